This is an optimization exercise on Yosys and OpenROAD, whose aim is small area, a short achievable clock period and few clock cycles per item, not a production implementation. In this exercise RTL edits were held to simulation tests only and were not proved equivalent to the original. Runs are listed by start time; runs that overlapped did not see each other's results, and the first one shown may already differ from the original design. Not every run is shown, and edits may drop behaviour that the tests do not exercise. No activity file was given, so power comes from the tool's default toggle rates.

$ cat design/flow/config.mk
export PLATFORM = sky130hd
export DESIGN_NAME = round_robin_tick_scheduler
export DESIGN_NICKNAME = round_robin_tick_scheduler
export VERILOG_FILES = /design/flow/design.v
export SDC_FILE = /design/flow/constraint.sdc
export NUM_CORES = 4
export LEC_CHECK = 0
export CAP_MARGIN = 20
export CORE_MARGIN = 2
export CORE_UTILIZATION = 40
export PLACE_DENSITY = 0.6
export SLEW_MARGIN = 20
$ cat design/flow/constraint.sdc
create_clock -name core_clock -period 5.0 [get_ports {clock}]
set_input_delay 1.0000 -clock core_clock [delete_from_list [all_inputs] [get_ports {clock}]]
set_output_delay 1.0000 -clock core_clock [all_outputs]
set_load 0.01 [all_outputs]
$ cat design/flow/design.v
`timescale 1ns / 1ps
package rrts_pkg;
   localparam int TIME_W  = 16;
   localparam int BURST_W = 16;
   localparam int TASK_W  = 5;
   localparam logic [TIME_W-1:0] TIME_MAX = {TIME_W{1'b1}};
   localparam logic OP_LOAD = 1'b0;
   localparam logic OP_TICK = 1'b1;
   typedef logic [TIME_W-1:0]  time_type;
   typedef logic [BURST_W-1:0] burst_type;
   typedef logic [TASK_W-1:0]  task_type;
   typedef struct packed {
      logic empty;
      logic full;
   } fifo_status_type;
endpackage
`timescale 1ns / 1ps
module rrts_task_table #(
   parameter int MAX_TASKS = 32,
   parameter int IW        = 5
) (
   input  logic                 clock,
   input  logic                 load_en,
   input  logic [IW-1:0]        load_addr,
   input  rrts_pkg::time_type   load_arrival,
   input  rrts_pkg::burst_type  load_burst,
   input  logic                 arr_rd_en,
   input  logic [IW-1:0]        arr_rd_addr,
   output rrts_pkg::time_type   arr_rdata,
   input  logic                 rem_rd_en,
   input  logic [IW-1:0]        rem_rd_addr,
   output rrts_pkg::burst_type  rem_rdata,
   input  logic                 rem_wr_en,
   input  logic [IW-1:0]        rem_wr_addr,
   input  rrts_pkg::burst_type  rem_wr_data
);
   rrts_pkg::time_type  arrival_mem   [MAX_TASKS];
   rrts_pkg::burst_type remaining_mem [MAX_TASKS];
   rrts_pkg::time_type  arr_rdata_ff;
   rrts_pkg::burst_type rem_rdata_ff;
   always_ff @(posedge clock) begin
      if (load_en) begin
         arrival_mem[load_addr] <= load_arrival;
      end
      if (arr_rd_en) begin
         arr_rdata_ff <= arrival_mem[arr_rd_addr];
      end
   end
   always_ff @(posedge clock) begin
      if (load_en) begin
         remaining_mem[load_addr] <= load_burst;
      end else if (rem_wr_en) begin
         remaining_mem[rem_wr_addr] <= rem_wr_data;
      end
      if (rem_rd_en) begin
         rem_rdata_ff <= remaining_mem[rem_rd_addr];
      end
   end
   assign arr_rdata = arr_rdata_ff;
   assign rem_rdata = rem_rdata_ff;
endmodule
`timescale 1ns / 1ps
module rrts_ready_fifo #(
   parameter int MAX_TASKS = 32,
   parameter int IW        = 5,
   parameter int CW        = 6
) (
   input  logic                      clock,
   input  logic                      reset,
   input  logic                      push,
   input  logic [IW-1:0]             push_idx,
   input  logic                      pop,
   output logic [IW-1:0]             pop_idx,
   output rrts_pkg::fifo_status_type status
);
   localparam logic [IW-1:0] LAST_PTR = IW'(MAX_TASKS - 1);
   localparam logic [CW-1:0] FULL_CNT = CW'(MAX_TASKS);
   logic [IW-1:0] fifo_mem [MAX_TASKS];
   logic [IW-1:0] head_ff, head_in;
   logic [IW-1:0] tail_ff, tail_in;
   logic [CW-1:0] fill_ff, fill_in;
   logic [IW-1:0] rdata_ff;
   logic          do_push;
   logic          do_pop;
   assign status.empty = (fill_ff == '0);
   assign status.full  = (fill_ff == FULL_CNT);
   assign do_push      = push && !status.full;
   assign do_pop       = pop && !status.empty;
   always_comb begin
      head_in = head_ff;
      tail_in = tail_ff;
      fill_in = fill_ff;
      if (do_push) begin
         tail_in = (tail_ff == LAST_PTR) ? '0 : tail_ff + 1'b1;
      end
      if (do_pop) begin
         head_in = (head_ff == LAST_PTR) ? '0 : head_ff + 1'b1;
      end
      if (do_push && !do_pop) begin
         fill_in = fill_ff + 1'b1;
      end else if (do_pop && !do_push) begin
         fill_in = fill_ff - 1'b1;
      end
   end
   always_ff @(posedge clock) begin
      if (reset) begin
         head_ff <= '0;
         tail_ff <= '0;
         fill_ff <= '0;
      end else begin
         head_ff <= head_in;
         tail_ff <= tail_in;
         fill_ff <= fill_in;
      end
   end
   always_ff @(posedge clock) begin
      if (do_push) begin
         fifo_mem[tail_ff] <= push_idx;
      end
      if (do_pop) begin
         rdata_ff <= fifo_mem[head_ff];
      end
   end
   assign pop_idx = rdata_ff;
endmodule
`timescale 1ns / 1ps
module round_robin_tick_scheduler #(
   parameter int MAX_TASKS = 32
) (
   input  logic                 clock,
   input  logic                 reset,
   input  logic                 req_valid,
   output logic                 req_ready,
   input  logic                 req_operation,
   input  logic [15:0]          req_arrival_time,
   input  logic [15:0]          req_burst_length,
   output logic                 rsp_valid,
   input  logic                 rsp_ready,
   output logic [4:0]           rsp_task_index,
   output logic                 rsp_idle,
   output logic                 rsp_finished,
   output logic [15:0]          rsp_slot_time
);
   localparam int IW = (MAX_TASKS > 1) ? $clog2(MAX_TASKS) : 1;
   localparam int CW = $clog2(MAX_TASKS + 1);
   localparam logic [CW-1:0] FULL_CNT = CW'(MAX_TASKS);
   localparam logic [2:0] S_IDLE  = 3'd0;
   localparam logic [2:0] S_SCAN  = 3'd1;
   localparam logic [2:0] S_POP   = 3'd2;
   localparam logic [2:0] S_RDREM = 3'd3;
   localparam logic [2:0] S_UPD   = 3'd4;
   localparam logic [2:0] S_REQ   = 3'd5;
   localparam logic [2:0] S_DONE  = 3'd6;
   logic [2:0]          state_ff, state_in;
   logic [CW-1:0]       loaded_ff, loaded_in;
   rrts_pkg::time_type  time_ff, time_in;
   rrts_pkg::time_type  slot_ff, slot_in;
   rrts_pkg::time_type  target_ff, target_in;
   logic [CW-1:0]       scan_ff, scan_in;
   logic                first_ff, first_in;
   logic                cmp_vld_ff, cmp_vld_in;
   logic [IW-1:0]       cmp_idx_ff, cmp_idx_in;
   logic [IW-1:0]       idx_ff, idx_in;
   logic                idle_ff, idle_in;
   logic                fin_ff, fin_in;
   logic                rsp_valid_ff, rsp_valid_in;
   rrts_pkg::task_type  rsp_task_ff, rsp_task_in;
   logic                rsp_idle_ff, rsp_idle_in;
   logic                rsp_fin_ff, rsp_fin_in;
   rrts_pkg::time_type  rsp_slot_ff, rsp_slot_in;
   logic                req_accept;
   logic                load_en;
   logic                arr_rd_en;
   rrts_pkg::time_type  arr_rdata;
   logic                rem_rd_en;
   rrts_pkg::burst_type rem_rdata;
   logic                rem_wr_en;
   rrts_pkg::burst_type rem_dec;
   logic                push;
   logic [IW-1:0]       push_idx;
   logic                pop;
   logic [IW-1:0]       pop_idx;
   logic                after_disp;
   rrts_pkg::fifo_status_type fifo_status;
   assign req_ready = (state_ff == S_IDLE);
   assign req_accept   = req_valid && req_ready;
   assign load_en      = req_accept && (req_operation == rrts_pkg::OP_LOAD)
                         && (loaded_ff != FULL_CNT);
   assign rem_dec      = (rem_rdata == '0) ? '0 : rem_rdata - 1'b1;
   rrts_task_table #(
      .MAX_TASKS (MAX_TASKS),
      .IW        (IW)
   ) u_table (
      .clock        (clock),
      .load_en      (load_en),
      .load_addr    (loaded_ff[IW-1:0]),
      .load_arrival (req_arrival_time),
      .load_burst   (req_burst_length),
      .arr_rd_en    (arr_rd_en),
      .arr_rd_addr  (scan_ff[IW-1:0]),
      .arr_rdata    (arr_rdata),
      .rem_rd_en    (rem_rd_en),
      .rem_rd_addr  (pop_idx),
      .rem_rdata    (rem_rdata),
      .rem_wr_en    (rem_wr_en),
      .rem_wr_addr  (idx_ff),
      .rem_wr_data  (rem_dec)
   );
   rrts_ready_fifo #(
      .MAX_TASKS (MAX_TASKS),
      .IW        (IW),
      .CW        (CW)
   ) u_fifo (
      .clock    (clock),
      .reset    (reset),
      .push     (push),
      .push_idx (push_idx),
      .pop      (pop),
      .pop_idx  (pop_idx),
      .status   (fifo_status)
   );
   always_comb begin
      state_in     = state_ff;
      loaded_in    = loaded_ff;
      time_in      = time_ff;
      slot_in      = slot_ff;
      target_in    = target_ff;
      scan_in      = scan_ff;
      first_in     = first_ff;
      cmp_vld_in   = 1'b0;
      cmp_idx_in   = cmp_idx_ff;
      idx_in       = idx_ff;
      idle_in      = idle_ff;
      fin_in       = fin_ff;
      rsp_valid_in = rsp_valid_ff && !rsp_ready;
      rsp_task_in  = rsp_task_ff;
      rsp_idle_in  = rsp_idle_ff;
      rsp_fin_in   = rsp_fin_ff;
      rsp_slot_in  = rsp_slot_ff;
      arr_rd_en    = 1'b0;
      rem_rd_en    = 1'b0;
      rem_wr_en    = 1'b0;
      push         = 1'b0;
      push_idx     = idx_ff;
      pop          = 1'b0;
      after_disp   = 1'b0;
      case (state_ff)
         S_IDLE: begin
            if (load_en) begin
               loaded_in = loaded_ff + 1'b1;
            end
            if (req_accept && (req_operation == rrts_pkg::OP_TICK)) begin
               slot_in = time_ff;
               if (time_ff == '0) begin
                  target_in = '0;
                  scan_in   = '0;
                  first_in  = 1'b1;
                  state_in  = S_SCAN;
               end else begin
                  state_in  = S_POP;
               end
            end
         end
         S_SCAN: begin
            if (cmp_vld_ff && (arr_rdata == target_ff)) begin
               push     = 1'b1;
               push_idx = cmp_idx_ff;
            end
            if (scan_ff < loaded_ff) begin
               arr_rd_en  = 1'b1;
               cmp_vld_in = 1'b1;
               cmp_idx_in = scan_ff[IW-1:0];
               scan_in    = scan_ff + 1'b1;
            end else if (!cmp_vld_ff) begin
               state_in = first_ff ? S_POP : S_REQ;
            end
         end
         S_POP: begin
            if (fifo_status.empty) begin
               idle_in    = 1'b1;
               fin_in     = 1'b0;
               idx_in     = '0;
               after_disp = 1'b1;
            end else begin
               pop      = 1'b1;
               idle_in  = 1'b0;
               state_in = S_RDREM;
            end
         end
         S_RDREM: begin
            idx_in    = pop_idx;
            rem_rd_en = 1'b1;
            state_in  = S_UPD;
         end
         S_UPD: begin
            rem_wr_en  = 1'b1;
            fin_in     = (rem_dec == '0);
            after_disp = 1'b1;
         end
         S_REQ: begin
            push     = !idle_ff && !fin_ff;
            push_idx = idx_ff;
            state_in = S_DONE;
         end
         S_DONE: begin
            if (!rsp_valid_ff || rsp_ready) begin
               rsp_valid_in = 1'b1;
               rsp_task_in  = idle_ff ? '0 : rrts_pkg::task_type'(idx_ff);
               rsp_idle_in  = idle_ff;
               rsp_fin_in   = fin_ff;
               rsp_slot_in  = slot_ff;
               state_in     = S_IDLE;
            end
         end
         default: begin
            state_in = S_IDLE;
         end
      endcase
      if (after_disp) begin
         if (slot_ff != rrts_pkg::TIME_MAX) begin
            target_in = slot_ff + 1'b1;
            time_in   = slot_ff + 1'b1;
            scan_in   = '0;
            first_in  = 1'b0;
            state_in  = S_SCAN;
         end else begin
            state_in  = S_REQ;
         end
      end
   end
   always_ff @(posedge clock) begin
      if (reset) begin
         state_ff     <= S_IDLE;
         loaded_ff    <= '0;
         time_ff      <= '0;
         cmp_vld_ff   <= 1'b0;
         rsp_valid_ff <= 1'b0;
      end else begin
         state_ff     <= state_in;
         loaded_ff    <= loaded_in;
         time_ff      <= time_in;
         cmp_vld_ff   <= cmp_vld_in;
         rsp_valid_ff <= rsp_valid_in;
      end
   end
   always_ff @(posedge clock) begin
      slot_ff     <= slot_in;
      target_ff   <= target_in;
      scan_ff     <= scan_in;
      first_ff    <= first_in;
      cmp_idx_ff  <= cmp_idx_in;
      idx_ff      <= idx_in;
      idle_ff     <= idle_in;
      fin_ff      <= fin_in;
      rsp_task_ff <= rsp_task_in;
      rsp_idle_ff <= rsp_idle_in;
      rsp_fin_ff  <= rsp_fin_in;
      rsp_slot_ff <= rsp_slot_in;
   end
   assign rsp_valid      = rsp_valid_ff;
   assign rsp_task_index = rsp_task_ff;
   assign rsp_idle       = rsp_idle_ff;
   assign rsp_finished   = rsp_fin_ff;
   assign rsp_slot_time  = rsp_slot_ff;
endmodule
$ cat design/flow/run.sh
#!/bin/bash
# synth_recipe.tcl (not shown) runs the flow's synth.tcl, then flattens the netlist and writes it again
# the make line also repeats each setting of config.mk as NAME=value (left out here)
make -C /OpenROAD-flow-scripts/flow DESIGN_CONFIG=/design/flow/config.mk WORK_HOME=/design/flow/orfs CLKGATE_MAP_FILE= SYNTH_SCRIPT=/design/flow/synth_recipe.tcl finish
==> impl_metrics.env, run 1 <==
export IMPL_num_rows=132
export IMPL_dp_cells=4256
export IMPL_cts_tree="built"
export IMPL_drt_drc_violations_left=0
export IMPL_power_density_mw_per_mm2=433
export IMPL_worstPathRequired_ns=5.63
export IMPL_dpl_hpwl_mm=75.5
export IMPL_path_delay_family="simple AND/OR/NAND/NOR gates"
export IMPL_seq_area_mm2=0.0395
export IMPL_cts_htree_levels=4
export IMPL_yosys_top_cells_count="1,272 x edfxtp_1, 370 x mux4_2, 152 x nor2_1"
export IMPL_p_leak_nw=18.5
export IMPL_cts_root_buf="clkbuf_16"
export IMPL_start_kind="flop"
export IMPL_worst_path_max_fanout=13
export IMPL_avgSynthCellArea_um2=21.2
export IMPL_fin_nets=2717
export IMPL_cp_slowest_stage_delay_ns=0.57
export IMPL_yosysTopAreaCellShare_pct=72.9
export IMPL_crit_buf_inv=1
export IMPL_internal_power_w=0.0199
export IMPL_synth_seq_cells=1338
export IMPL_yosys_area_top_type="edfxtp_1"
export IMPL_fmax_ghz=0.265
export IMPL_crit_chain="or3b_1, nor4_2, nand3_1, o21a_1, nor2_1, ha_1, inv_1, fa_1, a21o_1, a21oi_1, xor2_1, nor2_1, a21oi_1, nor2_1"
export IMPL_synth_enable_flop_cells=1272
export IMPL_synthesis_area_mm2=0.0524
export IMPL_grt_pass1_vias=25430
export IMPL_power_net_switching_w=0.00625
export IMPL_viasPerCell=5.59
export IMPL_switching_share_pct=23.9
export IMPL_clockPowerShare_pct=39.0
export IMPL_grt_overflow=0
export IMPL_finalHoldViolCount=0
export IMPL_cts_path_max_buffers=3
export IMPL_post_cts_repair_setup_buffers=0
export IMPL_critPathSlowestCell="or3b_1"
export IMPL_gp_congestion=0.825
export IMPL_die_y_um=366
export IMPL_netlist_top_cells_area="edfxtp_1 73%, mux4_2 16%, dfxtp_1 2.5%, nor2_1 1.1%, mux2_2 0.97%"
export IMPL_ys_flop_type="edfxtp_1"
export IMPL_drt_pass1_iter_count=5
export IMPL_wl_per_cell_um=26.8
export IMPL_clkTransAtPathRegs_ns=0.06
export IMPL_setup_tns_ns=0
export IMPL_insertion_delay_ns=0.78
export IMPL_seqPwrFrac_pct=50.5
export IMPL_comb_power_share_pct=10.5
export IMPL_period_share_pct=75.6
export IMPL_status="complete, no violations"
export IMPL_port_buffers=61
export IMPL_cts_made_buffers=138
export IMPL_skew_ns=0.0337
export IMPL_worst_pin_slew_ns=1.10
export IMPL_area_delta_synth_final_pct=15.3
export IMPL_slew_headroom_pct=26.6
export IMPL_setup_viol=0
export IMPL_ir_drop_v=0.000418
export IMPL_postSynth_asyncResetShare_pct=0
export IMPL_grt_usage_pct=18.0
export IMPL_period_minus_slack_ns=3.78
export IMPL_drt_iter0_markers=2623
export IMPL_criticalPathCategory="flop to flop"
export IMPL_n_fill_cell=10677
export IMPL_grt_pass1_wl_mm=177
export IMPL_multi_input_area_mm2=0.0126
export IMPL_ys_seq_area_share_pct=75.4
export IMPL_final_antenna_net_count=0
export IMPL_critical_path_arrival_ns=4.41
export IMPL_grt_max_degree=63
export IMPL_numClockSinks=1338
export IMPL_start_util_pct=40.3
export IMPL_ys_warn_count=3
export IMPL_drt_wl_total_mm=121
export IMPL_dieArea_mm2=0.134
export IMPL_worst_path_most_repeated_cell="nor2_1"
export IMPL_dieWidth_um=366
export IMPL_maxCapViolCount=0
export IMPL_hold_buffers=0
export IMPL_io_pins=62
export IMPL_via_count=25210
export IMPL_finalMaxSlewViolations=0
export IMPL_rsz0062_at_grt="no"
export IMPL_antenna_found_initial=2
export IMPL_syn_nets=2533
export IMPL_synthMostInstantiatedCell="edfxtp_1"
export IMPL_core_mm2=0.130
export IMPL_hold_class="flop to flop"
export IMPL_layout_cells_non_filler=4508
export IMPL_layout_drive_gt1_share_pct=29.8
export IMPL_synth_cells=2471
export IMPL_diodes=0
export IMPL_endpoint_kind="flop"
export IMPL_yosysUniqueCellTypes=71
export IMPL_cts_resized=0
-- placed cells by master, fill, tap and decap left out, types with 12 or more instances in the layout --
cell	count
buf_4	95
xor2_1	26
mux4_2	370
a21oi_1	43
clkinv_2	21
nand2_1	73
nor3_1	15
ha_1	24
nor4_1	12
inv_1	20
nand3_1	28
clkbuf_16	139
clkdlybuf4s50_1	54
xnor2_1	18
dfxtp_1	60
nor2_1	89
o21ai_0	22
clkinv_1	26
mux2_2	45
bufinv_16	14
clkbuf_1	30
edfxtp_1	1272
nor2_2	64
-- worst register-to-register path, stage by stage, from the launching register on --
cell and delay [ns]:
dfxtp_1 0.43, or3b_1 0.57, nor4_2 0.26, nand3_1 0.16
o21a_1 0.26, nor2_1 0.27, ha_1 0.30, inv_1 0.15
fa_1 0.42, a21o_1 0.19, a21oi_1 0.20, xor2_1 0.20
nor2_1 0.06, a21oi_1 0.13, nor2_1 0.05
-- cell families after synthesis --
| family | share of synthesized area (%) |
|---|---|
| xor gates and xnor gates | 0.736 |
| buffers and inverters | 1.10 |
| muxes | 17.0 |
| AOI/OAI and AO/OA | 1.91 |
| DFF | 75.4 |
| adders and majority gates | 0.612 |
| and+or+nand+nor | 3.23 |
-- power groups by stage --
| stage | registers (W) | clock network [W] | logic, W |
|---|---|---|---|
| 5_1_grt | 0.0132 | 0.0108 | 0.00294 |
| 3_3_place_gp | 0.0134 | 0 | 0.00270 |
| 6_report | 0.0132 | 0.0102 | 0.00274 |
| 4_1_cts | 0.0132 | 0.0104 | 0.00277 |
| 2_1_floorplan | 0.0133 | 0 | 0.00171 |
| 3_5_place_dp | 0.0134 | 0 | 0.00276 |
-- routing by layer --
metal	track usage (%)	share of wire (%)
met1	26.1	43
met2	28.0	47
met3	3.57	7.5
met4	4.70	1.9
met5	0	0
-- final timing paths --
path | depth (start not counted) | from | endpoint | slack (ns)
setup / recovery | 14 | state_ff[2] | u_fifo.fill_ff[4] | 1.22
hold / removal | 0 | time_ff[8] | slot_ff[8] | 0.47
setup reg to reg | 14 | state_ff[2] | u_fifo.fill_ff[4] | 1.22
hold reg to reg | 0 | time_ff[8] | slot_ff[8] | 0.47
-- cell type report --
type	count	area share (%)
tap	1742	3.61
multi-input combinational	993	21.0
inverter	20	0.124
timing repair buffer	164	2.41
clock buffer	172	6.02
sequential	1338	65.5
clock inverter	79	1.41
-- sequential cells by signal, indices dropped and copies added, names as in the netlist, 6 cells and up --
register / flops
loaded_ff: 6
rsp_slot_ff: 16
time_ff: 16
u_fifo.fill_ff: 6
target_ff: 16
u_fifo.fifo_mem: 160
u_table.remaining_mem: 512
scan_ff: 6
u_table.arrival_mem: 512
slot_ff: 16
u_table.rem_rdata_ff: 16
u_table.arr_rdata_ff: 16
-- stage by stage --
step           power (W)  cell area, um^2  hold slack [ns]  worst slack [ns]  util (%)
2_1_floorplan     0.0150            52400            0.428              1.18         -
3_3_place_gp      0.0161            55900            0.441             0.940      43.0
3_5_place_dp      0.0162            55900            0.445             0.803      43.0
4_1_cts           0.0264            60300            0.461              1.22      46.5
5_1_grt           0.0270            60400            0.470             0.886      46.5
6_report          0.0261            60400            0.466              1.22      46.5
Testbench counts, summed over its fixed seeds: cycles 117,160, ticks 3,200.
==> inputs of run 2 (changes only) <==
==> design/flow/design.v (replaced) <==
`timescale 1ns / 1ps
package rrts_pkg;
   localparam int TIME_W  = 16;
   localparam int BURST_W = 16;
   localparam int TASK_W  = 5;
   localparam logic [TIME_W-1:0] TIME_MAX = {TIME_W{1'b1}};
   localparam logic OP_LOAD = 1'b0;
   localparam logic OP_TICK = 1'b1;
   typedef logic [TIME_W-1:0]  time_type;
   typedef logic [BURST_W-1:0] burst_type;
   typedef logic [TASK_W-1:0]  task_type;
   typedef struct packed {
      logic empty;
      logic full;
   } fifo_status_type;
endpackage
`timescale 1ns / 1ps
module rrts_task_table #(
   parameter int MAX_TASKS = 32,
   parameter int IW        = 5
) (
   input  logic                 clock,
   input  logic [MAX_TASKS-1:0] arr_we,
   input  rrts_pkg::time_type   arr_wdata,
   input  logic [MAX_TASKS-1:0] rem_we,
   input  rrts_pkg::burst_type  rem_wdata,
   input  rrts_pkg::time_type   cmp_time,
   output logic [MAX_TASKS-1:0] arr_match,
   input  logic [IW-1:0]        rem_rd_addr,
   output rrts_pkg::burst_type  rem_rdata
);
   rrts_pkg::time_type  arrival_mem   [MAX_TASKS];
   rrts_pkg::burst_type remaining_mem [MAX_TASKS];
   always_ff @(posedge clock) begin
      for (int i = 0; i < MAX_TASKS; i++) begin
         if (arr_we[i]) begin
            arrival_mem[i] <= arr_wdata;
         end
         if (rem_we[i]) begin
            remaining_mem[i] <= rem_wdata;
         end
      end
   end
   always_comb begin
      for (int i = 0; i < MAX_TASKS; i++) begin
         arr_match[i] = (arrival_mem[i] == cmp_time);
      end
   end
   assign rem_rdata = remaining_mem[rem_rd_addr];
endmodule
`timescale 1ns / 1ps
module rrts_ready_fifo #(
   parameter int MAX_TASKS = 32,
   parameter int IW        = 5,
   parameter int CW        = 6
) (
   input  logic           clock,
   input  logic           reset,
   input  logic           pop,
   input  logic [1:0]     npush,
   input  logic [IW-1:0]  push_a,
   input  logic [IW-1:0]  push_b,
   output logic [IW-1:0]  head,
   output logic           empty
);
   logic [IW-1:0] q_ff [MAX_TASKS];
   logic [CW-1:0] fill_ff;
   logic [CW-1:0] base;
   assign empty = (fill_ff == '0);
   assign head  = q_ff[0];
   assign base  = fill_ff - CW'(pop);
   always_ff @(posedge clock) begin
      for (int k = 0; k < MAX_TASKS; k++) begin
         if (CW'(k) < base) begin
            if (pop) begin
               q_ff[k] <= (k < MAX_TASKS - 1) ? q_ff[(k + 1) % MAX_TASKS] : q_ff[k];
            end
         end else if (CW'(k) == base) begin
            q_ff[k] <= push_a;
         end else begin
            q_ff[k] <= push_b;
         end
      end
   end
   always_ff @(posedge clock) begin
      if (reset) begin
         fill_ff <= '0;
      end else begin
         fill_ff <= base + CW'(npush);
      end
   end
endmodule
`timescale 1ns / 1ps
module round_robin_tick_scheduler #(
   parameter int MAX_TASKS = 32
) (
   input  logic                 clock,
   input  logic                 reset,
   input  logic                 req_valid,
   output logic                 req_ready,
   input  logic                 req_operation,
   input  logic [15:0]          req_arrival_time,
   input  logic [15:0]          req_burst_length,
   output logic                 rsp_valid,
   input  logic                 rsp_ready,
   output logic [4:0]           rsp_task_index,
   output logic                 rsp_idle,
   output logic                 rsp_finished,
   output logic [15:0]          rsp_slot_time
);
   localparam int IW = (MAX_TASKS > 1) ? $clog2(MAX_TASKS) : 1;
   localparam int CW = $clog2(MAX_TASKS + 1);
   localparam logic [CW-1:0] FULL_CNT = CW'(MAX_TASKS);
   logic                ready_ff;
   logic [CW-1:0]       loaded_ff;
   rrts_pkg::time_type  time_ff;
   logic                tzero_ff;
   logic                tsat_ff;
   logic                stall_ff;
   logic [IW-1:0]       last_ff;
   logic                rj_vld_ff;
   logic [IW-1:0]       rj_idx_ff;
   logic                rsp_valid_ff;
   rrts_pkg::task_type  rsp_task_ff;
   logic                rsp_idle_ff;
   logic                rsp_fin_ff;
   rrts_pkg::time_type  rsp_slot_ff;
   logic                skid_vld_ff;
   rrts_pkg::task_type  skid_task_ff;
   logic                skid_idle_ff;
   logic                skid_fin_ff;
   logic                req_accept;
   logic                is_tick;
   logic                load_ok;
   logic                load_arr0;
   logic [MAX_TASKS-1:0] ld_sel;
   logic [MAX_TASKS-1:0] run_sel;
   logic [MAX_TASKS-1:0] rem_we;
   rrts_pkg::burst_type rem_wdata;
   logic [MAX_TASKS-1:0] arr_match;
   rrts_pkg::burst_type rem_rdata;
   rrts_pkg::burst_type rem_dec;
   logic [IW-1:0]       head;
   logic                q_empty;
   logic                pop;
   logic [1:0]          npush;
   logic [IW-1:0]       push_a;
   logic [IW-1:0]       push_b;
   logic                ran;
   logic                fin;
   logic                rejoin;
   logic [MAX_TASKS-1:0] arr_mask;
   logic                arr_any;
   logic                arr_more;
   logic [IW-1:0]       arr_idx;
   logic                step_done;
   logic                stall_in;
   assign req_ready  = ready_ff;
   assign req_accept = req_valid && ready_ff;
   assign is_tick    = req_accept && (req_operation == rrts_pkg::OP_TICK);
   assign load_ok    = req_accept && (req_operation == rrts_pkg::OP_LOAD)
                       && (loaded_ff != FULL_CNT);
   assign load_arr0  = load_ok && tzero_ff && (req_arrival_time == '0);
   assign pop     = is_tick && !q_empty;
   assign ran     = pop;
   assign fin     = ran && (rem_rdata[15:1] == '0);
   assign rejoin  = ran && !fin;
   assign rem_dec = (rem_rdata == '0) ? '0 : rem_rdata - 1'b1;
   always_comb begin
      for (int i = 0; i < MAX_TASKS; i++) begin
         ld_sel[i]  = load_ok && (loaded_ff[IW-1:0] == IW'(i));
         run_sel[i] = ran && (head == IW'(i));
      end
   end
   assign rem_we    = ld_sel | run_sel;
   assign rem_wdata = is_tick ? rem_dec : req_burst_length;
   rrts_task_table #(
      .MAX_TASKS (MAX_TASKS),
      .IW        (IW)
   ) u_table (
      .clock       (clock),
      .arr_we      (ld_sel),
      .arr_wdata   (req_arrival_time - 1'b1),
      .rem_we      (rem_we),
      .rem_wdata   (rem_wdata),
      .cmp_time    (time_ff),
      .arr_match   (arr_match),
      .rem_rd_addr (head),
      .rem_rdata   (rem_rdata)
   );
   always_comb begin
      for (int i = 0; i < MAX_TASKS; i++) begin
         arr_mask[i] = arr_match[i] && (CW'(i) < loaded_ff) && !tsat_ff
                       && (is_tick || (stall_ff && (IW'(i) > last_ff)));
      end
      arr_any  = 1'b0;
      arr_more = 1'b0;
      arr_idx  = '0;
      for (int i = MAX_TASKS - 1; i >= 0; i--) begin
         if (arr_mask[i]) begin
            arr_more = arr_any;
            arr_any  = 1'b1;
            arr_idx  = IW'(i);
         end
      end
   end
   always_comb begin
      npush    = 2'd0;
      push_a   = head;
      push_b   = head;
      stall_in = 1'b0;
      if (stall_ff) begin
         push_a = arr_idx;
         push_b = rj_idx_ff;
         if (arr_more) begin
            npush    = 2'd1;
            stall_in = 1'b1;
         end else begin
            npush    = rj_vld_ff ? 2'd2 : 2'd1;
         end
      end else if (is_tick) begin
         if (arr_any) begin
            push_a = arr_idx;
            if (arr_more) begin
               npush    = 2'd1;
               stall_in = 1'b1;
            end else begin
               npush    = rejoin ? 2'd2 : 2'd1;
            end
         end else begin
            npush = rejoin ? 2'd1 : 2'd0;
         end
      end else if (load_arr0) begin
         push_a = loaded_ff[IW-1:0];
         npush  = 2'd1;
      end
   end
   assign step_done = (is_tick || stall_ff) && !stall_in;
   rrts_ready_fifo #(
      .MAX_TASKS (MAX_TASKS),
      .IW        (IW),
      .CW        (CW)
   ) u_fifo (
      .clock  (clock),
      .reset  (reset),
      .pop    (pop),
      .npush  (npush),
      .push_a (push_a),
      .push_b (push_b),
      .head   (head),
      .empty  (q_empty)
   );
   always_ff @(posedge clock) begin
      if (reset) begin
         loaded_ff <= '0;
         time_ff   <= '0;
         tzero_ff  <= 1'b1;
         tsat_ff   <= 1'b0;
         stall_ff  <= 1'b0;
      end else begin
         if (load_ok) begin
            loaded_ff <= loaded_ff + 1'b1;
         end
         if (step_done && !tsat_ff) begin
            time_ff  <= time_ff + 1'b1;
            tzero_ff <= 1'b0;
            tsat_ff  <= (time_ff == (rrts_pkg::TIME_MAX - 1'b1));
         end
         stall_ff <= stall_in;
      end
   end
   always_ff @(posedge clock) begin
      if (arr_any) begin
         last_ff <= arr_idx;
      end
      if (is_tick) begin
         rj_vld_ff <= rejoin;
         rj_idx_ff <= head;
      end
   end
   logic take;
   logic skid_vld_in;
   assign take = rsp_valid_ff && rsp_ready;
   always_comb begin
      skid_vld_in = skid_vld_ff;
      if (skid_vld_ff) begin
         if (take) skid_vld_in = 1'b0;
      end else if (is_tick && rsp_valid_ff && !take) begin
         skid_vld_in = 1'b1;
      end
   end
   always_ff @(posedge clock) begin
      if (reset) begin
         rsp_valid_ff <= 1'b0;
         skid_vld_ff  <= 1'b0;
         ready_ff     <= 1'b1;
      end else begin
         if (skid_vld_ff) begin
            rsp_valid_ff <= 1'b1;
         end else if (is_tick) begin
            rsp_valid_ff <= 1'b1;
         end else if (take) begin
            rsp_valid_ff <= 1'b0;
         end
         skid_vld_ff <= skid_vld_in;
         ready_ff    <= !stall_in && !skid_vld_in;
      end
   end
   always_ff @(posedge clock) begin
      if (skid_vld_ff) begin
         if (take) begin
            rsp_task_ff <= skid_task_ff;
            rsp_idle_ff <= skid_idle_ff;
            rsp_fin_ff  <= skid_fin_ff;
            rsp_slot_ff <= (rsp_slot_ff == rrts_pkg::TIME_MAX) ? rsp_slot_ff
                                                              : rsp_slot_ff + 1'b1;
         end
      end else if (is_tick) begin
         if (!rsp_valid_ff || take) begin
            rsp_task_ff <= q_empty ? '0 : head;
            rsp_idle_ff <= q_empty;
            rsp_fin_ff  <= fin;
            rsp_slot_ff <= time_ff;
         end else begin
            skid_task_ff <= q_empty ? '0 : head;
            skid_idle_ff <= q_empty;
            skid_fin_ff  <= fin;
         end
      end
   end
   assign rsp_valid      = rsp_valid_ff;
   assign rsp_task_index = rsp_task_ff;
   assign rsp_idle       = rsp_idle_ff;
   assign rsp_finished   = rsp_fin_ff;
   assign rsp_slot_time  = rsp_slot_ff;
endmodule
==> impl_metrics.env, run 2 <==
export IMPL_worst_pin_slew_ns=1.02
export IMPL_die_y_um=380
export IMPL_final_antenna_net_count=0
export IMPL_grt_pass1_wl_mm=281
export IMPL_crit_chain="buf_6, buf_8, buf_6, nand3b_1, nor2_2, a22oi_2, nand3_1, or4_4, o32a_1, nor4_2, nand3b_1, nor4b_2, buf_4, nand2b_4, o31ai_2, nand2_1, o21a_1, ha_2, inv_2, fa_2, or3_1, a21oi_2"
export IMPL_cts_made_buffers=135
export IMPL_criticalPathCategory="flop to flop"
export IMPL_grt_pass1_vias=38981
export IMPL_setup_viol=3
export IMPL_drt_drc_violations_left=0
export IMPL_drt_iter0_markers=4900
export IMPL_core_mm2=0.140
export IMPL_finalWorstSetupSlack_ns=-0.143
export IMPL_wl_per_cell_um=28.9
export IMPL_final_cell_mix="1,225 x edfxtp_1, 556 x buf_4, 332 x nand2_1, 292 x xor2_1, 274 x xnor2_1"
export IMPL_critPathSlowestCell="or4_4"
export IMPL_cts_root_buf="clkbuf_16"
export IMPL_yosysUniqueCellTypes=100
export IMPL_finalMaxSlewViolations=0
export IMPL_period_share_pct=103
export IMPL_worstPathRequired_ns=5.73
export IMPL_cts_tree="built"
export IMPL_gp_congestion=0.940
export IMPL_viasPerCell=5.86
export IMPL_synth_enable_flop_cells=1225
export IMPL_yosys_top_cells_count="1,225 x edfxtp_1, 335 x nand2_1, 300 x xor2_1"
export IMPL_ys_flop_type="edfxtp_1"
export IMPL_hold_ws_ns=0.493
export IMPL_start_util_pct=40.4
export IMPL_mostFrequentLayoutCell="edfxtp_1"
export IMPL_synthesis_area_mm2=0.0565
export IMPL_insertion_delay_ns=0.81
export IMPL_layout_drive_gt1_share_pct=20.9
export IMPL_p_leak_nw=24.5
export IMPL_cts_path_max_buffers=3
export IMPL_drt_pass1_iter_count=5
export IMPL_antenna_found_initial=1
export IMPL_dieWidth_um=380
export IMPL_maxCapViolCount=0
export IMPL_ys_warn_count=6
export IMPL_start_kind="flop"
export IMPL_clkTransAtPathRegs_ns=0.06
export IMPL_via_count=40168
export IMPL_dpl_hpwl_mm=128
export IMPL_endpoint_kind="flop"
export IMPL_yosys_area_top_type="edfxtp_1"
export IMPL_n_fill_cell=12136
export IMPL_path_delay_family="simple AND/OR/NAND/NOR gates"
export IMPL_grt_max_degree=40
export IMPL_area_delta_synth_final_pct=22.5
export IMPL_grt_usage_pct=26.8
export IMPL_syn_nets=4320
export IMPL_top_regs="u_table.arrival_mem: 512 flops, u_table.remaining_mem: 512 flops, u_fifo.q_ff: 160 flops"
export IMPL_fmax_ghz=0.194
export IMPL_status="finished with violations"
export IMPL_yosysTopAreaCellShare_pct=65.1
export IMPL_dieArea_mm2=0.144
export IMPL_cts_htree_levels=4
export IMPL_avgSynthCellArea_um2=13.2
export IMPL_synthMostInstantiatedCell="edfxtp_1"
export IMPL_port_buffers=61
export IMPL_synth_seq_cells=1259
export IMPL_critical_path_arrival_ns=5.87
export IMPL_violations="setup timing"
export IMPL_ir_drop_v=0.000465
export IMPL_worst_path_max_fanout=8
export IMPL_synth_cells=4266
export IMPL_power_density_mw_per_mm2=534
export IMPL_drt_wl_total_mm=198
export IMPL_ys_seq_area_share_pct=66.3
export IMPL_hold_class="flop to flop"
export IMPL_period_minus_slack_ns=5.14
export IMPL_slew_headroom_pct=32.0
export IMPL_grt_overflow=0
export IMPL_netlist_top_cells_area="edfxtp_1 65%, xor2_1 4.6%, xnor2_1 4.4%, a22oi_1 2.6%, nand2_1 2.2%"
export IMPL_rsz0062_at_grt="yes"
export IMPL_numClockSinks=1259
export IMPL_postSynth_asyncResetShare_pct=0
export IMPL_skew_ns=0.0487
export IMPL_dp_slack_ns=-0.780
export IMPL_num_rows=137
export IMPL_fin_nets=4935
export IMPL_cp_slowest_stage_delay_ns=0.56
export IMPL_crit_buf_inv=5
export IMPL_power_total_w=0.0370
export IMPL_finalHoldViolCount=0
export IMPL_io_pins=62
## run 2: cell count changes after synthesis, sizes merged, moves of 59 or more
cell    delta
xor2     +274
nand2    +262
nand3     +59
nand4    +115
nor2     +110
nor4     +102
a21oi    +131
a22oi    +199
nor3      +73
o21ai    +148
clkbuf    +59
mux4     -370
xnor2    +263
## run 2: kinds of logic (layout without fill, tap and decap cells)
group / Yosys count / in the layout / synth area share, %
buffers and inverters: 269 / 986 / 2.18
DFF: 1259 / 1259 / 66.3
xor gates and xnor gates: 581 / 581 / 9.00
and+or+nand+nor: 1297 / 1297 / 11.8
adders and majority gates: 21 / 21 / 0.460
AOI/OAI and AO/OA: 783 / 783 / 9.16
muxes: 56 / 56 / 1.08
other: 0 / 1 / 0
## run 2: power breakdown
part           switching, W  internal, W
combinational       0.00804      0.00454
clock               0.00440      0.00557
sequential         0.000330       0.0141
## run 2: final timing paths
path / cells after the start / from / to / slack, ns
min reg2reg: 1 / tzero_ff / tzero_ff / 0.49
max: 22 / u_fifo.q_ff[0][4] / u_fifo.fill_ff[4] / -0.14
min: 1 / tzero_ff / tzero_ff / 0.49
max reg2reg: 22 / u_fifo.q_ff[0][4] / u_fifo.fill_ff[4] / -0.14
## run 2: final cells by class
class                           count  area (um^2)  share of cell area (%)
Antenna cell                        1         2.50                 0.00361
Clock buffer                      172         3590                    5.18
Clock inverter                     67          785                    1.13
Inverter                           48          180                   0.260
Multi-Input combinational cell   2738        18600                    26.8
Sequential cell                  1259        37500                    54.2
Tap cell                         1876         2350                    3.39
Timing Repair Buffer              699         6280                    9.07
## run 2: timing repair
item / CTS / global route
pin swaps: 19 / 26
setup buffers: 12 / 14
hold buffers: 0 / 0
resized for setup: 36 / 67
setup endpoints to repair: 5 / 24
## run 2: per-stage QoR
stage                     utilization [%]  setup TNS [ns]  instance area [um^2]  instances
final                                49.5          -0.214                 69200       6860
after global routing                 49.5           -1.10                 69200       6859
after floorplan                         -               0                 56600       4266
after detailed placement             45.9          -73.09                 64200       6595
after CTS                            49.2         -0.0275                 68900       6846
after global placement               45.9          -65.15                 64200       6595
## run 2: per-layer routing
| layer | share of wire [%] | vias to the layer above | track usage (%) |
|---|---|---|---|
| li1 | - | 17444 | - |
| met1 | 40 | 20175 | 36.6 |
| met2 | 47 | 2156 | 43.6 |
| met3 | 8.8 | 393 | 3.84 |
| met4 | 3.8 | 0 | 10.2 |
| met5 | 0 | - | 0 |
Testbench counts for the RTL of run 2, summed over its fixed seeds: cycles 3,500, ticks 3,200.
==> inputs of run 3 (changes only) <==
--- a/design/flow/design.v
+++ b/design/flow/design.v
@@ -62,12 +62,16 @@
    input  logic [IW-1:0]  push_b,
    output logic [IW-1:0]  head,
-   output logic           empty
+   output logic [IW-1:0]  second,
+   output logic           empty,
+   output logic           multi
 );
    logic [IW-1:0] q_ff [MAX_TASKS];
    logic [CW-1:0] fill_ff;
    logic [CW-1:0] base;
-   assign empty = (fill_ff == '0);
-   assign head  = q_ff[0];
-   assign base  = fill_ff - CW'(pop);
+   assign empty  = (fill_ff == '0);
+   assign multi  = (fill_ff[CW-1:1] != '0);
+   assign head   = q_ff[0];
+   assign second = q_ff[1];
+   assign base   = fill_ff - CW'(pop);
    always_ff @(posedge clock) begin
       for (int k = 0; k < MAX_TASKS; k++) begin
@@ -112,13 +116,39 @@
    localparam int CW = $clog2(MAX_TASKS + 1);
    localparam logic [CW-1:0] FULL_CNT = CW'(MAX_TASKS);
-   logic                ready_ff;
+   typedef struct packed {
+      logic [MAX_TASKS-1:0] mask;
+      logic                 any;
+      logic                 more;
+      logic [IW-1:0]        low;
+   } arr_set_type;
+   function automatic arr_set_type encode(logic [MAX_TASKS-1:0] m);
+      arr_set_type r;
+      r.mask = m;
+      r.any  = 1'b0;
+      r.more = 1'b0;
+      r.low  = '0;
+      for (int i = MAX_TASKS - 1; i >= 0; i--) begin
+         if (m[i]) begin
+            r.more = r.any;
+            r.any  = 1'b1;
+            r.low  = IW'(i);
+         end
+      end
+      encode = r;
+   endfunction
+   logic                p_vld_ff;
+   logic                p_op_ff;
+   rrts_pkg::time_type  p_arr_ff;
+   rrts_pkg::burst_type p_len_ff;
    logic [CW-1:0]       loaded_ff;
-   rrts_pkg::time_type  time_ff;
+   rrts_pkg::time_type  x1_ff, x2_ff, x3_ff;    
+   logic                x1v_ff, x2v_ff, x3v_ff;  
    logic                tzero_ff;
-   logic                tsat_ff;
+   arr_set_type         arr1_ff;
+   logic [MAX_TASKS-1:0] arr2_ff;
    logic                stall_ff;
-   logic [IW-1:0]       last_ff;
    logic                rj_vld_ff;
    logic [IW-1:0]       rj_idx_ff;
+   rrts_pkg::burst_type head_rem_ff;
    logic                rsp_valid_ff;
    rrts_pkg::task_type  rsp_task_ff;
@@ -130,17 +160,23 @@
    logic                skid_idle_ff;
    logic                skid_fin_ff;
-   logic                req_accept;
+   logic                p_go;
    logic                is_tick;
+   logic                is_load;
    logic                load_ok;
    logic                load_arr0;
+   logic                eq1, eq2;
    logic [MAX_TASKS-1:0] ld_sel;
    logic [MAX_TASKS-1:0] run_sel;
+   logic [MAX_TASKS-1:0] lmask;
+   logic [MAX_TASKS-1:0] arr_match;
    logic [MAX_TASKS-1:0] rem_we;
    rrts_pkg::burst_type rem_wdata;
-   logic [MAX_TASKS-1:0] arr_match;
    rrts_pkg::burst_type rem_rdata;
+   logic [IW-1:0]       rem_rd_addr;
    rrts_pkg::burst_type rem_dec;
    logic [IW-1:0]       head;
+   logic [IW-1:0]       second;
    logic                q_empty;
+   logic                q_multi;
    logic                pop;
    logic [1:0]          npush;
@@ -148,31 +184,49 @@
    logic [IW-1:0]       push_b;
    logic                ran;
+   logic                head_last;
    logic                fin;
    logic                rejoin;
-   logic [MAX_TASKS-1:0] arr_mask;
-   logic                arr_any;
-   logic                arr_more;
-   logic [IW-1:0]       arr_idx;
-   logic                step_done;
+   logic                step;
    logic                stall_in;
-   assign req_ready  = ready_ff;
-   assign req_accept = req_valid && ready_ff;
-   assign is_tick    = req_accept && (req_operation == rrts_pkg::OP_TICK);
-   assign load_ok    = req_accept && (req_operation == rrts_pkg::OP_LOAD)
-                       && (loaded_ff != FULL_CNT);
-   assign load_arr0  = load_ok && tzero_ff && (req_arrival_time == '0);
-   assign pop     = is_tick && !q_empty;
-   assign ran     = pop;
-   assign fin     = ran && (rem_rdata[15:1] == '0);
-   assign rejoin  = ran && !fin;
-   assign rem_dec = (rem_rdata == '0) ? '0 : rem_rdata - 1'b1;
+   logic                consume_more;
+   rrts_pkg::time_type  slot_time;
+   assign p_go      = p_vld_ff && !stall_ff && (!p_op_ff || !skid_vld_ff);
+   assign req_ready = !p_vld_ff || p_go;
+   always_ff @(posedge clock) begin
+      if (reset) begin
+         p_vld_ff <= 1'b0;
+      end else if (req_ready) begin
+         p_vld_ff <= req_valid;
+      end
+   end
+   always_ff @(posedge clock) begin
+      if (req_ready) begin
+         p_op_ff  <= req_operation;
+         p_arr_ff <= req_arrival_time;
+         p_len_ff <= req_burst_length;
+      end
+   end
+   assign is_tick   = p_go && (p_op_ff == rrts_pkg::OP_TICK);
+   assign is_load   = p_go && (p_op_ff == rrts_pkg::OP_LOAD);
+   assign load_ok   = is_load && (loaded_ff != FULL_CNT);
+   assign load_arr0 = load_ok && tzero_ff && (p_arr_ff == '0);
+   assign eq1       = x1v_ff && (p_arr_ff == x1_ff);
+   assign eq2       = x2v_ff && (p_arr_ff == x2_ff);
+   assign pop       = is_tick && !q_empty;
+   assign ran       = pop;
+   assign head_last = (head_rem_ff[15:1] == '0);
+   assign fin       = ran && head_last;
+   assign rejoin    = ran && !head_last;
+   assign rem_dec   = (head_rem_ff == '0) ? '0 : head_rem_ff - 1'b1;
    always_comb begin
       for (int i = 0; i < MAX_TASKS; i++) begin
          ld_sel[i]  = load_ok && (loaded_ff[IW-1:0] == IW'(i));
          run_sel[i] = ran && (head == IW'(i));
+         lmask[i]   = (CW'(i) < loaded_ff);
       end
    end
-   assign rem_we    = ld_sel | run_sel;
-   assign rem_wdata = is_tick ? rem_dec : req_burst_length;
+   assign rem_we      = ld_sel | run_sel;
+   assign rem_wdata   = is_load ? p_len_ff : rem_dec;
+   assign rem_rd_addr = q_multi ? second : arr1_ff.low;
    rrts_task_table #(
       .MAX_TASKS (MAX_TASKS),
@@ -181,50 +235,37 @@
       .clock       (clock),
       .arr_we      (ld_sel),
-      .arr_wdata   (req_arrival_time - 1'b1),
+      .arr_wdata   (p_arr_ff),
       .rem_we      (rem_we),
       .rem_wdata   (rem_wdata),
-      .cmp_time    (time_ff),
+      .cmp_time    (x3_ff),
       .arr_match   (arr_match),
-      .rem_rd_addr (head),
+      .rem_rd_addr (rem_rd_addr),
       .rem_rdata   (rem_rdata)
    );
    always_comb begin
-      for (int i = 0; i < MAX_TASKS; i++) begin
-         arr_mask[i] = arr_match[i] && (CW'(i) < loaded_ff) && !tsat_ff
-                       && (is_tick || (stall_ff && (IW'(i) > last_ff)));
-      end
-      arr_any  = 1'b0;
-      arr_more = 1'b0;
-      arr_idx  = '0;
-      for (int i = MAX_TASKS - 1; i >= 0; i--) begin
-         if (arr_mask[i]) begin
-            arr_more = arr_any;
-            arr_any  = 1'b1;
-            arr_idx  = IW'(i);
-         end
-      end
-   end
-   always_comb begin
-      npush    = 2'd0;
-      push_a   = head;
-      push_b   = head;
-      stall_in = 1'b0;
+      npush        = 2'd0;
+      push_a       = head;
+      push_b       = head;
+      stall_in     = 1'b0;
+      consume_more = 1'b0;
       if (stall_ff) begin
-         push_a = arr_idx;
+         push_a = arr1_ff.low;
          push_b = rj_idx_ff;
-         if (arr_more) begin
-            npush    = 2'd1;
-            stall_in = 1'b1;
+         if (arr1_ff.more) begin
+            npush        = 2'd1;
+            stall_in     = 1'b1;
+            consume_more = 1'b1;
          end else begin
-            npush    = rj_vld_ff ? 2'd2 : 2'd1;
+            npush = rj_vld_ff ? 2'd2 : 2'd1;
          end
       end else if (is_tick) begin
-         if (arr_any) begin
-            push_a = arr_idx;
-            if (arr_more) begin
-               npush    = 2'd1;
-               stall_in = 1'b1;
+         if (arr1_ff.any) begin
+            push_a = arr1_ff.low;
+            if (arr1_ff.more) begin
+               npush        = 2'd1;
+               stall_in     = 1'b1;
+               consume_more = 1'b1;
             end else begin
-               npush    = rejoin ? 2'd2 : 2'd1;
+               npush = rejoin ? 2'd2 : 2'd1;
             end
          end else begin
@@ -236,5 +277,5 @@
       end
    end
-   assign step_done = (is_tick || stall_ff) && !stall_in;
+   assign step = (is_tick || stall_ff) && !consume_more;
    rrts_ready_fifo #(
       .MAX_TASKS (MAX_TASKS),
@@ -249,37 +290,75 @@
       .push_b (push_b),
       .head   (head),
-      .empty  (q_empty)
+      .second (second),
+      .empty  (q_empty),
+      .multi  (q_multi)
    );
    always_ff @(posedge clock) begin
       if (reset) begin
          loaded_ff <= '0;
-         time_ff   <= '0;
+         x1_ff     <= 16'd1;
+         x2_ff     <= 16'd2;
+         x3_ff     <= 16'd3;
+         x1v_ff    <= 1'b1;
+         x2v_ff    <= 1'b1;
+         x3v_ff    <= 1'b1;
          tzero_ff  <= 1'b1;
-         tsat_ff   <= 1'b0;
          stall_ff  <= 1'b0;
+         arr1_ff   <= '0;
+         arr2_ff   <= '0;
       end else begin
          if (load_ok) begin
             loaded_ff <= loaded_ff + 1'b1;
          end
-         if (step_done && !tsat_ff) begin
-            time_ff  <= time_ff + 1'b1;
+         if (step) begin
             tzero_ff <= 1'b0;
-            tsat_ff  <= (time_ff == (rrts_pkg::TIME_MAX - 1'b1));
+            if (x1v_ff) begin
+               x1_ff  <= x2_ff;
+               x2_ff  <= x3_ff;
+               x3_ff  <= x3_ff + 1'b1;
+               x1v_ff <= x2v_ff;
+               x2v_ff <= x3v_ff;
+               x3v_ff <= x3v_ff && (x3_ff != rrts_pkg::TIME_MAX);
+            end
          end
          stall_ff <= stall_in;
+         if (consume_more) begin
+            arr1_ff <= encode(arr1_ff.mask & ~(MAX_TASKS'(1) << arr1_ff.low));
+         end else if (step) begin
+            arr1_ff <= encode(arr2_ff);
+         end else if (load_ok && eq1) begin
+            arr1_ff.mask <= arr1_ff.mask | ld_sel;
+            arr1_ff.any  <= 1'b1;
+            arr1_ff.more <= arr1_ff.any;
+            if (!arr1_ff.any) begin
+               arr1_ff.low <= loaded_ff[IW-1:0];
+            end
+         end
+         if (step) begin
+            arr2_ff <= x3v_ff ? (arr_match & lmask) : '0;
+         end else if (load_ok && eq2) begin
+            arr2_ff <= arr2_ff | ld_sel;
+         end
       end
    end
    always_ff @(posedge clock) begin
-      if (arr_any) begin
-         last_ff <= arr_idx;
-      end
       if (is_tick) begin
          rj_vld_ff <= rejoin;
          rj_idx_ff <= head;
       end
+      if (is_tick) begin
+         if (q_multi || arr1_ff.any) begin
+            head_rem_ff <= rem_rdata;
+         end else if (rejoin) begin
+            head_rem_ff <= rem_dec;
+         end
+      end else if (load_arr0 && q_empty) begin
+         head_rem_ff <= p_len_ff;
+      end
    end
    logic take;
    logic skid_vld_in;
-   assign take = rsp_valid_ff && rsp_ready;
+   assign take      = rsp_valid_ff && rsp_ready;
+   assign slot_time = x1v_ff ? (x1_ff - 1'b1) : rrts_pkg::TIME_MAX;
    always_comb begin
       skid_vld_in = skid_vld_ff;
@@ -294,5 +373,4 @@
          rsp_valid_ff <= 1'b0;
          skid_vld_ff  <= 1'b0;
-         ready_ff     <= 1'b1;
       end else begin
          if (skid_vld_ff) begin
@@ -304,5 +382,4 @@
          end
          skid_vld_ff <= skid_vld_in;
-         ready_ff    <= !stall_in && !skid_vld_in;
       end
    end
@@ -321,5 +398,5 @@
             rsp_idle_ff <= q_empty;
             rsp_fin_ff  <= fin;
-            rsp_slot_ff <= time_ff;
+            rsp_slot_ff <= slot_time;
          end else begin
             skid_task_ff <= q_empty ? '0 : head;
==> impl_metrics.env, run 3 <==
export IMPL_critPathSlowestCell="or4_1"
export IMPL_power_density_mw_per_mm2=421
export IMPL_ir_drop_v=0.000326
export IMPL_worstPathRequired_ns=5.56
export IMPL_grt_overflow=0
export IMPL_setup_viol=0
export IMPL_crit_chain="or4_1, nor2_2, nand2_1, nand2_1, inv_1, ha_1, ha_1, nor3b_1, xnor2_1, nand2_1, nand2_1, nand2_1, mux2_2"
export IMPL_cts_htree_levels=4
export IMPL_skew_ns=0.0547
export IMPL_port_buffers=61
export IMPL_hold_buffers=0
export IMPL_post_cts_repair_setup_buffers=0
export IMPL_cts_root_buf="clkbuf_16"
export IMPL_viasPerCell=6.08
export IMPL_power_net_switching_w=0.00856
export IMPL_dieArea_mm2=0.159
export IMPL_grt_pass1_wl_mm=301
export IMPL_synth_cells=4916
export IMPL_p_leak_nw=23.5
export IMPL_maxCapViolCount=0
export IMPL_start_util_pct=40.1
export IMPL_finalMaxSlewViolations=0
export IMPL_die_y_um=399
export IMPL_synthesis_area_mm2=0.0625
export IMPL_synth_enable_flop_cells=1269
export IMPL_crit_path_start="u_fifo.fill_ff[4]"
export IMPL_area_delta_synth_final_pct=15.0
export IMPL_cts_tree="built"
export IMPL_wl_met2_mm=93.0
export IMPL_dp_slack_ns=0.565
export IMPL_dp_cells=6948
export IMPL_finalHoldViolCount=0
export IMPL_endpoint_kind="flop"
export IMPL_hold_start="x2_ff[12]"
export IMPL_layout_drive_gt1_share_pct=11.4
export IMPL_clockPowerShare_pct=37.4
export IMPL_synthMostInstantiatedCell="edfxtp_1"
export IMPL_cp_slowest_stage_delay_ns=0.60
export IMPL_syn_nets=4968
export IMPL_seqPwrFrac_pct=48.0
export IMPL_path_delay_family="simple AND/OR/NAND/NOR gates"
export IMPL_switching_share_pct=28.3
export IMPL_finalWorstSetupSlack_ns=0.465
export IMPL_netlist_top_cells_area="edfxtp_1 61%, xnor2_1 4.8%, dfxtp_1 4.5%, xor2_1 3.7%, nand2_1 2.5%"
export IMPL_wl_met3_mm=22.7
export IMPL_drt_iter0_markers=5880
export IMPL_highest_layer="met5"
export IMPL_postSynth_asyncResetShare_pct=0
export IMPL_crit_buf_inv=1
export IMPL_via_count=43910
export IMPL_drt_wl_total_mm=212
export IMPL_mostFrequentLayoutCell="edfxtp_1"
export IMPL_period_minus_slack_ns=4.54
export IMPL_grt_pass1_vias=41149
export IMPL_yosysUniqueCellTypes=89
export IMPL_wl_per_cell_um=29.3
export IMPL_clkTransAtPathRegs_ns=0.06
export IMPL_start_kind="flop"
export IMPL_critical_path_arrival_ns=5.10
export IMPL_status="complete, no violations"
export IMPL_drt_pass1_iter_count=6
export IMPL_hold_class="flop to flop"
export IMPL_synth_seq_cells=1408
export IMPL_setup_tns_ns=0
export IMPL_cts_resized=0
export IMPL_slew_headroom_pct=15.9
export IMPL_worst_path_most_repeated_cell="nand2_1"
export IMPL_cts_path_max_buffers=3
export IMPL_ys_warn_count=6
export IMPL_io_pins=62
export IMPL_dpl_hpwl_mm=131
export IMPL_worst_pin_slew_ns=1.26
export IMPL_cts_made_buffers=149
export IMPL_insertion_delay_ns=0.84
export IMPL_r2r_start="u_fifo.fill_ff[4]"
export IMPL_met1_length_mm=88.6
export IMPL_n_fill_cell=13823
export IMPL_grt_usage_pct=26.2
export IMPL_final_antenna_net_count=0
export IMPL_dieWidth_um=399
export IMPL_yosys_area_top_type="edfxtp_1"
export IMPL_top_regs="u_table.arrival_mem: 512 flops, u_table.remaining_mem: 512 flops, u_fifo.q_ff: 160 flops"
export IMPL_rsz0062_at_grt="no"
export IMPL_fmax_ghz=0.220
export IMPL_final_cell_mix="1,269 x edfxtp_1, 421 x nand2_1, 342 x xnor2_1, 299 x o21ai_0, 276 x nor2_1"
export IMPL_criticalPathCategory="flop to flop"
export IMPL_drt_drc_violations_left=0
export IMPL_numClockSinks=1408
export IMPL_gp_congestion=0.976
export IMPL_yosys_top_cells_count="1,269 x edfxtp_1, 424 x nand2_1, 342 x xnor2_1"
export IMPL_antenna_found_initial=7
export IMPL_grt_max_degree=80
export IMPL_internal_power_w=0.0217
export IMPL_yosysTopAreaCellShare_pct=61.0
export IMPL_worst_path_max_fanout=14
export IMPL_comb_power_share_pct=14.7
export IMPL_layout_cells_non_filler=7225
export IMPL_core_mm2=0.156
export IMPL_ys_seq_area_share_pct=65.5
export IMPL_period_share_pct=90.7
export IMPL_avgSynthCellArea_um2=12.7
export IMPL_fin_nets=5096
export IMPL_num_rows=145
export IMPL_ys_flop_type="edfxtp_1"
run 3: worst min-delay path, cell delays in order (launching register included):
cell and delay [ns]:
dfxtp_1 0.33, nand2_1 0.08, a21oi_1 0.06
run 3: final cells by class:
type	instances	area (um^2)	share of cell area [%]
Antenna cell	1	2.50	0.00348
Clock buffer	203	4070	5.66
Clock inverter	70	936	1.30
Inverter	56	210	0.293
Multi-Input combinational cell	3145	20700	28.8
Sequential cell	1408	40900	57.0
Tap cell	2058	2570	3.58
Timing Repair Buffer	284	2410	3.35
run 3: per-layer routing:
metal	GRT usage, %	vias to the layer above
met4	8.91	12
met5	0	-
met1	37.4	22117
li1	-	18903
met2	39.2	2448
met3	6.08	430
run 3: final timing paths:
path | slack [ns] | depth (start not counted) | endpoint
min reg2reg | 0.48 | 2 | x1_ff[12]
max | 0.46 | 13 | u_fifo.q_ff[18][4]
min | 0.48 | 2 | x1_ff[12]
max reg2reg | 0.46 | 13 | u_fifo.q_ff[18][4]
run 3: power by group through the flow:
stage	logic (W)	registers [W]	clock network (W)
3_5_place_dp	0.00432	0.0147	0
2_1_floorplan	0.00263	0.0144	0
5_1_grt	0.00475	0.0146	0.0119
3_3_place_gp	0.00423	0.0147	0
4_1_cts	0.00433	0.0145	0.0114
6_report	0.00444	0.0145	0.0113
run 3: cell families (layout without fill, tap and decap cells):
kind of cell    Yosys count  after routing  share of synthesized area [%]
mux                      58             58                          0.979
compound gates         1139           1139                           11.9
buf+inv                 363            613                           2.34
xor+xnor                607            607                           8.51
simple gates           1321           1321                           10.4
flops                  1408           1408                           65.5
fa+ha+maj                20             20                          0.395
other cells               0              1                              0
run 3: stage by stage:
step / total power (W) / cell area [um^2] / utilization (%) / hold WS, ns
finish: 0.0303 / 71800 / 46.1 / 0.482
global route: 0.0312 / 71800 / 46.1 / 0.494
CTS: 0.0302 / 71800 / 46.1 / 0.482
detailed placement: 0.0190 / 66800 / 42.9 / 0.473
global placement: 0.0190 / 66700 / 42.8 / 0.468
floorplan: 0.0171 / 62500 / - / 0.418
Testbench counts for the RTL of run 3, summed over its fixed seeds: cycles 3,508, ticks 3,200.
==> inputs of run 4 (changes only) <==
--- a/design/flow/config.mk
+++ b/design/flow/config.mk
@@ -10,3 +10,4 @@
 export CORE_UTILIZATION = 40
 export PLACE_DENSITY = 0.6
+export SETUP_SLACK_MARGIN = 2.2
 export SLEW_MARGIN = 20
==> impl_metrics.env, run 4 <==
export IMPL_status="complete, no violations"
export IMPL_hold_buffers=0
export IMPL_slew_headroom_pct=24.7
export IMPL_yosys_top_cells_count="1,269 x edfxtp_1, 424 x nand2_1, 342 x xnor2_1"
export IMPL_grt_pass1_wl_mm=326
export IMPL_ys_warn_count=6
export IMPL_mostFrequentLayoutCell="edfxtp_1"
export IMPL_criticalPathCategory="flop to flop"
export IMPL_dieWidth_um=399
export IMPL_area_delta_synth_final_pct=31.0
export IMPL_core_mm2=0.156
export IMPL_port_buffers=61
export IMPL_finalWorstSetupSlack_ns=1.24
export IMPL_ys_seq_area_share_pct=65.5
export IMPL_cp_slowest_stage_delay_ns=0.59
export IMPL_synth_seq_cells=1408
export IMPL_dieArea_mm2=0.159
export IMPL_regToRegEndpoint="u_fifo.q_ff[9][3]"
export IMPL_hold_depth=2
export IMPL_drt_iter0_markers=7144
export IMPL_rsz0062_at_grt="yes"
export IMPL_worst_path_max_fanout=6
export IMPL_rr_worst_depth=18
export IMPL_viasPerCell=6.29
export IMPL_start_util_pct=40.1
export IMPL_setup_viol=0
export IMPL_finalMaxSlewViolations=0
export IMPL_ys_flop_type="edfxtp_1"
export IMPL_cts_made_buffers=152
export IMPL_final_cell_mix="1,269 x edfxtp_1, 425 x buf_4, 339 x xnor2_1, 331 x nand2_1, 261 x xor2_1"
export IMPL_syn_nets=4968
export IMPL_hold_class="flop to flop"
export IMPL_top_regs="u_table.arrival_mem: 512 flops, u_table.remaining_mem: 512 flops, u_fifo.q_ff: 160 flops"
export IMPL_maxCapViolCount=0
export IMPL_period_share_pct=75.3
export IMPL_synthMostInstantiatedCell="edfxtp_1"
export IMPL_drt_wl_total_mm=243
export IMPL_endpoint_kind="flop"
export IMPL_insertion_delay_ns=0.85
export IMPL_r2r_start="u_fifo.fill_ff[4]"
export IMPL_antenna_found_initial=9
export IMPL_ir_drop_v=0.000393
export IMPL_setup_tns_ns=0
export IMPL_worstPathRequired_ns=5.57
export IMPL_yosys_area_top_type="edfxtp_1"
export IMPL_wl_per_cell_um=31.3
export IMPL_crit_chain="or4_4, nor2_4, nand2_4, nand2_4, inv_4, ha_4, ha_4, nor3b_4, xor2_4, buf_6, buf_6, buf_12, nor3_4, buf_6, buf_6, buf_4, o211ai_1, o21ai_1"
export IMPL_multi_input_area_mm2=0.0248
export IMPL_worst_pin_slew_ns=1.13
export IMPL_numClockSinks=1408
export IMPL_period_minus_slack_ns=3.76
export IMPL_grt_max_degree=76
export IMPL_dp_slack_ns=0.699
export IMPL_via_count=48812
export IMPL_cts_htree_levels=4
export IMPL_skew_ns=0.0532
export IMPL_final_antenna_net_count=0
export IMPL_drt_drc_violations_left=0
export IMPL_layout_drive_gt1_share_pct=28.8
export IMPL_cts_root_buf="clkbuf_16"
export IMPL_whs_endpoint="x2_ff[6]"
export IMPL_critPathSlowestCell="or4_4"
export IMPL_postSynth_asyncResetShare_pct=0
export IMPL_synthesis_area_mm2=0.0625
export IMPL_synth_enable_flop_cells=1269
export IMPL_grt_pass1_vias=44782
export IMPL_start_kind="flop"
export IMPL_seq_area_mm2=0.0410
export IMPL_fmax_ghz=0.266
export IMPL_regToRegSetupSlack_ns=1.24
export IMPL_num_rows=145
export IMPL_p_leak_nw=27.7
export IMPL_hold_start="x2_ff[6]"
export IMPL_fin_nets=5630
export IMPL_yosysUniqueCellTypes=89
export IMPL_n_fill_cell=12684
export IMPL_finalHoldViolCount=0
export IMPL_worst_path_most_repeated_cell="buf_6"
export IMPL_cts_tree="built"
export IMPL_critical_path_arrival_ns=4.33
export IMPL_clkTransAtPathRegs_ns=0.07
export IMPL_grt_overflow=0
export IMPL_gp_congestion=0.969
export IMPL_netlist_top_cells_area="edfxtp_1 61%, xnor2_1 4.8%, dfxtp_1 4.5%, xor2_1 3.7%, nand2_1 2.5%"
export IMPL_die_y_um=399
export IMPL_grt_usage_pct=28.5
export IMPL_dpl_hpwl_mm=129
export IMPL_yosysTopAreaCellShare_pct=61.0
export IMPL_avgSynthCellArea_um2=12.7
export IMPL_synth_cells=4916
export IMPL_cts_path_max_buffers=3
export IMPL_power_density_mw_per_mm2=409
export IMPL_io_pins=62
export IMPL_drt_pass1_iter_count=9
run 4: layout make-up:
| class | instances | share of cell area (%) |
|---|---|---|
| well taps | 2058 | 3.15 |
| clock inverters | 77 | 1.14 |
| multi-input cells | 3191 | 30.3 |
| clock buffers | 202 | 5.00 |
| diodes | 3 | 0.00917 |
| repair buffers | 769 | 9.99 |
| flip-flops and latches | 1408 | 50.1 |
| inverters | 56 | 0.300 |
run 4: routing by layer:
layer | track usage, % | wire length, um
met4 | 12.7 | 13300
met2 | 41.9 | 104000
met1 | 38.7 | 93000
met5 | 0 | 77
met3 | 8.87 | 32000
run 4: through the flow:
stage	std cells	hold slack (ns)	cell area [um^2]	utilization [%]	total power, W
final	7764	0.486	81900	52.6	0.0335
after global routing	7761	0.512	81800	52.6	0.0342
after CTS	7567	0.486	78400	50.4	0.0320
after detailed placement	6926	0.477	66800	42.9	0.0190
after global placement	6924	0.472	66800	42.9	0.0189
after floorplan	4916	0.418	63000	-	0.0172
run 4: worst max path at each step:
| stage | start | to | slack [ns] | depth (start not counted) |
|---|---|---|---|---|
| finish | u_fifo.fill_ff[4] | u_fifo.q_ff[9][3] | 1.24 | 18 |
| global route | u_fifo.fill_ff[4] | u_fifo.q_ff[9][3] | 1.23 | 18 |
| CTS | u_fifo.fill_ff[4] | u_fifo.q_ff[5][2] | 1.63 | 16 |
| detailed placement | u_fifo.fill_ff[3] | u_fifo.q_ff[13][1] | 0.70 | 11 |
| global placement | u_fifo.fill_ff[3] | u_fifo.q_ff[13][0] | 0.76 | 11 |
| floorplan | u_fifo.fill_ff[3] | u_fifo.q_ff[5][0] | 1.27 | 16 |
run 4: critical path, delay by kind of cell, from the launching register on:
kind / cells / cell delay (ns)
compound gates: 2 / 0.44
buf+inv: 7 / 0.86
fa+ha+maj: 2 / 0.33
simple gates: 6 / 1.14
xor+xnor: 1 / 0.35
flops: 1 / 0.36
run 4: cell families (layout without fill, tap and decap cells):
| group | after synthesis | after routing | share of synthesized area (%) |
|---|---|---|---|
| AO/OA/AOI/OAI | 1139 | 1152 | 11.9 |
| XOR/XNOR | 607 | 607 | 8.51 |
| adder cells (fa/ha/maj) | 20 | 20 | 0.395 |
| buffers and inverters | 363 | 1104 | 2.34 |
| flip-flops | 1408 | 1408 | 65.5 |
| multiplexers | 58 | 59 | 0.979 |
| other | 0 | 3 | 0 |
| AND/OR/NAND/NOR | 1321 | 1353 | 10.4 |
run 4: power breakdown:
part	internal [W]	switching, W
clock	0.00642	0.00499
combinational	0.00293	0.00458
sequential	0.0140	0.000591
total	0.0233	0.0102
run 4: what timing repair did:
action,in CTS,in global routing
setup buffers,317,170
hold endpoints to repair,0,0
setup endpoints to repair,1294,840
gates resized for setup,784,452
pin swaps,226,189
cloned,45,20
==> inputs of run 5 (changes only) <==
--- a/design/flow/design.v
+++ b/design/flow/design.v
@@ -66,30 +66,48 @@
    output logic           multi
 );
-   logic [IW-1:0] q_ff [MAX_TASKS];
-   logic [CW-1:0] fill_ff;
-   logic [CW-1:0] base;
-   assign empty  = (fill_ff == '0);
-   assign multi  = (fill_ff[CW-1:1] != '0);
+   logic [IW-1:0]        q_ff [MAX_TASKS];
+   logic [MAX_TASKS-1:0] vld_ff;
+   logic [MAX_TASKS+1:0] vx;       
+   assign empty  = !vld_ff[0];
+   assign multi  = vld_ff[1];
    assign head   = q_ff[0];
    assign second = q_ff[1];
-   assign base   = fill_ff - CW'(pop);
+   assign vx     = {1'b0, vld_ff, 1'b1};
    always_ff @(posedge clock) begin
       for (int k = 0; k < MAX_TASKS; k++) begin
-         if (CW'(k) < base) begin
-            if (pop) begin
-               q_ff[k] <= (k < MAX_TASKS - 1) ? q_ff[(k + 1) % MAX_TASKS] : q_ff[k];
+         if (pop) begin
+            if (vx[k + 2]) begin
+               q_ff[k] <= q_ff[(k + 1) % MAX_TASKS];
+            end else if (vx[k + 1]) begin
+               q_ff[k] <= push_a;
+            end else begin
+               q_ff[k] <= push_b;
             end
-         end else if (CW'(k) == base) begin
-            q_ff[k] <= push_a;
          end else begin
-            q_ff[k] <= push_b;
+            if (vx[k + 1]) begin
+               q_ff[k] <= q_ff[k];
+            end else if (vx[k]) begin
+               q_ff[k] <= push_a;
+            end else begin
+               q_ff[k] <= push_b;
+            end
          end
       end
    end
+   logic [MAX_TASKS-1:0] vld_dn, vld_up1, vld_up2;
+   assign vld_dn  = {1'b0, vld_ff[MAX_TASKS-1:1]};
+   assign vld_up1 = {vld_ff[MAX_TASKS-2:0], 1'b1};
+   assign vld_up2 = {vld_ff[MAX_TASKS-3:0], 2'b11};
    always_ff @(posedge clock) begin
       if (reset) begin
-         fill_ff <= '0;
+         vld_ff <= '0;
       end else begin
-         fill_ff <= base + CW'(npush);
+         case ({pop, npush})
+            3'b100:         vld_ff <= vld_dn;
+            3'b001, 3'b110: vld_ff <= vld_up1;
+            3'b010:         vld_ff <= vld_up2;
+            3'b111:         vld_ff <= vld_up1;
+            default:        vld_ff <= vld_ff;
+         endcase
       end
    end
@@ -191,11 +209,19 @@
    logic                consume_more;
    rrts_pkg::time_type  slot_time;
-   assign p_go      = p_vld_ff && !stall_ff && (!p_op_ff || !skid_vld_ff);
-   assign req_ready = !p_vld_ff || p_go;
+   logic go_ff;
+   logic p_vld_in;
+   logic p_op_in;
+   logic skid_vld_in;
+   assign p_go      = go_ff;
+   assign req_ready = !p_vld_ff || go_ff;
+   assign p_vld_in  = req_ready ? req_valid : p_vld_ff;
+   assign p_op_in   = req_ready ? req_operation : p_op_ff;
    always_ff @(posedge clock) begin
       if (reset) begin
          p_vld_ff <= 1'b0;
-      end else if (req_ready) begin
-         p_vld_ff <= req_valid;
+         go_ff    <= 1'b0;
+      end else begin
+         p_vld_ff <= p_vld_in;
+         go_ff    <= p_vld_in && !stall_in && (!p_op_in || !skid_vld_in);
       end
    end
@@ -358,5 +384,4 @@
    end
    logic take;
-   logic skid_vld_in;
    assign take      = rsp_valid_ff && rsp_ready;
    assign slot_time = x1v_ff ? (x1_ff - 1'b1) : rrts_pkg::TIME_MAX;
--- a/design/flow/config.mk
+++ b/design/flow/config.mk
@@ -10,4 +10,3 @@
 export CORE_UTILIZATION = 40
 export PLACE_DENSITY = 0.6
-export SETUP_SLACK_MARGIN = 2.2
 export SLEW_MARGIN = 20
==> impl_metrics.env, run 5 <==
export IMPL_layout_cells_non_filler=7327
export IMPL_hold_buffers=0
export IMPL_fin_nets=5164
export IMPL_via_count=44003
export IMPL_critPathSlowestCell="mux2i_4"
export IMPL_io_pins=62
export IMPL_fmax_ghz=0.264
export IMPL_switching_share_pct=26.9
export IMPL_synth_xor_area_share_pct=8.22
export IMPL_synthMostInstantiatedCell="edfxtp_1"
export IMPL_core_mm2=0.158
export IMPL_r2r_start="u_fifo.vld_ff[1]"
export IMPL_setup_viol=0
export IMPL_finalMaxSlewViolations=0
export IMPL_hold_start="x2_ff[12]"
export IMPL_dieWidth_um=404
export IMPL_antenna_found_initial=3
export IMPL_synth_comb_area_leader="compound AO/OA/AOI/OAI gates"
export IMPL_p_leak_nw=23.5
export IMPL_viasPerCell=6.01
export IMPL_clockPowerShare_pct=39.1
export IMPL_period_share_pct=75.8
export IMPL_period_minus_slack_ns=3.79
export IMPL_die_y_um=404
export IMPL_cts_tree="built"
export IMPL_yosys_top_cells_count="1,113 x edfxtp_1, 439 x xnor2_1, 362 x nand2_1"
export IMPL_critical_path_arrival_ns=4.35
export IMPL_synth_cells=5119
export IMPL_cts_root_buf="clkbuf_16"
export IMPL_area_delta_synth_final_pct=13.8
export IMPL_worst_pin_slew_ns=1.21
export IMPL_grt_pass1_wl_mm=295
export IMPL_dp_cells=7027
export IMPL_endpoint_kind="flop"
export IMPL_synth_fa_ha_area_share_pct=0.227
export IMPL_setup_tns_ns=0
export IMPL_cts_resized=0
export IMPL_clkTransAtPathRegs_ns=0.07
export IMPL_regToRegSetupSlack_ns=1.21
export IMPL_synth_simple_gate_area_share_pct=10.1
export IMPL_internal_power_w=0.0224
export IMPL_grt_usage_pct=24.6
export IMPL_mostFrequentLayoutCell="edfxtp_1"
export IMPL_ys_warn_count=6
export IMPL_synth_compound_area_share_pct=11.8
export IMPL_avgSynthCellArea_um2=12.5
export IMPL_maxCapViolCount=0
export IMPL_start_util_pct=40.3
export IMPL_slew_headroom_pct=18.5
export IMPL_netlist_top_cells_area="edfxtp_1 52%, dfxtp_1 10%, xnor2_1 6.0%, mux2_2 2.3%, xor2_1 2.2%"
export IMPL_synth_seq_cells=1435
export IMPL_worstPathRequired_ns=5.56
export IMPL_power_density_mw_per_mm2=421
export IMPL_finalInstanceArea_mm2=0.0726
export IMPL_power_net_switching_w=0.00824
export IMPL_syn_nets=5166
export IMPL_post_cts_repair_setup_buffers=0
export IMPL_rsz0062_at_grt="no"
export IMPL_worst_path_max_fanout=25
export IMPL_grt_overflow=0
export IMPL_gp_congestion=0.956
export IMPL_hold_class="flop to flop"
export IMPL_rr_worst_depth=10
export IMPL_seqPwrFrac_pct=46.8
export IMPL_criticalPathCategory="flop to flop"
export IMPL_whs_endpoint="x2_ff[12]"
export IMPL_dpl_cell_area_mm2=0.0671
export IMPL_crit_chain="mux2i_4, buf_4, a221oi_2, buf_4, a22o_1, a221oi_1, nand4_1, nor4_1, o22a_1, o21ai_1"
export IMPL_numClockSinks=1435
export IMPL_finalHoldViolCount=0
export IMPL_cts_made_buffers=157
export IMPL_worst_path_most_repeated_cell="buf_4"
export IMPL_muxShareOfSynthArea_pct=4.39
export IMPL_skew_ns=0.0714
export IMPL_insertion_delay_ns=0.84
export IMPL_regToRegEndpoint="head_rem_ff[14]"
export IMPL_drt_drc_violations_left=0
export IMPL_ys_flop_type="edfxtp_1"
export IMPL_synthesis_area_mm2=0.0638
export IMPL_ir_drop_v=0.000299
export IMPL_grt_pass1_vias=41996
export IMPL_postSynth_asyncResetShare_pct=0
export IMPL_dieArea_mm2=0.163
export IMPL_num_rows=146
export IMPL_cts_htree_levels=4
export IMPL_final_antenna_net_count=0
export IMPL_status="complete, no violations"
export IMPL_dpl_hpwl_mm=121
export IMPL_ys_seq_area_share_pct=62.4
export IMPL_drt_iter0_markers=5739
export IMPL_start_kind="flop"
export IMPL_grt_max_degree=101
export IMPL_yosys_area_top_type="edfxtp_1"
export IMPL_synth_enable_flop_cells=1113
export IMPL_layout_drive_gt1_share_pct=13.7
export IMPL_drt_pass1_iter_count=6
export IMPL_yosysUniqueCellTypes=90
export IMPL_cp_slowest_stage_delay_ns=0.93
export IMPL_yosysTopAreaCellShare_pct=52.3
export IMPL_wl_per_cell_um=27.8
export IMPL_drt_wl_total_mm=204
export IMPL_cts_path_max_buffers=3
export IMPL_hold_depth=2
export IMPL_crit_path_start="u_fifo.vld_ff[1]"
export IMPL_final_cell_mix="1,113 x edfxtp_1, 439 x xnor2_1, 359 x nand2_1, 305 x dfxtp_1, 267 x nor2_1"
export IMPL_port_buffers=61
export IMPL_comb_power_share_pct=14.1
export IMPL_top_regs="u_table.arrival_mem: 512 flops, u_table.remaining_mem: 512 flops, u_fifo.q_ff: 160 flops"
## run 5: changes by cell type in the layout (fill, tap and decap cells not counted), moves of 44 or more
cell      previous run  this run
mux2i_1             26       131
nand2_2             46         2
buf_6              142         4
nand2b_1            20        74
buf_12              98         1
xnor2_1            339       439
dfxtp_1            107       305
edfxtp_1          1269      1113
buf_4              425       159
mux2_2              17       129
nor2_1             216       267
xor2_1             261       160
## run 5: power by group through the flow
stage               Sequential, W  Clock (W)  Combinational [W]
finish                     0.0143     0.0120            0.00432
global route               0.0144     0.0126            0.00471
CTS                        0.0143     0.0121            0.00429
detailed placement         0.0146          0            0.00427
global placement           0.0145          0            0.00418
floorplan                  0.0143          0            0.00310
## run 5: per-layer routing
layer  GRT usage, %  vias up  part of all wire [%]
li1               -    19335                     -
met3           4.40      412                   9.2
met4           8.44        4                   3.5
met5              0        -                 0.016
met2           38.5     2273                    46
met1           34.5    21979                    42
## run 5: worst max-delay path by stage
| stage | end |
|---|---|
| 2_1_floorplan | u_table.remaining_mem[0][5] |
| 3_3_place_gp | head_rem_ff[14] |
| 3_5_place_dp | head_rem_ff[14] |
| 4_1_cts | head_rem_ff[14] |
| 5_1_grt | head_rem_ff[2] |
| 6_report | head_rem_ff[14] |
## run 5: layout make-up
class,instances,area [um^2]
inverters,63,236
diodes,3,7.51
clock buffers,201,4280
repair buffers,225,1870
flip-flops and latches,1435,39900
multi-input cells,3235,22600
clock inverters,93,1140
well taps,2072,2590
fillers,13976,85700
## run 5: worst max-delay path: cells and delay by family, from the launching register on
family | cells | cell delay, ns
AO/OA/AOI/OAI | 5 | 0.87
buffers and inverters | 2 | 0.56
flip-flops | 1 | 0.64
multiplexers | 1 | 0.93
AND/OR/NAND/NOR | 2 | 0.55
## run 5: cell families after synthesis
logic type / Yosys count
AOI/OAI and AO/OA: 1077
xor gates and xnor gates: 599
adders and majority gates: 12
buffers and inverters: 449
DFF: 1435
muxes: 262
and+or+nand+nor: 1285
## run 5: stage by stage
stage / util, % / total power [W] / hold slack, ns / setup WS [ns]
finish: 45.9 / 0.0306 / 0.484 / 1.21
global route: 45.9 / 0.0317 / 0.514 / 1.07
CTS: 45.8 / 0.0307 / 0.486 / 1.23
detailed placement: 42.4 / 0.0188 / 0.478 / 1.21
global placement: 42.3 / 0.0187 / 0.470 / 1.30
floorplan: - / 0.0174 / 0.418 / 1.81
Testbench counts for the RTL of run 5, summed over its fixed seeds: cycles 3,508, ticks 3,200.
==> inputs of run 6 (changes only) <==
--- a/design/flow/design.v
+++ b/design/flow/design.v
@@ -157,4 +157,7 @@
    logic                p_vld_ff;
    logic                p_op_ff;
+   logic                p_arr0_ff;    
+   logic                p_eq1_ff;     
+   logic                p_eq2_ff;     
    rrts_pkg::time_type  p_arr_ff;
    rrts_pkg::burst_type p_len_ff;
@@ -213,7 +216,9 @@
    logic p_op_in;
    logic skid_vld_in;
+   logic block;
    assign p_go      = go_ff;
-   assign req_ready = !p_vld_ff || go_ff;
-   assign p_vld_in  = req_ready ? req_valid : p_vld_ff;
+   assign block     = arr1_ff.more && (stall_ff || (go_ff && (p_op_ff == rrts_pkg::OP_TICK)));
+   assign req_ready = (!p_vld_ff || go_ff) && !block;
+   assign p_vld_in  = req_ready ? req_valid : (p_vld_ff && !go_ff);
    assign p_op_in   = req_ready ? req_operation : p_op_ff;
    always_ff @(posedge clock) begin
@@ -226,6 +231,13 @@
       end
    end
+   logic shift;
+   assign shift = step && x1v_ff;
    always_ff @(posedge clock) begin
       if (req_ready) begin
+         p_arr0_ff <= (req_arrival_time == '0);
+         p_eq1_ff  <= shift ? (x2v_ff && (req_arrival_time == x2_ff))
+                            : (x1v_ff && (req_arrival_time == x1_ff));
+         p_eq2_ff  <= shift ? (x3v_ff && (req_arrival_time == x3_ff))
+                            : (x2v_ff && (req_arrival_time == x2_ff));
          p_op_ff  <= req_operation;
          p_arr_ff <= req_arrival_time;
@@ -235,8 +247,8 @@
    assign is_tick   = p_go && (p_op_ff == rrts_pkg::OP_TICK);
    assign is_load   = p_go && (p_op_ff == rrts_pkg::OP_LOAD);
-   assign load_ok   = is_load && (loaded_ff != FULL_CNT);
-   assign load_arr0 = load_ok && tzero_ff && (p_arr_ff == '0);
-   assign eq1       = x1v_ff && (p_arr_ff == x1_ff);
-   assign eq2       = x2v_ff && (p_arr_ff == x2_ff);
+   assign load_ok   = is_load && !loaded_ff[CW-1];    
+   assign load_arr0 = load_ok && tzero_ff && p_arr0_ff;
+   assign eq1       = p_eq1_ff;
+   assign eq2       = p_eq2_ff;
    assign pop       = is_tick && !q_empty;
    assign ran       = pop;
@@ -339,5 +351,5 @@
          if (step) begin
             tzero_ff <= 1'b0;
-            if (x1v_ff) begin
+            if (shift) begin
                x1_ff  <= x2_ff;
                x2_ff  <= x3_ff;
--- a/design/flow/config.mk
+++ b/design/flow/config.mk
@@ -8,5 +8,8 @@
 export CAP_MARGIN = 20
 export CORE_MARGIN = 2
-export CORE_UTILIZATION = 40
-export PLACE_DENSITY = 0.6
+export CORE_UTILIZATION = 55
+export CTS_BUF_LIST = sky130_fd_sc_hd__clkbuf_8
+export CTS_CLUSTER_SIZE = 24
+export PLACE_DENSITY = 0.7
+export SETUP_SLACK_MARGIN = 2.5
 export SLEW_MARGIN = 20
==> impl_metrics.env, run 6 <==
export IMPL_layout_drive_gt1_share_pct=25.6
export IMPL_gp_congestion=0.963
export IMPL_yosysTopAreaCellShare_pct=53.4
export IMPL_cts_htree_levels=4
export IMPL_synthMostInstantiatedCell="edfxtp_1"
export IMPL_avgSynthCellArea_um2=12.7
export IMPL_synth_xor_area_share_pct=8.69
export IMPL_hold_buffers=0
export IMPL_setup_viol=0
export IMPL_grt_max_degree=163
export IMPL_worst_pin_slew_ns=0.977
export IMPL_yosys_area_top_type="edfxtp_1"
export IMPL_top_regs="u_table.arrival_mem: 512 flops, u_table.remaining_mem: 512 flops, u_fifo.q_ff: 160 flops"
export IMPL_slew_headroom_pct=34.9
export IMPL_status="complete, no violations"
export IMPL_dp_cells=6291
export IMPL_ys_seq_area_share_pct=63.7
export IMPL_cts_tree="built"
export IMPL_antenna_found_initial=7
export IMPL_ir_drop_v=0.000275
export IMPL_finalMaxSlewViolations=0
export IMPL_muxShareOfSynthArea_pct=2.81
export IMPL_dpl_cell_area_mm2=0.0662
export IMPL_final_antenna_net_count=0
export IMPL_finalHoldViolCount=0
export IMPL_drt_iter0_markers=7875
export IMPL_cts_root_buf="clkbuf_8"
export IMPL_port_buffers=61
export IMPL_synth_compound_area_share_pct=13.2
export IMPL_power_density_mw_per_mm2=385
export IMPL_dpl_hpwl_mm=116
export IMPL_num_rows=123
export IMPL_clkTransAtPathRegs_ns=0.07
export IMPL_criticalPathCategory="flop to flop"
export IMPL_cts_path_max_buffers=3
export IMPL_finalInstanceArea_mm2=0.0776
export IMPL_skew_ns=0.0516
export IMPL_start_kind="flop"
export IMPL_start_util_pct=55.6
export IMPL_numClockSinks=1438
export IMPL_grt_pass1_vias=44378
export IMPL_synth_simple_gate_area_share_pct=8.79
export IMPL_fin_nets=5481
export IMPL_maxCapViolCount=0
export IMPL_grt_overflow=0
export IMPL_grt_pass1_wl_mm=304
export IMPL_netlist_top_cells_area="edfxtp_1 53%, dfxtp_1 10%, xnor2_1 5.2%, xor2_1 3.4%, mux2i_1 2.5%"
export IMPL_synth_cells=4925
export IMPL_wl_per_cell_um=30.8
export IMPL_drt_wl_total_mm=219
export IMPL_viasPerCell=6.77
export IMPL_period_minus_slack_ns=3.25
export IMPL_synth_seq_cells=1438
export IMPL_core_mm2=0.113
export IMPL_mostFrequentLayoutCell="edfxtp_1"
export IMPL_drt_pass1_iter_count=9
export IMPL_cts_made_buffers=225
export IMPL_dieWidth_um=342
export IMPL_grt_usage_pct=35.4
export IMPL_synth_comb_area_leader="compound AO/OA/AOI/OAI gates"
export IMPL_syn_nets=4972
export IMPL_insertion_delay_ns=0.94
export IMPL_area_delta_synth_final_pct=23.8
export IMPL_synth_enable_flop_cells=1116
export IMPL_hold_class="flop to flop"
export IMPL_endpoint_kind="flop"
export IMPL_yosys_top_cells_count="1,116 x edfxtp_1, 375 x xnor2_1, 360 x nor2_1"
export IMPL_p_leak_nw=27.6
export IMPL_yosysUniqueCellTypes=92
export IMPL_worst_path_max_fanout=14
export IMPL_setup_tns_ns=0
export IMPL_synth_fa_ha_area_share_pct=0.313
export IMPL_via_count=48160
export IMPL_dieArea_mm2=0.117
export IMPL_period_share_pct=65.0
export IMPL_final_cell_mix="1,116 x edfxtp_1, 375 x xnor2_1, 362 x buf_4, 324 x nor2_1, 275 x dfxtp_1"
export IMPL_rsz0062_at_grt="yes"
export IMPL_drt_drc_violations_left=0
export IMPL_io_pins=62
export IMPL_synthesis_area_mm2=0.0627
export IMPL_ys_flop_type="edfxtp_1"
export IMPL_critical_path_arrival_ns=3.91
export IMPL_postSynth_asyncResetShare_pct=0
export IMPL_ys_warn_count=6
export IMPL_die_y_um=342
export IMPL_final_util_pct=68.8
export IMPL_layout_cells_non_filler=7117
export IMPL_worstPathRequired_ns=5.66
export IMPL_fmax_ghz=0.308
[run 6: layout make-up]
| type | count | area, um^2 |
|---|---|---|
| Antenna cell | 2 | 5.00 |
| Clock buffer | 250 | 3440 |
| Clock inverter | 158 | 902 |
| Fill cell | 7590 | 35200 |
| Inverter | 28 | 114 |
| Multi-Input combinational cell | 3115 | 24700 |
| Sequential cell | 1438 | 40100 |
| Tap cell | 1500 | 1880 |
| Timing Repair Buffer | 626 | 6510 |
[run 6: where the power goes]
group / total [W] / internal [W] / switching, W
combinational: 0.00583 / 0.00235 / 0.00349
clock: 0.00970 / 0.00495 / 0.00475
sequential: 0.0144 / 0.0138 / 0.000550
total: 0.0299 / 0.0211 / 0.00879
[run 6: layer usage]
metal	vias to the layer above	wire [um]	global-route usage, %
met5	-	38	0
met4	6	14600	17.5
met3	1005	29600	9.43
met2	3841	94800	53.2
met1	23322	80100	47.9
li1	19986	-	-
[run 6: path summary, 6_finish.rpt]
check	from	endpoint	slack, ns	depth (start not counted)
setup / recovery	u_fifo.vld_ff[1]	head_rem_ff[8]	1.75	13
hold reg to reg	x2_ff[6]	x1_ff[6]	0.48	2
setup reg to reg	u_fifo.vld_ff[1]	head_rem_ff[8]	1.75	13
hold / removal	x2_ff[6]	x1_ff[6]	0.48	2
[run 6: repair_timing]
action / in CTS / in global routing
pin swaps: 133 / 69
gates resized for setup: 541 / 242
cloned: 26 / 27
setup endpoints to repair: 1898 / 882
hold endpoints to repair: 0 / 0
setup buffers: 257 / 106
[run 6: cells by family after synthesis]
group	after synthesis
muxes	174
DFF	1438
adders and majority gates	17
and+or+nand+nor	1125
AOI/OAI and AO/OA	1153
buffers and inverters	396
xor gates and xnor gates	622
[run 6: per-stage QoR]
| step | setup slack (ns) | hold slack [ns] | power (W) |
|---|---|---|---|
| 4_1_cts | 2.08 | 0.475 | 0.0292 |
| 6_report | 1.75 | 0.477 | 0.0299 |
| 5_1_grt | 1.77 | 0.510 | 0.0309 |
| 2_1_floorplan | 2.02 | 0.457 | 0.0175 |
| 3_5_place_dp | 1.26 | 0.471 | 0.0189 |
| 3_3_place_gp | 1.34 | 0.464 | 0.0188 |
[run 6: worst max-delay path, cell delays in order, from the launching register on]
cell and delay, ns:
dfxtp_4 0.39, buf_6 0.13, buf_6 0.10, nand3b_1 0.25
buf_4 0.18, buf_6 0.12, a221oi_2 0.08, buf_6 0.20
a22oi_1 0.20, nand2_2 0.15, a21oi_2 0.20, nand4_1 0.45
o41ai_2 0.40, a31oi_1 0.14
==> inputs of run 7 (changes only) <==
--- a/design/flow/design.v
+++ b/design/flow/design.v
@@ -157,7 +157,4 @@
    logic                p_vld_ff;
    logic                p_op_ff;
-   logic                p_arr0_ff;    
-   logic                p_eq1_ff;     
-   logic                p_eq2_ff;     
    rrts_pkg::time_type  p_arr_ff;
    rrts_pkg::burst_type p_len_ff;
@@ -216,9 +213,7 @@
    logic p_op_in;
    logic skid_vld_in;
-   logic block;
    assign p_go      = go_ff;
-   assign block     = arr1_ff.more && (stall_ff || (go_ff && (p_op_ff == rrts_pkg::OP_TICK)));
-   assign req_ready = (!p_vld_ff || go_ff) && !block;
-   assign p_vld_in  = req_ready ? req_valid : (p_vld_ff && !go_ff);
+   assign req_ready = !p_vld_ff || go_ff;
+   assign p_vld_in  = req_ready ? req_valid : p_vld_ff;
    assign p_op_in   = req_ready ? req_operation : p_op_ff;
    always_ff @(posedge clock) begin
@@ -231,13 +226,6 @@
       end
    end
-   logic shift;
-   assign shift = step && x1v_ff;
    always_ff @(posedge clock) begin
       if (req_ready) begin
-         p_arr0_ff <= (req_arrival_time == '0);
-         p_eq1_ff  <= shift ? (x2v_ff && (req_arrival_time == x2_ff))
-                            : (x1v_ff && (req_arrival_time == x1_ff));
-         p_eq2_ff  <= shift ? (x3v_ff && (req_arrival_time == x3_ff))
-                            : (x2v_ff && (req_arrival_time == x2_ff));
          p_op_ff  <= req_operation;
          p_arr_ff <= req_arrival_time;
@@ -247,8 +235,8 @@
    assign is_tick   = p_go && (p_op_ff == rrts_pkg::OP_TICK);
    assign is_load   = p_go && (p_op_ff == rrts_pkg::OP_LOAD);
-   assign load_ok   = is_load && !loaded_ff[CW-1];    
-   assign load_arr0 = load_ok && tzero_ff && p_arr0_ff;
-   assign eq1       = p_eq1_ff;
-   assign eq2       = p_eq2_ff;
+   assign load_ok   = is_load && (loaded_ff != FULL_CNT);
+   assign load_arr0 = load_ok && tzero_ff && (p_arr_ff == '0);
+   assign eq1       = x1v_ff && (p_arr_ff == x1_ff);
+   assign eq2       = x2v_ff && (p_arr_ff == x2_ff);
    assign pop       = is_tick && !q_empty;
    assign ran       = pop;
@@ -351,5 +339,5 @@
          if (step) begin
             tzero_ff <= 1'b0;
-            if (shift) begin
+            if (x1v_ff) begin
                x1_ff  <= x2_ff;
                x2_ff  <= x3_ff;
--- a/design/flow/config.mk
+++ b/design/flow/config.mk
@@ -8,8 +8,6 @@
 export CAP_MARGIN = 20
 export CORE_MARGIN = 2
-export CORE_UTILIZATION = 55
-export CTS_BUF_LIST = sky130_fd_sc_hd__clkbuf_8
-export CTS_CLUSTER_SIZE = 24
-export PLACE_DENSITY = 0.7
+export CORE_UTILIZATION = 40
+export PLACE_DENSITY = 0.6
 export SETUP_SLACK_MARGIN = 2.5
 export SLEW_MARGIN = 20
==> impl_metrics.env, run 7 <==
export IMPL_yosys_area_top_type="edfxtp_1"
export IMPL_clockPowerShare_pct=35.1
export IMPL_critical_path_arrival_ns=3.58
export IMPL_power_net_switching_w=0.00931
export IMPL_start_kind="flop"
export IMPL_gp_congestion=0.958
export IMPL_slew_headroom_pct=15.0
export IMPL_die_y_um=404
export IMPL_dieArea_mm2=0.163
export IMPL_final_util_pct=52.1
export IMPL_area_delta_synth_final_pct=29.2
export IMPL_skew_ns=0.0494
export IMPL_insertion_delay_ns=0.79
export IMPL_dp_slack_ns=1.26
export IMPL_ys_warn_count=6
export IMPL_internal_power_w=0.0239
export IMPL_hold_buffers=0
export IMPL_cts_path_max_buffers=3
export IMPL_cts_made_buffers=156
export IMPL_grt_pass1_wl_mm=319
export IMPL_rsz0062_at_grt="yes"
export IMPL_dieWidth_um=404
export IMPL_synthMostInstantiatedCell="edfxtp_1"
export IMPL_worstPathRequired_ns=5.70
export IMPL_switching_share_pct=28.1
export IMPL_grt_max_degree=101
export IMPL_synth_seq_cells=1435
export IMPL_grt_usage_pct=26.7
export IMPL_setup_tns_ns=0
export IMPL_comb_power_share_pct=21.4
export IMPL_yosys_top_cells_count="1,113 x edfxtp_1, 439 x xnor2_1, 362 x nand2_1"
export IMPL_final_cell_mix="1,113 x edfxtp_1, 436 x xnor2_1, 376 x buf_4, 339 x nand2_1, 287 x dfxtp_1"
export IMPL_cts_htree_levels=4
export IMPL_hold_depth=2
export IMPL_io_pins=62
export IMPL_numClockSinks=1435
export IMPL_drt_wl_total_mm=229
export IMPL_p_leak_nw=27.7
export IMPL_maxCapViolCount=0
export IMPL_hold_class="flop to flop"
export IMPL_wl_per_cell_um=29.3
export IMPL_fin_nets=5664
export IMPL_num_rows=146
export IMPL_period_minus_slack_ns=2.88
export IMPL_viasPerCell=6.18
export IMPL_antenna_found_initial=4
export IMPL_layout_drive_gt1_share_pct=29.0
export IMPL_worst_path_max_fanout=7
export IMPL_postSynth_asyncResetShare_pct=0
export IMPL_finalWorstSetupSlack_ns=2.12
export IMPL_fmax_ghz=0.347
export IMPL_top_regs="u_table.arrival_mem: 512 flops, u_table.remaining_mem: 512 flops, u_fifo.q_ff: 160 flops"
export IMPL_endpoint_kind="flop"
export IMPL_syn_nets=5166
export IMPL_synth_cells=5119
export IMPL_netlist_top_cells_area="edfxtp_1 52%, dfxtp_1 10%, xnor2_1 6.0%, mux2_2 2.3%, xor2_1 2.2%"
export IMPL_rr_worst_depth=10
export IMPL_criticalPathCategory="flop to flop"
export IMPL_core_mm2=0.158
export IMPL_cts_tree="built"
export IMPL_finalHoldViolCount=0
export IMPL_status="complete, no violations"
export IMPL_dpl_cell_area_mm2=0.0674
export IMPL_drt_iter0_markers=6452
export IMPL_finalInstanceArea_mm2=0.0825
export IMPL_clkTransAtPathRegs_ns=0.06
export IMPL_crit_path_start="p_arr_ff[5]"
export IMPL_avgSynthCellArea_um2=12.5
export IMPL_drt_drc_violations_left=0
export IMPL_synthesis_area_mm2=0.0638
export IMPL_ys_seq_area_share_pct=62.4
export IMPL_seqPwrFrac_pct=43.5
export IMPL_grt_overflow=0
export IMPL_finalMaxSlewViolations=0
export IMPL_worst_pin_slew_ns=1.27
export IMPL_hold_start="x2_ff[15]"
export IMPL_synth_enable_flop_cells=1113
export IMPL_cts_root_buf="clkbuf_16"
export IMPL_layout_cells_non_filler=7816
export IMPL_ir_drop_v=0.000319
export IMPL_dp_cells=7042
export IMPL_period_share_pct=57.6
export IMPL_via_count=48338
export IMPL_ys_flop_type="edfxtp_1"
export IMPL_yosysUniqueCellTypes=90
export IMPL_r2r_start="p_arr_ff[5]"
export IMPL_start_util_pct=40.3
export IMPL_setup_viol=0
export IMPL_mostFrequentLayoutCell="edfxtp_1"
export IMPL_grt_pass1_vias=45030
export IMPL_yosysTopAreaCellShare_pct=52.3
export IMPL_drt_pass1_iter_count=6
export IMPL_port_buffers=61
export IMPL_power_density_mw_per_mm2=402
export IMPL_dpl_hpwl_mm=122
export IMPL_final_antenna_net_count=0
-- run 7: changes by cell type after synthesis, sizes merged, moves of 39 or more --
cell,delta
a211oi,-153
o21ai,+180
xor2,-87
nor2,-90
xnor2,+64
nand2b,+54
nand2,+128
a21oi,-102
buf,+57
clkbuf,-39
mux2,+114
-- run 7: repair_timing --
action,in CTS,in global routing
resized for setup,700,470
setup buffers,272,157
setup endpoints to repair,1870,1069
cloned,48,12
pin swaps,171,202
-- run 7: cell families (layout without fill, tap and decap cells) --
family,count (synthesis),after routing,share of synthesized area (%)
and+or+nand+nor,1285,1288,10.1
muxes,262,264,4.39
other,0,1,0
AOI/OAI and AO/OA,1077,1095,11.8
adders and majority gates,12,12,0.227
DFF,1435,1435,62.4
xor gates and xnor gates,599,599,8.22
buffers and inverters,449,1050,2.85
-- run 7: layer usage --
| metal | global-route usage (%) | share of wire [%] | up-vias |
|---|---|---|---|
| met4 | 10.8 | 5.0 | 0 |
| met5 | 0 | 0 | - |
| met2 | 41.1 | 45 | 2982 |
| li1 | - | - | 20418 |
| met1 | 37.0 | 39 | 24260 |
| met3 | 5.22 | 11 | 678 |
-- run 7: final cells by class --
cell class,instances,area (um^2)
Antenna cell,1,2.50
Clock buffer,210,4210
Multi-Input combinational cell,3258,26500
Sequential cell,1435,40000
Fill cell,12979,75900
Clock inverter,74,916
Tap cell,2072,2590
Inverter,63,330
Timing Repair Buffer,703,7950
-- run 7: per-stage QoR --
stage               hold slack (ns)  total power [W]
floorplan                     0.418           0.0176
global placement              0.471           0.0188
detailed placement            0.476           0.0189
CTS                           0.487           0.0321
global route                  0.508           0.0342
finish                        0.485           0.0332
-- run 7: final timing paths --
kind	to	slack (ns)
worst min-delay path	x1_ff[15]	0.49
worst min register to register	x1_ff[15]	0.49
worst max-delay path	u_fifo.vld_ff[14]	2.12
worst max register to register	u_fifo.vld_ff[14]	2.12
-- run 7: critical path, cell delays in order, from the launching register on --
cell,delay (ns)
edfxtp_1,0.47
nor4_4,0.32
nand4_1,0.39
o31ai_4,0.45
a21oi_4,0.16
xnor2_2,0.18
nand2b_4,0.20
buf_12,0.14
buf_16,0.13
o22ai_4,0.07
nor4_2,0.25
-- run 7: power by group through the flow --
| stage | logic (W) | clock network, W | registers [W] |
|---|---|---|---|
| final | 0.00710 | 0.0116 | 0.0144 |
| after global routing | 0.00749 | 0.0122 | 0.0145 |
| after CTS | 0.00604 | 0.0117 | 0.0144 |
| after detailed placement | 0.00433 | 0 | 0.0146 |
| after global placement | 0.00423 | 0 | 0.0146 |
| after floorplan | 0.00330 | 0 | 0.0143 |
Testbench counts for the RTL of run 7, summed over its fixed seeds: cycles 3,508, ticks 3,200.
==> inputs of run 8 (changes only) <==
--- a/design/flow/design.v
+++ b/design/flow/design.v
@@ -157,4 +157,7 @@
    logic                p_vld_ff;
    logic                p_op_ff;
+   logic                p_arr0_ff;    
+   logic                p_eq1_ff;     
+   logic                p_eq2_ff;     
    rrts_pkg::time_type  p_arr_ff;
    rrts_pkg::burst_type p_len_ff;
@@ -213,7 +216,9 @@
    logic p_op_in;
    logic skid_vld_in;
+   logic block;
    assign p_go      = go_ff;
-   assign req_ready = !p_vld_ff || go_ff;
-   assign p_vld_in  = req_ready ? req_valid : p_vld_ff;
+   assign block     = arr1_ff.more && (stall_ff || (go_ff && (p_op_ff == rrts_pkg::OP_TICK)));
+   assign req_ready = (!p_vld_ff || go_ff) && !block;
+   assign p_vld_in  = req_ready ? req_valid : (p_vld_ff && !go_ff);
    assign p_op_in   = req_ready ? req_operation : p_op_ff;
    always_ff @(posedge clock) begin
@@ -226,6 +231,13 @@
       end
    end
+   logic shift;
+   assign shift = step && x1v_ff;
    always_ff @(posedge clock) begin
       if (req_ready) begin
+         p_arr0_ff <= (req_arrival_time == '0);
+         p_eq1_ff  <= shift ? (x2v_ff && (req_arrival_time == x2_ff))
+                            : (x1v_ff && (req_arrival_time == x1_ff));
+         p_eq2_ff  <= shift ? (x3v_ff && (req_arrival_time == x3_ff))
+                            : (x2v_ff && (req_arrival_time == x2_ff));
          p_op_ff  <= req_operation;
          p_arr_ff <= req_arrival_time;
@@ -235,8 +247,8 @@
    assign is_tick   = p_go && (p_op_ff == rrts_pkg::OP_TICK);
    assign is_load   = p_go && (p_op_ff == rrts_pkg::OP_LOAD);
-   assign load_ok   = is_load && (loaded_ff != FULL_CNT);
-   assign load_arr0 = load_ok && tzero_ff && (p_arr_ff == '0);
-   assign eq1       = x1v_ff && (p_arr_ff == x1_ff);
-   assign eq2       = x2v_ff && (p_arr_ff == x2_ff);
+   assign load_ok   = is_load && !loaded_ff[CW-1];    
+   assign load_arr0 = load_ok && tzero_ff && p_arr0_ff;
+   assign eq1       = p_eq1_ff;
+   assign eq2       = p_eq2_ff;
    assign pop       = is_tick && !q_empty;
    assign ran       = pop;
@@ -339,5 +351,5 @@
          if (step) begin
             tzero_ff <= 1'b0;
-            if (x1v_ff) begin
+            if (shift) begin
                x1_ff  <= x2_ff;
                x2_ff  <= x3_ff;
--- a/design/flow/config.mk
+++ b/design/flow/config.mk
@@ -6,8 +6,8 @@
 export NUM_CORES = 4
 export LEC_CHECK = 0
-export CAP_MARGIN = 20
+export CAP_MARGIN = 25
 export CORE_MARGIN = 2
 export CORE_UTILIZATION = 40
 export PLACE_DENSITY = 0.6
-export SETUP_SLACK_MARGIN = 2.5
-export SLEW_MARGIN = 20
+export SETUP_SLACK_MARGIN = 2.8
+export SLEW_MARGIN = 25
==> impl_metrics.env, run 8 <==
export IMPL_avgSynthCellArea_um2=12.7
export IMPL_yosys_top_cells_count="1,116 x edfxtp_1, 375 x xnor2_1, 360 x nor2_1"
export IMPL_slew_headroom_pct=6.03
export IMPL_grt_overflow=0
export IMPL_dpl_hpwl_mm=127
export IMPL_syn_nets=4972
export IMPL_hold_buffers=0
export IMPL_ir_drop_v=0.000349
export IMPL_cts_made_buffers=148
export IMPL_rsz0062_at_grt="yes"
export IMPL_viasPerCell=6.28
export IMPL_finalHoldViolCount=0
export IMPL_dpl_cell_area_mm2=0.0672
export IMPL_setup_tns_ns=0
export IMPL_start_util_pct=40.2
export IMPL_synth_cells=4925
export IMPL_synth_compound_area_share_pct=13.2
export IMPL_insertion_delay_ns=0.81
export IMPL_mostFrequentLayoutCell="edfxtp_1"
export IMPL_synthMostInstantiatedCell="edfxtp_1"
export IMPL_period_minus_slack_ns=3.02
export IMPL_status="complete, no violations"
export IMPL_criticalPathCategory="flop to flop"
export IMPL_ys_flop_type="edfxtp_1"
export IMPL_drt_pass1_iter_count=7
export IMPL_cts_root_buf="clkbuf_16"
export IMPL_grt_pass1_vias=45315
export IMPL_grt_usage_pct=28.3
export IMPL_regToRegSetupSlack_ns=1.98
export IMPL_area_delta_synth_final_pct=36.0
export IMPL_synth_xor_area_share_pct=8.69
export IMPL_ys_seq_area_share_pct=63.7
export IMPL_crit_chain="buf_6, or3b_4, a221oi_4, buf_12, a221oi_2, and4_4, and2_4, buf_4, nor4_4, o32a_1, o21ai_2"
export IMPL_clkTransAtPathRegs_ns=0.06
export IMPL_dieArea_mm2=0.160
export IMPL_fin_nets=5612
export IMPL_die_y_um=400
export IMPL_worstPathRequired_ns=5.55
export IMPL_synth_enable_flop_cells=1116
export IMPL_synth_fa_ha_area_share_pct=0.313
export IMPL_gp_congestion=0.941
export IMPL_drt_iter0_markers=7025
export IMPL_cts_htree_levels=4
export IMPL_antenna_found_initial=8
export IMPL_p_leak_nw=29.7
export IMPL_cts_tree="built"
export IMPL_top_regs="u_table.arrival_mem: 512 flops, u_table.remaining_mem: 512 flops, u_fifo.q_ff: 160 flops"
export IMPL_synth_comb_area_leader="compound AO/OA/AOI/OAI gates"
export IMPL_setup_viol=0
export IMPL_netlist_top_cells_area="edfxtp_1 53%, dfxtp_1 10%, xnor2_1 5.2%, xor2_1 3.4%, mux2i_1 2.5%"
export IMPL_critical_path_arrival_ns=3.57
export IMPL_skew_ns=0.0376
export IMPL_synthesis_area_mm2=0.0627
export IMPL_worst_pin_slew_ns=1.41
export IMPL_fmax_ghz=0.331
export IMPL_period_share_pct=60.4
export IMPL_numClockSinks=1438
export IMPL_cp_slowest_stage_delay_ns=0.50
export IMPL_power_density_mw_per_mm2=395
export IMPL_core_mm2=0.156
export IMPL_synth_simple_gate_area_share_pct=8.79
export IMPL_start_kind="flop"
export IMPL_layout_drive_gt1_share_pct=34.7
export IMPL_wl_per_cell_um=30.7
export IMPL_postSynth_asyncResetShare_pct=0
export IMPL_muxShareOfSynthArea_pct=2.81
export IMPL_drt_wl_total_mm=238
export IMPL_final_util_pct=54.7
export IMPL_finalInstanceArea_mm2=0.0853
export IMPL_drt_drc_violations_left=0
export IMPL_maxCapViolCount=0
export IMPL_num_rows=145
export IMPL_yosysUniqueCellTypes=92
export IMPL_io_pins=62
export IMPL_port_buffers=61
export IMPL_power_total_w=0.0337
export IMPL_dieWidth_um=400
export IMPL_hold_class="flop to flop"
export IMPL_grt_max_degree=58
export IMPL_worst_path_max_fanout=8
export IMPL_final_cell_mix="1,116 x edfxtp_1, 390 x buf_4, 374 x xnor2_1, 299 x nor2_1, 254 x dfxtp_1"
export IMPL_cts_path_max_buffers=3
export IMPL_endpoint_kind="flop"
export IMPL_ys_warn_count=6
export IMPL_grt_pass1_wl_mm=328
export IMPL_via_count=48606
export IMPL_hold_ws_ns=0.507
export IMPL_synth_seq_cells=1438
export IMPL_yosys_area_top_type="edfxtp_1"
export IMPL_critPathSlowestCell="or3b_4"
export IMPL_finalMaxSlewViolations=0
export IMPL_yosysTopAreaCellShare_pct=53.4
export IMPL_final_antenna_net_count=0
[run 8: cell types whose count changed after synthesis, moves of 46 or more]
cell      before  now
a211oi_1      43  196
a21oi_1      187  288
buf_2         65   19
mux2_2       129   16
nand2_1      362  232
nand2b_1      76   22
nor2_1       270  360
o21ai_0      213   85
o21ai_1       80   20
xnor2_1      439  375
xor2_1       160  247
[run 8: kinds of logic after synthesis]
| logic type | Yosys count |
|---|---|
| xor gates and xnor gates | 622 |
| and+or+nand+nor | 1125 |
| DFF | 1438 |
| muxes | 174 |
| AOI/OAI and AO/OA | 1153 |
| buffers and inverters | 396 |
| adders and majority gates | 17 |
[run 8: report_power, final]
part           switching [W]  total, W  leakage (nW)  internal [W]
Clock                0.00481    0.0110          2.33       0.00623
Combinational        0.00450   0.00811          14.5       0.00361
Sequential          0.000712    0.0146          12.8        0.0138
Total                 0.0100    0.0337          29.7        0.0237
[run 8: layout make-up]
class / count / area (um^2)
Fill cell: 12274 / 70700
Sequential cell: 1438 / 40100
Multi-Input combinational cell: 3119 / 27700
Timing Repair Buffer: 830 / 10000
Clock buffer: 186 / 4010
Tap cell: 2058 / 2570
Clock inverter: 82 / 742
Inverter: 28 / 121
Antenna cell: 2 / 5.00
[run 8: repair_timing]
| item | 4_1_cts | 5_1_grt |
|---|---|---|
| pin swaps | 294 | 202 |
| gates resized for setup | 962 | 551 |
| setup buffers | 410 | 153 |
| setup endpoints to repair | 1976 | 1327 |
| gates cloned | 65 | 18 |
[run 8: metrics by stage]
step                      cells  setup slack, ns
after floorplan            4925             2.30
after global placement     6820             1.25
after detailed placement   6827             1.14
after CTS                  7570             2.13
after global routing       7741             1.93
final                      7743             1.98
[run 8: path summary, 6_finish.rpt]
kind	from	to	cells after the start
max	u_fifo.vld_ff[1]	head_rem_ff[11]	11
min	x2_ff[12]	x2_ff[12]	2
max reg2reg	u_fifo.vld_ff[1]	head_rem_ff[11]	11
min reg2reg	x2_ff[12]	x2_ff[12]	2
[run 8: critical path, delay by kind of cell (launching register included)]
kind	cells	cell delay (ns)
AND/OR/NAND/NOR	4	1.08
AO/OA/AOI/OAI	4	0.75
buffers and inverters	3	0.49
flip-flops	1	0.45
[run 8: layer usage]
layer | up-vias | global-route usage [%] | wire, um
met3 | 713 | 6.81 | 29000
met4 | 10 | 11.9 | 12100
li1 | 20162 | - | -
met1 | 24454 | 39.0 | 91500
met5 | - | 0 | 70
met2 | 3267 | 42.8 | 105000
==> inputs of run 9 (changes only) <==
--- a/design/flow/design.v
+++ b/design/flow/design.v
@@ -157,7 +157,4 @@
    logic                p_vld_ff;
    logic                p_op_ff;
-   logic                p_arr0_ff;    
-   logic                p_eq1_ff;     
-   logic                p_eq2_ff;     
    rrts_pkg::time_type  p_arr_ff;
    rrts_pkg::burst_type p_len_ff;
@@ -216,9 +213,7 @@
    logic p_op_in;
    logic skid_vld_in;
-   logic block;
    assign p_go      = go_ff;
-   assign block     = arr1_ff.more && (stall_ff || (go_ff && (p_op_ff == rrts_pkg::OP_TICK)));
-   assign req_ready = (!p_vld_ff || go_ff) && !block;
-   assign p_vld_in  = req_ready ? req_valid : (p_vld_ff && !go_ff);
+   assign req_ready = !p_vld_ff || go_ff;
+   assign p_vld_in  = req_ready ? req_valid : p_vld_ff;
    assign p_op_in   = req_ready ? req_operation : p_op_ff;
    always_ff @(posedge clock) begin
@@ -231,13 +226,6 @@
       end
    end
-   logic shift;
-   assign shift = step && x1v_ff;
    always_ff @(posedge clock) begin
       if (req_ready) begin
-         p_arr0_ff <= (req_arrival_time == '0);
-         p_eq1_ff  <= shift ? (x2v_ff && (req_arrival_time == x2_ff))
-                            : (x1v_ff && (req_arrival_time == x1_ff));
-         p_eq2_ff  <= shift ? (x3v_ff && (req_arrival_time == x3_ff))
-                            : (x2v_ff && (req_arrival_time == x2_ff));
          p_op_ff  <= req_operation;
          p_arr_ff <= req_arrival_time;
@@ -247,8 +235,8 @@
    assign is_tick   = p_go && (p_op_ff == rrts_pkg::OP_TICK);
    assign is_load   = p_go && (p_op_ff == rrts_pkg::OP_LOAD);
-   assign load_ok   = is_load && !loaded_ff[CW-1];    
-   assign load_arr0 = load_ok && tzero_ff && p_arr0_ff;
-   assign eq1       = p_eq1_ff;
-   assign eq2       = p_eq2_ff;
+   assign load_ok   = is_load && (loaded_ff != FULL_CNT);
+   assign load_arr0 = load_ok && tzero_ff && (p_arr_ff == '0);
+   assign eq1       = x1v_ff && (p_arr_ff == x1_ff);
+   assign eq2       = x2v_ff && (p_arr_ff == x2_ff);
    assign pop       = is_tick && !q_empty;
    assign ran       = pop;
@@ -351,5 +339,5 @@
          if (step) begin
             tzero_ff <= 1'b0;
-            if (shift) begin
+            if (x1v_ff) begin
                x1_ff  <= x2_ff;
                x2_ff  <= x3_ff;
--- a/design/flow/config.mk
+++ b/design/flow/config.mk
@@ -6,8 +6,9 @@
 export NUM_CORES = 4
 export LEC_CHECK = 0
-export CAP_MARGIN = 25
+export ABC_AREA = 1
+export CAP_MARGIN = 20
 export CORE_MARGIN = 2
 export CORE_UTILIZATION = 40
 export PLACE_DENSITY = 0.6
-export SETUP_SLACK_MARGIN = 2.8
-export SLEW_MARGIN = 25
+export SETUP_SLACK_MARGIN = 2.5
+export SLEW_MARGIN = 20
==> impl_metrics.env, run 9 <==
export IMPL_status="complete, no violations"
export IMPL_hold_class="flop to flop"
export IMPL_viasPerCell=6.08
export IMPL_grt_max_degree=95
export IMPL_clockPowerShare_pct=36.9
export IMPL_area_delta_synth_final_pct=32.4
export IMPL_synthesis_area_mm2=0.0626
export IMPL_drt_pass1_iter_count=8
export IMPL_worstPathRequired_ns=5.56
export IMPL_io_pins=62
export IMPL_postSynth_asyncResetShare_pct=0
export IMPL_power_total_w=0.0330
export IMPL_slew_headroom_pct=20.2
export IMPL_yosysUniqueCellTypes=66
export IMPL_cts_made_buffers=153
export IMPL_cts_path_max_buffers=3
export IMPL_ir_drop_v=0.000306
export IMPL_rsz0062_at_grt="yes"
export IMPL_drt_iter0_markers=7908
export IMPL_top_regs="u_table.arrival_mem: 512 flops, u_table.remaining_mem: 512 flops, u_fifo.q_ff: 160 flops"
export IMPL_drt_drc_violations_left=0
export IMPL_cts_htree_levels=4
export IMPL_grt_pass1_vias=46774
export IMPL_p_leak_nw=29.5
export IMPL_worst_path_max_fanout=11
export IMPL_die_y_um=400
export IMPL_via_count=52031
export IMPL_port_buffers=61
export IMPL_grt_pass1_wl_mm=322
export IMPL_antenna_found_initial=19
export IMPL_switching_share_pct=29.5
export IMPL_drt_wl_total_mm=240
export IMPL_synth_enable_flop_cells=1113
export IMPL_syn_nets=5878
export IMPL_seqPwrFrac_pct=43.6
export IMPL_clkTransAtPathRegs_ns=0.07
export IMPL_hold_buffers=0
export IMPL_power_net_switching_w=0.00976
export IMPL_gp_congestion=1.02
export IMPL_criticalPathCategory="flop to flop"
export IMPL_mostFrequentLayoutCell="edfxtp_1"
export IMPL_worst_pin_slew_ns=1.20
export IMPL_core_mm2=0.156
export IMPL_seq_area_mm2=0.0399
export IMPL_ys_warn_count=6
export IMPL_synthMostInstantiatedCell="edfxtp_1"
export IMPL_finalHoldViolCount=0
export IMPL_num_rows=145
export IMPL_cts_tree="built"
export IMPL_yosysTopAreaCellShare_pct=53.4
export IMPL_yosys_area_top_type="edfxtp_1"
export IMPL_critical_path_arrival_ns=3.74
export IMPL_avgSynthCellArea_um2=10.7
export IMPL_regToRegSetupSlack_ns=1.83
export IMPL_final_antenna_net_count=0
export IMPL_multi_input_area_mm2=0.0250
export IMPL_synth_seq_cells=1435
export IMPL_layout_drive_gt1_share_pct=28.5
export IMPL_period_share_pct=63.5
export IMPL_period_minus_slack_ns=3.17
export IMPL_setup_tns_ns=0
export IMPL_wl_per_cell_um=28.1
export IMPL_final_cell_mix="1,113 x edfxtp_1, 786 x nand2_1, 329 x o21ai_0, 325 x inv_1, 318 x buf_4"
export IMPL_diodes=0
export IMPL_setup_viol=0
export IMPL_comb_power_share_pct=19.5
export IMPL_synth_cells=5831
export IMPL_power_density_mw_per_mm2=398
export IMPL_dpl_hpwl_mm=137
export IMPL_ys_flop_type="edfxtp_1"
export IMPL_internal_power_w=0.0233
export IMPL_start_kind="flop"
export IMPL_netlist_top_cells_area="edfxtp_1 53%, dfxtp_1 10%, nand2_1 5.2%, o21ai_0 4.1%, a21oi_1 3.3%"
export IMPL_insertion_delay_ns=0.83
export IMPL_fmax_ghz=0.315
export IMPL_endpoint_kind="flop"
export IMPL_cts_root_buf="clkbuf_16"
export IMPL_ys_seq_area_share_pct=63.7
export IMPL_start_util_pct=40.2
export IMPL_fin_nets=6419
export IMPL_numClockSinks=1435
export IMPL_dieArea_mm2=0.160
export IMPL_n_fill_cell=12843
export IMPL_grt_usage_pct=27.5
export IMPL_finalMaxSlewViolations=0
export IMPL_skew_ns=0.0310
export IMPL_yosys_top_cells_count="1,113 x edfxtp_1, 869 x nand2_1, 509 x o21ai_0"
export IMPL_dieWidth_um=400
export IMPL_maxCapViolCount=0
export IMPL_grt_overflow=0
==> run 9: cell count changes after synthesis, sizes merged, moves of 37 or more <==
cell / previous run / this run
o22ai: 30 / 114
a21oi: 290 / 412
a211oi: 196 / 74
mux2i: 158 / 13
o21ai: 114 / 642
o221a: 56 / 19
inv: 26 / 418
nor2: 360 / 474
a22oi: 94 / 37
nand2: 234 / 872
nand3: 73 / 110
xnor2: 375 / 105
clkbuf: 306 / 251
xor2: 247 / 169
==> run 9: path summary, 6_finish.rpt <==
check                   start  cells past startpoint              to
max reg2reg  u_fifo.vld_ff[1]                     14  head_rem_ff[0]
min               arr1_ff[12]                      2     arr1_ff[12]
min reg2reg       arr1_ff[12]                      2     arr1_ff[12]
max          u_fifo.vld_ff[1]                     14  head_rem_ff[0]
==> run 9: power groups by stage <==
stage	Sequential, W	Clock (W)	Combinational (W)
floorplan	0.0143	0	0.00273
global placement	0.0145	0	0.00394
detailed placement	0.0145	0	0.00401
CTS	0.0143	0.0123	0.00486
global route	0.0145	0.0128	0.00686
finish	0.0144	0.0122	0.00644
==> run 9: worst max-delay path, stage by stage, from the launching register on <==
cell      delay (ns)
dfxtp_4         0.39
nand2_1         0.08
inv_2           0.05
a21oi_4         0.28
buf_12          0.16
buf_12          0.10
buf_6           0.09
nor3_2          0.04
buf_6           0.15
a22o_1          0.23
a221oi_2        0.20
nand4_1         0.39
a2111o_1        0.56
o21ai_1         0.14
o21ai_1         0.07
==> run 9: area by class of cell <==
class	count	share of cell area, %
clock buffers	206	5.09
clock inverters	79	1.43
inverters	441	2.40
multi-input cells	3659	30.2
flip-flops and latches	1435	48.2
well taps	2058	3.10
repair buffers	668	9.37
repair inverters	14	0.259
==> run 9: repair_timing <==
action / CTS / global route
endpoints found under the setup margin: 1927 / 1255
gates resized for setup: 672 / 916
gates cloned: 18 / 43
pin swaps: 186 / 260
setup buffers: 253 / 187
==> run 9: metrics by stage <==
stage                     instances  setup slack (ns)  utilization (%)  instance area [um^2]  hold slack, ns
after floorplan                5831              2.35                -                 63500           0.419
after global placement         7773             0.877             42.6                 66400           0.446
after detailed placement       7774             0.822             42.6                 66400           0.450
after CTS                      8330              1.87             49.5                 77100           0.459
after global routing           8560              1.77             53.2                 82900           0.484
final                          8560              1.83             53.2                 82900           0.468
==> run 9: kinds of logic (layout without fill, tap and decap cells) <==
kind of cell	after synthesis	after routing	share of synthesized area, %
adder cells (fa/ha/maj)	10	10	0.200
AO/OA/AOI/OAI	1617	1621	15.7
XOR/XNOR	274	274	3.83
AND/OR/NAND/NOR	1727	1741	11.8
multiplexers	13	13	0.208
buffers and inverters	755	1408	4.62
flip-flops	1435	1435	63.7
==> run 9: layer usage <==
metal	GRT usage [%]	up-vias	part of all wire, %	wire [um]
met3	5.39	681	12	29300
met4	10.0	10	4.6	11000
met2	41.7	3394	44	106000
met1	39.2	25651	39	94400
li1	-	22295	-	-
met5	0	-	0.027	65
Testbench counts for the RTL of run 9, summed over its fixed seeds: cycles 3,508, ticks 3,200.
==> inputs of run 10 (changes only) <==
--- a/design/flow/config.mk
+++ b/design/flow/config.mk
@@ -6,9 +6,8 @@
 export NUM_CORES = 4
 export LEC_CHECK = 0
-export ABC_AREA = 1
 export CAP_MARGIN = 20
 export CORE_MARGIN = 2
-export CORE_UTILIZATION = 40
-export PLACE_DENSITY = 0.6
+export CORE_UTILIZATION = 55
+export PLACE_DENSITY = 0.7
 export SETUP_SLACK_MARGIN = 2.5
 export SLEW_MARGIN = 20
==> impl_metrics.env, run 10 <==
export IMPL_status="complete, no violations"
export IMPL_grt_pass1_vias=44933
export IMPL_netlist_top_cells_area="edfxtp_1 52%, dfxtp_1 10%, xnor2_1 6.0%, mux2_2 2.3%, xor2_1 2.2%"
export IMPL_setup_tns_ns=0
export IMPL_endpoint_kind="flop"
export IMPL_worstPathRequired_ns=5.70
export IMPL_mostFrequentLayoutCell="edfxtp_1"
export IMPL_maxCapViolCount=0
export IMPL_grt_pass1_wl_mm=302
export IMPL_port_buffers=61
export IMPL_grt_max_degree=129
export IMPL_drt_iter0_markers=7747
export IMPL_synth_seq_cells=1435
export IMPL_top_regs="u_table.arrival_mem: 512 flops, u_table.remaining_mem: 512 flops, u_fifo.q_ff: 160 flops"
export IMPL_slew_headroom_pct=14.3
export IMPL_fin_nets=5548
export IMPL_avgSynthCellArea_um2=12.5
export IMPL_start_util_pct=55.6
export IMPL_dpl_hpwl_mm=115
export IMPL_synthesis_area_mm2=0.0638
export IMPL_diodes=0
export IMPL_cts_htree_levels=4
export IMPL_p_leak_nw=26.7
export IMPL_fmax_ghz=0.321
export IMPL_antenna_found_initial=2
export IMPL_drt_wl_total_mm=220
export IMPL_dieArea_mm2=0.119
export IMPL_num_rows=124
export IMPL_dp_slack_ns=0.925
export IMPL_synth_enable_flop_cells=1113
export IMPL_die_y_um=345
export IMPL_wl_per_cell_um=30.9
export IMPL_path_delay_family="simple AND/OR/NAND/NOR gates"
export IMPL_worst_path_most_repeated_cell="buf_6"
export IMPL_cts_path_max_buffers=3
export IMPL_start_kind="flop"
export IMPL_final_antenna_net_count=0
export IMPL_hold_buffers=0
export IMPL_ys_flop_type="edfxtp_1"
export IMPL_postSynth_asyncResetShare_pct=0
export IMPL_critical_path_arrival_ns=3.81
export IMPL_clkTransAtPathRegs_ns=0.06
export IMPL_io_pins=62
export IMPL_yosys_area_top_type="edfxtp_1"
export IMPL_viasPerCell=6.86
export IMPL_cp_slowest_stage_delay_ns=0.59
export IMPL_worst_pin_slew_ns=1.29
export IMPL_yosysUniqueCellTypes=90
export IMPL_insertion_delay_ns=0.83
export IMPL_grt_usage_pct=34.8
export IMPL_cts_root_buf="clkbuf_16"
export IMPL_cts_made_buffers=148
export IMPL_ys_warn_count=6
export IMPL_yosys_top_cells_count="1,113 x edfxtp_1, 439 x xnor2_1, 362 x nand2_1"
export IMPL_via_count=48962
export IMPL_yosysTopAreaCellShare_pct=52.3
export IMPL_ir_drop_v=0.000330
export IMPL_crit_chain="nor3_4, nand4_1, buf_6, a211o_1, a21oi_4, nor3_4, a21oi_2, buf_6, buf_6, clkbuf_16, o22ai_2, nor4_2"
export IMPL_dp_cells=6469
export IMPL_numClockSinks=1435
export IMPL_hold_ws_ns=0.474
export IMPL_syn_nets=5166
export IMPL_final_cell_mix="1,113 x edfxtp_1, 436 x xnor2_1, 339 x nand2_1, 304 x buf_4, 287 x dfxtp_1"
export IMPL_critPathSlowestCell="edfxtp_1"
export IMPL_skew_ns=0.0596
export IMPL_period_share_pct=62.2
export IMPL_dieWidth_um=345
export IMPL_core_mm2=0.115
export IMPL_period_minus_slack_ns=3.11
export IMPL_hold_class="flop to flop"
export IMPL_power_density_mw_per_mm2=400
export IMPL_drt_drc_violations_left=0
export IMPL_area_delta_synth_final_pct=24.6
export IMPL_synth_cells=5119
export IMPL_finalHoldViolCount=0
export IMPL_criticalPathCategory="flop to flop"
export IMPL_drt_pass1_iter_count=14
export IMPL_finalInstanceArea_mm2=0.0795
export IMPL_dpl_cell_area_mm2=0.0666
export IMPL_grt_overflow=0
export IMPL_synthMostInstantiatedCell="edfxtp_1"
export IMPL_cts_tree="built"
export IMPL_crit_buf_inv=4
export IMPL_worst_path_max_fanout=7
export IMPL_ys_seq_area_share_pct=62.4
export IMPL_gp_congestion=0.939
export IMPL_setup_viol=0
export IMPL_layout_drive_gt1_share_pct=26.5
export IMPL_layout_cells_non_filler=7135
export IMPL_finalMaxSlewViolations=0
export IMPL_finalWorstSetupSlack_ns=1.89
export IMPL_rsz0062_at_grt="yes"
run 10: cell types whose count changed after synthesis, moves of 74 or more:
cell      delta
nor2_1     -192
xnor2_1    +334
mux2_2     +129
o21ai_0    -296
nand2b_1    +76
inv_1      -310
nand4_1     +74
nand2_1    -507
mux2i_1    +118
a21oi_1    -221
run 10: path summary, 6_finish.rpt:
| kind | startpoint | to | slack [ns] | cells past startpoint |
|---|---|---|---|---|
| max | head_rem_ff[13] | u_fifo.vld_ff[26] | 1.89 | 12 |
| min reg2reg | tzero_ff | tzero_ff | 0.47 | 1 |
| min | tzero_ff | tzero_ff | 0.47 | 1 |
| max reg2reg | head_rem_ff[13] | u_fifo.vld_ff[26] | 1.89 | 12 |
run 10: power breakdown:
group,switching (W),internal (W),leakage (nW)
registers,0.000642,0.0138,12.8
clock network,0.00489,0.00608,2.31
logic,0.00349,0.00297,11.6
total,0.00902,0.0228,26.7
run 10: kinds of logic (layout without fill, tap and decap cells):
kind of cell | count (synthesis) | in the layout | synth area share [%]
compound gates | 1077 | 1101 | 11.8
xor+xnor | 599 | 599 | 8.22
flops | 1435 | 1435 | 62.4
buf+inv | 449 | 922 | 2.85
mux | 262 | 264 | 4.39
simple gates | 1285 | 1290 | 10.1
fa+ha+maj | 12 | 12 | 0.227
run 10: through the flow:
| step | total power [W] | utilization [%] |
|---|---|---|
| 5_1_grt | 0.0327 | 69.3 |
| 3_5_place_dp | 0.0188 | 58.0 |
| 3_3_place_gp | 0.0187 | 58.0 |
| 2_1_floorplan | 0.0176 | - |
| 6_report | 0.0318 | 69.3 |
| 4_1_cts | 0.0308 | 66.8 |
run 10: final cells by class:
| class | instances | area, um^2 |
|---|---|---|
| clock buffer | 194 | 4000 |
| clock inverter | 78 | 793 |
| fill | 7586 | 35300 |
| inverter | 63 | 343 |
| multi-input combinational | 3266 | 26100 |
| sequential | 1435 | 40000 |
| tap | 1512 | 1890 |
| timing repair buffer | 587 | 6460 |
run 10: per-layer routing:
layer | vias to the layer above | part of all wire, % | global-route usage [%]
li1 | 20179 | - | -
met1 | 24024 | 36 | 48.1
met2 | 3923 | 44 | 52.8
met3 | 836 | 14 | 8.36
met4 | 0 | 5.4 | 14.4
met5 | - | 0 | 0
run 10: repair_timing:
action | in CTS | in global routing
resized for setup | 655 | 370
cloned | 37 | 18
hold endpoints to repair | 0 | 0
pin swaps | 147 | 179
setup buffers | 231 | 108
endpoints found under the setup margin | 1924 | 1230
==> inputs of run 11 (changes only) <==
--- a/design/flow/design.v
+++ b/design/flow/design.v
@@ -64,5 +64,7 @@
    output logic [IW-1:0]  second,
    output logic           empty,
-   output logic           multi
+   output logic           multi,
+   output logic [IW-1:0]  second_in,    
+   output logic           multi_in      
 );
    logic [IW-1:0]        q_ff [MAX_TASKS];
@@ -74,40 +76,51 @@
    assign second = q_ff[1];
    assign vx     = {1'b0, vld_ff, 1'b1};
-   always_ff @(posedge clock) begin
+   logic [IW-1:0] q_in [MAX_TASKS];
+   always_comb begin
       for (int k = 0; k < MAX_TASKS; k++) begin
          if (pop) begin
             if (vx[k + 2]) begin
-               q_ff[k] <= q_ff[(k + 1) % MAX_TASKS];
+               q_in[k] = q_ff[(k + 1) % MAX_TASKS];
             end else if (vx[k + 1]) begin
-               q_ff[k] <= push_a;
+               q_in[k] = push_a;
             end else begin
-               q_ff[k] <= push_b;
+               q_in[k] = push_b;
             end
          end else begin
             if (vx[k + 1]) begin
-               q_ff[k] <= q_ff[k];
+               q_in[k] = q_ff[k];
             end else if (vx[k]) begin
-               q_ff[k] <= push_a;
+               q_in[k] = push_a;
             end else begin
-               q_ff[k] <= push_b;
+               q_in[k] = push_b;
             end
          end
       end
    end
+   always_ff @(posedge clock) begin
+      for (int k = 0; k < MAX_TASKS; k++) begin
+         q_ff[k] <= q_in[k];
+      end
+   end
+   assign second_in = q_in[1];
    logic [MAX_TASKS-1:0] vld_dn, vld_up1, vld_up2;
    assign vld_dn  = {1'b0, vld_ff[MAX_TASKS-1:1]};
    assign vld_up1 = {vld_ff[MAX_TASKS-2:0], 1'b1};
    assign vld_up2 = {vld_ff[MAX_TASKS-3:0], 2'b11};
+   logic [MAX_TASKS-1:0] vld_in;
+   always_comb begin
+      case ({pop, npush})
+         3'b100:         vld_in = vld_dn;
+         3'b001, 3'b110: vld_in = vld_up1;
+         3'b010:         vld_in = vld_up2;
+         default:        vld_in = vld_ff;
+      endcase
+   end
+   assign multi_in = vld_in[1];
    always_ff @(posedge clock) begin
       if (reset) begin
          vld_ff <= '0;
       end else begin
-         case ({pop, npush})
-            3'b100:         vld_ff <= vld_dn;
-            3'b001, 3'b110: vld_ff <= vld_up1;
-            3'b010:         vld_ff <= vld_up2;
-            3'b111:         vld_ff <= vld_up1;
-            default:        vld_ff <= vld_ff;
-         endcase
+         vld_ff <= vld_in;
       end
    end
@@ -254,5 +267,9 @@
    assign rem_we      = ld_sel | run_sel;
    assign rem_wdata   = is_load ? p_len_ff : rem_dec;
-   assign rem_rd_addr = q_multi ? second : arr1_ff.low;
+   logic [IW-1:0] rd_addr_ff;
+   logic [IW-1:0] second_in;
+   logic          multi_in;
+   arr_set_type   arr1_in;
+   assign rem_rd_addr = rd_addr_ff;
    rrts_task_table #(
       .MAX_TASKS (MAX_TASKS),
@@ -317,7 +334,24 @@
       .head   (head),
       .second (second),
-      .empty  (q_empty),
-      .multi  (q_multi)
+      .empty     (q_empty),
+      .multi     (q_multi),
+      .second_in (second_in),
+      .multi_in  (multi_in)
    );
+   always_comb begin
+      arr1_in = arr1_ff;
+      if (consume_more) begin
+         arr1_in = encode(arr1_ff.mask & ~(MAX_TASKS'(1) << arr1_ff.low));
+      end else if (step) begin
+         arr1_in = encode(arr2_ff);
+      end else if (load_ok && eq1) begin
+         arr1_in.mask = arr1_ff.mask | ld_sel;
+         arr1_in.any  = 1'b1;
+         arr1_in.more = arr1_ff.any;
+         if (!arr1_ff.any) begin
+            arr1_in.low = loaded_ff[IW-1:0];
+         end
+      end
+   end
    always_ff @(posedge clock) begin
       if (reset) begin
@@ -333,4 +367,5 @@
          arr1_ff   <= '0;
          arr2_ff   <= '0;
+         rd_addr_ff <= '0;
       end else begin
          if (load_ok) begin
@@ -349,16 +384,6 @@
          end
          stall_ff <= stall_in;
-         if (consume_more) begin
-            arr1_ff <= encode(arr1_ff.mask & ~(MAX_TASKS'(1) << arr1_ff.low));
-         end else if (step) begin
-            arr1_ff <= encode(arr2_ff);
-         end else if (load_ok && eq1) begin
-            arr1_ff.mask <= arr1_ff.mask | ld_sel;
-            arr1_ff.any  <= 1'b1;
-            arr1_ff.more <= arr1_ff.any;
-            if (!arr1_ff.any) begin
-               arr1_ff.low <= loaded_ff[IW-1:0];
-            end
-         end
+         arr1_ff  <= arr1_in;
+         rd_addr_ff <= multi_in ? second_in : arr1_in.low;
          if (step) begin
             arr2_ff <= x3v_ff ? (arr_match & lmask) : '0;
--- a/design/flow/config.mk
+++ b/design/flow/config.mk
@@ -8,6 +8,6 @@
 export CAP_MARGIN = 20
 export CORE_MARGIN = 2
-export CORE_UTILIZATION = 55
-export PLACE_DENSITY = 0.7
+export CORE_UTILIZATION = 40
+export PLACE_DENSITY = 0.6
 export SETUP_SLACK_MARGIN = 2.5
 export SLEW_MARGIN = 20
==> impl_metrics.env, run 11 <==
export IMPL_worstPathRequired_ns=5.66
export IMPL_grt_max_degree=71
export IMPL_final_antenna_net_count=0
export IMPL_wl_per_cell_um=28.4
export IMPL_ys_flop_type="edfxtp_1"
export IMPL_n_fill_cell=13231
export IMPL_via_count=46012
export IMPL_cts_root_buf="clkbuf_16"
export IMPL_die_y_um=400
export IMPL_layout_drive_gt1_share_pct=21.0
export IMPL_drt_iter0_markers=6662
export IMPL_use_met1_pct=37.8
export IMPL_worst_path_max_fanout=5
export IMPL_drt_pass1_iter_count=9
export IMPL_num_rows=145
export IMPL_cts_made_buffers=150
export IMPL_ys_seq_area_share_pct=63.9
export IMPL_yosys_top_cells_count="1,113 x edfxtp_1, 484 x nor2_1, 472 x nand2_1"
export IMPL_grtUsageMet2_pct=41.5
export IMPL_grt_met3_usage_pct=5.22
export IMPL_synth_cells=5150
export IMPL_multi_input_area_mm2=0.0237
export IMPL_p_leak_nw=25.7
export IMPL_insertion_delay_ns=0.81
export IMPL_drt_drc_violations_left=0
export IMPL_finalMaxSlewViolations=0
export IMPL_cts_tree="built"
export IMPL_synth_seq_cells=1440
export IMPL_dieArea_mm2=0.160
export IMPL_avgSynthCellArea_um2=12.1
export IMPL_skew_ns=0.0618
export IMPL_slew_headroom_pct=30.7
export IMPL_yosys_area_top_type="edfxtp_1"
export IMPL_fmax_ghz=0.319
export IMPL_maxCapViolCount=0
export IMPL_grt_overflow=0
export IMPL_area_delta_synth_final_pct=23.8
export IMPL_seq_area_mm2=0.0401
export IMPL_period_share_pct=62.7
export IMPL_cts_htree_levels=4
export IMPL_status="complete, no violations"
export IMPL_worst_pin_slew_ns=1.04
export IMPL_yosysTopAreaCellShare_pct=53.4
export IMPL_dp_slack_ns=1.09
export IMPL_viasPerCell=6.00
export IMPL_ys_warn_count=7
export IMPL_start_util_pct=40.1
export IMPL_fin_nets=5535
export IMPL_critical_path_arrival_ns=3.80
export IMPL_postSynth_asyncResetShare_pct=0
export IMPL_period_minus_slack_ns=3.14
export IMPL_synthesis_area_mm2=0.0626
export IMPL_hold_class="flop to flop"
export IMPL_dieWidth_um=400
export IMPL_finalHoldViolCount=0
export IMPL_cts_path_max_buffers=3
export IMPL_busiest_layer="met2"
export IMPL_netlist_top_cells_area="edfxtp_1 53%, dfxtp_1 10%, xnor2_1 6.4%, a22oi_1 3.1%, mux2i_1 2.9%"
export IMPL_setup_tns_ns=0
export IMPL_start_kind="flop"
export IMPL_core_mm2=0.156
export IMPL_final_cell_mix="1,113 x edfxtp_1, 449 x nand2_1, 449 x xnor2_1, 441 x nor2_1, 285 x dfxtp_1"
export IMPL_drt_wl_total_mm=218
export IMPL_numClockSinks=1440
export IMPL_yosysUniqueCellTypes=78
export IMPL_synth_enable_flop_cells=1113
export IMPL_grt_usage_pct=26.8
export IMPL_top_regs="u_table.arrival_mem: 512 flops, u_table.remaining_mem: 512 flops, u_fifo.q_ff: 160 flops"
export IMPL_rsz0062_at_grt="yes"
export IMPL_clkTransAtPathRegs_ns=0.06
export IMPL_io_pins=62
export IMPL_power_total_w=0.0302
export IMPL_port_buffers=61
export IMPL_gp_congestion=0.903
export IMPL_finalWorstSetupSlack_ns=1.86
export IMPL_setup_viol=0
export IMPL_criticalPathCategory="flop to flop"
export IMPL_ir_drop_v=0.000339
export IMPL_syn_nets=5197
export IMPL_grt_pass1_wl_mm=310
export IMPL_grt_pass1_vias=42861
export IMPL_antenna_found_initial=11
export IMPL_synthMostInstantiatedCell="edfxtp_1"
export IMPL_endpoint_kind="flop"
export IMPL_dpl_hpwl_mm=126
export IMPL_power_density_mw_per_mm2=390
export IMPL_mostFrequentLayoutCell="edfxtp_1"
## run 11: cell types whose count changed after synthesis, sizes merged, moves of 36 or more
| cell | before | now |
|---|---|---|
| nor2 | 270 | 484 |
| a22oi | 100 | 255 |
| nand2 | 362 | 472 |
| a221oi | 98 | 4 |
| mux2 | 130 | 44 |
| a22o | 66 | 0 |
| mux2i | 132 | 182 |
| nand2b | 76 | 33 |
| buf | 119 | 77 |
| o21ai | 294 | 257 |
| o22ai | 42 | 6 |
## run 11: what timing repair did
action,in CTS,in global routing
setup buffers,181,67
resized for setup,629,251
gates cloned,36,5
setup endpoints to repair,1796,1016
endpoints found under the hold margin,0,0
hold buffers,0,0
pin swaps,144,149
## run 11: layer usage
metal,wire length [um],up-vias,part of all wire (%)
li1,-,19759,-
met1,87800,23155,40
met2,98900,2700,45
met3,24200,396,11
met4,7360,2,3.4
met5,13,-,0.0060
## run 11: worst paths after layout
kind	startpoint	endpoint	slack, ns	depth (start not counted)
max	p_arr_ff[0]	u_fifo.q_ff[31][0]	1.86	7
min	tzero_ff	tzero_ff	0.46	1
max reg2reg	p_arr_ff[0]	u_fifo.q_ff[31][0]	1.86	7
min reg2reg	tzero_ff	tzero_ff	0.46	1
## run 11: cells by family after synthesis
group	after synthesis	synth area share, %
AO/OA/AOI/OAI	972	10.2
XOR/XNOR	602	8.43
adder cells (fa/ha/maj)	13	0.248
buffers and inverters	394	2.38
flip-flops	1440	63.9
multiplexers	229	3.81
AND/OR/NAND/NOR	1500	11.1
## run 11: area by class of cell
class                   instances  share of cell area [%]
well taps                    2058                    3.32
repair buffers                509                    7.61
flip-flops and latches       1440                    51.7
clock inverters                65                    1.06
multi-input cells            3328                    30.6
diodes                          4                  0.0129
inverters                      59                   0.441
clock buffers                 210                    5.24
## run 11: critical path, cell delays in order, from the launching register on
cell and delay [ns]:
edfxtp_1 0.46, or4b_4 0.60, nand4bb_4 0.23, or3_4 0.43
a221o_2 0.42, buf_12 0.16, mux2_4 0.26, mux4_2 0.45
## run 11: power breakdown
part           total [W]  internal (W)  switching, W
Clock             0.0112       0.00632       0.00487
Sequential        0.0142        0.0137      0.000427
Combinational    0.00488       0.00213       0.00275
## run 11: stage by stage
| stage | cells | hold slack (ns) | utilization [%] | area, um^2 |
|---|---|---|---|---|
| 6_report | 7673 | 0.461 | 49.7 | 77500 |
| 5_1_grt | 7671 | 0.494 | 49.7 | 77500 |
| 4_1_cts | 7597 | 0.472 | 48.6 | 75800 |
| 3_5_place_dp | 7105 | 0.464 | 42.6 | 66300 |
| 3_3_place_gp | 7105 | 0.446 | 42.5 | 66300 |
| 2_1_floorplan | 5150 | 0.418 | - | 62900 |
Testbench counts for the RTL of run 11, summed over its fixed seeds: cycles 3,508, ticks 3,200.
==> inputs of run 12 (changes only) <==
--- a/design/flow/config.mk
+++ b/design/flow/config.mk
@@ -9,4 +9,6 @@
 export CORE_MARGIN = 2
 export CORE_UTILIZATION = 40
+export CTS_CLUSTER_DIAMETER = 100
+export CTS_CLUSTER_SIZE = 20
 export PLACE_DENSITY = 0.6
 export SETUP_SLACK_MARGIN = 2.5
==> impl_metrics.env, run 12 <==
export IMPL_drt_pass1_iter_count=6
export IMPL_synth_cells=5150
export IMPL_p_leak_nw=24.4
export IMPL_io_pins=62
export IMPL_hold_class="flop to flop"
export IMPL_yosysTopAreaCellShare_pct=53.4
export IMPL_cts_made_buffers=82
export IMPL_top_regs="u_table.arrival_mem: 512 flops, u_table.remaining_mem: 512 flops, u_fifo.q_ff: 160 flops"
export IMPL_dp_cells=7105
export IMPL_yosys_area_top_type="edfxtp_1"
export IMPL_layout_drive_gt1_share_pct=19.2
export IMPL_yosysUniqueCellTypes=78
export IMPL_netlist_top_cells_area="edfxtp_1 53%, dfxtp_1 10%, xnor2_1 6.4%, a22oi_1 3.1%, mux2i_1 2.9%"
export IMPL_worstPathRequired_ns=5.62
export IMPL_ys_flop_type="edfxtp_1"
export IMPL_port_buffers=61
export IMPL_setup_viol=0
export IMPL_regToRegSetupSlack_ns=1.90
export IMPL_clkTransAtPathRegs_ns=0.10
export IMPL_ys_seq_area_share_pct=63.9
export IMPL_hold_depth=1
export IMPL_ir_drop_v=0.000271
export IMPL_final_antenna_net_count=0
export IMPL_yosys_top_cells_count="1,113 x edfxtp_1, 484 x nor2_1, 472 x nand2_1"
export IMPL_finalMaxSlewViolations=0
export IMPL_num_rows=145
export IMPL_ys_warn_count=7
export IMPL_postSynth_asyncResetShare_pct=0
export IMPL_dpl_hpwl_mm=126
export IMPL_via_count=45358
export IMPL_synth_seq_cells=1440
export IMPL_drt_wl_total_mm=214
export IMPL_endpoint_kind="flop"
export IMPL_fmax_ghz=0.323
export IMPL_period_share_pct=62.0
export IMPL_crit_path_start="p_arr_ff[1]"
export IMPL_numClockSinks=1440
export IMPL_dieArea_mm2=0.160
export IMPL_final_cell_mix="1,113 x edfxtp_1, 450 x xnor2_1, 447 x nand2_1, 446 x nor2_1, 284 x dfxtp_1"
export IMPL_cts_path_max_buffers=3
export IMPL_grt_pass1_vias=41943
export IMPL_synth_enable_flop_cells=1113
export IMPL_power_density_mw_per_mm2=347
export IMPL_cts_htree_levels=3
export IMPL_grt_max_degree=71
export IMPL_criticalPathCategory="flop to flop"
export IMPL_dieWidth_um=400
export IMPL_hold_start="tzero_ff"
export IMPL_drt_iter0_markers=6709
export IMPL_maxCapViolCount=0
export IMPL_r2r_start="p_arr_ff[1]"
export IMPL_status="complete, no violations"
export IMPL_syn_nets=5197
export IMPL_whs_endpoint="tzero_ff"
export IMPL_synthMostInstantiatedCell="edfxtp_1"
export IMPL_rsz0062_at_grt="yes"
export IMPL_die_y_um=400
export IMPL_viasPerCell=6.03
export IMPL_hold_buffers=0
export IMPL_cts_root_buf="clkbuf_16"
export IMPL_start_util_pct=40.1
export IMPL_layout_cells_non_filler=7528
export IMPL_regToRegEndpoint="rd_addr_ff[1]"
export IMPL_gp_congestion=0.903
export IMPL_period_minus_slack_ns=3.10
export IMPL_critical_path_arrival_ns=3.72
export IMPL_wl_per_cell_um=28.5
export IMPL_worst_pin_slew_ns=1.00
export IMPL_skew_ns=0.0389
export IMPL_cts_tree="built"
export IMPL_area_delta_synth_final_pct=19.4
export IMPL_mostFrequentLayoutCell="edfxtp_1"
export IMPL_drt_drc_violations_left=0
export IMPL_power_total_w=0.0259
export IMPL_grt_pass1_wl_mm=303
export IMPL_rr_worst_depth=10
export IMPL_worst_path_max_fanout=4
export IMPL_setup_tns_ns=0
export IMPL_core_mm2=0.156
export IMPL_start_kind="flop"
export IMPL_antenna_found_initial=12
export IMPL_grt_usage_pct=26.1
export IMPL_finalHoldViolCount=0
export IMPL_fin_nets=5467
export IMPL_grt_overflow=0
export IMPL_avgSynthCellArea_um2=12.1
export IMPL_slew_headroom_pct=33.0
export IMPL_synthesis_area_mm2=0.0626
export IMPL_insertion_delay_ns=0.74
-- run 12: repair_timing --
item	4_1_cts	5_1_grt
setup endpoints to repair	1797	1090
hold endpoints to repair	0	0
gates cloned	30	7
setup buffers	178	74
gates resized for setup	594	237
pin swaps	141	136
-- run 12: power by group --
group          switching (W)  leakage [nW]  internal, W
sequential          0.000423          12.8       0.0137
clock                0.00395          1.12      0.00313
combinational        0.00270          10.5      0.00201
-- run 12: area by class of cell --
class / instances / area, um^2
fill: 13550 / 81100
inverter: 59 / 342
timing repair buffer: 509 / 5710
antenna: 3 / 7.51
multi-input combinational: 3328 / 23700
clock inverter: 8 / 98.8
clock buffer: 123 / 2240
sequential: 1440 / 40100
tap: 2058 / 2570
-- run 12: through the flow --
| step | hold slack [ns] | worst slack (ns) | util, % | instance area, um^2 |
|---|---|---|---|---|
| after floorplan | 0.418 | 1.97 | - | 62900 |
| after global placement | 0.446 | 1.14 | 42.5 | 66300 |
| after detailed placement | 0.464 | 1.09 | 42.6 | 66300 |
| after CTS | 0.484 | 1.93 | 46.8 | 72900 |
| after global routing | 0.510 | 1.84 | 47.9 | 74700 |
| final | 0.468 | 1.90 | 48.0 | 74700 |
-- run 12: per-layer routing --
layer	GRT usage (%)	wire length, um
met1	37.1	86900
met2	40.6	96800
met3	4.46	23400
met4	8.24	7230
met5	0	25
-- run 12: worst max path at each step --
stage	endpoint
5_1_grt	rd_addr_ff[2]
2_1_floorplan	u_fifo.q_ff[31][0]
3_3_place_gp	rd_addr_ff[3]
4_1_cts	u_fifo.q_ff[31][0]
3_5_place_dp	rd_addr_ff[3]
6_report	rd_addr_ff[1]
-- run 12: cell families after synthesis --
logic type / synth area share, %
AOI/OAI and AO/OA: 10.2
and+or+nand+nor: 11.1
muxes: 3.81
adders and majority gates: 0.248
xor gates and xnor gates: 8.43
DFF: 63.9
buffers and inverters: 2.38
-- run 12: critical path, stage by stage (launching register included) --
cell and delay, ns:
edfxtp_1 0.49, or4b_4 0.57, nand4bb_4 0.23, or3_4 0.37, buf_4 0.16, a21oi_4 0.14, or3_4 0.15, nand4b_1 0.23
buf_4 0.22, a211o_1 0.22, o221a_2 0.23
==> inputs of run 13 (changes only) <==
--- a/design/flow/design.v
+++ b/design/flow/design.v
@@ -170,4 +170,5 @@
    logic                p_vld_ff;
    logic                p_op_ff;
+   logic                p_arr0_ff;    
    rrts_pkg::time_type  p_arr_ff;
    rrts_pkg::burst_type p_len_ff;
@@ -241,4 +242,5 @@
    always_ff @(posedge clock) begin
       if (req_ready) begin
+         p_arr0_ff <= (req_arrival_time == '0);
          p_op_ff  <= req_operation;
          p_arr_ff <= req_arrival_time;
@@ -248,6 +250,6 @@
    assign is_tick   = p_go && (p_op_ff == rrts_pkg::OP_TICK);
    assign is_load   = p_go && (p_op_ff == rrts_pkg::OP_LOAD);
-   assign load_ok   = is_load && (loaded_ff != FULL_CNT);
-   assign load_arr0 = load_ok && tzero_ff && (p_arr_ff == '0);
+   assign load_ok   = is_load && !loaded_ff[CW-1];    
+   assign load_arr0 = load_ok && tzero_ff && p_arr0_ff;
    assign eq1       = x1v_ff && (p_arr_ff == x1_ff);
    assign eq2       = x2v_ff && (p_arr_ff == x2_ff);
--- a/design/flow/config.mk
+++ b/design/flow/config.mk
@@ -9,6 +9,4 @@
 export CORE_MARGIN = 2
 export CORE_UTILIZATION = 40
-export CTS_CLUSTER_DIAMETER = 100
-export CTS_CLUSTER_SIZE = 20
 export PLACE_DENSITY = 0.6
 export SETUP_SLACK_MARGIN = 2.5
==> impl_metrics.env, run 13 <==
export IMPL_worstPathRequired_ns=5.68
export IMPL_start_kind="flop"
export IMPL_rr_worst_depth=9
export IMPL_top_regs="u_table.arrival_mem: 512 flops, u_table.remaining_mem: 512 flops, u_fifo.q_ff: 160 flops"
export IMPL_criticalPathCategory="flop to flop"
export IMPL_setup_viol=0
export IMPL_seqPwrFrac_pct=48.0
export IMPL_final_cell_mix="1,114 x edfxtp_1, 405 x xnor2_1, 337 x nor2_1, 323 x nand2_1, 311 x a21oi_1"
export IMPL_antenna_found_initial=3
export IMPL_period_share_pct=57.0
export IMPL_synthesis_area_mm2=0.0621
export IMPL_yosysTopAreaCellShare_pct=53.9
export IMPL_synth_cells=5006
export IMPL_start_util_pct=40.3
export IMPL_whs_endpoint="x2_ff[8]"
export IMPL_finalMaxSlewViolations=0
export IMPL_dieWidth_um=398
export IMPL_netlist_top_cells_area="edfxtp_1 54%, dfxtp_1 11%, xnor2_1 5.7%, a22oi_1 3.1%, xor2_1 2.7%"
export IMPL_grt_max_degree=101
export IMPL_hold_start="x2_ff[8]"
export IMPL_insertion_delay_ns=0.82
export IMPL_hold_depth=2
export IMPL_period_minus_slack_ns=2.85
export IMPL_worst_pin_slew_ns=1.10
export IMPL_skew_ns=0.0374
export IMPL_grt_usage_pct=25.5
export IMPL_num_rows=144
export IMPL_p_leak_nw=26.1
export IMPL_viasPerCell=5.95
export IMPL_setup_tns_ns=0
export IMPL_critical_path_arrival_ns=3.53
export IMPL_clockPowerShare_pct=38.1
export IMPL_drt_iter0_markers=5737
export IMPL_cts_path_max_buffers=3
export IMPL_gp_congestion=0.963
export IMPL_cts_htree_levels=4
export IMPL_dpl_hpwl_mm=120
export IMPL_power_total_w=0.0293
export IMPL_drt_pass1_iter_count=7
export IMPL_regToRegSetupSlack_ns=2.15
export IMPL_mostFrequentLayoutCell="edfxtp_1"
export IMPL_finalWorstSetupSlack_ns=2.15
export IMPL_io_pins=62
export IMPL_ys_seq_area_share_pct=64.4
export IMPL_worst_path_max_fanout=3
export IMPL_port_buffers=61
export IMPL_area_delta_synth_final_pct=22.4
export IMPL_final_antenna_net_count=0
export IMPL_status="complete, no violations"
export IMPL_fin_nets=5383
export IMPL_dp_slack_ns=1.31
export IMPL_cts_made_buffers=150
export IMPL_avgSynthCellArea_um2=12.4
export IMPL_grt_pass1_wl_mm=296
export IMPL_layout_cells_non_filler=7498
export IMPL_ir_drop_v=0.000275
export IMPL_endpoint_kind="flop"
export IMPL_ys_flop_type="edfxtp_1"
export IMPL_hold_class="flop to flop"
export IMPL_power_density_mw_per_mm2=386
export IMPL_fmax_ghz=0.351
export IMPL_drt_drc_violations_left=0
export IMPL_yosys_area_top_type="edfxtp_1"
export IMPL_wl_per_cell_um=28.0
export IMPL_hold_buffers=0
export IMPL_numClockSinks=1441
export IMPL_clkTransAtPathRegs_ns=0.06
export IMPL_finalHoldViolCount=0
export IMPL_grt_pass1_vias=41943
export IMPL_power_net_switching_w=0.00771
export IMPL_dp_cells=6945
export IMPL_cts_root_buf="clkbuf_16"
export IMPL_drt_wl_total_mm=210
export IMPL_yosys_top_cells_count="1,114 x edfxtp_1, 406 x xnor2_1, 378 x nor2_1"
export IMPL_slew_headroom_pct=26.6
export IMPL_via_count=44593
export IMPL_synthMostInstantiatedCell="edfxtp_1"
export IMPL_cts_tree="built"
export IMPL_yosysUniqueCellTypes=82
export IMPL_comb_power_share_pct=13.9
export IMPL_layout_drive_gt1_share_pct=19.8
export IMPL_switching_share_pct=26.3
export IMPL_n_fill_cell=13218
export IMPL_die_y_um=398
export IMPL_regToRegEndpoint="rd_addr_ff[1]"
export IMPL_internal_power_w=0.0216
export IMPL_synth_seq_cells=1441
export IMPL_r2r_start="head_rem_ff[12]"
export IMPL_grt_overflow=0
export IMPL_maxCapViolCount=0
export IMPL_core_mm2=0.154
export IMPL_postSynth_asyncResetShare_pct=0
export IMPL_final_util_pct=49.3
export IMPL_dieArea_mm2=0.158
export IMPL_rsz0062_at_grt="yes"
export IMPL_ys_warn_count=7
export IMPL_synth_enable_flop_cells=1114
export IMPL_syn_nets=5053
## run 13: cell count changes after synthesis, moves of 14 or more
cell / previous run / this run
buf_1: 67 / 39
a211oi_1: 57 / 182
nand2_1: 472 / 350
mux2i_1: 182 / 163
o211ai_1: 15 / 40
a21oi_1: 194 / 321
clkbuf_1: 258 / 291
xor2_1: 147 / 193
o21ai_0: 239 / 169
o31ai_1: 33 / 9
mux2_2: 44 / 12
o21ai_1: 18 / 4
xnor2_1: 455 / 406
nor2_1: 484 / 378
## run 13: worst max-delay path by stage
stage,start,endpoint,slack [ns],cells after the start
finish,head_rem_ff[12],rd_addr_ff[1],2.15,9
global route,head_rem_ff[12],rd_addr_ff[1],2.06,9
CTS,head_rem_ff[10],rd_addr_ff[1],2.04,9
detailed placement,p_arr_ff[3],rd_addr_ff[1],1.31,10
global placement,p_arr_ff[3],rd_addr_ff[1],1.19,10
floorplan,p_arr_ff[9],rd_addr_ff[1],2.22,9
## run 13: routing by layer
metal | share of wire, % | GRT usage [%]
met5 | 0.012 | 0
met1 | 41 | 35.3
met2 | 46 | 40.4
met3 | 9.8 | 4.59
met4 | 3.7 | 8.66
## run 13: metrics by stage
stage,hold WS (ns),instance area [um^2]
final,0.484,76000
after global placement,0.470,65700
after floorplan,0.444,62300
after global routing,0.497,76000
after CTS,0.486,74100
after detailed placement,0.468,65700
## run 13: worst max-delay path, stage by stage, from the launching register on
cell and delay, ns:
edfxtp_1 0.39, or4_4 0.56, nand2b_4 0.19, nor4_4 0.20, and3_4 0.26, buf_12 0.11
nor2_4 0.03, a211oi_4 0.30, or4b_1 0.46, o221a_1 0.22
## run 13: cells by family (layout without fill, tap and decap cells)
kind of cell,count (synthesis),after routing,synth area share (%)
adder cells (fa/ha/maj),14,14,0.266
buffers and inverters,397,833,2.41
AND/OR/NAND/NOR,1234,1235,9.41
multiplexers,175,178,2.85
AO/OA/AOI/OAI,1146,1153,12.2
other,0,1,0
XOR/XNOR,599,599,8.45
flip-flops,1441,1441,64.4
## run 13: final cells by class
cell class | count | area, um^2 | area share [%]
Sequential cell | 1441 | 40100 | 52.8
Multi-Input combinational cell | 3179 | 22900 | 30.2
Timing Repair Buffer | 501 | 5140 | 6.76
Clock buffer | 193 | 3970 | 5.22
Tap cell | 2044 | 2560 | 3.37
Clock inverter | 76 | 908 | 1.20
Inverter | 63 | 357 | 0.469
Antenna cell | 1 | 2.50 | 0.00329
## run 13: power groups by stage
stage          registers (W)  clock network, W  logic, W
5_1_grt               0.0141            0.0118   0.00443
3_5_place_dp          0.0143                 0   0.00329
3_3_place_gp          0.0143                 0   0.00322
4_1_cts               0.0141            0.0113   0.00387
6_report              0.0141            0.0112   0.00408
2_1_floorplan         0.0142                 0   0.00227
## run 13: repair_timing
action | in CTS | in global routing
hold endpoints to repair | 0 | 0
resized for setup | 502 | 199
setup buffers | 166 | 90
endpoints found under the setup margin | 1895 | 839
gates cloned | 14 | 12
pin swaps | 60 | 94
Testbench counts for the RTL of run 13, summed over its fixed seeds: cycles 3,508, ticks 3,200.
==> inputs of run 14 (changes only) <==
--- a/design/flow/config.mk
+++ b/design/flow/config.mk
@@ -9,4 +9,6 @@
 export CORE_MARGIN = 2
 export CORE_UTILIZATION = 40
+export CTS_CLUSTER_DIAMETER = 100
+export CTS_CLUSTER_SIZE = 20
 export PLACE_DENSITY = 0.6
 export SETUP_SLACK_MARGIN = 2.5
==> impl_metrics.env, run 14 <==
export IMPL_antenna_found_initial=1
export IMPL_hold_class="flop to flop"
export IMPL_yosysUniqueCellTypes=82
export IMPL_cts_htree_levels=3
export IMPL_ys_seq_area_share_pct=64.4
export IMPL_power_net_switching_w=0.00687
export IMPL_synth_cells=5006
export IMPL_grt_overflow=0
export IMPL_rsz0062_at_grt="yes"
export IMPL_critPathSlowestCell="or4b_1"
export IMPL_worst_path_max_fanout=5
export IMPL_dp_slack_ns=1.31
export IMPL_seqPwrFrac_pct=55.7
export IMPL_power_density_mw_per_mm2=346
export IMPL_yosysTopAreaCellShare_pct=53.9
export IMPL_num_rows=144
export IMPL_mostFrequentLayoutCell="edfxtp_1"
export IMPL_cts_path_max_buffers=3
export IMPL_synth_enable_flop_cells=1114
export IMPL_postSynth_asyncResetShare_pct=0
export IMPL_grt_usage_pct=25.3
export IMPL_gp_congestion=0.963
export IMPL_worstPathRequired_ns=5.62
export IMPL_die_y_um=398
export IMPL_drt_pass1_iter_count=7
export IMPL_port_buffers=61
export IMPL_synthesis_area_mm2=0.0621
export IMPL_dieArea_mm2=0.158
export IMPL_criticalPathCategory="flop to flop"
export IMPL_dpl_hpwl_mm=120
export IMPL_ir_drop_v=0.000322
export IMPL_clockPowerShare_pct=28.3
export IMPL_layout_cells_non_filler=7322
export IMPL_via_count=43933
export IMPL_n_fill_cell=13509
export IMPL_start_util_pct=40.3
export IMPL_comb_power_share_pct=16.0
export IMPL_io_pins=62
export IMPL_grt_pass1_vias=41084
export IMPL_syn_nets=5053
export IMPL_clkTransAtPathRegs_ns=0.09
export IMPL_fin_nets=5285
export IMPL_switching_share_pct=27.2
export IMPL_endpoint_kind="flop"
export IMPL_viasPerCell=6.00
export IMPL_crit_chain="buf_12, xnor2_4, nand2_4, nor4b_4, nor4bb_2, buf_4, mux2i_2, nor2_1, or4b_1, o221a_1"
export IMPL_power_total_w=0.0252
export IMPL_ys_flop_type="edfxtp_1"
export IMPL_insertion_delay_ns=0.76
export IMPL_grt_pass1_wl_mm=293
export IMPL_grt_max_degree=101
export IMPL_path_delay_family="simple AND/OR/NAND/NOR gates"
export IMPL_crit_buf_inv=2
export IMPL_p_leak_nw=24.6
export IMPL_drt_drc_violations_left=0
export IMPL_yosys_top_cells_count="1,114 x edfxtp_1, 406 x xnor2_1, 378 x nor2_1"
export IMPL_synthMostInstantiatedCell="edfxtp_1"
export IMPL_cp_slowest_stage_delay_ns=0.49
export IMPL_start_kind="flop"
export IMPL_skew_ns=0.0391
export IMPL_finalMaxSlewViolations=0
export IMPL_area_delta_synth_final_pct=17.6
export IMPL_cts_tree="built"
export IMPL_numClockSinks=1441
export IMPL_drt_wl_total_mm=208
export IMPL_cts_made_buffers=82
export IMPL_netlist_top_cells_area="edfxtp_1 54%, dfxtp_1 11%, xnor2_1 5.7%, a22oi_1 3.1%, xor2_1 2.7%"
export IMPL_ys_warn_count=7
export IMPL_dieWidth_um=398
export IMPL_layout_drive_gt1_share_pct=17.2
export IMPL_slew_headroom_pct=28.9
export IMPL_cts_root_buf="clkbuf_16"
export IMPL_synth_seq_cells=1441
export IMPL_drt_iter0_markers=5726
export IMPL_status="complete, no violations"
export IMPL_top_regs="u_table.arrival_mem: 512 flops, u_table.remaining_mem: 512 flops, u_fifo.q_ff: 160 flops"
export IMPL_wl_per_cell_um=28.4
export IMPL_dp_cells=6945
export IMPL_finalWorstSetupSlack_ns=2.09
export IMPL_period_share_pct=58.2
export IMPL_internal_power_w=0.0184
export IMPL_diodes=0
export IMPL_fmax_ghz=0.344
export IMPL_hold_buffers=0
export IMPL_core_mm2=0.154
export IMPL_setup_viol=0
export IMPL_maxCapViolCount=0
export IMPL_yosys_area_top_type="edfxtp_1"
export IMPL_final_antenna_net_count=0
export IMPL_avgSynthCellArea_um2=12.4
export IMPL_period_minus_slack_ns=2.91
export IMPL_worst_pin_slew_ns=1.06
export IMPL_critical_path_arrival_ns=3.53
export IMPL_final_cell_mix="1,114 x edfxtp_1, 405 x xnor2_1, 338 x nor2_1, 327 x nand2_1, 312 x a21oi_1"
export IMPL_setup_tns_ns=0
export IMPL_finalHoldViolCount=0
[run 14: changes by cell type in the layout (fill, tap and decap cells not counted), moves of 4 or more]
cell           delta
clkbuf_16        -69
clkinv_2         -24
clkinv_1         -20
buf_4            -13
bufinv_16        -12
clkbuf_1          -9
dlygate4sd2_1     +9
buf_6             -8
buf_12            -6
buf_2             -5
clkinvlp_4        -5
dfxtp_1           +5
dfxtp_2           -5
nand2_1           +4
[run 14: per-stage QoR]
stage / utilization [%] / hold slack (ns) / area [um^2]
2_1_floorplan: - / 0.444 / 62300
3_3_place_gp: 42.7 / 0.470 / 65700
3_5_place_dp: 42.7 / 0.468 / 65700
4_1_cts: 46.4 / 0.490 / 71400
5_1_grt: 47.4 / 0.501 / 73000
6_report: 47.4 / 0.487 / 73000
[run 14: worst min-delay path: stages (launching register included)]
cell and delay (ns):
dfxtp_1 0.34, nand2_1 0.06, a21oi_1 0.05
[run 14: final timing paths]
path / from / to / slack (ns) / depth (start not counted)
max: p_arr_ff[3] / rd_addr_ff[1] / 2.09 / 10
min: x2_ff[8] / x2_ff[8] / 0.49 / 2
max reg2reg: p_arr_ff[3] / rd_addr_ff[1] / 2.09 / 10
min reg2reg: x2_ff[8] / x2_ff[8] / 0.49 / 2
[run 14: repair_timing]
action / in CTS / in global routing
setup buffers: 149 / 79
pin swaps: 61 / 60
gates cloned: 14 / 10
gates resized for setup: 462 / 151
setup endpoints to repair: 1897 / 716
[run 14: logic make-up after synthesis]
| family | count (synthesis) | share of synthesized area (%) |
|---|---|---|
| mux | 175 | 2.85 |
| simple gates | 1234 | 9.41 |
| buf+inv | 397 | 2.41 |
| fa+ha+maj | 14 | 0.266 |
| flops | 1441 | 64.4 |
| xor+xnor | 599 | 8.45 |
| compound gates | 1146 | 12.2 |
[run 14: metal layers]
metal,share of wire (%),GRT usage (%)
met1,41,35.4
met2,46,40.4
met3,8.9,4.11
met4,3.5,7.46
met5,0,0
[run 14: final cells by class]
type / count / area (um^2) / share of cell area, %
Timing Repair Buffer: 471 / 4810 / 6.60
Clock inverter: 10 / 188 / 0.257
Inverter: 63 / 353 / 0.483
Multi-Input combinational cell: 3179 / 22800 / 31.2
Tap cell: 2044 / 2560 / 3.50
Sequential cell: 1441 / 40100 / 55.0
Clock buffer: 114 / 2190 / 3.00
[run 14: power groups by stage]
stage	registers, W	logic (W)	clock network (W)
floorplan	0.0142	0.00227	0
global placement	0.0143	0.00322	0
detailed placement	0.0143	0.00329	0
CTS	0.0140	0.00386	0.00722
global route	0.0141	0.00439	0.00763
finish	0.0141	0.00404	0.00713

## separate check: timing with driven ports
The flow's constraints put no driver on any port. The routed layouts listed below were extracted and timed again, unchanged, in two steps. Step 1 sets driving cells, clkbuf_16 on the clock port and buf_2 on the other inputs (assumed; they add their load-dependent delay and slew). Step 2 also shifts input and output timing later by t, the mid clock arrival at the registers, as if the neighbouring blocks saw the same clock. Three values: no drivers, after step 1, after step 2; two values: the first two.
run | t (ns) | setup slack, ns | worst hold slack (ns) | clock arrival spread, ns
run 1 | 0.833 | 1.221 / 1.220 / 0.691 | 0.466 / 0.466 / 0.466 | 0.035 / 0.035
run 2 | 0.869 | -0.143 / -0.143 / -0.689 | 0.493 / 0.493 / 0.493 | 0.049 / 0.049
run 3 | 0.901 | 0.465 / 0.465 / 0.465 | 0.482 / 0.482 / 0.482 | 0.055 / 0.055
run 4 | 0.898 | 1.236 / 1.236 / 1.236 | 0.486 / 0.486 / 0.486 | 0.061 / 0.060
run 5 | 0.883 | 1.209 / 1.209 / 1.209 | 0.484 / 0.484 / 0.484 | 0.072 / 0.072
run 6 | 0.980 | 1.752 / 1.752 / 1.712 | 0.477 / 0.477 / 0.477 | 0.058 / 0.059
run 7 | 0.867 | 2.120 / 2.120 / 1.771 | 0.485 / 0.485 / 0.485 | 0.068 / 0.068
run 8 | 0.883 | 1.981 / 1.981 / 1.981 | 0.507 / 0.507 / 0.507 | 0.041 / 0.041
run 9 | 0.893 | 1.826 / 1.826 / 1.826 | 0.468 / 0.468 / 0.468 | 0.034 / 0.034
run 10 | 0.871 | 1.889 / 1.889 / 1.879 | 0.474 / 0.474 / 0.474 | 0.066 / 0.065
run 11 | 0.860 | 1.863 / 1.863 / 1.863 | 0.461 / 0.461 / 0.461 | 0.067 / 0.068
run 12 | 0.806 | 1.901 / 1.901 / 1.901 | 0.468 / 0.468 / 0.468 | 0.041 / 0.041
run 13 | 0.879 | 2.148 / 2.148 / 2.000 | 0.484 / 0.484 / 0.484 | 0.045 / 0.045
run 14 | 0.821 | 2.089 / 2.089 / 2.089 | 0.487 / 0.487 / 0.487 | 0.041 / 0.042
The setup slack of run 2, which loses most, moves by 0.000 ns with the drivers and by -0.546 ns with both steps.
